Source: an optimization exercise on an open RTL-to-GDS flow (aim: small area, a short achievable clock period and few clock cycles per item). Production flows keep margins and buffers that such runs may drop. At most, simulation tests tie the RTL to the original design; equivalence was not proved. The runs stand in the order in which they began. Some may have run side by side, so a run need not build on the results above it, and the first need not be the original design. The series may have gaps, and a smaller design here may also do less where the tests do not look. Function not checked in runs 2 and 3: the RTL went through the layout flow alone.

==> flow/design.v <==
module bfu_dif_pipe #(
  parameter int DW      = 16,
  parameter int TW_FRAC = 14
) (
  input  logic                 clk,
  input  logic                 rst,
  input  logic                 in_valid,
  output logic                 in_ready,
  input  logic                 scale,
  input  logic signed [DW-1:0] a_re,
  input  logic signed [DW-1:0] a_im,
  input  logic signed [DW-1:0] b_re,
  input  logic signed [DW-1:0] b_im,
  input  logic signed [15:0]   tw_re,
  input  logic signed [15:0]   tw_im,
  output logic                 out_valid,
  input  logic                 out_ready,
  output logic signed [DW-1:0] x_re,
  output logic signed [DW-1:0] x_im,
  output logic signed [DW-1:0] y_re,
  output logic signed [DW-1:0] y_im
);
  localparam int SW = DW + 1;
  localparam int PW = SW + 16;
  localparam int YW = PW + 1;
  localparam logic signed [YW-1:0] X_ONE  = {{(YW-1){1'b0}}, 1'b1};
  localparam logic signed [YW-1:0] RND_Y0 = X_ONE << (TW_FRAC - 1);
  localparam logic signed [YW-1:0] RND_Y1 = X_ONE << TW_FRAC;
  function automatic logic signed [DW-1:0] sat(input logic signed [YW-1:0] v);
    logic [YW-DW:0] top;
    top = v[YW-1:DW-1];
    if ((&top) || !(|top)) begin
      sat = v[DW-1:0];
    end else if (v[YW-1]) begin
      sat = {1'b1, {(DW-1){1'b0}}};
    end else begin
      sat = {1'b0, {(DW-1){1'b1}}};
    end
  endfunction
  logic en_s;
  logic                 v1_r, sc1_r;
  logic signed [SW-1:0] xs_re_r, xs_im_r, d_re_r, d_im_r;
  logic signed [15:0]   tw_re_r, tw_im_r;
  logic                 v2_r, sc2_r;
  logic signed [SW-1:0] xs2_re_r, xs2_im_r;
  logic signed [PW-1:0] pr_r, pi_r, qr_r, qi_r;
  logic signed [YW-1:0] yr_s, yi_s, xr_ext_s, xi_ext_s;
  logic signed [YW-1:0] yr_rnd_s, yi_rnd_s, xr_rnd_s, xi_rnd_s;
  assign en_s     = ~out_valid | out_ready;
  assign in_ready = en_s;
  always_comb begin
    yr_s     = YW'(pr_r) - YW'(pi_r);
    yi_s     = YW'(qr_r) + YW'(qi_r);
    xr_ext_s = YW'(xs2_re_r);
    xi_ext_s = YW'(xs2_im_r);
    if (sc2_r) begin
      yr_rnd_s = (yr_s + RND_Y1) >>> (TW_FRAC + 1);
      yi_rnd_s = (yi_s + RND_Y1) >>> (TW_FRAC + 1);
      xr_rnd_s = (xr_ext_s + X_ONE) >>> 1;
      xi_rnd_s = (xi_ext_s + X_ONE) >>> 1;
    end else begin
      yr_rnd_s = (yr_s + RND_Y0) >>> TW_FRAC;
      yi_rnd_s = (yi_s + RND_Y0) >>> TW_FRAC;
      xr_rnd_s = xr_ext_s;
      xi_rnd_s = xi_ext_s;
    end
  end
  always_ff @(posedge clk or posedge rst) begin
    if (rst) begin
      v1_r      <= 1'b0;
      sc1_r     <= 1'b0;
      xs_re_r   <= '0;
      xs_im_r   <= '0;
      d_re_r    <= '0;
      d_im_r    <= '0;
      tw_re_r   <= '0;
      tw_im_r   <= '0;
      v2_r      <= 1'b0;
      sc2_r     <= 1'b0;
      xs2_re_r  <= '0;
      xs2_im_r  <= '0;
      pr_r      <= '0;
      pi_r      <= '0;
      qr_r      <= '0;
      qi_r      <= '0;
      out_valid <= 1'b0;
      x_re      <= '0;
      x_im      <= '0;
      y_re      <= '0;
      y_im      <= '0;
    end else if (en_s) begin
      v1_r      <= in_valid;
      sc1_r     <= scale;
      xs_re_r   <= SW'(a_re) + SW'(b_re);
      xs_im_r   <= SW'(a_im) + SW'(b_im);
      d_re_r    <= SW'(a_re) - SW'(b_re);
      d_im_r    <= SW'(a_im) - SW'(b_im);
      tw_re_r   <= tw_re;
      tw_im_r   <= tw_im;
      v2_r      <= v1_r;
      sc2_r     <= sc1_r;
      xs2_re_r  <= xs_re_r;
      xs2_im_r  <= xs_im_r;
      pr_r      <= PW'(d_re_r) * PW'(tw_re_r);
      pi_r      <= PW'(d_im_r) * PW'(tw_im_r);
      qr_r      <= PW'(d_re_r) * PW'(tw_im_r);
      qi_r      <= PW'(d_im_r) * PW'(tw_re_r);
      out_valid <= v2_r;
      x_re      <= sat(xr_rnd_s);
      x_im      <= sat(xi_rnd_s);
      y_re      <= sat(yr_rnd_s);
      y_im      <= sat(yi_rnd_s);
    end
  end
endmodule
==> flow/run.sh <==
#!/bin/bash
# synth_recipe.tcl (not shown) runs the flow's synth.tcl, then flattens the netlist and writes it again
# the make line also repeats each setting of config.mk as NAME=value (left out here)
make -C /OpenROAD-flow-scripts/flow DESIGN_CONFIG=/design/flow/config.mk WORK_HOME=/design/flow/orfs CLKGATE_MAP_FILE= SYNTH_SCRIPT=/design/flow/synth_recipe.tcl finish
==> flow/config.mk <==
export PLATFORM = sky130hd
export DESIGN_NAME = bfu_dif_pipe
export DESIGN_NICKNAME = bfu_dif_pipe
export VERILOG_FILES = /design/flow/design.v
export SDC_FILE = /design/flow/constraint.sdc
export NUM_CORES = 4
export LEC_CHECK = 0
export CAP_MARGIN = 20
export CORE_MARGIN = 2
export CORE_UTILIZATION = 40
export SLEW_MARGIN = 20
==> flow/constraint.sdc <==
create_clock -name core_clock -period 8.0 [get_ports {clk}]
set_input_delay 1.6000 -clock core_clock [delete_from_list [all_inputs] [get_ports {clk}]]
set_output_delay 1.6000 -clock core_clock [all_outputs]
set_load 0.01 [all_outputs]
==> impl_metrics.toml, run 1 <==
[status]
run_status = "no timing/DRC/antenna violations"

[drt]
drt_drc_violations_left = 0
wl_um = 179000
drt-pass1-iter-count = 5
drtIter0Drc = 2895
num_vias = 46800
wl_per_cell_um = 19.7
drt.antenna.violating_nets = 0
avgViaCountPerCell = 5.15

[timing]
max_slew.worst_pin.slew_ns = 1.25
finalWorstSetupSlack_ns = 0.473
slew_headroom = 0.160
fin_worst_skew_ns = 0.0446
slew_violations = 0
rsz_0062_raised_after_global_routing = "no"
fmax_mhz = 133
final-setup-viol-count = 0
tmin_final_ns = 7.53
min_period_over_period = 0.941
fin_tns_setup_ns = 0
final_hold_viol_count = 0

[floorplan]
die_w_um = 397
initial_core_util = 0.401
fp.coreArea_mm2 = 0.154
num_io_pins = 167
dieArea_mm2 = 0.157
core.rowCount = 144
die_y_um = 397

[hold_path]
hold-path-endpoint = "v2_r"
hold-path-cell-count = 2
worstHoldStart = "v2_r"
hold_path.class = "reg2reg"

[worst_setup_path]
critical_path_required_ns = 8.51
crit_path_max_incr_delay_ns = 0.53
path_class = "reg2reg"
rr_worst_depth = 25
critical-path-top-delay-family = "adder cells"
crit_path_start_kind = "flip-flop"
critPathCaptureType = "flip-flop"
timing.critical_path.buf_inv = 4
cpMaxStageDelayCell = "fa_1"
worstReg2RegStart = "d_re_r[14]"
timing.critical_path.fanout_max = 19
regToRegSetupSlack_ns = 0.47
path_common_cell = "fa_1"
critPathArrivalTime_ns = 8.03
reg_to_reg_critical_path_endpoint = "pr_r[29]"

[clock_network]
cts-root-buf = "clkbuf_16"
tritoncts = "done"
cts.hold.buffers_added = 0
cts-buffers-inserted = 44
clock_sinks = 333
worst_skew_pair.late_latency_ns = 0.65
htree_num_levels = 2
path_clk_slew_ns = 0.08
clockBufferDepth = 3

[global_route]
largest_net_degree_at_the_start_of_global_routing = 172
groute.usage.overall = 0.233
grt_pass1_wl_um = 283000
global_route.overflow_total = 0
number_of_global_route_vias_before_repair = 48400
antenna_found_initial = 3

[finish]
fin_cells = 9083
layout-drive-gt1-share = 0.0374
mostFrequentLayoutCell = "inv_1"
layout_common_cells = "inv_1 (1,342), fa_1 (1,108), nand2_1 (1,028), and2_1 (526), ha_1 (470)"
final_net_count = 8682
n_fill_cell = 15100
area.growth.synth_to_final_pct = 9.01

[placed_design]
place_ws_ns = 0.254
placed_cells = 9001
gp_congestion = 0.924
io_buffers = 166
detailed_place_hpwl_um = 146000

[logic_synthesis]
synth_seq_area_share = 0.135
postSynth.topFlopCell = "dfrtp_1"
yosysWarnings = 1
mappedNetlistArea_mm2 = 0.0616
synth_top_cells_by_area = "fa_1 (36%), dfrtp_1 (14%), ha_1 (9.5%)"
postSynth.asyncResetShare = 1.00
synth_edf_count = 0
synth.top_cell.area_share = 0.360
synthDominantAreaCellType = "fa_1"
synthesized_area_per_cell_um2 = 8.80
ys_ff_latch = 333
post_synth_inst_count = 7006
synth_cell_types = 96

[flow_run]
max-cap-violations = 0
==> how the worst max path moves through the flow <==
| stage | startpoint | endpoint | slack [ns] | depth (start not counted) |
|---|---|---|---|---|
| 3_5_place_dp | tw_re_r[4] | pr_r[29] | 0.25 | 25 |
| 3_3_place_gp | tw_re_r[4] | pr_r[29] | 0.50 | 25 |
| 5_1_grt | d_re_r[14] | pr_r[29] | 0.006 | 25 |
| 2_1_floorplan | tw_im_r[7] | pi_r[32] | 1.05 | 29 |
| 6_report | d_re_r[14] | pr_r[29] | 0.47 | 25 |
| 4_1_cts | tw_re_r[4] | pr_r[29] | 0.23 | 25 |
==> cells by family after synthesis <==
group	synth area share
buf+inv	0.103
simple gates	0.168
flops	0.135
compound gates	0.0967
fa+ha+maj	0.460
mux	0.00252
xor+xnor	0.0346
==> per-stage QoR <==
step	util	hold slack, ns	instance area [um^2]
after floorplan	-	0.430	61600
after global routing	0.438	0.493	67200
final	0.438	0.459	67200
after CTS	0.437	0.461	67100
after global placement	0.427	0.449	65600
after detailed placement	0.427	0.448	65600
==> tightest hold or removal path: stages, from the launching register on <==
cell,delay (ns)
dfrtp_1,0.33
nand2_1,0.05
nand2_1,0.05
==> cells in the mapped netlist (all sizes together), types with 6 or more instances <==
cell type	instances
nor2b	19
a221o	19
xor2	83
o211ai	19
buf	28
o31a	8
a21oi	290
o21a	34
a31oi	27
nand3	66
clkbuf	306
nand2b	48
mux2i	11
o31ai	42
nor3	59
o22ai	18
nand2	1029
a41oi	6
nor2	284
or3	28
o21ai	246
o41ai	8
o311ai	9
a21o	76
dfrtp	333
nand4	22
a21boi	13
inv	1345
a211o	10
nor4	15
ha	470
or2	19
o21bai	37
fa	1108
and3	34
xnor2	159
and2	527
maj3	30
a211oi	25
==> sequential cells by signal, indices dropped and copies added, names as in the netlist, 16 cells and up <==
name	flops
xs_im_r	17
xs2_im_r	17
xs_re_r	16
x_im	16
x_re	16
pr_r	33
pi_r	33
xs2_re_r	17
d_im_r	16
d_re_r	17
tw_re_r	16
tw_im_r	16
qr_r	33
y_im	16
qi_r	33
y_re	16
==> layout make-up <==
class	instances	area, um^2	share of cell area
tap	2044	2560	0.0381
sequential	333	8350	0.124
clock buffer	57	1220	0.0182
timing repair buffer	285	2630	0.0392
antenna	2	5.00	0.0000745
multi-input combinational	4993	47000	0.700
inverter	1346	5060	0.0754
clock inverter	23	345	0.00514
==> layer usage <==
metal	share of wire	GRT usage	vias to the layer above
li1	-	-	21600
met1	0.43	0.313	23800
met2	0.47	0.381	1151
met3	0.047	0.0265	238
met4	0.051	0.102	2
met5	0.000073	0	-
==> what timing repair did <==
action                     in CTS  in global routing
setup endpoints to repair       0                  2
resized for setup               0                 14
setup buffers                   0                  0
Testbench counts, summed over its fixed seeds: cycles 12,024, items 12,000.
Power of run 1 is not shown: default switching activity piles up to over one toggle a cycle in this logic, so the estimate is an artifact.
## Run 2: large edit since run 1, in outline
flow/design.v: 115 -> 1775 lines; modules unchanged: 0
  bfu_dif_pipe: edited, 115 -> 1775 lines, shown in part
==> module bfu_dif_pipe, changes in run 2, first 47 of 1881 lines <==
@@ -1,115 +1,1775 @@
-module bfu_dif_pipe #(
-  parameter int DW      = 16,
-  parameter int TW_FRAC = 14
-) (
-  input  logic                 clk,
-  input  logic                 rst,
-  input  logic                 in_valid,
-  output logic                 in_ready,
-  input  logic                 scale,
-  input  logic signed [DW-1:0] a_re,
-  input  logic signed [DW-1:0] a_im,
-  input  logic signed [DW-1:0] b_re,
-  input  logic signed [DW-1:0] b_im,
-  input  logic signed [15:0]   tw_re,
-  input  logic signed [15:0]   tw_im,
-  output logic                 out_valid,
-  input  logic                 out_ready,
-  output logic signed [DW-1:0] x_re,
-  output logic signed [DW-1:0] x_im,
-  output logic signed [DW-1:0] y_re,
-  output logic signed [DW-1:0] y_im
+module bfu_dif_pipe (
+  input  logic               clk,
+  input  logic               rst,
+  input  logic               in_valid,
+  output logic               in_ready,
+  input  logic               scale,
+  input  logic signed [15:0] a_re,
+  input  logic signed [15:0] a_im,
+  input  logic signed [15:0] b_re,
+  input  logic signed [15:0] b_im,
+  input  logic signed [15:0] tw_re,
+  input  logic signed [15:0] tw_im,
+  output logic               out_valid,
+  input  logic               out_ready,
+  output logic signed [15:0] x_re,
+  output logic signed [15:0] x_im,
+  output logic signed [15:0] y_re,
+  output logic signed [15:0] y_im
 );
-  localparam int SW = DW + 1;
-  localparam int PW = SW + 16;
-  localparam int YW = PW + 1;
-  localparam logic signed [YW-1:0] X_ONE  = {{(YW-1){1'b0}}, 1'b1};
-  localparam logic signed [YW-1:0] RND_Y0 = X_ONE << (TW_FRAC - 1);
-  localparam logic signed [YW-1:0] RND_Y1 = X_ONE << TW_FRAC;
==> impl_metrics.toml, run 2 <==
[clock_network]
cts.hold.buffers_added = 0
post_cts.repair.setup_buffers = 0
clock_sinks = 293
clockBufferDepth = 3
worst_skew_pair.late_latency_ns = 0.62
path_clk_slew_ns = 0.06
cts-root-buf = "clkbuf_16"
tritoncts = "done"
cts-buffers-inserted = 37
cts_resized = 0
htree_num_levels = 2

[timing]
final-setup-viol-count = 0
tmin_final_ns = 5.83
worst_hold_slack_ns = 0.418
rsz_0062_raised_after_global_routing = "no"
fin_worst_skew_ns = 0.0303
slew_headroom = 0.226
finalWorstSetupSlack_ns = 2.17
fmax_mhz = 171
slew_violations = 0
final_hold_viol_count = 0
fin_tns_setup_ns = 0
max_slew.worst_pin.slew_ns = 1.16
min_period_over_period = 0.729

[global_route]
largest_net_degree_at_the_start_of_global_routing = 143
number_of_global_route_vias_before_repair = 29800
global_route.overflow_total = 0
groute.usage.overall = 0.233
antenna_found_initial = 1
grt_pass1_wl_um = 177000

[drt]
drt.antenna.violating_nets = 0
drt_drc_violations_left = 0
drt-pass1-iter-count = 7
avgViaCountPerCell = 5.58
drtIter0Drc = 2530
wl_um = 113000
wl_per_cell_um = 22.3
num_vias = 28300

[worst_setup_path]
critical_path_required_ns = 8.43
critical-path-top-delay-family = "buffers and inverters"
timing.critical_path.cells = "clkdlybuf4s50_1 > clkinv_1 > buf_4 > fa_1 > inv_1 > fa_1 > nand2b_1 > a221oi_1 > o211ai_1 > nand4_1 > a31oi_1 > o211ai_1 > and2_1 > inv_2 > maj3_1 > o21ai_0"
timing.critical_path.fanout_max = 35
crit_path_max_incr_delay_ns = 1.06
path_class = "in2reg"
critPathArrivalTime_ns = 6.27
cpMaxStageDelayCell = "clkdlybuf4s50_1"
timing.critical_path.buf_inv = 5
critPathCaptureType = "flip-flop"
crit_path_start_kind = "input port"

[finish]
final_net_count = 4538
n_fill_cell = 8897
diodes = 0
mostFrequentLayoutCell = "inv_1"
layout-drive-gt1-share = 0.0493
final-seq-area_mm2 = 0.00878
multi_input_area_mm2 = 0.0259
area.growth.synth_to_final_pct = 10.6
layout_common_cells = "inv_1 (589), a22oi_1 (514), fa_1 (472), xnor2_1 (366), xor2_1 (293)"

[status]
run_status = "no timing/DRC/antenna violations"

[placed_design]
place_ws_ns = 1.39
io_buffers = 166
gp_congestion = 0.904
detailed_place_hpwl_um = 80900

[logic_synthesis]
mappedNetlistArea_mm2 = 0.0382
synth_edf_count = 290
post_synth_inst_count = 3805
ys_ff_latch = 293
yosys.cell_count.top_type = "inv_1"
synth_top_cells_by_area = "fa_1 (25%), edfxtp_1 (23%), a22oi_1 (10%)"
synth_top_cells_by_count = "inv_1 (589), a22oi_1 (514), fa_1 (472), xnor2_1 (366), xor2_1 (293)"
postSynth.asyncResetShare = 0.0102
synthDominantAreaCellType = "fa_1"
postSynth.topFlopCell = "edfxtp_1"
synthesized_area_per_cell_um2 = 10.0
synth_cell_types = 68
synth_seq_area_share = 0.230
yosysWarnings = 1
synth.top_cell.area_share = 0.247

[hold_path]
hold_path.class = "reg2reg"

[floorplan]
core.rowCount = 113
die_y_um = 313
fp.coreArea_mm2 = 0.0949
num_io_pins = 167
die_w_um = 313
initial_core_util = 0.403
dieArea_mm2 = 0.0980

[flow_run]
max-cap-violations = 0
-- run 2: cell count changes after synthesis, sizes merged, moves of 210 or more --
cell,previous run,this run
a22oi,3,514
ha,470,183
xor2,83,293
fa,1108,472
dfrtp,333,3
edfxtp,0,290
inv,1345,593
and2,527,9
nand2,1029,84
-- run 2: through the flow --
stage / area (um^2) / cells / util
6_report: 42200 / 5075 / 0.445
5_1_grt: 42200 / 5075 / 0.445
4_1_cts: 42200 / 5075 / 0.445
3_5_place_dp: 41000 / 5008 / 0.432
3_3_place_gp: 41000 / 5008 / 0.432
2_1_floorplan: 38200 / 3805 / -
-- run 2: path summary, 6_finish.rpt --
path	depth (start not counted)	start	end	slack, ns
min in group asynchronous	2	rst	v2	1.18
max in group asynchronous	2	rst	out_valid	6.68
worst min register to register	0	xi3[13]	x_im[13]	0.42
worst min-delay path	0	xi3[13]	x_im[13]	0.42
worst max-delay path	16	scale	xr2[2]	2.17
worst max register to register	15	one_r2[4]	yrc3	2.23
-- run 2: kinds of logic (layout without fill, tap and decap cells) --
logic type / after synthesis / after routing / share of synthesized area
flip-flops: 293 / 293 / 0.230
XOR/XNOR: 659 / 659 / 0.151
AND/OR/NAND/NOR: 332 / 332 / 0.0435
AO/OA/AOI/OAI: 900 / 900 / 0.166
buffers and inverters: 925 / 930 / 0.0911
multiplexers: 28 / 28 / 0.00767
adder cells (fa/ha/maj): 668 / 668 / 0.311
-- run 2: layout make-up --
cell class	instances	share of cell area
Multi-Input combinational cell	2587	0.614
Sequential cell	293	0.208
Timing Repair Buffer	269	0.0579
Inverter	594	0.0528
Tap cell	1265	0.0375
Clock buffer	42	0.0224
Clock inverter	25	0.00770
-- run 2: routing by layer --
metal  vias up  share of wire  global-route usage
li1      12700              -                   -
met1     14100           0.41               0.303
met2      1300           0.47               0.380
met3       246          0.087              0.0494
met4         2          0.036              0.0890
met5         -        0.00012                   0
Power of run 2 is left out for the same reason.
==> run 3, diff against run 2 <==
--- a/flow/design.v
+++ b/flow/design.v
@@ -43,7 +43,7 @@
   logic [16:0] dr2, di2;
   logic [15:0] xr2, xi2;
   logic [7:0]  one_r2, two_r2, neg_r2, one_i2, two_i2, neg_i2;
-  logic tre_1, tre_2, tre_3, tre_4, tre_5, tre_6, tre_7, tre_8, tre_9, tre_10, tre_11, tre_12, tre_13, tre_14, tre_15, tre_16, tre_17, tre_18, tre_19, tre_20, tre_21, tre_22, tre_23, tre_24, tre_25, tre_26, tre_27, tre_28, tre_29, tre_30, tre_31, tre_32, tre_33, tre_34, tre_35, tre_36, tre_37, tre_38, tre_39, tre_40, tre_41, tre_42, tre_43, tre_44, tre_45, tre_46, tre_47, tre_48, tre_49, tre_50, tre_51, tre_52, tre_53, tre_54, tre_55, tre_56, tre_57, tre_58, tre_59, tre_60, tre_61, tre_62, tre_63, tre_64, tre_65, tre_66, tre_67, tre_68, tre_69, tre_70, tre_71, tre_72, tre_73, tre_74, tre_75, tre_76, tre_77, tre_78, tre_79, tre_80, tre_81, tre_82, tre_83, tre_84, tre_85, tre_86, tre_87, tre_88, tre_89, tre_90, tre_91, tre_92, tre_93, tre_94, tre_95, tre_96, tre_97, tre_98, tre_99, tre_100, tre_101, tre_102, tre_103, tre_104, tre_105, tre_106, tre_107, tre_108, tre_109, tre_110, tre_111, tre_112, tre_113, tre_114, tre_115, tre_116, tre_117, tre_118, tre_119, tre_120, tre_121, tre_122, tre_123, tre_124, tre_125, tre_126, tre_127, tre_128, tre_129, tre_130, tre_131, tre_132, tre_133, tre_134, tre_135, tre_136, tre_137, tre_138, tre_139, tre_140, tre_141, tre_142, tre_143, tre_144, tre_145, tre_146, tre_147, tre_148, tre_149, tre_150, tre_151, tre_152, tre_153, tre_154, tre_155, tre_156, tre_157, tre_158, tre_159, tre_160, tre_161, tre_162, tre_163, tre_164, tre_165, tre_166, tre_167, tre_168, tre_169, tre_170, tre_171, tre_172, tre_173, tre_174, tre_175, tre_176, tre_177, tre_178, tre_179, tre_180, tre_181, tre_182, tre_183, tre_184, tre_185, tre_186, tre_187, tre_188, tre_189, tre_190, tre_191, tre_192, tre_193, tre_194, tre_195, tre_196, tre_197, tre_198, tre_199, tre_200, tre_201, tre_202, tre_203, tre_204, tre_205, tre_206, tre_207, tre_208, tre_209, tre_210, tre_211, tre_212, tre_213, tre_214, tre_215, tre_216, tre_217, tre_218, tre_219, tre_220, tre_221, tre_222, tre_223, tre_224, tre_225, tre_226, tre_227, tre_228, tre_229, tre_230, tre_231, tre_232, tre_233, tre_234, tre_235, tre_236, tre_237, tre_238, tre_239, tre_240, tre_241, tre_242, tre_243, tre_244, tre_245, tre_246, tre_247, tre_248, tre_249, tre_250, tre_251, tre_252, tre_253, tre_254, tre_255, tre_256, tre_257, tre_258, tre_259, tre_260, tre_261, tre_262, tre_263, tre_264, tre_265, tre_266, tre_267, tre_268, tre_269, tre_270, tre_271, tre_272, tre_273, tre_274, tre_275, tre_276, tre_277, tre_278, tre_279, tre_280, tre_281, tre_282, tre_283, tre_284, tre_285, tre_286, tre_287, tre_288, tre_289, tre_290, tre_291, tre_292, tre_293, tre_294, tre_295, tre_296, tre_297, tre_298, tre_299, tre_300, tre_301, tre_302, tre_303, tre_304, tre_305, tre_306, tre_307, tre_308, tre_309, tre_310, tre_311, tre_312, tre_313, tre_314, tre_315, tre_316, tre_317, tre_318, tre_319, tre_320, tre_321, tre_322, tre_323, tre_324, tre_325, tre_326, tre_327, tre_328, tre_329, tre_330, tre_331, tre_332, tre_333, tre_334, tre_335, tre_336, tre_337, tre_338, tre_339, tre_340, tre_341, tre_342, tre_343, tre_344, tre_345, tre_346, tre_347, tre_348, tre_349, tre_350, tre_351, tre_352, tre_353, tre_354, tre_355, tre_356, tre_357, tre_358, tre_359, tre_360, tre_361, tre_362, tre_363, tre_364, tre_365, tre_366, tre_367, tre_368, tre_369, tre_370, tre_371, tre_372, tre_373, tre_374, tre_375, tre_376, tre_377, tre_378, tre_379, tre_380, tre_381, tre_382, tre_383, tre_384, tre_385, tre_386, tre_387, tre_388, tre_389, tre_390, tre_391, tre_392, tre_393, tre_394, tre_395, tre_396, tre_397, tre_398, tre_399, tre_400, tre_401, tre_402, tre_403, tre_404, tre_405, tre_406, tre_407, tre_408, tre_409, tre_410, tre_411, tre_412, tre_413, tre_414, tre_415, tre_416, tre_417, tre_418, tre_419, tre_420, tre_421, tre_422, tre_423, tre_424, tre_425, tre_426, tre_427, tre_428, tre_429, tre_430, tre_431, tre_432, tre_433, tre_434, tre_435, tre_436, tre_437, tre_438, tre_439, tre_440, tre_441, tre_442, tre_443, tre_444, tre_445, tre_446, tre_447, tre_448, tre_449, tre_450, tre_451, tre_452, tre_453, tre_454, tre_455, tre_456, tre_457, tre_458, tre_459, tre_460, tre_461, tre_462, tre_463, tre_464, tre_465, tre_466, tre_467, tre_468, tre_469, tre_470, tre_471, tre_472, tre_473, tre_474, tre_475, tre_476, tre_477, tre_478, tre_479, tre_480, tre_481, tre_482, tre_483, tre_484, tre_485, tre_486, tre_487, tre_488, tre_489, tre_490, tre_491, tre_492, tre_493, tre_494, tre_495, tre_496, tre_497, tre_498, tre_499, tre_500, tre_501, tre_502, tre_503, tre_504, tre_505, tre_506, tre_507, tre_508, tre_509, tre_510, tre_511, tre_512, tre_513, tre_514, tre_515, tre_516, tre_517, tre_518, tre_519, tre_520, tre_521, tre_522, tre_523, tre_524, tre_525, tre_526, tre_527, tre_528, tre_529, tre_530, tre_531, tre_532, tre_533, tre_534, tre_535, tre_536, tre_537, tre_538, tre_539, tre_540, tre_541, tre_542, tre_543, tre_544, tre_545, tre_546, tre_547, tre_548, tre_549, tre_550, tre_551, tre_552, tre_553, tre_554, tre_555, tre_556, tre_557, tre_558, tre_559, tre_560, tre_561, tre_562, tre_563, tre_564, tre_565, tre_566, tre_567, tre_568, tre_569, tre_570, tre_571, tre_572, tre_573, tre_574, tre_575, tre_576, tre_577, tre_578, tre_579, tre_580, tre_581, tre_582, tre_583, tre_584, tre_585, tre_586, tre_587, tre_588, tre_589, tre_590, tre_591, tre_592, tre_593, tre_594, tre_595, tre_596, tre_597, tre_598, tre_599, tre_600, tre_601, tre_602, tre_603, tre_604, tre_605, tre_606, tre_607, tre_608, tre_609, tre_610, tre_611, tre_612, tre_613, tre_614, tre_615, tre_616, tre_617, tre_618, tre_619, tre_620, tre_621, tre_622, tre_623, tre_624, tre_625, tre_626, tre_627, tre_628, tre_629, tre_630, tre_631, tre_632, tre_633, tre_634, tre_635, tre_636, tre_637, tre_638, tre_639, tre_640, tre_641, tre_642, tre_643, tre_644, tre_645, tre_646, tre_647, tre_648, tre_649, tre_650, tre_651, tre_652, tre_653, tre_654, tre_655, tre_656, tre_657, tre_658, tre_659, tre_660, tre_661, tre_662, tre_663, tre_664, tre_665, tre_666, tre_667, tre_668, tre_669, tre_670, tre_671, tre_672, tre_673, tre_674, tre_675, tre_676, tre_677, tre_678, tre_679, tre_680, tre_681, tre_682, tre_683, tre_684, tre_685, tre_686, tre_687, tre_688, tre_689, tre_690, tre_691, tre_692, tre_693, tre_694, tre_695, tre_696, tre_697, tre_698, tre_699, tre_700, tre_701, tre_702, tre_703, tre_704, tre_705, tre_706, tre_707, tre_708, tre_709, tre_710, tre_711, tre_712, tre_713, tre_714, tre_715, tre_716, tre_717, tre_718, tre_719, tre_720, tre_721, tre_722, tre_723, tre_724, tre_725, tre_726, tre_727, tre_728, tre_729, tre_730, tre_731, tre_732, tre_733, tre_734, tre_735, tre_736, tre_737, tre_738, tre_739, tre_740, tre_741, tre_742, tre_743, tre_744, tre_745, tre_746, tre_747, tre_748, tre_749, tre_750, tre_751, tre_752, tre_753, tre_754, tre_755, tre_756, tre_757, tre_758, tre_759, tre_760, tre_761, tre_762, tre_763, tre_764, tre_765, tre_766, tre_767, tre_768, tre_769, tre_770, tre_771, tre_772, tre_773, tre_774, tre_775, tre_776, tre_777, tre_778, tre_779, tre_780, tre_781, tre_782, tre_783, tre_784, tre_785, tre_786, tre_787, tre_788, tre_789, tre_790, tre_791, tre_792, tre_793, tre_794, tre_795, tre_796, tre_797, tre_798, tre_799, tre_800, tre_801, tre_802, tre_803, tre_804, tre_805, tre_806, tre_807, tre_808, tre_809, tre_810, tre_811, tre_812, tre_813, tre_814, tre_815, tre_816, tre_817, tre_818, tre_819, tre_820, tre_821, tre_822, tre_823, tre_824, tre_825, tre_826, tre_827, tre_828, tre_829, tre_830, tre_831, tre_832;
+  logic tre_1, tre_2, tre_3, tre_4, tre_5, tre_6, tre_7, tre_8, tre_9, tre_10, tre_11, tre_12, tre_13, tre_14, tre_15, tre_16, tre_17, tre_18, tre_19, tre_20, tre_21, tre_22, tre_23, tre_24, tre_25, tre_26, tre_27, tre_28, tre_29, tre_30, tre_31, tre_32, tre_33, tre_34, tre_35, tre_36, tre_37, tre_38, tre_39, tre_40, tre_41, tre_42, tre_43, tre_44, tre_45, tre_46, tre_47, tre_48, tre_49, tre_50, tre_51, tre_52, tre_53, tre_54, tre_55, tre_56, tre_57, tre_58, tre_59, tre_60, tre_61, tre_62, tre_63, tre_64, tre_65, tre_66, tre_67, tre_68, tre_69, tre_70, tre_71, tre_72, tre_73, tre_74, tre_75, tre_76, tre_77, tre_78, tre_79, tre_80, tre_81, tre_82, tre_83, tre_84, tre_85, tre_86, tre_87, tre_88, tre_89, tre_90, tre_91, tre_92, tre_93, tre_94, tre_95, tre_96, tre_97, tre_98, tre_99, tre_100, tre_101, tre_102, tre_103, tre_104, tre_105, tre_106, tre_107, tre_108, tre_109, tre_110, tre_111, tre_112, tre_113, tre_114, tre_115, tre_116, tre_117, tre_118, tre_119, tre_120, tre_121, tre_122, tre_123, tre_124, tre_125, tre_126, tre_127, tre_128, tre_129, tre_130, tre_131, tre_132, tre_133, tre_134, tre_135, tre_136, tre_137, tre_138, tre_139, tre_140, tre_141, tre_142, tre_143, tre_144, tre_145, tre_146, tre_147, tre_148, tre_149, tre_150, tre_151, tre_152, tre_153, tre_154, tre_155, tre_156, tre_157, tre_158, tre_159, tre_160, tre_161, tre_162, tre_163, tre_164, tre_165, tre_166, tre_167, tre_168, tre_169, tre_170, tre_171, tre_172, tre_173, tre_174, tre_175, tre_176, tre_177, tre_178, tre_179, tre_180, tre_181, tre_182, tre_183, tre_184, tre_185, tre_186, tre_187, tre_188, tre_189, tre_190, tre_191, tre_192, tre_193, tre_194, tre_195, tre_196, tre_197, tre_198, tre_199, tre_200, tre_201, tre_202, tre_203, tre_204, tre_205, tre_206, tre_207, tre_208, tre_209, tre_210, tre_211, tre_212, tre_213, tre_214, tre_215, tre_216, tre_217, tre_218, tre_219, tre_220, tre_221, tre_222, tre_223, tre_224, tre_225, tre_226, tre_227, tre_228, tre_229, tre_230, tre_231, tre_232, tre_233, tre_234, tre_235, tre_236, tre_237, tre_238, tre_239, tre_240, tre_241, tre_242, tre_243, tre_244, tre_245, tre_246, tre_247, tre_248, tre_249, tre_250, tre_251, tre_252, tre_253, tre_254, tre_255, tre_256, tre_257, tre_258, tre_259, tre_260, tre_261, tre_262, tre_263, tre_264, tre_265, tre_266, tre_267, tre_268, tre_269, tre_270, tre_271, tre_272, tre_273, tre_274, tre_275, tre_276, tre_277, tre_278, tre_279, tre_280, tre_281, tre_282, tre_283, tre_284, tre_285, tre_286, tre_287, tre_288, tre_289, tre_290, tre_291, tre_292, tre_293, tre_294, tre_295, tre_296, tre_297, tre_298, tre_299, tre_300, tre_301, tre_302, tre_303, tre_304, tre_305, tre_306, tre_307, tre_308, tre_309, tre_310, tre_311, tre_312, tre_313, tre_314, tre_315, tre_316, tre_317, tre_318, tre_319, tre_320, tre_321, tre_322, tre_323, tre_324, tre_325, tre_326, tre_327, tre_328, tre_329, tre_330, tre_331, tre_332, tre_333, tre_334, tre_335, tre_336, tre_337, tre_338, tre_339, tre_340, tre_341, tre_342, tre_343, tre_344, tre_345, tre_346, tre_347, tre_348, tre_349, tre_350, tre_351, tre_352, tre_353, tre_354, tre_355, tre_356, tre_357, tre_358, tre_359, tre_360, tre_361, tre_362, tre_363, tre_364, tre_365, tre_366, tre_367, tre_368, tre_369, tre_370, tre_371, tre_372, tre_373, tre_374, tre_375, tre_376, tre_377, tre_378, tre_379, tre_380, tre_381, tre_382, tre_383, tre_384, tre_385, tre_386, tre_387, tre_388, tre_389, tre_390, tre_391, tre_392, tre_393, tre_394, tre_395, tre_396, tre_397, tre_398, tre_399, tre_400, tre_401, tre_402, tre_403, tre_404, tre_405, tre_406, tre_407, tre_408, tre_409, tre_410, tre_411, tre_412, tre_413, tre_414, tre_415, tre_416, tre_417, tre_418, tre_419, tre_420, tre_421, tre_422, tre_423, tre_424, tre_425, tre_426, tre_427, tre_428, tre_429, tre_430, tre_431, tre_432, tre_433, tre_434, tre_435, tre_436, tre_437, tre_438, tre_439, tre_440, tre_441, tre_442, tre_443, tre_444, tre_445, tre_446, tre_447, tre_448, tre_449, tre_450, tre_451, tre_452, tre_453, tre_454, tre_455, tre_456, tre_457, tre_458, tre_459, tre_460, tre_461, tre_462, tre_463, tre_464, tre_465, tre_466, tre_467, tre_468, tre_469, tre_470, tre_471, tre_472, tre_473, tre_474, tre_475, tre_476, tre_477, tre_478, tre_479, tre_480, tre_481, tre_482, tre_483, tre_484, tre_485, tre_486, tre_487, tre_488, tre_489, tre_490, tre_491, tre_492, tre_493, tre_494, tre_495, tre_496, tre_497, tre_498, tre_499, tre_500, tre_501, tre_502, tre_503, tre_504, tre_505, tre_506, tre_507, tre_508, tre_509, tre_510, tre_511, tre_512, tre_513, tre_514, tre_515, tre_516, tre_517, tre_518, tre_519, tre_520, tre_521, tre_522, tre_523, tre_524, tre_525, tre_526, tre_527, tre_528, tre_529, tre_530, tre_531, tre_532, tre_533, tre_534, tre_535, tre_536, tre_537, tre_538, tre_539, tre_540, tre_541, tre_542, tre_543, tre_544, tre_545, tre_546, tre_547, tre_548, tre_549, tre_550, tre_551, tre_552, tre_553, tre_554, tre_555, tre_556, tre_557, tre_558, tre_559, tre_560, tre_561, tre_562, tre_563, tre_564, tre_565, tre_566, tre_567, tre_568, tre_569, tre_570, tre_571, tre_572, tre_573, tre_574, tre_575, tre_576, tre_577, tre_578, tre_579, tre_580, tre_581, tre_582, tre_583, tre_584, tre_585, tre_586, tre_587, tre_588, tre_589, tre_590, tre_591, tre_592, tre_593, tre_594, tre_595, tre_596, tre_597, tre_598, tre_599, tre_600, tre_601, tre_602, tre_603, tre_604, tre_605, tre_606, tre_607, tre_608, tre_609, tre_610, tre_611, tre_612, tre_613, tre_614, tre_615, tre_616, tre_617, tre_618, tre_619, tre_620, tre_621, tre_622, tre_623, tre_624, tre_625, tre_626, tre_627, tre_628, tre_629, tre_630, tre_631, tre_632, tre_633, tre_634, tre_635, tre_636, tre_637, tre_638, tre_639, tre_640, tre_641, tre_642, tre_643, tre_644, tre_645, tre_646, tre_647, tre_648, tre_649, tre_650, tre_651, tre_652, tre_653, tre_654, tre_655, tre_656, tre_657, tre_658, tre_659, tre_660, tre_661, tre_662, tre_663, tre_664, tre_665, tre_666, tre_667, tre_668, tre_669, tre_670, tre_671, tre_672, tre_673, tre_674, tre_675, tre_676, tre_677, tre_678, tre_679, tre_680, tre_681, tre_682, tre_683, tre_684, tre_685, tre_686, tre_687, tre_688, tre_689, tre_690, tre_691, tre_692, tre_693, tre_694, tre_695, tre_696, tre_697, tre_698, tre_699, tre_700, tre_701, tre_702, tre_703, tre_704, tre_705, tre_706, tre_707, tre_708, tre_709, tre_710, tre_711, tre_712, tre_713, tre_714, tre_715, tre_716, tre_717, tre_718, tre_719, tre_720, tre_721, tre_722, tre_723, tre_724, tre_725, tre_726, tre_727, tre_728, tre_729, tre_730, tre_731, tre_732, tre_733, tre_734, tre_735, tre_736, tre_737, tre_738, tre_739, tre_740, tre_741, tre_742, tre_743, tre_744, tre_745, tre_746, tre_747, tre_748, tre_749, tre_750, tre_751, tre_752, tre_753, tre_754, tre_755, tre_756, tre_757, tre_758, tre_759, tre_760, tre_761, tre_762, tre_763, tre_764, tre_765, tre_766, tre_767, tre_768;
   assign tre_1 = ((one_r2[0] & dr2[0]) | (two_r2[0] & 1'b0)) ^ neg_r2[0];
   assign tre_2 = ((one_r2[0] & dr2[1]) | (two_r2[0] & dr2[0])) ^ neg_r2[0];
   assign tre_3 = ((one_r2[0] & dr2[2]) | (two_r2[0] & dr2[1])) ^ neg_r2[0];
@@ -812,71 +812,7 @@
   assign tre_766 = (tre_143 & tre_287) | (tre_143 & tre_704) | (tre_287 & tre_704);
   assign tre_767 = tre_144 ^ tre_288;
   assign tre_768 = tre_144 & tre_288;
-  assign tre_769 = tre_145 ^ ~neg_i2[0];
-  assign tre_770 = tre_145 & ~neg_i2[0];
-  assign tre_771 = tre_2 ^ tre_146 ^ tre_708;
-  assign tre_772 = (tre_2 & tre_146) | (tre_2 & tre_708) | (tre_146 & tre_708);
-  assign tre_773 = ~neg_i2[1] ^ tre_599 ^ tre_709;
-  assign tre_774 = (~neg_i2[1] & tre_599) | (~neg_i2[1] & tre_709) | (tre_599 & tre_709);
-  assign tre_775 = tre_601 ^ tre_710 ^ tre_711;
-  assign tre_776 = (tre_601 & tre_710) | (tre_601 & tre_711) | (tre_710 & tre_711);
-  assign tre_777 = tre_605 ^ tre_712 ^ tre_713;
-  assign tre_778 = (tre_605 & tre_712) | (tre_605 & tre_713) | (tre_712 & tre_713);
-  assign tre_779 = tre_609 ^ tre_714 ^ tre_715;
-  assign tre_780 = (tre_609 & tre_714) | (tre_609 & tre_715) | (tre_714 & tre_715);
-  assign tre_781 = tre_613 ^ tre_716 ^ tre_717;
-  assign tre_782 = (tre_613 & tre_716) | (tre_613 & tre_717) | (tre_716 & tre_717);
-  assign tre_783 = tre_617 ^ tre_718 ^ tre_719;
-  assign tre_784 = (tre_617 & tre_718) | (tre_617 & tre_719) | (tre_718 & tre_719);
-  assign tre_785 = tre_621 ^ tre_720 ^ tre_721;
-  assign tre_786 = (tre_621 & tre_720) | (tre_621 & tre_721) | (tre_720 & tre_721);
-  assign tre_787 = tre_625 ^ tre_722 ^ tre_723;
-  assign tre_788 = (tre_625 & tre_722) | (tre_625 & tre_723) | (tre_722 & tre_723);
-  assign tre_789 = tre_629 ^ tre_724 ^ tre_725;
-  assign tre_790 = (tre_629 & tre_724) | (tre_629 & tre_725) | (tre_724 & tre_725);
-  assign tre_791 = tre_633 ^ tre_726 ^ tre_727;
-  assign tre_792 = (tre_633 & tre_726) | (tre_633 & tre_727) | (tre_726 & tre_727);
-  assign tre_793 = tre_637 ^ tre_728 ^ tre_729;
-  assign tre_794 = (tre_637 & tre_728) | (tre_637 & tre_729) | (tre_728 & tre_729);
-  assign tre_795 = tre_641 ^ tre_730 ^ tre_731;
-  assign tre_796 = (tre_641 & tre_730) | (tre_641 & tre_731) | (tre_730 & tre_731);
-  assign tre_797 = tre_645 ^ tre_732 ^ tre_733;
-  assign tre_798 = (tre_645 & tre_732) | (tre_645 & tre_733) | (tre_732 & tre_733);
-  assign tre_799 = tre_649 ^ tre_734 ^ tre_735;
-  assign tre_800 = (tre_649 & tre_734) | (tre_649 & tre_735) | (tre_734 & tre_735);
-  assign tre_801 = tre_653 ^ tre_736 ^ tre_737;
-  assign tre_802 = (tre_653 & tre_736) | (tre_653 & tre_737) | (tre_736 & tre_737);
-  assign tre_803 = tre_657 ^ tre_738 ^ tre_739;
-  assign tre_804 = (tre_657 & tre_738) | (tre_657 & tre_739) | (tre_738 & tre_739);
-  assign tre_805 = tre_661 ^ tre_740 ^ tre_741;
-  assign tre_806 = (tre_661 & tre_740) | (tre_661 & tre_741) | (tre_740 & tre_741);
-  assign tre_807 = tre_665 ^ tre_742 ^ tre_743;
-  assign tre_808 = (tre_665 & tre_742) | (tre_665 & tre_743) | (tre_742 & tre_743);
-  assign tre_809 = tre_669 ^ tre_744 ^ tre_745;
-  assign tre_810 = (tre_669 & tre_744) | (tre_669 & tre_745) | (tre_744 & tre_745);
-  assign tre_811 = tre_673 ^ tre_746 ^ tre_747;
-  assign tre_812 = (tre_673 & tre_746) | (tre_673 & tre_747) | (tre_746 & tre_747);
-  assign tre_813 = tre_677 ^ tre_748 ^ tre_749;
-  assign tre_814 = (tre_677 & tre_748) | (tre_677 & tre_749) | (tre_748 & tre_749);
-  assign tre_815 = tre_681 ^ tre_750 ^ tre_751;
-  assign tre_816 = (tre_681 & tre_750) | (tre_681 & tre_751) | (tre_750 & tre_751);
-  assign tre_817 = tre_685 ^ tre_752 ^ tre_753;
-  assign tre_818 = (tre_685 & tre_752) | (tre_685 & tre_753) | (tre_752 & tre_753);
-  assign tre_819 = tre_689 ^ tre_754 ^ tre_755;
-  assign tre_820 = (tre_689 & tre_754) | (tre_689 & tre_755) | (tre_754 & tre_755);
-  assign tre_821 = tre_693 ^ tre_756 ^ tre_757;
-  assign tre_822 = (tre_693 & tre_756) | (tre_693 & tre_757) | (tre_756 & tre_757);
-  assign tre_823 = tre_697 ^ tre_758 ^ tre_759;
-  assign tre_824 = (tre_697 & tre_758) | (tre_697 & tre_759) | (tre_758 & tre_759);
-  assign tre_825 = tre_701 ^ tre_760 ^ tre_761;
-  assign tre_826 = (tre_701 & tre_760) | (tre_701 & tre_761) | (tre_760 & tre_761);
-  assign tre_827 = tre_705 ^ tre_762 ^ tre_763;
-  assign tre_828 = (tre_705 & tre_762) | (tre_705 & tre_763) | (tre_762 & tre_763);
-  assign tre_829 = tre_706 ^ tre_764 ^ tre_765;
-  assign tre_830 = (tre_706 & tre_764) | (tre_706 & tre_765) | (tre_764 & tre_765);
-  assign tre_831 = 1'b1 ^ tre_766 ^ tre_767;
-  assign tre_832 = (1'b1 & tre_766) | (1'b1 & tre_767) | (tre_766 & tre_767);
-  logic tim_1, tim_2, tim_3, tim_4, tim_5, tim_6, tim_7, tim_8, tim_9, tim_10, tim_11, tim_12, tim_13, tim_14, tim_15, tim_16, tim_17, tim_18, tim_19, tim_20, tim_21, tim_22, tim_23, tim_24, tim_25, tim_26, tim_27, tim_28, tim_29, tim_30, tim_31, tim_32, tim_33, tim_34, tim_35, tim_36, tim_37, tim_38, tim_39, tim_40, tim_41, tim_42, tim_43, tim_44, tim_45, tim_46, tim_47, tim_48, tim_49, tim_50, tim_51, tim_52, tim_53, tim_54, tim_55, tim_56, tim_57, tim_58, tim_59, tim_60, tim_61, tim_62, tim_63, tim_64, tim_65, tim_66, tim_67, tim_68, tim_69, tim_70, tim_71, tim_72, tim_73, tim_74, tim_75, tim_76, tim_77, tim_78, tim_79, tim_80, tim_81, tim_82, tim_83, tim_84, tim_85, tim_86, tim_87, tim_88, tim_89, tim_90, tim_91, tim_92, tim_93, tim_94, tim_95, tim_96, tim_97, tim_98, tim_99, tim_100, tim_101, tim_102, tim_103, tim_104, tim_105, tim_106, tim_107, tim_108, tim_109, tim_110, tim_111, tim_112, tim_113, tim_114, tim_115, tim_116, tim_117, tim_118, tim_119, tim_120, tim_121, tim_122, tim_123, tim_124, tim_125, tim_126, tim_127, tim_128, tim_129, tim_130, tim_131, tim_132, tim_133, tim_134, tim_135, tim_136, tim_137, tim_138, tim_139, tim_140, tim_141, tim_142, tim_143, tim_144, tim_145, tim_146, tim_147, tim_148, tim_149, tim_150, tim_151, tim_152, tim_153, tim_154, tim_155, tim_156, tim_157, tim_158, tim_159, tim_160, tim_161, tim_162, tim_163, tim_164, tim_165, tim_166, tim_167, tim_168, tim_169, tim_170, tim_171, tim_172, tim_173, tim_174, tim_175, tim_176, tim_177, tim_178, tim_179, tim_180, tim_181, tim_182, tim_183, tim_184, tim_185, tim_186, tim_187, tim_188, tim_189, tim_190, tim_191, tim_192, tim_193, tim_194, tim_195, tim_196, tim_197, tim_198, tim_199, tim_200, tim_201, tim_202, tim_203, tim_204, tim_205, tim_206, tim_207, tim_208, tim_209, tim_210, tim_211, tim_212, tim_213, tim_214, tim_215, tim_216, tim_217, tim_218, tim_219, tim_220, tim_221, tim_222, tim_223, tim_224, tim_225, tim_226, tim_227, tim_228, tim_229, tim_230, tim_231, tim_232, tim_233, tim_234, tim_235, tim_236, tim_237, tim_238, tim_239, tim_240, tim_241, tim_242, tim_243, tim_244, tim_245, tim_246, tim_247, tim_248, tim_249, tim_250, tim_251, tim_252, tim_253, tim_254, tim_255, tim_256, tim_257, tim_258, tim_259, tim_260, tim_261, tim_262, tim_263, tim_264, tim_265, tim_266, tim_267, tim_268, tim_269, tim_270, tim_271, tim_272, tim_273, tim_274, tim_275, tim_276, tim_277, tim_278, tim_279, tim_280, tim_281, tim_282, tim_283, tim_284, tim_285, tim_286, tim_287, tim_288, tim_289, tim_290, tim_291, tim_292, tim_293, tim_294, tim_295, tim_296, tim_297, tim_298, tim_299, tim_300, tim_301, tim_302, tim_303, tim_304, tim_305, tim_306, tim_307, tim_308, tim_309, tim_310, tim_311, tim_312, tim_313, tim_314, tim_315, tim_316, tim_317, tim_318, tim_319, tim_320, tim_321, tim_322, tim_323, tim_324, tim_325, tim_326, tim_327, tim_328, tim_329, tim_330, tim_331, tim_332, tim_333, tim_334, tim_335, tim_336, tim_337, tim_338, tim_339, tim_340, tim_341, tim_342, tim_343, tim_344, tim_345, tim_346, tim_347, tim_348, tim_349, tim_350, tim_351, tim_352, tim_353, tim_354, tim_355, tim_356, tim_357, tim_358, tim_359, tim_360, tim_361, tim_362, tim_363, tim_364, tim_365, tim_366, tim_367, tim_368, tim_369, tim_370, tim_371, tim_372, tim_373, tim_374, tim_375, tim_376, tim_377, tim_378, tim_379, tim_380, tim_381, tim_382, tim_383, tim_384, tim_385, tim_386, tim_387, tim_388, tim_389, tim_390, tim_391, tim_392, tim_393, tim_394, tim_395, tim_396, tim_397, tim_398, tim_399, tim_400, tim_401, tim_402, tim_403, tim_404, tim_405, tim_406, tim_407, tim_408, tim_409, tim_410, tim_411, tim_412, tim_413, tim_414, tim_415, tim_416, tim_417, tim_418, tim_419, tim_420, tim_421, tim_422, tim_423, tim_424, tim_425, tim_426, tim_427, tim_428, tim_429, tim_430, tim_431, tim_432, tim_433, tim_434, tim_435, tim_436, tim_437, tim_438, tim_439, tim_440, tim_441, tim_442, tim_443, tim_444, tim_445, tim_446, tim_447, tim_448, tim_449, tim_450, tim_451, tim_452, tim_453, tim_454, tim_455, tim_456, tim_457, tim_458, tim_459, tim_460, tim_461, tim_462, tim_463, tim_464, tim_465, tim_466, tim_467, tim_468, tim_469, tim_470, tim_471, tim_472, tim_473, tim_474, tim_475, tim_476, tim_477, tim_478, tim_479, tim_480, tim_481, tim_482, tim_483, tim_484, tim_485, tim_486, tim_487, tim_488, tim_489, tim_490, tim_491, tim_492, tim_493, tim_494, tim_495, tim_496, tim_497, tim_498, tim_499, tim_500, tim_501, tim_502, tim_503, tim_504, tim_505, tim_506, tim_507, tim_508, tim_509, tim_510, tim_511, tim_512, tim_513, tim_514, tim_515, tim_516, tim_517, tim_518, tim_519, tim_520, tim_521, tim_522, tim_523, tim_524, tim_525, tim_526, tim_527, tim_528, tim_529, tim_530, tim_531, tim_532, tim_533, tim_534, tim_535, tim_536, tim_537, tim_538, tim_539, tim_540, tim_541, tim_542, tim_543, tim_544, tim_545, tim_546, tim_547, tim_548, tim_549, tim_550, tim_551, tim_552, tim_553, tim_554, tim_555, tim_556, tim_557, tim_558, tim_559, tim_560, tim_561, tim_562, tim_563, tim_564, tim_565, tim_566, tim_567, tim_568, tim_569, tim_570, tim_571, tim_572, tim_573, tim_574, tim_575, tim_576, tim_577, tim_578, tim_579, tim_580, tim_581, tim_582, tim_583, tim_584, tim_585, tim_586, tim_587, tim_588, tim_589, tim_590, tim_591, tim_592, tim_593, tim_594, tim_595, tim_596, tim_597, tim_598, tim_599, tim_600, tim_601, tim_602, tim_603, tim_604, tim_605, tim_606, tim_607, tim_608, tim_609, tim_610, tim_611, tim_612, tim_613, tim_614, tim_615, tim_616, tim_617, tim_618, tim_619, tim_620, tim_621, tim_622, tim_623, tim_624, tim_625, tim_626, tim_627, tim_628, tim_629, tim_630, tim_631, tim_632, tim_633, tim_634, tim_635, tim_636, tim_637, tim_638, tim_639, tim_640, tim_641, tim_642, tim_643, tim_644, tim_645, tim_646, tim_647, tim_648, tim_649, tim_650, tim_651, tim_652, tim_653, tim_654, tim_655, tim_656, tim_657, tim_658, tim_659, tim_660, tim_661, tim_662, tim_663, tim_664, tim_665, tim_666, tim_667, tim_668, tim_669, tim_670, tim_671, tim_672, tim_673, tim_674, tim_675, tim_676, tim_677, tim_678, tim_679, tim_680, tim_681, tim_682, tim_683, tim_684, tim_685, tim_686, tim_687, tim_688, tim_689, tim_690, tim_691, tim_692, tim_693, tim_694, tim_695, tim_696, tim_697, tim_698, tim_699, tim_700, tim_701, tim_702, tim_703, tim_704, tim_705, tim_706, tim_707, tim_708, tim_709, tim_710, tim_711, tim_712, tim_713, tim_714, tim_715, tim_716, tim_717, tim_718, tim_719, tim_720, tim_721, tim_722, tim_723, tim_724, tim_725, tim_726, tim_727, tim_728, tim_729, tim_730, tim_731, tim_732, tim_733, tim_734, tim_735, tim_736, tim_737, tim_738, tim_739, tim_740, tim_741, tim_742, tim_743, tim_744, tim_745, tim_746, tim_747, tim_748, tim_749, tim_750, tim_751, tim_752, tim_753, tim_754, tim_755, tim_756, tim_757, tim_758, tim_759, tim_760, tim_761, tim_762, tim_763, tim_764, tim_765, tim_766, tim_767, tim_768, tim_769, tim_770, tim_771, tim_772, tim_773, tim_774, tim_775, tim_776, tim_777, tim_778, tim_779, tim_780, tim_781, tim_782, tim_783, tim_784, tim_785, tim_786, tim_787, tim_788, tim_789, tim_790, tim_791, tim_792, tim_793, tim_794, tim_795, tim_796, tim_797, tim_798, tim_799, tim_800, tim_801, tim_802, tim_803, tim_804, tim_805, tim_806, tim_807, tim_808, tim_809, tim_810, tim_811, tim_812, tim_813, tim_814, tim_815, tim_816, tim_817, tim_818, tim_819, tim_820, tim_821, tim_822, tim_823, tim_824, tim_825, tim_826, tim_827, tim_828, tim_829, tim_830, tim_831, tim_832;
+  logic tim_1, tim_2, tim_3, tim_4, tim_5, tim_6, tim_7, tim_8, tim_9, tim_10, tim_11, tim_12, tim_13, tim_14, tim_15, tim_16, tim_17, tim_18, tim_19, tim_20, tim_21, tim_22, tim_23, tim_24, tim_25, tim_26, tim_27, tim_28, tim_29, tim_30, tim_31, tim_32, tim_33, tim_34, tim_35, tim_36, tim_37, tim_38, tim_39, tim_40, tim_41, tim_42, tim_43, tim_44, tim_45, tim_46, tim_47, tim_48, tim_49, tim_50, tim_51, tim_52, tim_53, tim_54, tim_55, tim_56, tim_57, tim_58, tim_59, tim_60, tim_61, tim_62, tim_63, tim_64, tim_65, tim_66, tim_67, tim_68, tim_69, tim_70, tim_71, tim_72, tim_73, tim_74, tim_75, tim_76, tim_77, tim_78, tim_79, tim_80, tim_81, tim_82, tim_83, tim_84, tim_85, tim_86, tim_87, tim_88, tim_89, tim_90, tim_91, tim_92, tim_93, tim_94, tim_95, tim_96, tim_97, tim_98, tim_99, tim_100, tim_101, tim_102, tim_103, tim_104, tim_105, tim_106, tim_107, tim_108, tim_109, tim_110, tim_111, tim_112, tim_113, tim_114, tim_115, tim_116, tim_117, tim_118, tim_119, tim_120, tim_121, tim_122, tim_123, tim_124, tim_125, tim_126, tim_127, tim_128, tim_129, tim_130, tim_131, tim_132, tim_133, tim_134, tim_135, tim_136, tim_137, tim_138, tim_139, tim_140, tim_141, tim_142, tim_143, tim_144, tim_145, tim_146, tim_147, tim_148, tim_149, tim_150, tim_151, tim_152, tim_153, tim_154, tim_155, tim_156, tim_157, tim_158, tim_159, tim_160, tim_161, tim_162, tim_163, tim_164, tim_165, tim_166, tim_167, tim_168, tim_169, tim_170, tim_171, tim_172, tim_173, tim_174, tim_175, tim_176, tim_177, tim_178, tim_179, tim_180, tim_181, tim_182, tim_183, tim_184, tim_185, tim_186, tim_187, tim_188, tim_189, tim_190, tim_191, tim_192, tim_193, tim_194, tim_195, tim_196, tim_197, tim_198, tim_199, tim_200, tim_201, tim_202, tim_203, tim_204, tim_205, tim_206, tim_207, tim_208, tim_209, tim_210, tim_211, tim_212, tim_213, tim_214, tim_215, tim_216, tim_217, tim_218, tim_219, tim_220, tim_221, tim_222, tim_223, tim_224, tim_225, tim_226, tim_227, tim_228, tim_229, tim_230, tim_231, tim_232, tim_233, tim_234, tim_235, tim_236, tim_237, tim_238, tim_239, tim_240, tim_241, tim_242, tim_243, tim_244, tim_245, tim_246, tim_247, tim_248, tim_249, tim_250, tim_251, tim_252, tim_253, tim_254, tim_255, tim_256, tim_257, tim_258, tim_259, tim_260, tim_261, tim_262, tim_263, tim_264, tim_265, tim_266, tim_267, tim_268, tim_269, tim_270, tim_271, tim_272, tim_273, tim_274, tim_275, tim_276, tim_277, tim_278, tim_279, tim_280, tim_281, tim_282, tim_283, tim_284, tim_285, tim_286, tim_287, tim_288, tim_289, tim_290, tim_291, tim_292, tim_293, tim_294, tim_295, tim_296, tim_297, tim_298, tim_299, tim_300, tim_301, tim_302, tim_303, tim_304, tim_305, tim_306, tim_307, tim_308, tim_309, tim_310, tim_311, tim_312, tim_313, tim_314, tim_315, tim_316, tim_317, tim_318, tim_319, tim_320, tim_321, tim_322, tim_323, tim_324, tim_325, tim_326, tim_327, tim_328, tim_329, tim_330, tim_331, tim_332, tim_333, tim_334, tim_335, tim_336, tim_337, tim_338, tim_339, tim_340, tim_341, tim_342, tim_343, tim_344, tim_345, tim_346, tim_347, tim_348, tim_349, tim_350, tim_351, tim_352, tim_353, tim_354, tim_355, tim_356, tim_357, tim_358, tim_359, tim_360, tim_361, tim_362, tim_363, tim_364, tim_365, tim_366, tim_367, tim_368, tim_369, tim_370, tim_371, tim_372, tim_373, tim_374, tim_375, tim_376, tim_377, tim_378, tim_379, tim_380, tim_381, tim_382, tim_383, tim_384, tim_385, tim_386, tim_387, tim_388, tim_389, tim_390, tim_391, tim_392, tim_393, tim_394, tim_395, tim_396, tim_397, tim_398, tim_399, tim_400, tim_401, tim_402, tim_403, tim_404, tim_405, tim_406, tim_407, tim_408, tim_409, tim_410, tim_411, tim_412, tim_413, tim_414, tim_415, tim_416, tim_417, tim_418, tim_419, tim_420, tim_421, tim_422, tim_423, tim_424, tim_425, tim_426, tim_427, tim_428, tim_429, tim_430, tim_431, tim_432, tim_433, tim_434, tim_435, tim_436, tim_437, tim_438, tim_439, tim_440, tim_441, tim_442, tim_443, tim_444, tim_445, tim_446, tim_447, tim_448, tim_449, tim_450, tim_451, tim_452, tim_453, tim_454, tim_455, tim_456, tim_457, tim_458, tim_459, tim_460, tim_461, tim_462, tim_463, tim_464, tim_465, tim_466, tim_467, tim_468, tim_469, tim_470, tim_471, tim_472, tim_473, tim_474, tim_475, tim_476, tim_477, tim_478, tim_479, tim_480, tim_481, tim_482, tim_483, tim_484, tim_485, tim_486, tim_487, tim_488, tim_489, tim_490, tim_491, tim_492, tim_493, tim_494, tim_495, tim_496, tim_497, tim_498, tim_499, tim_500, tim_501, tim_502, tim_503, tim_504, tim_505, tim_506, tim_507, tim_508, tim_509, tim_510, tim_511, tim_512, tim_513, tim_514, tim_515, tim_516, tim_517, tim_518, tim_519, tim_520, tim_521, tim_522, tim_523, tim_524, tim_525, tim_526, tim_527, tim_528, tim_529, tim_530, tim_531, tim_532, tim_533, tim_534, tim_535, tim_536, tim_537, tim_538, tim_539, tim_540, tim_541, tim_542, tim_543, tim_544, tim_545, tim_546, tim_547, tim_548, tim_549, tim_550, tim_551, tim_552, tim_553, tim_554, tim_555, tim_556, tim_557, tim_558, tim_559, tim_560, tim_561, tim_562, tim_563, tim_564, tim_565, tim_566, tim_567, tim_568, tim_569, tim_570, tim_571, tim_572, tim_573, tim_574, tim_575, tim_576, tim_577, tim_578, tim_579, tim_580, tim_581, tim_582, tim_583, tim_584, tim_585, tim_586, tim_587, tim_588, tim_589, tim_590, tim_591, tim_592, tim_593, tim_594, tim_595, tim_596, tim_597, tim_598, tim_599, tim_600, tim_601, tim_602, tim_603, tim_604, tim_605, tim_606, tim_607, tim_608, tim_609, tim_610, tim_611, tim_612, tim_613, tim_614, tim_615, tim_616, tim_617, tim_618, tim_619, tim_620, tim_621, tim_622, tim_623, tim_624, tim_625, tim_626, tim_627, tim_628, tim_629, tim_630, tim_631, tim_632, tim_633, tim_634, tim_635, tim_636, tim_637, tim_638, tim_639, tim_640, tim_641, tim_642, tim_643, tim_644, tim_645, tim_646, tim_647, tim_648, tim_649, tim_650, tim_651, tim_652, tim_653, tim_654, tim_655, tim_656, tim_657, tim_658, tim_659, tim_660, tim_661, tim_662, tim_663, tim_664, tim_665, tim_666, tim_667, tim_668, tim_669, tim_670, tim_671, tim_672, tim_673, tim_674, tim_675, tim_676, tim_677, tim_678, tim_679, tim_680, tim_681, tim_682, tim_683, tim_684, tim_685, tim_686, tim_687, tim_688, tim_689, tim_690, tim_691, tim_692, tim_693, tim_694, tim_695, tim_696, tim_697, tim_698, tim_699, tim_700, tim_701, tim_702, tim_703, tim_704, tim_705, tim_706, tim_707, tim_708, tim_709, tim_710, tim_711, tim_712, tim_713, tim_714, tim_715, tim_716, tim_717, tim_718, tim_719, tim_720, tim_721, tim_722, tim_723, tim_724, tim_725, tim_726, tim_727, tim_728, tim_729, tim_730, tim_731, tim_732, tim_733, tim_734, tim_735, tim_736, tim_737, tim_738, tim_739, tim_740, tim_741, tim_742, tim_743, tim_744, tim_745, tim_746, tim_747, tim_748, tim_749, tim_750, tim_751, tim_752, tim_753, tim_754, tim_755, tim_756, tim_757, tim_758, tim_759, tim_760, tim_761, tim_762, tim_763, tim_764, tim_765, tim_766, tim_767, tim_768;
   assign tim_1 = ((one_i2[0] & dr2[0]) | (two_i2[0] & 1'b0)) ^ neg_i2[0];
   assign tim_2 = ((one_i2[0] & dr2[1]) | (two_i2[0] & dr2[0])) ^ neg_i2[0];
   assign tim_3 = ((one_i2[0] & dr2[2]) | (two_i2[0] & dr2[1])) ^ neg_i2[0];
@@ -1645,87 +1581,150 @@
   assign tim_766 = (tim_143 & tim_287) | (tim_143 & tim_704) | (tim_287 & tim_704);
   assign tim_767 = tim_144 ^ tim_288;
   assign tim_768 = tim_144 & tim_288;
-  assign tim_769 = tim_145 ^ neg_r2[0];
-  assign tim_770 = tim_145 & neg_r2[0];
-  assign tim_771 = tim_2 ^ tim_146 ^ tim_708;
-  assign tim_772 = (tim_2 & tim_146) | (tim_2 & tim_708) | (tim_146 & tim_708);
-  assign tim_773 = neg_r2[1] ^ tim_599 ^ tim_709;
-  assign tim_774 = (neg_r2[1] & tim_599) | (neg_r2[1] & tim_709) | (tim_599 & tim_709);
-  assign tim_775 = tim_601 ^ tim_710 ^ tim_711;
-  assign tim_776 = (tim_601 & tim_710) | (tim_601 & tim_711) | (tim_710 & tim_711);
-  assign tim_777 = tim_605 ^ tim_712 ^ tim_713;
-  assign tim_778 = (tim_605 & tim_712) | (tim_605 & tim_713) | (tim_712 & tim_713);
-  assign tim_779 = tim_609 ^ tim_714 ^ tim_715;
-  assign tim_780 = (tim_609 & tim_714) | (tim_609 & tim_715) | (tim_714 & tim_715);
-  assign tim_781 = tim_613 ^ tim_716 ^ tim_717;
-  assign tim_782 = (tim_613 & tim_716) | (tim_613 & tim_717) | (tim_716 & tim_717);
-  assign tim_783 = tim_617 ^ tim_718 ^ tim_719;
-  assign tim_784 = (tim_617 & tim_718) | (tim_617 & tim_719) | (tim_718 & tim_719);
-  assign tim_785 = tim_621 ^ tim_720 ^ tim_721;
-  assign tim_786 = (tim_621 & tim_720) | (tim_621 & tim_721) | (tim_720 & tim_721);
-  assign tim_787 = tim_625 ^ tim_722 ^ tim_723;
-  assign tim_788 = (tim_625 & tim_722) | (tim_625 & tim_723) | (tim_722 & tim_723);
-  assign tim_789 = tim_629 ^ tim_724 ^ tim_725;
-  assign tim_790 = (tim_629 & tim_724) | (tim_629 & tim_725) | (tim_724 & tim_725);
-  assign tim_791 = tim_633 ^ tim_726 ^ tim_727;
-  assign tim_792 = (tim_633 & tim_726) | (tim_633 & tim_727) | (tim_726 & tim_727);
-  assign tim_793 = tim_637 ^ tim_728 ^ tim_729;
-  assign tim_794 = (tim_637 & tim_728) | (tim_637 & tim_729) | (tim_728 & tim_729);
-  assign tim_795 = tim_641 ^ tim_730 ^ tim_731;
-  assign tim_796 = (tim_641 & tim_730) | (tim_641 & tim_731) | (tim_730 & tim_731);
-  assign tim_797 = tim_645 ^ tim_732 ^ tim_733;
-  assign tim_798 = (tim_645 & tim_732) | (tim_645 & tim_733) | (tim_732 & tim_733);
-  assign tim_799 = tim_649 ^ tim_734 ^ tim_735;
-  assign tim_800 = (tim_649 & tim_734) | (tim_649 & tim_735) | (tim_734 & tim_735);
-  assign tim_801 = tim_653 ^ tim_736 ^ tim_737;
-  assign tim_802 = (tim_653 & tim_736) | (tim_653 & tim_737) | (tim_736 & tim_737);
-  assign tim_803 = tim_657 ^ tim_738 ^ tim_739;
-  assign tim_804 = (tim_657 & tim_738) | (tim_657 & tim_739) | (tim_738 & tim_739);
-  assign tim_805 = tim_661 ^ tim_740 ^ tim_741;
-  assign tim_806 = (tim_661 & tim_740) | (tim_661 & tim_741) | (tim_740 & tim_741);
-  assign tim_807 = tim_665 ^ tim_742 ^ tim_743;
-  assign tim_808 = (tim_665 & tim_742) | (tim_665 & tim_743) | (tim_742 & tim_743);
-  assign tim_809 = tim_669 ^ tim_744 ^ tim_745;
-  assign tim_810 = (tim_669 & tim_744) | (tim_669 & tim_745) | (tim_744 & tim_745);
-  assign tim_811 = tim_673 ^ tim_746 ^ tim_747;
-  assign tim_812 = (tim_673 & tim_746) | (tim_673 & tim_747) | (tim_746 & tim_747);
-  assign tim_813 = tim_677 ^ tim_748 ^ tim_749;
-  assign tim_814 = (tim_677 & tim_748) | (tim_677 & tim_749) | (tim_748 & tim_749);
-  assign tim_815 = tim_681 ^ tim_750 ^ tim_751;
-  assign tim_816 = (tim_681 & tim_750) | (tim_681 & tim_751) | (tim_750 & tim_751);
-  assign tim_817 = tim_685 ^ tim_752 ^ tim_753;
-  assign tim_818 = (tim_685 & tim_752) | (tim_685 & tim_753) | (tim_752 & tim_753);
-  assign tim_819 = tim_689 ^ tim_754 ^ tim_755;
-  assign tim_820 = (tim_689 & tim_754) | (tim_689 & tim_755) | (tim_754 & tim_755);
-  assign tim_821 = tim_693 ^ tim_756 ^ tim_757;
-  assign tim_822 = (tim_693 & tim_756) | (tim_693 & tim_757) | (tim_756 & tim_757);
-  assign tim_823 = tim_697 ^ tim_758 ^ tim_759;
-  assign tim_824 = (tim_697 & tim_758) | (tim_697 & tim_759) | (tim_758 & tim_759);
-  assign tim_825 = tim_701 ^ tim_760 ^ tim_761;
-  assign tim_826 = (tim_701 & tim_760) | (tim_701 & tim_761) | (tim_760 & tim_761);
-  assign tim_827 = tim_705 ^ tim_762 ^ tim_763;
-  assign tim_828 = (tim_705 & tim_762) | (tim_705 & tim_763) | (tim_762 & tim_763);
-  assign tim_829 = tim_706 ^ tim_764 ^ tim_765;
-  assign tim_830 = (tim_706 & tim_764) | (tim_706 & tim_765) | (tim_764 & tim_765);
-  assign tim_831 = 1'b1 ^ tim_766 ^ tim_767;
-  assign tim_832 = (1'b1 & tim_766) | (1'b1 & tim_767) | (tim_766 & tim_767);
-  logic [33:0] tre_a, tre_b;
-  assign tre_a = {1'b1, tre_768, tre_830, tre_828, tre_826, tre_824, tre_822, tre_820, tre_818, tre_816, tre_814, tre_812, tre_810, tre_808, tre_806, tre_804, tre_802, tre_800, tre_798, tre_796, tre_794, tre_792, tre_790, tre_788, tre_786, tre_784, tre_782, tre_780, tre_778, tre_776, tre_774, tre_772, tre_770, tre_707};
-  assign tre_b = {1'b0, tre_832, tre_831, tre_829, tre_827, tre_825, tre_823, tre_821, tre_819, tre_817, tre_815, tre_813, tre_811, tre_809, tre_807, tre_805, tre_803, tre_801, tre_799, tre_797, tre_795, tre_793, tre_791, tre_789, tre_787, tre_785, tre_783, tre_781, tre_779, tre_777, tre_775, tre_773, tre_771, tre_769};
-  logic [14:0] tre_lo;
-  assign tre_lo = {1'b0, tre_a[13:0]} + {1'b0, tre_b[13:0]};
-  logic [33:0] tim_a, tim_b;
-  assign tim_a = {1'b1, tim_768, tim_830, tim_828, tim_826, tim_824, tim_822, tim_820, tim_818, tim_816, tim_814, tim_812, tim_810, tim_808, tim_806, tim_804, tim_802, tim_800, tim_798, tim_796, tim_794, tim_792, tim_790, tim_788, tim_786, tim_784, tim_782, tim_780, tim_778, tim_776, tim_774, tim_772, tim_770, tim_707};
-  assign tim_b = {1'b0, tim_832, tim_831, tim_829, tim_827, tim_825, tim_823, tim_821, tim_819, tim_817, tim_815, tim_813, tim_811, tim_809, tim_807, tim_805, tim_803, tim_801, tim_799, tim_797, tim_795, tim_793, tim_791, tim_789, tim_787, tim_785, tim_783, tim_781, tim_779, tim_777, tim_775, tim_773, tim_771, tim_769};
-  logic [14:0] tim_lo;
-  assign tim_lo = {1'b0, tim_a[13:0]} + {1'b0, tim_b[13:0]};
   logic        v3, sc3;
   logic [15:0] xr3, xi3;
-  logic [19:0] yra3, yrb3, yia3, yib3;
-  logic        yrc3, yic3;
+  logic tre_c0_0, tre_c0_1, tre_c0_2, tre_c1_0, tre_c1_1, tre_c1_2, tre_c2_0, tre_c2_1, tre_c2_2, tre_c3_0, tre_c3_1, tre_c3_2, tre_c4_0, tre_c4_1, tre_c4_2, tre_c5_0, tre_c5_1, tre_c5_2, tre_c6_0, tre_c6_1, tre_c6_2, tre_c7_0, tre_c7_1, tre_c7_2, tre_c8_0, tre_c8_1, tre_c8_2, tre_c9_0, tre_c9_1, tre_c9_2, tre_c10_0, tre_c10_1, tre_c10_2, tre_c11_0, tre_c11_1, tre_c11_2, tre_c12_0, tre_c12_1, tre_c12_2, tre_c13_0, tre_c13_1, tre_c13_2, tre_c14_0, tre_c14_1, tre_c14_2, tre_c15_0, tre_c15_1, tre_c15_2, tre_c16_0, tre_c16_1, tre_c16_2, tre_c17_0, tre_c17_1, tre_c17_2, tre_c18_0, tre_c18_1, tre_c18_2, tre_c19_0, tre_c19_1, tre_c19_2, tre_c20_0, tre_c20_1, tre_c20_2, tre_c21_0, tre_c21_1, tre_c21_2, tre_c22_0, tre_c22_1, tre_c22_2, tre_c23_0, tre_c23_1, tre_c23_2, tre_c24_0, tre_c24_1, tre_c24_2, tre_c25_0, tre_c25_1, tre_c25_2, tre_c26_0, tre_c26_1, tre_c26_2, tre_c27_0, tre_c27_1, tre_c27_2, tre_c28_0, tre_c28_1, tre_c28_2, tre_c29_0, tre_c29_1, tre_c29_2, tre_c30_0, tre_c30_1, tre_c30_2, tre_c31_1, tre_c31_2, tre_c32_0, tim_c0_0, tim_c0_1, tim_c0_2, tim_c1_0, tim_c1_1, tim_c1_2, tim_c2_0, tim_c2_1, tim_c2_2, tim_c3_0, tim_c3_1, tim_c3_2, tim_c4_0, tim_c4_1, tim_c4_2, tim_c5_0, tim_c5_1, tim_c5_2, tim_c6_0, tim_c6_1, tim_c6_2, tim_c7_0, tim_c7_1, tim_c7_2, tim_c8_0, tim_c8_1, tim_c8_2, tim_c9_0, tim_c9_1, tim_c9_2, tim_c10_0, tim_c10_1, tim_c10_2, tim_c11_0, tim_c11_1, tim_c11_2, tim_c12_0, tim_c12_1, tim_c12_2, tim_c13_0, tim_c13_1, tim_c13_2, tim_c14_0, tim_c14_1, tim_c14_2, tim_c15_0, tim_c15_1, tim_c15_2, tim_c16_0, tim_c16_1, tim_c16_2, tim_c17_0, tim_c17_1, tim_c17_2, tim_c18_0, tim_c18_1, tim_c18_2, tim_c19_0, tim_c19_1, tim_c19_2, tim_c20_0, tim_c20_1, tim_c20_2, tim_c21_0, tim_c21_1, tim_c21_2, tim_c22_0, tim_c22_1, tim_c22_2, tim_c23_0, tim_c23_1, tim_c23_2, tim_c24_0, tim_c24_1, tim_c24_2, tim_c25_0, tim_c25_1, tim_c25_2, tim_c26_0, tim_c26_1, tim_c26_2, tim_c27_0, tim_c27_1, tim_c27_2, tim_c28_0, tim_c28_1, tim_c28_2, tim_c29_0, tim_c29_1, tim_c29_2, tim_c30_0, tim_c30_1, tim_c30_2, tim_c31_1, tim_c31_2, tim_c32_0;
   logic [19:0] yr3, yi3;
-  assign yr3 = yra3 + yrb3 + {19'd0, yrc3};
-  assign yi3 = yia3 + yib3 + {19'd0, yic3};
+  logic tre3_1, tre3_2, tre3_3, tre3_4, tre3_5, tre3_6, tre3_7, tre3_8, tre3_9, tre3_10, tre3_11, tre3_12, tre3_13, tre3_14, tre3_15, tre3_16, tre3_17, tre3_18, tre3_19, tre3_20, tre3_21, tre3_22, tre3_23, tre3_24, tre3_25, tre3_26, tre3_27, tre3_28, tre3_29, tre3_30, tre3_31, tre3_32, tre3_33, tre3_34, tre3_35, tre3_36, tre3_37, tre3_38, tre3_39, tre3_40, tre3_41, tre3_42, tre3_43, tre3_44, tre3_45, tre3_46, tre3_47, tre3_48, tre3_49, tre3_50, tre3_51, tre3_52, tre3_53, tre3_54, tre3_55, tre3_56, tre3_57, tre3_58, tre3_59, tre3_60, tre3_61, tre3_62, tre3_63, tre3_64;
+  assign tre3_1 = tre_c0_0 ^ tre_c0_1;
+  assign tre3_2 = tre_c0_0 & tre_c0_1;
+  assign tre3_3 = tre_c1_0 ^ tre_c1_1 ^ tre_c1_2;
+  assign tre3_4 = (tre_c1_0 & tre_c1_1) | (tre_c1_0 & tre_c1_2) | (tre_c1_1 & tre_c1_2);
+  assign tre3_5 = tre_c2_0 ^ tre_c2_1 ^ tre_c2_2;
+  assign tre3_6 = (tre_c2_0 & tre_c2_1) | (tre_c2_0 & tre_c2_2) | (tre_c2_1 & tre_c2_2);
+  assign tre3_7 = tre_c3_0 ^ tre_c3_1 ^ tre_c3_2;
+  assign tre3_8 = (tre_c3_0 & tre_c3_1) | (tre_c3_0 & tre_c3_2) | (tre_c3_1 & tre_c3_2);
+  assign tre3_9 = tre_c4_0 ^ tre_c4_1 ^ tre_c4_2;
+  assign tre3_10 = (tre_c4_0 & tre_c4_1) | (tre_c4_0 & tre_c4_2) | (tre_c4_1 & tre_c4_2);
+  assign tre3_11 = tre_c5_0 ^ tre_c5_1 ^ tre_c5_2;
+  assign tre3_12 = (tre_c5_0 & tre_c5_1) | (tre_c5_0 & tre_c5_2) | (tre_c5_1 & tre_c5_2);
+  assign tre3_13 = tre_c6_0 ^ tre_c6_1 ^ tre_c6_2;
+  assign tre3_14 = (tre_c6_0 & tre_c6_1) | (tre_c6_0 & tre_c6_2) | (tre_c6_1 & tre_c6_2);
+  assign tre3_15 = tre_c7_0 ^ tre_c7_1 ^ tre_c7_2;
+  assign tre3_16 = (tre_c7_0 & tre_c7_1) | (tre_c7_0 & tre_c7_2) | (tre_c7_1 & tre_c7_2);
+  assign tre3_17 = tre_c8_0 ^ tre_c8_1 ^ tre_c8_2;
+  assign tre3_18 = (tre_c8_0 & tre_c8_1) | (tre_c8_0 & tre_c8_2) | (tre_c8_1 & tre_c8_2);
+  assign tre3_19 = tre_c9_0 ^ tre_c9_1 ^ tre_c9_2;
+  assign tre3_20 = (tre_c9_0 & tre_c9_1) | (tre_c9_0 & tre_c9_2) | (tre_c9_1 & tre_c9_2);
+  assign tre3_21 = tre_c10_0 ^ tre_c10_1 ^ tre_c10_2;
+  assign tre3_22 = (tre_c10_0 & tre_c10_1) | (tre_c10_0 & tre_c10_2) | (tre_c10_1 & tre_c10_2);
+  assign tre3_23 = tre_c11_0 ^ tre_c11_1 ^ tre_c11_2;
+  assign tre3_24 = (tre_c11_0 & tre_c11_1) | (tre_c11_0 & tre_c11_2) | (tre_c11_1 & tre_c11_2);
+  assign tre3_25 = tre_c12_0 ^ tre_c12_1 ^ tre_c12_2;
+  assign tre3_26 = (tre_c12_0 & tre_c12_1) | (tre_c12_0 & tre_c12_2) | (tre_c12_1 & tre_c12_2);
+  assign tre3_27 = tre_c13_0 ^ tre_c13_1 ^ tre_c13_2;
+  assign tre3_28 = (tre_c13_0 & tre_c13_1) | (tre_c13_0 & tre_c13_2) | (tre_c13_1 & tre_c13_2);
+  assign tre3_29 = tre_c14_0 ^ tre_c14_1 ^ tre_c14_2;
+  assign tre3_30 = (tre_c14_0 & tre_c14_1) | (tre_c14_0 & tre_c14_2) | (tre_c14_1 & tre_c14_2);
+  assign tre3_31 = tre_c15_0 ^ tre_c15_1 ^ tre_c15_2;
+  assign tre3_32 = (tre_c15_0 & tre_c15_1) | (tre_c15_0 & tre_c15_2) | (tre_c15_1 & tre_c15_2);
+  assign tre3_33 = tre_c16_0 ^ tre_c16_1 ^ tre_c16_2;
+  assign tre3_34 = (tre_c16_0 & tre_c16_1) | (tre_c16_0 & tre_c16_2) | (tre_c16_1 & tre_c16_2);
+  assign tre3_35 = tre_c17_0 ^ tre_c17_1 ^ tre_c17_2;
+  assign tre3_36 = (tre_c17_0 & tre_c17_1) | (tre_c17_0 & tre_c17_2) | (tre_c17_1 & tre_c17_2);
+  assign tre3_37 = tre_c18_0 ^ tre_c18_1 ^ tre_c18_2;
+  assign tre3_38 = (tre_c18_0 & tre_c18_1) | (tre_c18_0 & tre_c18_2) | (tre_c18_1 & tre_c18_2);
+  assign tre3_39 = tre_c19_0 ^ tre_c19_1 ^ tre_c19_2;
+  assign tre3_40 = (tre_c19_0 & tre_c19_1) | (tre_c19_0 & tre_c19_2) | (tre_c19_1 & tre_c19_2);
+  assign tre3_41 = tre_c20_0 ^ tre_c20_1 ^ tre_c20_2;
+  assign tre3_42 = (tre_c20_0 & tre_c20_1) | (tre_c20_0 & tre_c20_2) | (tre_c20_1 & tre_c20_2);
+  assign tre3_43 = tre_c21_0 ^ tre_c21_1 ^ tre_c21_2;
+  assign tre3_44 = (tre_c21_0 & tre_c21_1) | (tre_c21_0 & tre_c21_2) | (tre_c21_1 & tre_c21_2);
+  assign tre3_45 = tre_c22_0 ^ tre_c22_1 ^ tre_c22_2;
+  assign tre3_46 = (tre_c22_0 & tre_c22_1) | (tre_c22_0 & tre_c22_2) | (tre_c22_1 & tre_c22_2);
+  assign tre3_47 = tre_c23_0 ^ tre_c23_1 ^ tre_c23_2;
+  assign tre3_48 = (tre_c23_0 & tre_c23_1) | (tre_c23_0 & tre_c23_2) | (tre_c23_1 & tre_c23_2);
+  assign tre3_49 = tre_c24_0 ^ tre_c24_1 ^ tre_c24_2;
+  assign tre3_50 = (tre_c24_0 & tre_c24_1) | (tre_c24_0 & tre_c24_2) | (tre_c24_1 & tre_c24_2);
+  assign tre3_51 = tre_c25_0 ^ tre_c25_1 ^ tre_c25_2;
+  assign tre3_52 = (tre_c25_0 & tre_c25_1) | (tre_c25_0 & tre_c25_2) | (tre_c25_1 & tre_c25_2);
+  assign tre3_53 = tre_c26_0 ^ tre_c26_1 ^ tre_c26_2;
+  assign tre3_54 = (tre_c26_0 & tre_c26_1) | (tre_c26_0 & tre_c26_2) | (tre_c26_1 & tre_c26_2);
+  assign tre3_55 = tre_c27_0 ^ tre_c27_1 ^ tre_c27_2;
+  assign tre3_56 = (tre_c27_0 & tre_c27_1) | (tre_c27_0 & tre_c27_2) | (tre_c27_1 & tre_c27_2);
+  assign tre3_57 = tre_c28_0 ^ tre_c28_1 ^ tre_c28_2;
+  assign tre3_58 = (tre_c28_0 & tre_c28_1) | (tre_c28_0 & tre_c28_2) | (tre_c28_1 & tre_c28_2);
+  assign tre3_59 = tre_c29_0 ^ tre_c29_1 ^ tre_c29_2;
+  assign tre3_60 = (tre_c29_0 & tre_c29_1) | (tre_c29_0 & tre_c29_2) | (tre_c29_1 & tre_c29_2);
+  assign tre3_61 = tre_c30_0 ^ tre_c30_1 ^ tre_c30_2;
+  assign tre3_62 = (tre_c30_0 & tre_c30_1) | (tre_c30_0 & tre_c30_2) | (tre_c30_1 & tre_c30_2);
+  assign tre3_63 = 1'b1 ^ tre_c31_1 ^ tre_c31_2;
+  assign tre3_64 = (1'b1 & tre_c31_1) | (1'b1 & tre_c31_2) | (tre_c31_1 & tre_c31_2);
+  logic [33:0] tre_a3, tre_b3, tre_s3;
+  assign tre_a3 = {1'b1, tre_c32_0, tre3_62, tre3_60, tre3_58, tre3_56, tre3_54, tre3_52, tre3_50, tre3_48, tre3_46, tre3_44, tre3_42, tre3_40, tre3_38, tre3_36, tre3_34, tre3_32, tre3_30, tre3_28, tre3_26, tre3_24, tre3_22, tre3_20, tre3_18, tre3_16, tre3_14, tre3_12, tre3_10, tre3_8, tre3_6, tre3_4, tre3_2, tre_c0_2};
+  assign tre_b3 = {1'b0, tre3_64, tre3_63, tre3_61, tre3_59, tre3_57, tre3_55, tre3_53, tre3_51, tre3_49, tre3_47, tre3_45, tre3_43, tre3_41, tre3_39, tre3_37, tre3_35, tre3_33, tre3_31, tre3_29, tre3_27, tre3_25, tre3_23, tre3_21, tre3_19, tre3_17, tre3_15, tre3_13, tre3_11, tre3_9, tre3_7, tre3_5, tre3_3, tre3_1};
+  assign tre_s3 = tre_a3 + tre_b3;
+  assign yr3 = tre_s3[33:14];
+  logic tim3_1, tim3_2, tim3_3, tim3_4, tim3_5, tim3_6, tim3_7, tim3_8, tim3_9, tim3_10, tim3_11, tim3_12, tim3_13, tim3_14, tim3_15, tim3_16, tim3_17, tim3_18, tim3_19, tim3_20, tim3_21, tim3_22, tim3_23, tim3_24, tim3_25, tim3_26, tim3_27, tim3_28, tim3_29, tim3_30, tim3_31, tim3_32, tim3_33, tim3_34, tim3_35, tim3_36, tim3_37, tim3_38, tim3_39, tim3_40, tim3_41, tim3_42, tim3_43, tim3_44, tim3_45, tim3_46, tim3_47, tim3_48, tim3_49, tim3_50, tim3_51, tim3_52, tim3_53, tim3_54, tim3_55, tim3_56, tim3_57, tim3_58, tim3_59, tim3_60, tim3_61, tim3_62, tim3_63, tim3_64;
+  assign tim3_1 = tim_c0_0 ^ tim_c0_1;
+  assign tim3_2 = tim_c0_0 & tim_c0_1;
+  assign tim3_3 = tim_c1_0 ^ tim_c1_1 ^ tim_c1_2;
+  assign tim3_4 = (tim_c1_0 & tim_c1_1) | (tim_c1_0 & tim_c1_2) | (tim_c1_1 & tim_c1_2);
+  assign tim3_5 = tim_c2_0 ^ tim_c2_1 ^ tim_c2_2;
+  assign tim3_6 = (tim_c2_0 & tim_c2_1) | (tim_c2_0 & tim_c2_2) | (tim_c2_1 & tim_c2_2);
+  assign tim3_7 = tim_c3_0 ^ tim_c3_1 ^ tim_c3_2;
+  assign tim3_8 = (tim_c3_0 & tim_c3_1) | (tim_c3_0 & tim_c3_2) | (tim_c3_1 & tim_c3_2);
+  assign tim3_9 = tim_c4_0 ^ tim_c4_1 ^ tim_c4_2;
+  assign tim3_10 = (tim_c4_0 & tim_c4_1) | (tim_c4_0 & tim_c4_2) | (tim_c4_1 & tim_c4_2);
+  assign tim3_11 = tim_c5_0 ^ tim_c5_1 ^ tim_c5_2;
+  assign tim3_12 = (tim_c5_0 & tim_c5_1) | (tim_c5_0 & tim_c5_2) | (tim_c5_1 & tim_c5_2);
+  assign tim3_13 = tim_c6_0 ^ tim_c6_1 ^ tim_c6_2;
+  assign tim3_14 = (tim_c6_0 & tim_c6_1) | (tim_c6_0 & tim_c6_2) | (tim_c6_1 & tim_c6_2);
+  assign tim3_15 = tim_c7_0 ^ tim_c7_1 ^ tim_c7_2;
+  assign tim3_16 = (tim_c7_0 & tim_c7_1) | (tim_c7_0 & tim_c7_2) | (tim_c7_1 & tim_c7_2);
+  assign tim3_17 = tim_c8_0 ^ tim_c8_1 ^ tim_c8_2;
+  assign tim3_18 = (tim_c8_0 & tim_c8_1) | (tim_c8_0 & tim_c8_2) | (tim_c8_1 & tim_c8_2);
+  assign tim3_19 = tim_c9_0 ^ tim_c9_1 ^ tim_c9_2;
+  assign tim3_20 = (tim_c9_0 & tim_c9_1) | (tim_c9_0 & tim_c9_2) | (tim_c9_1 & tim_c9_2);
+  assign tim3_21 = tim_c10_0 ^ tim_c10_1 ^ tim_c10_2;
+  assign tim3_22 = (tim_c10_0 & tim_c10_1) | (tim_c10_0 & tim_c10_2) | (tim_c10_1 & tim_c10_2);
+  assign tim3_23 = tim_c11_0 ^ tim_c11_1 ^ tim_c11_2;
+  assign tim3_24 = (tim_c11_0 & tim_c11_1) | (tim_c11_0 & tim_c11_2) | (tim_c11_1 & tim_c11_2);
+  assign tim3_25 = tim_c12_0 ^ tim_c12_1 ^ tim_c12_2;
+  assign tim3_26 = (tim_c12_0 & tim_c12_1) | (tim_c12_0 & tim_c12_2) | (tim_c12_1 & tim_c12_2);
+  assign tim3_27 = tim_c13_0 ^ tim_c13_1 ^ tim_c13_2;
+  assign tim3_28 = (tim_c13_0 & tim_c13_1) | (tim_c13_0 & tim_c13_2) | (tim_c13_1 & tim_c13_2);
+  assign tim3_29 = tim_c14_0 ^ tim_c14_1 ^ tim_c14_2;
+  assign tim3_30 = (tim_c14_0 & tim_c14_1) | (tim_c14_0 & tim_c14_2) | (tim_c14_1 & tim_c14_2);
+  assign tim3_31 = tim_c15_0 ^ tim_c15_1 ^ tim_c15_2;
+  assign tim3_32 = (tim_c15_0 & tim_c15_1) | (tim_c15_0 & tim_c15_2) | (tim_c15_1 & tim_c15_2);
+  assign tim3_33 = tim_c16_0 ^ tim_c16_1 ^ tim_c16_2;
+  assign tim3_34 = (tim_c16_0 & tim_c16_1) | (tim_c16_0 & tim_c16_2) | (tim_c16_1 & tim_c16_2);
+  assign tim3_35 = tim_c17_0 ^ tim_c17_1 ^ tim_c17_2;
+  assign tim3_36 = (tim_c17_0 & tim_c17_1) | (tim_c17_0 & tim_c17_2) | (tim_c17_1 & tim_c17_2);
+  assign tim3_37 = tim_c18_0 ^ tim_c18_1 ^ tim_c18_2;
+  assign tim3_38 = (tim_c18_0 & tim_c18_1) | (tim_c18_0 & tim_c18_2) | (tim_c18_1 & tim_c18_2);
+  assign tim3_39 = tim_c19_0 ^ tim_c19_1 ^ tim_c19_2;
+  assign tim3_40 = (tim_c19_0 & tim_c19_1) | (tim_c19_0 & tim_c19_2) | (tim_c19_1 & tim_c19_2);
+  assign tim3_41 = tim_c20_0 ^ tim_c20_1 ^ tim_c20_2;
+  assign tim3_42 = (tim_c20_0 & tim_c20_1) | (tim_c20_0 & tim_c20_2) | (tim_c20_1 & tim_c20_2);
+  assign tim3_43 = tim_c21_0 ^ tim_c21_1 ^ tim_c21_2;
+  assign tim3_44 = (tim_c21_0 & tim_c21_1) | (tim_c21_0 & tim_c21_2) | (tim_c21_1 & tim_c21_2);
+  assign tim3_45 = tim_c22_0 ^ tim_c22_1 ^ tim_c22_2;
+  assign tim3_46 = (tim_c22_0 & tim_c22_1) | (tim_c22_0 & tim_c22_2) | (tim_c22_1 & tim_c22_2);
+  assign tim3_47 = tim_c23_0 ^ tim_c23_1 ^ tim_c23_2;
+  assign tim3_48 = (tim_c23_0 & tim_c23_1) | (tim_c23_0 & tim_c23_2) | (tim_c23_1 & tim_c23_2);
+  assign tim3_49 = tim_c24_0 ^ tim_c24_1 ^ tim_c24_2;
+  assign tim3_50 = (tim_c24_0 & tim_c24_1) | (tim_c24_0 & tim_c24_2) | (tim_c24_1 & tim_c24_2);
+  assign tim3_51 = tim_c25_0 ^ tim_c25_1 ^ tim_c25_2;
+  assign tim3_52 = (tim_c25_0 & tim_c25_1) | (tim_c25_0 & tim_c25_2) | (tim_c25_1 & tim_c25_2);
+  assign tim3_53 = tim_c26_0 ^ tim_c26_1 ^ tim_c26_2;
+  assign tim3_54 = (tim_c26_0 & tim_c26_1) | (tim_c26_0 & tim_c26_2) | (tim_c26_1 & tim_c26_2);
+  assign tim3_55 = tim_c27_0 ^ tim_c27_1 ^ tim_c27_2;
+  assign tim3_56 = (tim_c27_0 & tim_c27_1) | (tim_c27_0 & tim_c27_2) | (tim_c27_1 & tim_c27_2);
+  assign tim3_57 = tim_c28_0 ^ tim_c28_1 ^ tim_c28_2;
+  assign tim3_58 = (tim_c28_0 & tim_c28_1) | (tim_c28_0 & tim_c28_2) | (tim_c28_1 & tim_c28_2);
+  assign tim3_59 = tim_c29_0 ^ tim_c29_1 ^ tim_c29_2;
+  assign tim3_60 = (tim_c29_0 & tim_c29_1) | (tim_c29_0 & tim_c29_2) | (tim_c29_1 & tim_c29_2);
+  assign tim3_61 = tim_c30_0 ^ tim_c30_1 ^ tim_c30_2;
+  assign tim3_62 = (tim_c30_0 & tim_c30_1) | (tim_c30_0 & tim_c30_2) | (tim_c30_1 & tim_c30_2);
+  assign tim3_63 = 1'b1 ^ tim_c31_1 ^ tim_c31_2;
+  assign tim3_64 = (1'b1 & tim_c31_1) | (1'b1 & tim_c31_2) | (tim_c31_1 & tim_c31_2);
+  logic [33:0] tim_a3, tim_b3, tim_s3;
+  assign tim_a3 = {1'b1, tim_c32_0, tim3_62, tim3_60, tim3_58, tim3_56, tim3_54, tim3_52, tim3_50, tim3_48, tim3_46, tim3_44, tim3_42, tim3_40, tim3_38, tim3_36, tim3_34, tim3_32, tim3_30, tim3_28, tim3_26, tim3_24, tim3_22, tim3_20, tim3_18, tim3_16, tim3_14, tim3_12, tim3_10, tim3_8, tim3_6, tim3_4, tim3_2, tim_c0_2};
+  assign tim_b3 = {1'b0, tim3_64, tim3_63, tim3_61, tim3_59, tim3_57, tim3_55, tim3_53, tim3_51, tim3_49, tim3_47, tim3_45, tim3_43, tim3_41, tim3_39, tim3_37, tim3_35, tim3_33, tim3_31, tim3_29, tim3_27, tim3_25, tim3_23, tim3_21, tim3_19, tim3_17, tim3_15, tim3_13, tim3_11, tim3_9, tim3_7, tim3_5, tim3_3, tim3_1};
+  assign tim_s3 = tim_a3 + tim_b3;
+  assign yi3 = tim_s3[33:14];
   function automatic logic [15:0] rsat(input logic [19:0] z, input logic s);
     logic ok;
     ok = s ? ((&z[19:16]) | ~(|z[19:16])) : ((&z[19:15]) | ~(|z[19:15]));
@@ -1760,12 +1759,198 @@
       sc3 <= sc2;
       xr3 <= xr2;
       xi3 <= xi2;
-      yra3 <= tre_a[33:14];
-      yrb3 <= tre_b[33:14];
-      yrc3 <= tre_lo[14];
-      yia3 <= tim_a[33:14];
-      yib3 <= tim_b[33:14];
-      yic3 <= tim_lo[14];
+      tre_c0_0 <= tre_145;
+      tre_c0_1 <= ~neg_i2[0];
+      tre_c0_2 <= tre_707;
+      tre_c1_0 <= tre_2;
+      tre_c1_1 <= tre_146;
+      tre_c1_2 <= tre_708;
+      tre_c2_0 <= ~neg_i2[1];
+      tre_c2_1 <= tre_599;
+      tre_c2_2 <= tre_709;
+      tre_c3_0 <= tre_601;
+      tre_c3_1 <= tre_710;
+      tre_c3_2 <= tre_711;
+      tre_c4_0 <= tre_605;
+      tre_c4_1 <= tre_712;
+      tre_c4_2 <= tre_713;
+      tre_c5_0 <= tre_609;
+      tre_c5_1 <= tre_714;
+      tre_c5_2 <= tre_715;
+      tre_c6_0 <= tre_613;
+      tre_c6_1 <= tre_716;
+      tre_c6_2 <= tre_717;
+      tre_c7_0 <= tre_617;
+      tre_c7_1 <= tre_718;
+      tre_c7_2 <= tre_719;
+      tre_c8_0 <= tre_621;
+      tre_c8_1 <= tre_720;
+      tre_c8_2 <= tre_721;
+      tre_c9_0 <= tre_625;
+      tre_c9_1 <= tre_722;
+      tre_c9_2 <= tre_723;
+      tre_c10_0 <= tre_629;
+      tre_c10_1 <= tre_724;
+      tre_c10_2 <= tre_725;
+      tre_c11_0 <= tre_633;
+      tre_c11_1 <= tre_726;
+      tre_c11_2 <= tre_727;
+      tre_c12_0 <= tre_637;
+      tre_c12_1 <= tre_728;
+      tre_c12_2 <= tre_729;
+      tre_c13_0 <= tre_641;
+      tre_c13_1 <= tre_730;
+      tre_c13_2 <= tre_731;
+      tre_c14_0 <= tre_645;
+      tre_c14_1 <= tre_732;
+      tre_c14_2 <= tre_733;
+      tre_c15_0 <= tre_649;
+      tre_c15_1 <= tre_734;
+      tre_c15_2 <= tre_735;
+      tre_c16_0 <= tre_653;
+      tre_c16_1 <= tre_736;
+      tre_c16_2 <= tre_737;
+      tre_c17_0 <= tre_657;
+      tre_c17_1 <= tre_738;
+      tre_c17_2 <= tre_739;
+      tre_c18_0 <= tre_661;
+      tre_c18_1 <= tre_740;
+      tre_c18_2 <= tre_741;
+      tre_c19_0 <= tre_665;
+      tre_c19_1 <= tre_742;
+      tre_c19_2 <= tre_743;
+      tre_c20_0 <= tre_669;
+      tre_c20_1 <= tre_744;
+      tre_c20_2 <= tre_745;
+      tre_c21_0 <= tre_673;
+      tre_c21_1 <= tre_746;
+      tre_c21_2 <= tre_747;
+      tre_c22_0 <= tre_677;
+      tre_c22_1 <= tre_748;
+      tre_c22_2 <= tre_749;
+      tre_c23_0 <= tre_681;
+      tre_c23_1 <= tre_750;
+      tre_c23_2 <= tre_751;
+      tre_c24_0 <= tre_685;
+      tre_c24_1 <= tre_752;
+      tre_c24_2 <= tre_753;
+      tre_c25_0 <= tre_689;
+      tre_c25_1 <= tre_754;
+      tre_c25_2 <= tre_755;
+      tre_c26_0 <= tre_693;
+      tre_c26_1 <= tre_756;
+      tre_c26_2 <= tre_757;
+      tre_c27_0 <= tre_697;
+      tre_c27_1 <= tre_758;
+      tre_c27_2 <= tre_759;
+      tre_c28_0 <= tre_701;
+      tre_c28_1 <= tre_760;
+      tre_c28_2 <= tre_761;
+      tre_c29_0 <= tre_705;
+      tre_c29_1 <= tre_762;
+      tre_c29_2 <= tre_763;
+      tre_c30_0 <= tre_706;
+      tre_c30_1 <= tre_764;
+      tre_c30_2 <= tre_765;
+      tre_c31_1 <= tre_766;
+      tre_c31_2 <= tre_767;
+      tre_c32_0 <= tre_768;
+      tim_c0_0 <= tim_145;
+      tim_c0_1 <= neg_r2[0];
+      tim_c0_2 <= tim_707;
+      tim_c1_0 <= tim_2;
+      tim_c1_1 <= tim_146;
+      tim_c1_2 <= tim_708;
+      tim_c2_0 <= neg_r2[1];
+      tim_c2_1 <= tim_599;
+      tim_c2_2 <= tim_709;
+      tim_c3_0 <= tim_601;
+      tim_c3_1 <= tim_710;
+      tim_c3_2 <= tim_711;
+      tim_c4_0 <= tim_605;
+      tim_c4_1 <= tim_712;
+      tim_c4_2 <= tim_713;
+      tim_c5_0 <= tim_609;
+      tim_c5_1 <= tim_714;
+      tim_c5_2 <= tim_715;
+      tim_c6_0 <= tim_613;
+      tim_c6_1 <= tim_716;
+      tim_c6_2 <= tim_717;
+      tim_c7_0 <= tim_617;
+      tim_c7_1 <= tim_718;
+      tim_c7_2 <= tim_719;
+      tim_c8_0 <= tim_621;
+      tim_c8_1 <= tim_720;
+      tim_c8_2 <= tim_721;
+      tim_c9_0 <= tim_625;
+      tim_c9_1 <= tim_722;
+      tim_c9_2 <= tim_723;
+      tim_c10_0 <= tim_629;
+      tim_c10_1 <= tim_724;
+      tim_c10_2 <= tim_725;
+      tim_c11_0 <= tim_633;
+      tim_c11_1 <= tim_726;
+      tim_c11_2 <= tim_727;
+      tim_c12_0 <= tim_637;
+      tim_c12_1 <= tim_728;
+      tim_c12_2 <= tim_729;
+      tim_c13_0 <= tim_641;
+      tim_c13_1 <= tim_730;
+      tim_c13_2 <= tim_731;
+      tim_c14_0 <= tim_645;
+      tim_c14_1 <= tim_732;
+      tim_c14_2 <= tim_733;
+      tim_c15_0 <= tim_649;
+      tim_c15_1 <= tim_734;
+      tim_c15_2 <= tim_735;
+      tim_c16_0 <= tim_653;
+      tim_c16_1 <= tim_736;
+      tim_c16_2 <= tim_737;
+      tim_c17_0 <= tim_657;
+      tim_c17_1 <= tim_738;
+      tim_c17_2 <= tim_739;
+      tim_c18_0 <= tim_661;
+      tim_c18_1 <= tim_740;
+      tim_c18_2 <= tim_741;
+      tim_c19_0 <= tim_665;
+      tim_c19_1 <= tim_742;
+      tim_c19_2 <= tim_743;
+      tim_c20_0 <= tim_669;
+      tim_c20_1 <= tim_744;
+      tim_c20_2 <= tim_745;
+      tim_c21_0 <= tim_673;
+      tim_c21_1 <= tim_746;
+      tim_c21_2 <= tim_747;
+      tim_c22_0 <= tim_677;
+      tim_c22_1 <= tim_748;
+      tim_c22_2 <= tim_749;
+      tim_c23_0 <= tim_681;
+      tim_c23_1 <= tim_750;
+      tim_c23_2 <= tim_751;
+      tim_c24_0 <= tim_685;
+      tim_c24_1 <= tim_752;
+      tim_c24_2 <= tim_753;
+      tim_c25_0 <= tim_689;
+      tim_c25_1 <= tim_754;
+      tim_c25_2 <= tim_755;
+      tim_c26_0 <= tim_693;
+      tim_c26_1 <= tim_756;
+      tim_c26_2 <= tim_757;
+      tim_c27_0 <= tim_697;
+      tim_c27_1 <= tim_758;
+      tim_c27_2 <= tim_759;
+      tim_c28_0 <= tim_701;
+      tim_c28_1 <= tim_760;
+      tim_c28_2 <= tim_761;
+      tim_c29_0 <= tim_705;
+      tim_c29_1 <= tim_762;
+      tim_c29_2 <= tim_763;
+      tim_c30_0 <= tim_706;
+      tim_c30_1 <= tim_764;
+      tim_c30_2 <= tim_765;
+      tim_c31_1 <= tim_766;
+      tim_c31_2 <= tim_767;
+      tim_c32_0 <= tim_768;
       x_re <= xr3;
       x_im <= xi3;
       y_re <= rsat(yr3, sc3);
==> impl_metrics.toml, run 3 <==
[logic_synthesis]
synth_top_cells_by_area = "edfxtp_1 (29%), fa_1 (22%), a22oi_1 (9.2%)"
post_synth_inst_count = 3966
yosysWarnings = 1
synth_top_cells_by_count = "inv_1 (557), a22oi_1 (515), fa_1 (468), edfxtp_1 (404), xnor2_1 (395)"
synth_edf_count = 404
synth.top_cell.area_share = 0.289
postSynth.topFlopCell = "edfxtp_1"
postSynth.asyncResetShare = 0.00737
synth_seq_area_share = 0.291
synth_cell_types = 78
synthDominantAreaCellType = "edfxtp_1"
yosys.cell_count.top_type = "inv_1"
mappedNetlistArea_mm2 = 0.0420
synthesized_area_per_cell_um2 = 10.6
ys_ff_latch = 407

[floorplan]
num_io_pins = 167
initial_core_util = 0.405
fp.coreArea_mm2 = 0.104
dieArea_mm2 = 0.108
die_w_um = 328
core.rowCount = 118
die_y_um = 328

[timing]
fin_worst_skew_ns = 0.0376
tmin_final_ns = 5.63
rsz_0062_raised_after_global_routing = "no"
slew_headroom = 0.288
fmax_mhz = 178
fin_tns_setup_ns = 0
final-setup-viol-count = 0
min_period_over_period = 0.704
slew_violations = 0
max_slew.worst_pin.slew_ns = 1.07
final_hold_viol_count = 0

[clock_network]
cts-root-buf = "clkbuf_16"
tritoncts = "done"
htree_num_levels = 2
cts.hold.buffers_added = 0
cts-buffers-inserted = 51
worst_skew_pair.late_latency_ns = 0.65
cts_resized = 0
path_clk_slew_ns = 0.06
clockBufferDepth = 3
post_cts.repair.setup_buffers = 0
clock_sinks = 407

[finish]
diodes = 0
area.growth.synth_to_final_pct = 11.0
top_regs = "di2: 17 flops, dr2: 17 flops"
final_net_count = 4703
mostFrequentLayoutCell = "inv_1"
layout-drive-gt1-share = 0.0537
layout_common_cells = "inv_1 (557), a22oi_1 (515), fa_1 (468), edfxtp_1 (404), xnor2_1 (395)"

[global_route]
number_of_global_route_vias_before_repair = 32300
groute.usage.overall = 0.244
largest_net_degree_at_the_start_of_global_routing = 148
grt_pass1_wl_um = 199000
global_route.overflow_total = 0
antenna_found_initial = 2

[drt]
drt-pass1-iter-count = 7
drt.antenna.violating_nets = 0
drtIter0Drc = 2900
wl_um = 131000
avgViaCountPerCell = 5.74
num_vias = 30800
wl_per_cell_um = 24.4
drt_drc_violations_left = 0

[placed_design]
io_buffers = 166
gp_congestion = 0.888
detailed_place_hpwl_um = 83800

[status]
run_status = "no timing/DRC/antenna violations"

[worst_setup_path]
timing.critical_path.fanout_max = 31
rr_worst_depth = 14
critical_path_required_ns = 8.48
critPathCaptureType = "flip-flop"
path_class = "in2reg"
critPathArrivalTime_ns = 6.11
crit_path_start_kind = "input port"
regToRegSetupSlack_ns = 3.14

[flow_run]
max-cap-violations = 0

[hold_path]
hold-path-cell-count = 0
hold_path.class = "reg2reg"
## run 3: cell count changes after synthesis, sizes merged, moves of 10 or more
cell | before | now
a21boi | 6 | 21
clkbuf | 281 | 291
edfxtp | 290 | 404
inv | 593 | 560
maj3 | 13 | 0
mux2i | 18 | 29
nand2 | 84 | 99
xnor2 | 366 | 395
xor2 | 293 | 268
## run 3: layer usage
metal  vias to the layer above  wire length (um)  GRT usage
met5                         -                30    0.00133
met4                         6              6750      0.117
met3                       442             12600     0.0644
met2                      1670             60200      0.394
met1                     15300             51400      0.304
li1                      13500                 -          -
## run 3: area by class of cell
class                      count  area (um^2)
fill                        9721        57200
timing repair buffer         265         2420
tap                         1380         1730
clock buffer                  55         1290
multi-input combinational   2661        26400
clock inverter                38          455
inverter                     562         2110
sequential                   407        12200
## run 3: worst max-delay path, cell delays in order
cell             delay (ns)
clkdlybuf4s50_1        0.46
buf_4                  0.32
inv_1                  0.14
fa_1                   0.46
inv_1                  0.08
fa_1                   0.19
nor2b_1                0.14
o21bai_1               0.08
a221oi_1               0.43
o2111ai_1              0.23
nor4_1                 0.21
o41a_1                 0.18
a2bb2oi_1              0.70
nor2_1                 0.37
or3_1                  0.42
o21ai_0                0.08
## run 3: final timing paths
kind,from,end
worst max register to register,tim_c1_0,y_im[6]
max in group asynchronous,rst,out_valid
worst max-delay path,scale,xr2[12]
worst min register to register,xi3[6],x_im[6]
min in group asynchronous,rst,v3
worst min-delay path,xi3[6],x_im[6]
## run 3: logic make-up (layout without fill, tap and decap cells)
| group | count (synthesis) | count (layout) | synth area share |
|---|---|---|---|
| fa+ha+maj | 654 | 654 | 0.279 |
| compound gates | 957 | 957 | 0.161 |
| flops | 407 | 407 | 0.291 |
| simple gates | 346 | 346 | 0.0404 |
| buf+inv | 898 | 920 | 0.0806 |
| mux | 40 | 40 | 0.00986 |
| xor+xnor | 664 | 664 | 0.139 |
## run 3: stage by stage
stage | hold WS (ns) | util | area (um^2) | setup WS (ns) | cells
after global placement | 0.401 | 0.432 | 44900 | 1.80 | 5274
after global routing | 0.416 | 0.449 | 46600 | 1.94 | 5368
after detailed placement | 0.405 | 0.432 | 44900 | 1.67 | 5274
final | 0.416 | 0.449 | 46600 | 2.37 | 5368
after floorplan | 0.400 | - | 42000 | 1.98 | 3966
after CTS | 0.411 | 0.449 | 46600 | 2.39 | 5367
Power of run 3 is left out for the same reason.
--- run 4: outline of the changes from run 3 ---
flow/design.v: 1960 -> 1257 lines; modules unchanged: 0
  bfu_dif_pipe: edited, 1960 -> 1249 lines, shown in part
  bfu_fa: new, 4 lines
  bfu_ha: new, 4 lines
==> module bfu_dif_pipe as of run 4, first 38 of 1249 lines <==
module bfu_dif_pipe (
  input  logic               clk,
  input  logic               rst,
  input  logic               in_valid,
  output logic               in_ready,
  input  logic               scale,
  input  logic signed [15:0] a_re,
  input  logic signed [15:0] a_im,
  input  logic signed [15:0] b_re,
  input  logic signed [15:0] b_im,
  input  logic signed [15:0] tw_re,
  input  logic signed [15:0] tw_im,
  output logic               out_valid,
  input  logic               out_ready,
  output logic signed [15:0] x_re,
  output logic signed [15:0] x_im,
  output logic signed [15:0] y_re,
  output logic signed [15:0] y_im
);
  logic en;
  assign en       = ~out_valid | out_ready;
  assign in_ready = en;
  logic [16:0] dr1, di1, sxr1, sxi1;
  logic [15:0] xr1, xi1;
  logic [7:0]  one_r1, two_r1, one_i1, two_i1;
  assign dr1  = {a_re[15], a_re} - {b_re[15], b_re};
  assign di1  = {a_im[15], a_im} - {b_im[15], b_im};
  assign sxr1 = {a_re[15], a_re} + {b_re[15], b_re} + {16'd0, scale};
  assign sxi1 = {a_im[15], a_im} + {b_im[15], b_im} + {16'd0, scale};
  assign xr1  = scale ? sxr1[16:1] : (sxr1[16] == sxr1[15]) ? sxr1[15:0] : {sxr1[16], {15{~sxr1[16]}}};
  assign xi1  = scale ? sxi1[16:1] : (sxi1[16] == sxi1[15]) ? sxi1[15:0] : {sxi1[16], {15{~sxi1[16]}}};
  always_comb begin
    for (int i = 0; i < 8; i++) begin
      one_r1[i] = tw_re[2*i] ^ ((i == 0) ? 1'b0 : tw_re[2*i-1]);
      two_r1[i] = (tw_re[2*i+1] & ~tw_re[2*i] & ~((i == 0) ? 1'b0 : tw_re[2*i-1])) |
                  (~tw_re[2*i+1] & tw_re[2*i] & ((i == 0) ? 1'b0 : tw_re[2*i-1]));
      one_i1[i] = tw_im[2*i] ^ ((i == 0) ? 1'b0 : tw_im[2*i-1]);
      two_i1[i] = (tw_im[2*i+1] & ~tw_im[2*i] & ~((i == 0) ? 1'b0 : tw_im[2*i-1])) |
==> module bfu_fa as of run 4 <==
module bfu_fa (input logic a, input logic b, input logic c, output logic s, output logic co);
  assign s  = a ^ b ^ c;
  assign co = (a & b) | (a & c) | (b & c);
endmodule
==> module bfu_ha as of run 4 <==
module bfu_ha (input logic a, input logic b, output logic s, output logic co);
  assign s  = a ^ b;
  assign co = a & b;
endmodule
--- a/flow/config.mk
+++ b/flow/config.mk
@@ -8,4 +8,6 @@
 export CAP_MARGIN = 20
 export CORE_MARGIN = 2
 export CORE_UTILIZATION = 40
+export SETUP_SLACK_MARGIN = 3
 export SLEW_MARGIN = 20
+export SYNTH_HIERARCHICAL = 1
==> impl_metrics.toml, run 4 <==
[logic_synthesis]
ys_ff_latch = 293
synthesized_area_per_cell_um2 = 10.9
post_synth_inst_count = 3390
mappedNetlistArea_mm2 = 0.0370
synth_top_cells_by_area = "fa_1 (27%), edfxtp_1 (24%), xnor2_1 (14%)"
synth_seq_area_share = 0.238
synth_cell_types = 81
yosys.cell_count.top_type = "xnor2_1"
postSynth.topFlopCell = "edfxtp_1"
yosysWarnings = 7
synth_top_cells_by_count = "xnor2_1 (609), a22oi_1 (514), fa_1 (490), edfxtp_1 (290), clkbuf_1 (278)"
synth_edf_count = 290
postSynth.asyncResetShare = 0.0102
synth.top_cell.area_share = 0.265
synthDominantAreaCellType = "fa_1"

[drt]
avgViaCountPerCell = 5.91
drt-pass1-iter-count = 8
num_vias = 27500
wl_per_cell_um = 24.5
drt.antenna.violating_nets = 0
drtIter0Drc = 2782
wl_um = 114000
drt_drc_violations_left = 0

[timing]
fin_tns_setup_ns = 0
tmin_final_ns = 4.92
rsz_0062_raised_after_global_routing = "yes"
fin_worst_skew_ns = 0.0339
min_period_over_period = 0.615
fmax_mhz = 203
max_slew.worst_pin.slew_ns = 1.06
final-setup-viol-count = 0
slew_violations = 0
slew_headroom = 0.275
final_hold_viol_count = 0

[clock_network]
cts-root-buf = "clkbuf_16"
path_clk_slew_ns = 0.06
cts.hold.buffers_added = 0
cts-buffers-inserted = 37
worst_skew_pair.late_latency_ns = 0.59
tritoncts = "done"
clockBufferDepth = 3
htree_num_levels = 2
clock_sinks = 293

[floorplan]
die_y_um = 308
die_w_um = 308
num_io_pins = 167
fp.coreArea_mm2 = 0.0917
dieArea_mm2 = 0.0948
core.rowCount = 111
initial_core_util = 0.403

[worst_setup_path]
crit_path_start_kind = "flip-flop"
critPathArrivalTime_ns = 5.22
rr_worst_depth = 13
regToRegSetupSlack_ns = 3.08
timing.critical_path.fanout_max = 15
path_class = "reg2reg"
critical_path_required_ns = 8.30
critPathCaptureType = "flip-flop"

[finish]
mostFrequentLayoutCell = "xnor2_1"
multi_input_area_mm2 = 0.0264
fin_cells = 4654
area.growth.synth_to_final_pct = 13.1
layout-drive-gt1-share = 0.0796
final_net_count = 4216
layout_common_cells = "xnor2_1 (606), a22oi_1 (507), fa_1 (490), edfxtp_1 (290), ha_1 (186)"
fin_util = 0.456
final-seq-area_mm2 = 0.00878
n_fill_cell = 8528

[global_route]
grt_pass1_wl_um = 175000
global_route.overflow_total = 0
groute.usage.overall = 0.240
number_of_global_route_vias_before_repair = 27800
largest_net_degree_at_the_start_of_global_routing = 69
antenna_found_initial = 5

[placed_design]
placed_cells = 4520
detailed_place_hpwl_um = 80100
gp_congestion = 0.910
io_buffers = 166

[flow_run]
max-cap-violations = 0

[hold_path]
hold_path.class = "reg2reg"
hold-path-cell-count = 0

[status]
run_status = "no timing/DRC/antenna violations"
==> run 4: cell types whose count changed after synthesis, sizes merged, moves of 11 or more <==
cell     delta
a21boi     -16
a21oi      -21
clkbuf     -13
edfxtp    -114
fa         +22
inv       -388
nand2b     +15
nor2b      +15
o21a       +11
o21ai      -25
o2bb2ai    +12
xnor2     +214
xor2      -221
==> run 4: through the flow <==
stage                     instance area, um^2  hold WS [ns]  setup WS [ns]
after detailed placement                39600         0.405           2.21
final                                   41800         0.414           3.08
after CTS                               41400         0.413           2.94
after floorplan                         37000         0.400           2.74
after global routing                    41800         0.419           2.96
after global placement                  39600         0.400           2.34
==> run 4: Yosys stat by module (local to each module, per instance) <==
module        flops+latches  cells
bfu_dif_pipe            293   2864
bfu_fa                    0      1
bfu_ha                    0      1
==> run 4: timing repair <==
action                     4_1_cts  5_1_grt
resized for setup                6       60
setup endpoints to repair       13       26
setup buffers                   48       18
pin swaps                        0        6
==> run 4: cell type report <==
class	instances	share of cell area
antenna	2	0.000120
inverter	173	0.0159
clock inverter	25	0.00823
tap	1186	0.0355
clock buffer	41	0.0225
sequential	293	0.210
timing repair buffer	332	0.0760
multi-input combinational	2602	0.632
==> run 4: cell families after synthesis <==
| kind of cell | after synthesis | share of synthesized area |
|---|---|---|
| and+or+nand+nor | 366 | 0.0485 |
| muxes | 30 | 0.00853 |
| buffers and inverters | 495 | 0.0512 |
| DFF | 293 | 0.238 |
| xor gates and xnor gates | 656 | 0.155 |
| AOI/OAI and AO/OA | 871 | 0.169 |
| adders and majority gates | 679 | 0.329 |
==> run 4: routing by layer <==
layer  track usage  share of wire  up-vias
li1              -              -    12000
met1         0.331           0.42    13900
met2         0.376           0.46     1416
met3        0.0456          0.087      222
met4        0.0859          0.036        6
met5             0        0.00040        -
==> run 4: final timing paths <==
path	from	end
setup / recovery	dr2[2]	yrc3
hold / removal	xi3[2]	x_im[2]
setup reg to reg	dr2[2]	yrc3
hold reg to reg	xi3[2]	x_im[2]
max in group asynchronous	rst	v3
min in group asynchronous	rst	out_valid
==> run 4: critical path: stages (launching register included) <==
cell and delay [ns]:
edfxtp_1 0.53, buf_6 0.23, a22oi_1 0.23, xnor2_1 0.19, fa_1 0.51, fa_1 0.52, fa_1 0.41, fa_1 0.55
fa_1 0.42, ha_1 0.29, o21a_1 0.11, o21a_1 0.19, a2111oi_2 0.35, a21oi_1 0.11
Testbench counts for the RTL of run 4, summed over its fixed seeds: cycles 12,024, items 12,000.
Power of run 4 is left out for the same reason.
## Run 5: large edit since run 4, in outline
flow/design.v: 1257 -> 2853 lines; modules unchanged: 2
  bfu_dif_pipe: edited, 1249 -> 2824 lines, shown in part
  bfu_ffa: new, 6 lines
  bfu_maj: new, 3 lines
  bfu_xor: new, 3 lines
  bfu_mux: new, 3 lines
  bfu_g0: new, 3 lines
  bfu_g1: new, 3 lines
==> module bfu_dif_pipe, changes in run 5, first 35 of 3960 lines <==
@@ -20,13 +20,841 @@
   logic en;
   assign en       = ~out_valid | out_ready;
   assign in_ready = en;
+  logic n1, n2, n3, n4, n5, n6, n7, n8;
+  logic n9, n10, n11, n12, n13, n14, n15, n16;
+  logic n17, n18, n19, n20, n21, n22, n23, n24;
+  logic n25, n26, n27, n28, n29, n30, n31, n32;
+  logic n33, n34, n35, n36, n37, n38, n39, n40;
+  logic n41, n42, n43, n44, n45, n46, n47, n48;
+  logic n49, n50, n51, n52, n53, n54, n55, n56;
+  logic n57, n58, n59, n60, n61, n62, n63, n64;
+  logic n65, n66, n67, n68, n69, n70, n71, n72;
+  logic n73, n74, n75, n76, n77, n78, n79, n80;
+  logic n81, n82, n83, n84, n85, n86, n87, n88;
+  logic n89, n90, n91, n92, n93, n94, n95, n96;
+  logic n97, n98, n99, n100, n101, n102, n103, n104;
+  logic n105, n106, n107, n108, n109, n110, n111, n112;
+  logic n113, n114, n115, n116, n117, n118, n119, n120;
+  logic n121, n122, n123, n124, n125, n126, n127, n128;
+  logic n129, n130, n131, n132, n133, n134, n135, n136;
+  logic n137, n138, n139, n140, n141, n142, n143, n144;
+  logic n145, n146, n147, n148, n149, n150, n151, n152;
+  logic n153, n154, n155, n156, n157, n158, n159, n160;
+  logic n161, n162, n163, n164, n165, n166, n167, n168;
+  logic n169, n170, n171, n172, n173, n174, n175, n176;
+  logic n177, n178, n179, n180, n181, n182, n183, n184;
+  logic n185, n186, n187, n188, n189, n190, n191, n192;
+  logic n193, n194, n195, n196, n197, n198, n199, n200;
+  logic n201, n202, n203, n204, n205, n206, n207, n208;
+  logic n209, n210, n211, n212, n213, n214, n215, n216;
+  logic n217, n218, n219, n220, n221, n222, n223, n224;
+  logic n225, n226, n227, n228, n229, n230, n231, n232;
+  logic n233, n234, n235, n236, n237, n238, n239, n240;
+  logic n241, n242, n243, n244, n245, n246, n247, n248;
==> module bfu_ffa as of run 5 <==
module bfu_ffa (input logic a, input logic b, input logic c, output logic s, output logic co);
  logic t;
  bfu_xor u_t (.a(a), .b(b), .y(t));
  bfu_xor u_s (.a(t), .b(c), .y(s));
  bfu_maj u_c (.a(a), .b(b), .c(c), .y(co));
endmodule
==> module bfu_maj as of run 5 <==
module bfu_maj (input logic a, input logic b, input logic c, output logic y);
  assign y = (a & b) | (a & c) | (b & c);
endmodule
==> module bfu_xor as of run 5 <==
module bfu_xor (input logic a, input logic b, output logic y);
  assign y = a ^ b;
endmodule
==> module bfu_mux as of run 5 <==
module bfu_mux (input logic s, input logic d1, input logic d0, output logic y);
  assign y = s ? d1 : d0;
endmodule
==> module bfu_g0 as of run 5 <==
module bfu_g0 (input logic gh, input logic ph, input logic gl, output logic g);
  assign g = ~(gh | (ph & gl));
endmodule
==> module bfu_g1 as of run 5 <==
module bfu_g1 (input logic gh, input logic ph, input logic gl, output logic g);
  assign g = ~(gh & (ph | gl));
endmodule
--- a/flow/config.mk
+++ b/flow/config.mk
@@ -8,6 +8,6 @@
 export CAP_MARGIN = 20
 export CORE_MARGIN = 2
 export CORE_UTILIZATION = 40
-export SETUP_SLACK_MARGIN = 3
+export SETUP_SLACK_MARGIN = 4
 export SLEW_MARGIN = 20
 export SYNTH_HIERARCHICAL = 1
==> impl_metrics.toml, run 5 <==
[status]
run_status = "no timing/DRC/antenna violations"

[finish]
top_regs = "di2: 17 flops, dr2: 17 flops"
layout_common_cells = "xnor2_1 (601), a22oi_1 (512), fa_1 (480), edfxtp_1 (320), ha_1 (196)"
mostFrequentLayoutCell = "xnor2_1"
area.growth.synth_to_final_pct = 12.7
layout-drive-gt1-share = 0.146
final_net_count = 4444

[hold_path]
hold-path-endpoint = "x_re[0]"
hold-path-cell-count = 0
hold_path.class = "reg2reg"
worstHoldStart = "xr3[0]"

[clock_network]
htree_num_levels = 2
clock_sinks = 405
cts.hold.buffers_added = 0
path_clk_slew_ns = 0.06
clockBufferDepth = 3
worst_skew_pair.late_latency_ns = 0.68
tritoncts = "done"
cts-root-buf = "clkbuf_16"
cts-buffers-inserted = 50

[timing]
fin_worst_skew_ns = 0.0724
final_hold_viol_count = 0
slew_headroom = 0.326
slew_violations = 0
fin_tns_setup_ns = 0
rsz_0062_raised_after_global_routing = "no"
fmax_mhz = 255
tmin_final_ns = 3.93
max_slew.worst_pin.slew_ns = 1.01
final-setup-viol-count = 0
min_period_over_period = 0.491

[drt]
num_vias = 29200
drt-pass1-iter-count = 8
avgViaCountPerCell = 5.74
drt.antenna.violating_nets = 0
drtIter0Drc = 2692
drt_drc_violations_left = 0
wl_um = 117000
wl_per_cell_um = 23.0

[floorplan]
initial_core_util = 0.402
num_io_pins = 167
fp.coreArea_mm2 = 0.103
die_w_um = 326
die_y_um = 326
core.rowCount = 118
dieArea_mm2 = 0.106

[worst_setup_path]
timing.critical_path.cells = "buf_6 > a22oi_1 > xnor2_1 > fa_1 > fa_1 > fa_1 > fa_1 > fa_1"
crit_path_start_kind = "flip-flop"
crit_path_max_incr_delay_ns = 0.59
path_class = "reg2reg"
worstReg2RegStart = "di2[11]"
timing.critical_path.buf_inv = 1
critPathArrivalTime_ns = 4.29
regToRegSetupSlack_ns = 4.07
critical_path_required_ns = 8.36
critical-path-top-delay-family = "adder cells"
path_common_cell = "fa_1"
rr_worst_depth = 8
timing.critical_path.fanout_max = 32
cpMaxStageDelayCell = "fa_1"
critPathCaptureType = "flip-flop"
reg_to_reg_critical_path_endpoint = "yre_r2_14"

[flow_run]
max-cap-violations = 0

[global_route]
largest_net_degree_at_the_start_of_global_routing = 77
global_route.overflow_total = 0
number_of_global_route_vias_before_repair = 31000
groute.usage.overall = 0.218
grt_pass1_wl_um = 181000
antenna_found_initial = 6

[placed_design]
gp_congestion = 0.879
io_buffers = 166
detailed_place_hpwl_um = 76700

[logic_synthesis]
synth.top_cell.area_share = 0.232
synth_edf_count = 320
synth_cell_types = 47
postSynth.topFlopCell = "edfxtp_1"
synth_top_cells_by_area = "edfxtp_1 (23%), fa_1 (23%), xnor2_1 (13%)"
postSynth.asyncResetShare = 0.00741
mappedNetlistArea_mm2 = 0.0414
yosys.cell_count.top_type = "xnor2_1"
synthesized_area_per_cell_um2 = 11.3
yosysWarnings = 7
synth_seq_area_share = 0.273
ys_ff_latch = 405
synth_top_cells_by_count = "xnor2_1 (603), a22oi_1 (512), fa_1 (480), edfxtp_1 (320), clkbuf_1 (256)"
synthDominantAreaCellType = "edfxtp_1"
post_synth_inst_count = 3655
==> run 5: cell types whose count changed after synthesis, moves of 23 or more <==
cell and change:
a21oi_1 -49, buf_1 -35, mux2_4 +81, buf_2 +52, edfxtp_1 +30, nand2_1 +26
a21o_1 -29, o21ai_1 +84, nor2b_1 -31, a21oi_2 +167, o21a_1 -23, xor2_1 +38
dfxtp_1 +82
==> run 5: final cells by class <==
cell class              count  area, um^2
inverters                 168         648
flip-flops and latches    405       11400
clock inverters            26         332
clock buffers              68        1430
diodes                      3        7.51
well taps                1380        1730
repair buffers            276        2790
multi-input cells        2766       28400
fillers                  9580       56500
==> run 5: worst max-delay path by stage <==
stage                   start   endpoint  cells past startpoint  slack, ns
detailed placement    a_im[0]    xi2[10]                     10       2.70
global route        one_r2[5]  yre_r2_19                      8       3.97
floorplan           out_ready   in_ready                      1       1.68
finish                di2[11]  yre_r2_14                      8       4.07
global placement      a_im[0]     xi2[4]                     10       2.76
CTS                 out_ready   in_ready                      3       3.88
==> run 5: Yosys stat by module (local to each module, per instance) <==
module        cells  cell area [um^2]  copies in the design
bfu_g0            1              8.76                   168
bfu_ha            1              12.5                   180
bfu_mux           1              15.0                    82
bfu_dif_pipe   2643             26400                     1
bfu_fa            1              20.0                   480
bfu_g1            1              5.00                   102
==> run 5: worst register-to-register path: cells and delay by family (launching register included) <==
family                   cells  cell delay, ns
adder cells (fa/ha/maj)      5            2.48
flip-flops                   1            0.38
buffers and inverters        1            0.36
AO/OA/AOI/OAI                1            0.22
XOR/XNOR                     1            0.18
==> run 5: cell families (layout without fill, tap and decap cells) <==
group           Yosys count  count (layout)  synth area share
buf+inv                 487             538            0.0465
xor+xnor                692             692             0.147
simple gates            304             306            0.0339
other cells               1               5         0.0000905
mux                     111             111            0.0368
fa+ha+maj               678             678             0.292
flops                   405             405             0.273
compound gates          977             977             0.171
==> run 5: stage by stage <==
stage | instances | hold WS, ns | util | instance area [um^2] | setup WS [ns]
global placement | 4966 | 0.401 | 0.428 | 44200 | 2.76
detailed placement | 4966 | 0.405 | 0.428 | 44200 | 2.70
global route | 5091 | 0.397 | 0.453 | 46700 | 3.97
finish | 5092 | 0.387 | 0.453 | 46700 | 4.07
CTS | 5074 | 0.376 | 0.448 | 46300 | 3.88
floorplan | 3656 | 0.400 | - | 41500 | 1.68
==> run 5: layer usage <==
layer  vias to the layer above  share of wire  wire [um]  global-route usage
li1                      12800              -          -                   -
met1                     14900           0.41      48400               0.293
met2                      1307           0.47      55100               0.354
met5                         -        0.00043         50                   0
met3                       225          0.082       9630              0.0441
met4                         8          0.032       3710              0.0706
==> run 5: timing repair <==
item / in CTS / in global routing
setup buffers: 12 / 15
cloned: 2 / 0
gates resized for setup: 60 / 77
setup endpoints to repair: 191 / 89
pin swaps: 6 / 5
Testbench counts for the RTL of run 5, summed over its fixed seeds: cycles 12,024, items 12,000.
Power of run 5 is left out for the same reason.
==> run 6: too many edits to list; what changed since run 5 <==
flow/design.v: 2853 -> 2897 lines; modules unchanged: 8
  bfu_dif_pipe: edited, 2824 -> 2868 lines, shown in part
==> module bfu_dif_pipe, changes in run 6, first 29 of 1381 lines <==
@@ -368,6 +368,21 @@
   logic n2761, n2762, n2763, n2764, n2765, n2766, n2767, n2768;
   logic n2769, n2770, n2771, n2772, n2773, n2774, n2775, n2776;
   logic n2777, n2778, n2779, n2780, n2781, n2782, n2783, n2784;
+  logic n2785, n2786, n2787, n2788, n2789, n2790, n2791, n2792;
+  logic n2793, n2794, n2795, n2796, n2797, n2798, n2799, n2800;
+  logic n2801, n2802, n2803, n2804, n2805, n2806, n2807, n2808;
+  logic n2809, n2810, n2811, n2812, n2813, n2814, n2815, n2816;
+  logic n2817, n2818, n2819, n2820, n2821, n2822, n2823, n2824;
+  logic n2825, n2826, n2827, n2828, n2829, n2830, n2831, n2832;
+  logic n2833, n2834, n2835, n2836, n2837, n2838, n2839, n2840;
+  logic n2841, n2842, n2843, n2844, n2845, n2846, n2847, n2848;
+  logic n2849, n2850, n2851, n2852, n2853, n2854, n2855, n2856;
+  logic n2857, n2858, n2859, n2860, n2861, n2862, n2863, n2864;
+  logic n2865, n2866, n2867, n2868, n2869, n2870, n2871, n2872;
+  logic n2873, n2874, n2875, n2876, n2877, n2878, n2879, n2880;
+  logic n2881, n2882, n2883, n2884, n2885, n2886, n2887, n2888;
+  logic n2889, n2890, n2891, n2892, n2893, n2894, n2895, n2896;
+  logic n2897, n2898, n2899, n2900;
   logic [16:0] dr1, di1, sxr1, sxi1;
   logic [15:0] xr1, xi1;
   logic [7:0]  one_r1, two_r1, one_i1, two_i1;
@@ -1998,22 +2013,85 @@
   bfu_fa u_n2079 (.a(n2018), .b(n2019), .c(n2016), .s(n2079), .co(n2080));
   bfu_fa u_n2081 (.a(pp979), .b(n2022), .c(n2020), .s(n2081), .co(n2082));
   bfu_ha u_n2083 (.a(pp980), .b(pp1124), .s(n2083), .co(n2084));
+  bfu_fa u_n2085 (.a(n1533), .b(n1594), .c(n1595), .s(n2085), .co(n2086));
+  bfu_fa u_n2087 (.a(n1537), .b(n1597), .c(n1596), .s(n2087), .co(n2088));
+  bfu_fa u_n2089 (.a(n1541), .b(n1599), .c(n1598), .s(n2089), .co(n2090));
--- a/flow/config.mk
+++ b/flow/config.mk
@@ -5,6 +5,7 @@
 export SDC_FILE = /design/flow/constraint.sdc
 export NUM_CORES = 4
 export LEC_CHECK = 0
+export ABC_AREA = 1
 export CAP_MARGIN = 20
 export CORE_MARGIN = 2
 export CORE_UTILIZATION = 40
==> impl_metrics.toml, run 6 <==
[logic_synthesis]
synth_adder_area_share = 0.317
synth_top_cells_by_area = "fa_1 (24%), edfxtp_1 (22%), xor2_1 (13%)"
synth_edf_count = 294
mappedNetlistArea_mm2 = 0.0403
postSynth.asyncResetShare = 0.00792
yosysWarnings = 7
main_combinational_cell_family_by_area_after_synthesis = "adder cells"
yosys.cell_count.top_type = "xor2_1"
synthDominantAreaCellType = "fa_1"
synth_top_cells_by_count = "xor2_1 (608), nand2_1 (567), o22ai_1 (512), fa_1 (480), inv_1 (349)"
synthesized_area_per_cell_um2 = 10.1
synth.mux.area_fraction = 0.00618
postSynth.topFlopCell = "edfxtp_1"
synth_xor_area_frac = 0.146
synth_cell_types = 35
post_synth_inst_count = 3993
synth_seq_area_share = 0.262
ys_ff_latch = 379
post_synthesis_compound_gate_area_fraction = 0.136
synth.top_cell.area_share = 0.239
area_fraction_in_and_or_nand_and_nor_cells_after_synthesis = 0.0697

[timing]
final_hold_viol_count = 0
fin_worst_skew_ns = 0.0488
max_slew.worst_pin.slew_ns = 1.01
final-setup-viol-count = 0
slew_headroom = 0.323
tmin_final_ns = 4.00
finalWorstSetupSlack_ns = 4.00
slew_violations = 0
rsz_0062_raised_after_global_routing = "yes"
min_period_over_period = 0.500
fin_tns_setup_ns = 0
fmax_mhz = 250

[worst_setup_path]
critical_path_depth = 8
path_common_cell = "fa_1"
crit_path_start_kind = "flip-flop"
critical_path_required_ns = 8.35
timing.critical_path.buf_inv = 1
crit_path_max_incr_delay_ns = 0.55
critPathArrivalTime_ns = 4.35
rr_worst_depth = 8
critical-path-top-delay-family = "adder cells"
critPathCaptureType = "flip-flop"
timing.critical_path.fanout_max = 9
timing.critical_path.cells = "buf_4 > o21ai_0 > xor2_1 > fa_1 > fa_1 > fa_1 > fa_1 > fa_1"
path_class = "reg2reg"
cpMaxStageDelayCell = "fa_1"

[global_route]
global_route.overflow_total = 0
grt_util_met1 = 0.304
antenna_found_initial = 2
groute.usage.overall = 0.246
globalRouteMet2Util = 0.396
number_of_global_route_vias_before_repair = 32000
grt_pass1_wl_um = 193000
grt_use_met3 = 0.0613
largest_net_degree_at_the_start_of_global_routing = 149
grt_busiest_layer = "met2"

[finish]
area.growth.synth_to_final_pct = 14.8
layout_common_cells = "xor2_1 (598), nand2_1 (563), o22ai_1 (496), fa_1 (476), inv_1 (308)"
diodes = 0
top_regs = "di2: 17 flops, dr2: 17 flops"
final_net_count = 4939
mostFrequentLayoutCell = "xor2_1"
layout-drive-gt1-share = 0.141

[clock_network]
htree_num_levels = 2
cts-buffers-inserted = 50
worst_skew_pair.late_latency_ns = 0.66
clockBufferDepth = 3
tritoncts = "done"
cts.hold.buffers_added = 0
cts-root-buf = "clkbuf_16"
path_clk_slew_ns = 0.07
clock_sinks = 379

[hold_path]
hold-path-cell-count = 0
hold_path.class = "reg2reg"

[drt]
num_vias = 31000
drt.antenna.violating_nets = 0
drt-pass1-iter-count = 9
drt_drc_violations_left = 0
avgViaCountPerCell = 5.69
wl_per_cell_um = 23.6
wl_um = 128000
drtIter0Drc = 2972

[placed_design]
detailed_place_hpwl_um = 87500
place_ws_ns = 3.14
gp_congestion = 0.942
io_buffers = 166

[status]
run_status = "no timing/DRC/antenna violations"

[flow_run]
max-cap-violations = 0

[floorplan]
die_y_um = 321
fp.coreArea_mm2 = 0.100
core.rowCount = 116
initial_core_util = 0.403
die_w_um = 321
num_io_pins = 167
dieArea_mm2 = 0.103
## run 6: changes by cell type after synthesis, moves of 67 or more
cell	previous run	this run
a22oi_1	512	0
clkbuf_1	256	189
inv_1	159	349
mux2_4	82	0
nand2_1	122	567
o22ai_1	2	512
xnor2_1	603	62
xor2_1	85	608
## run 6: what timing repair did
item | in CTS | in global routing
endpoints found under the setup margin | 111 | 307
pin swaps | 2 | 13
gates resized for setup | 103 | 135
cloned | 0 | 4
setup buffers | 34 | 32
## run 6: cell families after synthesis
family          count (synthesis)
compound gates                843
fa+ha+maj                     732
simple gates                  713
xor+xnor                      670
buf+inv                       631
flops                         379
mux                            23
other cells                     2
## run 6: path summary, 6_finish.rpt
check | start | end | slack [ns]
setup / recovery | dr2[16] | yre_r2_19 | 4.00
hold / removal | xi3[7] | x_im[7] | 0.42
setup reg to reg | dr2[16] | yre_r2_19 | 4.00
hold reg to reg | xi3[7] | x_im[7] | 0.42
max in group asynchronous | rst | v2 | 6.73
min in group asynchronous | rst | out_valid | 1.13
## run 6: worst reg2reg max path: stages (launching register included)
cell and delay (ns):
dfxtp_4 0.35, buf_4 0.18, o21ai_0 0.19, xor2_1 0.51, fa_1 0.52, fa_1 0.55
fa_1 0.43, fa_1 0.55, fa_1 0.42
## run 6: cell type report
| cell class | count | area (um^2) |
|---|---|---|
| multi-input combinational | 2988 | 27600 |
| tap | 1298 | 1620 |
| clock inverter | 23 | 279 |
| inverter | 361 | 1450 |
| clock buffer | 70 | 1410 |
| fill | 9333 | 53800 |
| timing repair inverter | 1 | 5.00 |
| timing repair buffer | 325 | 3180 |
| sequential | 379 | 10700 |
## run 6: layer usage
layer | wire (um) | vias up
li1 | - | 13700
met1 | 49100 | 15100
met2 | 58700 | 1736
met3 | 13200 | 470
met4 | 7280 | 4
met5 | 27 | -
## run 6: Yosys stat by module (local to each module, per instance)
module        copies in the design  flip-flops and latches  cells
bfu_dif_pipe                     1                     379   2683
bfu_fa                         480                       0      1
bfu_g0                         166                       0      1
bfu_g1                         100                       0      1
bfu_ha                         236                       0      1
bfu_mux                         82                       0      4
## run 6: through the flow
step,hold WS (ns),util,cells,cell area (um^2)
4_1_cts,0.414,0.454,5409,45400
3_3_place_gp,0.402,0.431,5282,43100
6_report,0.416,0.462,5445,46200
2_1_floorplan,0.400,-,3995,40300
3_5_place_dp,0.405,0.431,5282,43100
5_1_grt,0.422,0.462,5445,46200
Testbench counts for the RTL of run 6, summed over its fixed seeds: cycles 12,024, items 12,000.
Power of run 6 is left out for the same reason.
==> run 7: too many edits to list; what changed since run 6 <==
flow/design.v: 2897 -> 2394 lines; modules unchanged: 8
  bfu_dif_pipe: edited, 2868 -> 2365 lines, shown in part
==> module bfu_dif_pipe, changes in run 7, first 31 of 4470 lines <==
@@ -66,29 +66,29 @@
   logic n345, n346, n347, n348, n349, n350, n351, n352;
   logic n353, n354, n355, n356, n357, n358, n359, n360;
   logic n361, n362, n363, n364, n365, n366, n367, n368;
-  logic n369, n370, n371, n372, n373, n374, n375, n376;
-  logic n377, n378, n379, n380, n381, n382, n383, n384;
-  logic n385, n386, n387, n388, n389, n390, n391, n392;
-  logic n393, n394, n395, n396, n397, n398, n399, n400;
-  logic n401, n402, n403, n404, n405, n406, n407, n408;
-  logic n409, n410, n411, n412, n413, n414, n415, n416;
-  logic n417, n418, n419, n420, n421, n422, n423, n424;
-  logic n425, n426, n427, n428, n429, n430, n431, n432;
-  logic n433, n434, n435, n436, n437, n438, n439, n440;
-  logic n441, n442, n443, n444, n445, n446, n447, n448;
-  logic n449, n450, n451, n452, n453, n454, n455, n456;
-  logic n457, n458, n459, n460, n461, n462, n463, n464;
-  logic n465, n466, n467, n468, n469, n470, n471, n472;
-  logic n473, n474, n475, n476, n477, n478, n479, n480;
-  logic n481, n482, n483, n484, n485, n486, n487, n488;
-  logic n489, n490, n491, n492, n493, n494, n495, n496;
-  logic n497, n498, n499, n500, n501, n502, n503, n504;
-  logic n505, n506, n507, n508, n509, n510, n511, n512;
-  logic n513, n514, n515, n516, n517, n518, n519, n520;
-  logic n521, n522, n523, n524, n525, n526, n527, n528;
-  logic n529, n530, n531, n532, n533, n534, n535, n536;
-  logic n537, n538, n539, n540, n541, n542, n543, n544;
-  logic n545, n546, n547, n548, pp549, pp550, pp551, pp552;
+  logic n369, n370, n371, n372, pp373, pp374, pp375, pp376;
+  logic pp377, pp378, pp379, pp380, pp381, pp382, pp383, pp384;
+  logic pp385, pp386, pp387, pp388, pp389, pp390, pp391, pp392;
+  logic pp393, pp394, pp395, pp396, pp397, pp398, pp399, pp400;
==> impl_metrics.toml, run 7 <==
[drt]
drt.antenna.violating_nets = 0
num_vias = 29800
wl_per_cell_um = 24.1
wl_um = 126000
drt_drc_violations_left = 0
avgViaCountPerCell = 5.70
drt-pass1-iter-count = 6
drtIter0Drc = 2898

[logic_synthesis]
yosysWarnings = 7
postSynth.topFlopCell = "edfxtp_1"
synthesized_area_per_cell_um2 = 10.4
postSynth.asyncResetShare = 0.00741
synthDominantAreaCellType = "edfxtp_1"
mappedNetlistArea_mm2 = 0.0395
synth_top_cells_by_count = "xor2_1 (603), nand2_1 (535), o22ai_1 (514), fa_1 (480), edfxtp_1 (320)"
synth.top_cell.area_share = 0.243
yosys.cell_count.top_type = "xor2_1"
ys_ff_latch = 405
post_synth_inst_count = 3808
synth_edf_count = 320
synth_top_cells_by_area = "edfxtp_1 (24%), fa_1 (24%), xor2_1 (13%)"
synth_seq_area_share = 0.287
synth_cell_types = 29

[clock_network]
clock_sinks = 405
cts-root-buf = "clkbuf_16"
htree_num_levels = 2
clockBufferDepth = 3
cts-buffers-inserted = 49
tritoncts = "done"
path_clk_slew_ns = 0.06
worst_skew_pair.late_latency_ns = 0.63

[timing]
fin_tns_setup_ns = 0
fin_worst_skew_ns = 0.0277
slew_headroom = 0.330
slew_violations = 0
min_period_over_period = 0.502
rsz_0062_raised_after_global_routing = "yes"
final_hold_viol_count = 0
tmin_final_ns = 4.01
fmax_mhz = 249
max_slew.worst_pin.slew_ns = 1.00
worst_hold_slack_ns = 0.414
final-setup-viol-count = 0

[worst_setup_path]
critical_path_required_ns = 8.36
cpMaxStageDelayCell = "buf_4"
timing.critical_path.fanout_max = 35
crit_path_max_incr_delay_ns = 0.59
timing.critical_path.cells = "buf_4 > inv_1 > xor2_1 > fa_1 > fa_1 > fa_1 > fa_1"
regToRegSetupSlack_ns = 3.99
path_common_cell = "fa_1"
crit_path_start_kind = "flip-flop"
path_class = "reg2reg"
critPathArrivalTime_ns = 4.37
critPathCaptureType = "flip-flop"

[finish]
diodes = 0
fin_util = 0.462
layout_common_cells = "xor2_1 (594), nand2_1 (533), o22ai_1 (501), fa_1 (472), edfxtp_1 (320)"
area.growth.synth_to_final_pct = 14.7
final_net_count = 4678
n_fill_cell = 9185
mostFrequentLayoutCell = "xor2_1"
fin_cells = 5229
layout-drive-gt1-share = 0.133
top_regs = "di2: 17 flops, dr2: 17 flops"

[global_route]
largest_net_degree_at_the_start_of_global_routing = 186
antenna_found_initial = 2
number_of_global_route_vias_before_repair = 30300
grt_pass1_wl_um = 190000
groute.usage.overall = 0.246
global_route.overflow_total = 0

[hold_path]
hold_path.class = "reg2reg"

[placed_design]
detailed_place_hpwl_um = 84000
gp_congestion = 0.910
placed_cells = 5079
io_buffers = 166

[floorplan]
core.rowCount = 115
dieArea_mm2 = 0.101
die_w_um = 318
initial_core_util = 0.403
fp.coreArea_mm2 = 0.0981
num_io_pins = 167
die_y_um = 318

[flow_run]
max-cap-violations = 0

[status]
run_status = "no timing/DRC/antenna violations"
[run 7: timing repair]
action	CTS	global route
endpoints found under the setup margin	110	166
setup buffers	33	19
resized for setup	87	137
gates cloned	4	2
pin swaps	7	22
hold buffers	0	0
[run 7: per-stage QoR]
step / cell area [um^2] / setup WS (ns)
final: 45300 / 3.99
after floorplan: 39500 / 3.03
after global routing: 45300 / 3.97
after global placement: 42300 / 2.99
after CTS: 44600 / 4.00
after detailed placement: 42300 / 2.95
[run 7: Yosys stat by module, one instance, submodules excluded]
module / times used / cells / flip-flops and latches / area [um^2]
bfu_g0: 144 / 1 / 0 / 8.76
bfu_fa: 480 / 1 / 0 / 20.0
bfu_g1: 64 / 1 / 0 / 5.00
bfu_dif_pipe: 1 / 2612 / 405 / 24800
bfu_ha: 180 / 1 / 0 / 12.5
bfu_mux: 82 / 4 / 0 / 15.0
[run 7: worst max-delay path: cells and delay by family (launching register included)]
kind	cells	cell delay, ns
adders and majority gates	4	1.94
buffers and inverters	2	1.00
xor gates and xnor gates	1	0.39
DFF	1	0.33
[run 7: metal layers]
layer,vias up,routed length (um),track usage
li1,13000,-,-
met1,14600,48900,0.310
met2,1745,57600,0.390
met3,398,13500,0.0734
met4,2,6180,0.109
met5,-,16,0
[run 7: cell families after synthesis]
| group | Yosys count | synth area share |
|---|---|---|
| compound gates | 797 | 0.131 |
| xor+xnor | 670 | 0.148 |
| fa+ha+maj | 676 | 0.305 |
| buf+inv | 595 | 0.0609 |
| flops | 405 | 0.287 |
| mux | 19 | 0.00529 |
| other cells | 1 | 0.0000949 |
| simple gates | 645 | 0.0624 |
[run 7: final timing paths]
kind                                start         to  depth (start not counted)
worst max-delay path            neg_r2[6]  yim_r2_12                          7
max in group asynchronous             rst  out_valid                          2
worst min register to register    xr3[14]   x_re[14]                          0
worst min-delay path              xr3[14]   x_re[14]                          0
min in group asynchronous             rst         v2                          2
worst max register to register  neg_r2[6]  yim_r2_12                          7
[run 7: area by class of cell]
| cell class | instances | area, um^2 | share of cell area |
|---|---|---|---|
| Clock inverter | 24 | 280 | 0.00618 |
| Timing Repair Buffer | 307 | 3020 | 0.0666 |
| Timing Repair inverter | 1 | 7.51 | 0.000166 |
| Multi-Input combinational cell | 2814 | 26200 | 0.578 |
| Tap cell | 1287 | 1610 | 0.0355 |
| Inverter | 323 | 1320 | 0.0291 |
| Sequential cell | 405 | 11400 | 0.252 |
| Clock buffer | 68 | 1450 | 0.0321 |
Testbench counts for the RTL of run 7, summed over its fixed seeds: cycles 12,024, items 12,000.
Power of run 7 is left out for the same reason.
==> run 8, diff against run 7 <==
--- a/flow/config.mk
+++ b/flow/config.mk
@@ -8,7 +8,7 @@
 export ABC_AREA = 1
 export CAP_MARGIN = 20
 export CORE_MARGIN = 2
-export CORE_UTILIZATION = 40
+export CORE_UTILIZATION = 60
 export SETUP_SLACK_MARGIN = 4
 export SLEW_MARGIN = 20
 export SYNTH_HIERARCHICAL = 1
==> impl_metrics.toml, run 8 <==
[drt]
wl_um = 126000
num_vias = 30600
drt-pass1-iter-count = 8
avgViaCountPerCell = 6.37
wl_per_cell_um = 26.2
drt.antenna.violating_nets = 0
drtIter0Drc = 3409
drt_drc_violations_left = 0

[worst_setup_path]
reg_to_reg_critical_path_endpoint = "yre_r2_18"
cpMaxStageDelayCell = "fa_2"
critPathCapture = "yre_r2_18"
regToRegSetupSlack_ns = 4.03
path_class = "reg2reg"
timing.critical_path.cells = "buf_12 > clkinvlp_4 > buf_4 > o22ai_2 > xor2_1 > fa_1 > fa_1 > fa_1 > fa_2 > fa_1"
crit_path_max_incr_delay_ns = 0.63
critPathArrivalTime_ns = 4.33
setup.worst_path.start = "dr2[16]"
critical_path_required_ns = 8.36
critPathCaptureType = "flip-flop"
worstReg2RegStart = "dr2[16]"
rr_worst_depth = 10
crit_path_start_kind = "flip-flop"
timing.critical_path.fanout_max = 5
path_common_cell = "fa_1"

[finish]
final_net_count = 4683
layout-drive-gt1-share = 0.132
fin_cells = 4809
layout_common_cells = "xor2_1 (593), nand2_1 (533), o22ai_1 (499), fa_1 (474), edfxtp_1 (320)"
n_fill_cell = 4974
top_regs = "di2: 17 flops, dr2: 17 flops"
area.growth.synth_to_final_pct = 13.2
multi_input_area_mm2 = 0.0262
final-seq-area_mm2 = 0.0114
mostFrequentLayoutCell = "xor2_1"

[logic_synthesis]
synth.top_cell.area_share = 0.243
post_synthesis_compound_gate_area_fraction = 0.131
yosysWarnings = 7
synth_adder_area_share = 0.305
postSynth.topFlopCell = "edfxtp_1"
yosys.cell_count.top_type = "xor2_1"
synth_top_cells_by_area = "edfxtp_1 (24%), fa_1 (24%), xor2_1 (13%)"
post_synth_inst_count = 3808
mappedNetlistArea_mm2 = 0.0395
synthesized_area_per_cell_um2 = 10.4
ys_ff_latch = 405
synth_xor_area_frac = 0.148
main_combinational_cell_family_by_area_after_synthesis = "adder cells"
synth.mux.area_fraction = 0.00529
synth_top_cells_by_count = "xor2_1 (603), nand2_1 (535), o22ai_1 (514), fa_1 (480), edfxtp_1 (320)"
synth_edf_count = 320
postSynth.asyncResetShare = 0.00741
synth_seq_area_share = 0.287
synth_cell_types = 29
area_fraction_in_and_or_nand_and_nor_cells_after_synthesis = 0.0624
synthDominantAreaCellType = "edfxtp_1"

[global_route]
global_route.overflow_total = 0
largest_net_degree_at_the_start_of_global_routing = 163
number_of_global_route_vias_before_repair = 32400
groute.usage.overall = 0.375
antenna_found_initial = 3
grt_pass1_wl_um = 190000

[timing]
final_hold_viol_count = 0
fmax_mhz = 252
slew_violations = 0
fin_worst_skew_ns = 0.0296
final-setup-viol-count = 0
min_period_over_period = 0.497
rsz_0062_raised_after_global_routing = "yes"
max_slew.worst_pin.slew_ns = 1.30
finalWorstSetupSlack_ns = 4.03
tmin_final_ns = 3.97
slew_headroom = 0.128
fin_tns_setup_ns = 0

[clock_network]
path_clk_slew_ns = 0.07
cts-root-buf = "clkbuf_16"
clock_sinks = 405
clockBufferDepth = 3
cts.hold.buffers_added = 0
worst_skew_pair.late_latency_ns = 0.61
cts-buffers-inserted = 48
tritoncts = "done"
htree_num_levels = 2

[floorplan]
num_io_pins = 167
die_w_um = 261
dieArea_mm2 = 0.0679
fp.coreArea_mm2 = 0.0655
die_y_um = 261
initial_core_util = 0.603
core.rowCount = 94

[placed_design]
placed_cells = 4661
place_ws_ns = 2.96
io_buffers = 166
detailed_place_hpwl_um = 81900
gp_congestion = 0.943

[hold_path]
hold_path.class = "reg2reg"

[flow_run]
max-cap-violations = 0

[status]
run_status = "no timing/DRC/antenna violations"
## run 8: changes by cell type in the layout (fill, tap and decap cells not counted), moves of 3 or more
cell | before | now
clkinvlp_4 | 25 | 21
clkinv_1 | 15 | 12
inv_6 | 5 | 2
buf_4 | 83 | 92
clkbuf_16 | 54 | 49
buf_6 | 45 | 34
buf_8 | 6 | 9
a21oi_4 | 5 | 2
clkbuf_8 | 7 | 0
o22ai_2 | 12 | 15
inv_1 | 265 | 276
clkinv_2 | 7 | 11
buf_12 | 6 | 13
a21oi_2 | 140 | 143
## run 8: stage by stage
| step | util | hold slack, ns | area [um^2] |
|---|---|---|---|
| global placement | 0.639 | 0.402 | 41800 |
| CTS | 0.671 | 0.417 | 43900 |
| floorplan | - | 0.400 | 39500 |
| detailed placement | 0.639 | 0.405 | 41800 |
| finish | 0.683 | 0.417 | 44700 |
| global route | 0.683 | 0.424 | 44700 |
## run 8: critical path, delay by kind of cell, from the launching register on
kind                       cells  cell delay [ns]
adders and majority gates      5             2.57
buffers and inverters          3             0.41
AOI/OAI and AO/OA              1             0.19
xor gates and xnor gates       1             0.22
DFF                            1             0.35
## run 8: per-module statistics from Yosys, one instance, submodules excluded
| module | cells inside | cell area [um^2] | copies in the design |
|---|---|---|---|
| bfu_dif_pipe | 2612 | 24800 | 1 |
| bfu_fa | 1 | 20.0 | 480 |
| bfu_mux | 4 | 15.0 | 82 |
| bfu_ha | 1 | 12.5 | 180 |
| bfu_g0 | 1 | 8.76 | 144 |
| bfu_g1 | 1 | 5.00 | 64 |
## run 8: what timing repair did
action,CTS,global route
setup buffers,34,18
gates cloned,2,3
resized for setup,78,136
setup endpoints to repair,114,92
pin swaps,4,21
## run 8: per-layer routing
metal / share of wire / vias up / GRT usage
met4: 0.062 / 6 / 0.211
met5: 0.00048 / - / 0
li1: - / 13000 / -
met3: 0.12 / 585 / 0.116
met2: 0.45 / 2069 / 0.590
met1: 0.36 / 15000 / 0.460
## run 8: final cells by class
type / count / area share
multi-input combinational: 2813 / 0.586
sequential: 405 / 0.255
timing repair buffer: 315 / 0.0704
inverter: 323 / 0.0289
clock buffer: 58 / 0.0277
tap: 864 / 0.0242
clock inverter: 30 / 0.00739
antenna: 1 / 0.0000560
## run 8: how the worst min path moves through the flow
stage,cells after the start,start,slack (ns),end
3_3_place_gp,0,xi2[5],0.40,xi3[5]
3_5_place_dp,0,xr3[15],0.40,x_re[15]
2_1_floorplan,0,xi3[0],0.40,x_im[0]
5_1_grt,0,xr3[9],0.42,x_re[9]
4_1_cts,0,xr3[9],0.42,x_re[9]
6_report,0,xr3[9],0.42,x_re[9]
## run 8: cell families after synthesis
| kind of cell | Yosys count |
|---|---|
| other | 1 |
| adders and majority gates | 676 |
| DFF | 405 |
| muxes | 19 |
| xor gates and xnor gates | 670 |
| buffers and inverters | 595 |
| and+or+nand+nor | 645 |
| AOI/OAI and AO/OA | 797 |
Power of run 8 is left out for the same reason.
==> run 9, diff against run 8 <==
--- a/flow/config.mk
+++ b/flow/config.mk
@@ -9,6 +9,8 @@
 export CAP_MARGIN = 20
 export CORE_MARGIN = 2
 export CORE_UTILIZATION = 60
+export CTS_CLUSTER_DIAMETER = 100
+export CTS_CLUSTER_SIZE = 20
 export SETUP_SLACK_MARGIN = 4
 export SLEW_MARGIN = 20
 export SYNTH_HIERARCHICAL = 1
==> impl_metrics.toml, run 9 <==
[clock_network]
path_clk_slew_ns = 0.09
clock_sinks = 405
htree_num_levels = 1
clockBufferDepth = 3
cts-root-buf = "clkbuf_16"
tritoncts = "done"
cts-buffers-inserted = 28
worst_skew_pair.late_latency_ns = 0.64

[logic_synthesis]
synth_top_cells_by_area = "edfxtp_1 (24%), fa_1 (24%), xor2_1 (13%)"
synth_top_cells_by_count = "xor2_1 (603), nand2_1 (535), o22ai_1 (514), fa_1 (480), edfxtp_1 (320)"
yosys.cell_count.top_type = "xor2_1"
yosysWarnings = 7
mappedNetlistArea_mm2 = 0.0395
synthDominantAreaCellType = "edfxtp_1"
postSynth.topFlopCell = "edfxtp_1"
synth_edf_count = 320
post_synth_inst_count = 3808
synthesized_area_per_cell_um2 = 10.4
ys_ff_latch = 405
postSynth.asyncResetShare = 0.00741
synth_cell_types = 29
synth.top_cell.area_share = 0.243
synth_seq_area_share = 0.287

[worst_setup_path]
cpMaxStageDelayCell = "fa_2"
path_class = "reg2reg"
path_common_cell = "fa_1"
critical_path_required_ns = 8.37
critPathArrivalTime_ns = 4.38
timing.critical_path.buf_inv = 3
timing.critical_path.fanout_max = 5
crit_path_max_incr_delay_ns = 0.62
critical-path-top-delay-family = "adder cells"
timing.critical_path.cells = "buf_12 > clkinvlp_4 > buf_4 > o22ai_2 > xor2_2 > fa_1 > fa_1 > fa_1 > fa_2 > fa_1"
crit_path_start_kind = "flip-flop"
critPathCaptureType = "flip-flop"
rr_worst_depth = 10
critical_path_depth = 10

[timing]
slew_headroom = 0.270
final_hold_viol_count = 0
rsz_0062_raised_after_global_routing = "yes"
fmax_mhz = 249
tmin_final_ns = 4.01
fin_tns_setup_ns = 0
max_slew.worst_pin.slew_ns = 1.09
min_period_over_period = 0.501
slew_violations = 0
final-setup-viol-count = 0
worst_hold_slack_ns = 0.421
fin_worst_skew_ns = 0.0228
finalWorstSetupSlack_ns = 3.99

[global_route]
groute.usage.overall = 0.370
number_of_global_route_vias_before_repair = 31900
largest_net_degree_at_the_start_of_global_routing = 163
grt_pass1_wl_um = 188000
antenna_found_initial = 0
global_route.overflow_total = 0

[floorplan]
dieArea_mm2 = 0.0679
die_y_um = 261
num_io_pins = 167
fp.coreArea_mm2 = 0.0655
die_w_um = 261
core.rowCount = 94
initial_core_util = 0.603

[drt]
wl_um = 126000
wl_per_cell_um = 26.3
drt-pass1-iter-count = 6
drtIter0Drc = 3710
drt_drc_violations_left = 0
num_vias = 30600
avgViaCountPerCell = 6.39
drt.antenna.violating_nets = 0

[flow_run]
max-cap-violations = 0

[placed_design]
detailed_place_hpwl_um = 81900
io_buffers = 166
place_ws_ns = 2.96
gp_congestion = 0.943

[finish]
diodes = 0
n_fill_cell = 5030
layout_common_cells = "xor2_1 (592), nand2_1 (533), o22ai_1 (494), fa_1 (476), edfxtp_1 (320)"
layout-drive-gt1-share = 0.127
fin_util = 0.676
mostFrequentLayoutCell = "xor2_1"
final_net_count = 4672
area.growth.synth_to_final_pct = 12.0
top_regs = "di2: 17 flops, dr2: 17 flops"

[hold_path]
hold-path-cell-count = 0
hold_path.class = "reg2reg"

[status]
run_status = "no timing/DRC/antenna violations"
run 9: cell counts after synthesis:
Identical to the previous run, type by type.
run 9: per-layer routing:
layer	vias up	global-route usage	wire length (um)
met5	-	0	0
met4	0	0.200	7720
met3	546	0.108	15500
met2	2064	0.587	56900
met1	15000	0.457	45600
li1	13000	-	-
run 9: worst reg2reg max path: cells and delay by family (launching register included):
kind	cells	cell delay (ns)
buffers and inverters	3	0.42
xor gates and xnor gates	1	0.21
AOI/OAI and AO/OA	1	0.22
DFF	1	0.36
adders and majority gates	5	2.56
run 9: cells by family (layout without fill, tap and decap cells):
kind of cell / Yosys count / after routing / share of synthesized area
adders and majority gates: 676 / 676 / 0.305
and+or+nand+nor: 645 / 650 / 0.0624
other: 1 / 2 / 0.0000949
muxes: 19 / 19 / 0.00529
xor gates and xnor gates: 670 / 670 / 0.148
DFF: 405 / 405 / 0.287
AOI/OAI and AO/OA: 797 / 797 / 0.131
buffers and inverters: 595 / 698 / 0.0609
run 9: worst paths after layout:
path / startpoint / end / slack [ns]
setup / recovery: dr2[16] / yre_r2_18 / 3.99
max in group asynchronous: rst / out_valid / 6.74
setup reg to reg: dr2[16] / yre_r2_18 / 3.99
hold / removal: xr3[5] / x_re[5] / 0.42
min in group asynchronous: rst / v2 / 1.13
hold reg to reg: xr3[5] / x_re[5] / 0.42
run 9: Yosys stat by module, one instance, submodules excluded:
module / cell area (um^2) / copies in the design / flops+latches
bfu_dif_pipe: 24800 / 1 / 405
bfu_fa: 20.0 / 480 / 0
bfu_g0: 8.76 / 144 / 0
bfu_g1: 5.00 / 64 / 0
bfu_ha: 12.5 / 180 / 0
bfu_mux: 15.0 / 82 / 0
run 9: cell type report:
type	count	area [um^2]	area share
multi-input combinational	2814	26200	0.593
sequential	405	11400	0.258
timing repair buffer	322	3310	0.0748
inverter	323	1300	0.0293
tap	864	1080	0.0244
clock buffer	41	759	0.0172
clock inverter	11	136	0.00308
timing repair inverter	1	5.00	0.000113
run 9: per-stage QoR:
stage | cell area [um^2] | std cells
2_1_floorplan | 39500 | 3809
3_3_place_gp | 41800 | 4661
3_5_place_dp | 41800 | 4661
4_1_cts | 43300 | 4748
5_1_grt | 44300 | 4781
6_report | 44300 | 4781
run 9: what timing repair did:
item,4_1_cts,5_1_grt
endpoints found under the hold margin,0,0
setup buffers,33,25
endpoints found under the setup margin,113,84
resized for setup,80,157
gates cloned,2,8
hold buffers,0,0
pin swaps,3,23
Power of run 9 is left out for the same reason.
==> run 10, diff against run 9 <==
==> flow/flow/run.sh (new file) <==
#!/bin/bash
# Own layout flow: the standard flow (standard.sh: standard synthesis,
# floorplan, placement, CTS, routing, finish) with one change: the buffer that
# port buffering puts on every input and output port is
# sky130_fd_sc_hd__buf_2 instead of buffer_ports' default choice
# (clkdlybuf4s50_1, a slower and larger delay buffer).
cp standard.sh standard_sh.txt
export BUFFER_PORTS_ARGS="-buffer_cell sky130_fd_sc_hd__buf_2"
bash standard.sh > standard.log 2>&1
status=$?
grep -h "RSZ-002[78]" orfs/logs/*/*/*/3_3_place_gp.log > port_buffers.log 2>&1
exit $status
==> flow/standard.sh (new file) <==
#!/bin/bash
# synth_recipe.tcl (not shown) runs the flow's synth.tcl, then flattens the netlist and writes it again
# the make line also repeats each setting of config.mk as NAME=value (left out here)
make -C /OpenROAD-flow-scripts/flow DESIGN_CONFIG=/design/flow/config.mk WORK_HOME=/design/flow/orfs CLKGATE_MAP_FILE= SYNTH_SCRIPT=/design/flow/synth_recipe.tcl "${@:-finish}"
removed: flow/run.sh
==> impl_metrics.toml, run 10 <==
[clock_network]
path_clk_slew_ns = 0.09
cts-root-buf = "clkbuf_16"
cts.hold.buffers_added = 0
clockBufferDepth = 3
cts-buffers-inserted = 27
worst_skew_pair.late_latency_ns = 0.66
clock_sinks = 405
htree_num_levels = 1
tritoncts = "done"

[timing]
final_hold_viol_count = 0
fin_worst_skew_ns = 0.0398
min_period_over_period = 0.505
max_slew.worst_pin.slew_ns = 1.16
fmax_mhz = 248
final-setup-viol-count = 0
worst_hold_slack_ns = 0.412
tmin_final_ns = 4.04
slew_violations = 0
slew_headroom = 0.230
fin_tns_setup_ns = 0
rsz_0062_raised_after_global_routing = "yes"

[finish]
mostFrequentLayoutCell = "xor2_1"
n_fill_cell = 5234
fin_util = 0.665
multi_input_area_mm2 = 0.0263
final-seq-area_mm2 = 0.0114
layout-drive-gt1-share = 0.171
layout_common_cells = "xor2_1 (589), nand2_1 (534), o22ai_1 (486), fa_1 (473), edfxtp_1 (320)"
area.growth.synth_to_final_pct = 10.3
top_regs = "di2: 17 flops, dr2: 17 flops"
final_net_count = 4677

[placed_design]
gp_congestion = 0.963
io_buffers = 166
detailed_place_hpwl_um = 82900

[logic_synthesis]
yosysWarnings = 7
postSynth.topFlopCell = "edfxtp_1"
synth_cell_types = 29
synth_seq_area_share = 0.287
mappedNetlistArea_mm2 = 0.0395
synth_edf_count = 320
synth.top_cell.area_share = 0.243
ys_ff_latch = 405
synth_top_cells_by_count = "xor2_1 (603), nand2_1 (535), o22ai_1 (514), fa_1 (480), edfxtp_1 (320)"
synth_top_cells_by_area = "edfxtp_1 (24%), fa_1 (24%), xor2_1 (13%)"
synthesized_area_per_cell_um2 = 10.4
post_synth_inst_count = 3808
postSynth.asyncResetShare = 0.00741
yosys.cell_count.top_type = "xor2_1"
synthDominantAreaCellType = "edfxtp_1"

[worst_setup_path]
crit_path_max_incr_delay_ns = 0.61
crit_path_start_kind = "flip-flop"
timing.critical_path.fanout_max = 24
timing.critical_path.buf_inv = 2
cpMaxStageDelayCell = "fa_2"
path_common_cell = "fa_2"
critical-path-top-delay-family = "adder cells"
critical_path_required_ns = 8.37
path_class = "reg2reg"
timing.critical_path.cells = "clkinvlp_4 > buf_8 > o22ai_2 > xor2_1 > fa_1 > fa_2 > fa_2 > fa_2 > fa_1"
critPathCaptureType = "flip-flop"
critPathArrivalTime_ns = 4.41

[drt]
drt.antenna.violating_nets = 0
wl_per_cell_um = 26.2
drt-pass1-iter-count = 7
drt_drc_violations_left = 0
wl_um = 125000
num_vias = 30600
drtIter0Drc = 3510
avgViaCountPerCell = 6.39

[floorplan]
dieArea_mm2 = 0.0679
die_y_um = 261
fp.coreArea_mm2 = 0.0655
initial_core_util = 0.603
die_w_um = 261
core.rowCount = 94
num_io_pins = 167

[flow_run]
max-cap-violations = 0

[global_route]
global_route.overflow_total = 0
groute.usage.overall = 0.368
antenna_found_initial = 3
number_of_global_route_vias_before_repair = 32100
grt_pass1_wl_um = 188000
largest_net_degree_at_the_start_of_global_routing = 230

[status]
run_status = "no timing/DRC/antenna violations"

[hold_path]
hold_path.class = "reg2reg"
-- run 10: modules after synthesis (local to each module, per instance) --
module / cells / cell area, um^2 / flops+latches
bfu_dif_pipe: 2612 / 24800 / 405
bfu_fa: 1 / 20.0 / 0
bfu_g0: 1 / 8.76 / 0
bfu_g1: 1 / 5.00 / 0
bfu_ha: 1 / 12.5 / 0
bfu_mux: 4 / 15.0 / 0
-- run 10: per-stage QoR --
step | worst slack [ns] | area [um^2] | instances
floorplan | 3.03 | 39500 | 3809
global placement | 3.46 | 41000 | 4658
detailed placement | 3.34 | 41000 | 4658
CTS | 4.00 | 42300 | 4730
global route | 3.91 | 43600 | 4785
finish | 3.96 | 43600 | 4786
-- run 10: path summary, 6_finish.rpt --
kind	start	end	slack (ns)	cells after the start
max in group asynchronous	rst	v2	7.06	2
min in group asynchronous	rst	out_valid	0.82	2
min	xr3[10]	x_re[10]	0.41	0
max	one_i2[2]	yim_r2_17	3.96	9
max reg2reg	one_i2[2]	yim_r2_17	3.96	9
min reg2reg	xr3[10]	x_re[10]	0.41	0
-- run 10: kinds of logic (layout without fill, tap and decap cells) --
family / Yosys count / after routing / synth area share
buf+inv: 595 / 704 / 0.0609
mux: 19 / 19 / 0.00529
compound gates: 797 / 797 / 0.131
fa+ha+maj: 676 / 676 / 0.305
other cells: 1 / 3 / 0.0000949
simple gates: 645 / 648 / 0.0624
xor+xnor: 670 / 670 / 0.148
flops: 405 / 405 / 0.287
-- run 10: cell type report --
type | instances | share of cell area
inverter | 323 | 0.0302
sequential | 405 | 0.262
multi-input combinational | 2812 | 0.604
clock inverter | 8 | 0.00258
timing repair buffer | 331 | 0.0592
antenna | 1 | 0.0000574
tap | 864 | 0.0248
clock buffer | 42 | 0.0173
-- run 10: layer usage --
layer  vias up  routed length [um]  global-route usage
li1      13000                   -                   -
met1     15100               46800               0.465
met2      1988               56500               0.579
met3       522               14300               0.101
met4         6                7600               0.198
met5         -                 123             0.00855
-- run 10: what timing repair did --
item | 4_1_cts | 5_1_grt
endpoints found under the setup margin | 84 | 89
resized for setup | 74 | 184
setup buffers | 22 | 50
gates cloned | 0 | 5
pin swaps | 3 | 48
Power of run 10 is left out for the same reason.
==> run 11, diff against run 10 <==
--- a/flow/config.mk
+++ b/flow/config.mk
@@ -9,8 +9,6 @@
 export CAP_MARGIN = 20
 export CORE_MARGIN = 2
 export CORE_UTILIZATION = 60
-export CTS_CLUSTER_DIAMETER = 100
-export CTS_CLUSTER_SIZE = 20
 export SETUP_SLACK_MARGIN = 4
 export SLEW_MARGIN = 20
 export SYNTH_HIERARCHICAL = 1
==> impl_metrics.toml, run 11 <==
[global_route]
grt_pass1_wl_um = 189000
number_of_global_route_vias_before_repair = 32200
grt_util_met1 = 0.466
largest_net_degree_at_the_start_of_global_routing = 230
globalRouteMet2Util = 0.576
grt_use_met3 = 0.111
groute.usage.overall = 0.371
antenna_found_initial = 2
grt_busiest_layer = "met2"
global_route.overflow_total = 0

[logic_synthesis]
synth_cell_types = 29
yosysWarnings = 7
postSynth.asyncResetShare = 0.00741
synth_top_cells_by_count = "xor2_1 (603), nand2_1 (535), o22ai_1 (514), fa_1 (480), edfxtp_1 (320)"
post_synth_inst_count = 3808
synthesized_area_per_cell_um2 = 10.4
synthDominantAreaCellType = "edfxtp_1"
synth_top_cells_by_area = "edfxtp_1 (24%), fa_1 (24%), xor2_1 (13%)"
yosys.cell_count.top_type = "xor2_1"
ys_ff_latch = 405
mappedNetlistArea_mm2 = 0.0395
synth_edf_count = 320
synth.top_cell.area_share = 0.243
postSynth.topFlopCell = "edfxtp_1"
synth_seq_area_share = 0.287

[worst_setup_path]
rr_worst_depth = 7
worstReg2RegStart = "one_r2[0]"
regToRegSetupSlack_ns = 4.03
critical_path_required_ns = 8.34
timing.critical_path.fanout_max = 6
crit_path_max_incr_delay_ns = 0.57
crit_path_start_kind = "flip-flop"
critPathCaptureType = "flip-flop"
timing.critical_path.cells = "o21ai_1 > xor2_1 > fa_1 > fa_1 > fa_1 > fa_1 > fa_1"
timing.critical_path.buf_inv = 0
critPathArrivalTime_ns = 4.31
path_common_cell = "fa_1"
reg_to_reg_critical_path_endpoint = "yim_r2_17"
cpMaxStageDelayCell = "fa_1"
critical-path-top-delay-family = "adder cells"
path_class = "reg2reg"

[drt]
avgViaCountPerCell = 6.36
num_vias = 30500
drt_drc_violations_left = 0
drtIter0Drc = 3521
wl_per_cell_um = 26.0
wl_um = 125000
drt.antenna.violating_nets = 0
drt-pass1-iter-count = 6

[hold_path]
hold_path.class = "reg2reg"
hold-path-endpoint = "x_re[11]"
worstHoldStart = "xr3[11]"
hold-path-cell-count = 0

[finish]
layout-drive-gt1-share = 0.163
layout_common_cells = "xor2_1 (599), nand2_1 (534), o22ai_1 (507), fa_1 (478), edfxtp_1 (320)"
mostFrequentLayoutCell = "xor2_1"
top_regs = "di2: 17 flops, dr2: 17 flops"
final_net_count = 4672
area.growth.synth_to_final_pct = 10.3

[floorplan]
initial_core_util = 0.603
fp.coreArea_mm2 = 0.0655
dieArea_mm2 = 0.0679
num_io_pins = 167
die_w_um = 261
core.rowCount = 94
die_y_um = 261

[timing]
final-setup-viol-count = 0
final_hold_viol_count = 0
rsz_0062_raised_after_global_routing = "yes"
slew_headroom = 0.221
slew_violations = 0
fin_worst_skew_ns = 0.0300
tmin_final_ns = 3.97
fin_tns_setup_ns = 0
min_period_over_period = 0.497
max_slew.worst_pin.slew_ns = 1.17
fmax_mhz = 252

[clock_network]
cts.hold.buffers_added = 0
worst_skew_pair.late_latency_ns = 0.62
tritoncts = "done"
path_clk_slew_ns = 0.06
cts-root-buf = "clkbuf_16"
htree_num_levels = 2
clockBufferDepth = 3
cts-buffers-inserted = 47
clock_sinks = 405

[placed_design]
detailed_place_hpwl_um = 82900
gp_congestion = 0.963
io_buffers = 166

[flow_run]
max-cap-violations = 0

[status]
run_status = "no timing/DRC/antenna violations"
==> run 11: cell counts after synthesis <==
Identical to the previous run, type by type.
==> run 11: worst max-delay path by stage <==
stage	from	end	slack [ns]	cells after the start
after floorplan	out_ready	in_ready	3.03	2
after global placement	yre_r0_15	y_re[11]	3.46	19
after detailed placement	yre_r0_15	y_re[14]	3.34	17
after CTS	di2[16]	yim_r2_19	4.01	10
after global routing	yim_r0_3	y_im[3]	3.95	20
final	one_r2[0]	yim_r2_17	4.03	7
==> run 11: final cells by class <==
cell class	count	area, um^2
diodes	1	2.50
clock buffers	57	1220
flip-flops and latches	405	11400
repair buffers	306	2190
well taps	864	1080
clock inverters	30	305
inverters	323	1300
fillers	5235	21900
multi-input cells	2812	26100
==> run 11: kinds of logic after synthesis <==
family	share of synthesized area
XOR/XNOR	0.148
multiplexers	0.00529
AO/OA/AOI/OAI	0.131
flip-flops	0.287
AND/OR/NAND/NOR	0.0624
adder cells (fa/ha/maj)	0.305
other	0.0000949
buffers and inverters	0.0609
==> run 11: routing by layer <==
layer	part of all wire	vias up
li1	-	13000
met1	0.37	14900
met2	0.45	2045
met3	0.12	533
met4	0.061	2
met5	0.000088	-
==> run 11: Yosys stat by module, one instance, submodules excluded <==
module / cell area, um^2 / cells / times used / flops+latches
bfu_dif_pipe: 24800 / 2612 / 1 / 405
bfu_fa: 20.0 / 1 / 480 / 0
bfu_g0: 8.76 / 1 / 144 / 0
bfu_g1: 5.00 / 1 / 64 / 0
bfu_ha: 12.5 / 1 / 180 / 0
bfu_mux: 15.0 / 4 / 82 / 0
==> run 11: through the flow <==
step / setup slack [ns] / instance area [um^2] / util / std cells / hold slack, ns
after floorplan: 3.03 / 39500 / - / 3809 / 0.400
after global placement: 3.46 / 41000 / 0.626 / 4658 / 0.401
after detailed placement: 3.34 / 41000 / 0.626 / 4658 / 0.405
after CTS: 4.01 / 42900 / 0.655 / 4767 / 0.411
after global routing: 3.95 / 43600 / 0.665 / 4797 / 0.414
final: 4.03 / 43600 / 0.665 / 4798 / 0.409
==> run 11: timing repair <==
item | CTS | global route
setup buffers | 22 | 27
endpoints found under the setup margin | 83 | 91
pin swaps | 2 | 21
resized for setup | 70 | 104
gates cloned | 0 | 3
Power of run 11 is left out for the same reason.

[afterwards: timing with drivers on the ports]
How much do the figures lean on ideal ports? The routed layouts below were timed once more, with nothing changed but the port constraints. Step 1 assumes that a clkbuf_16 drives the clock port and a buf_2 every other input. Step 2 adds t to the input delays and takes it off the output delays; t is the mean of the earliest and latest rising clock arrival at the registers after step 1. Input paths then give back, and output paths get back, about the clock's delay inside the block. a / b / c = ideal / step 1 / step 2; a / b = the first two.
| run | shift t [ns] | slack for setup (ns) | hold WS [ns] | cell pins on the clock port's net |
|---|---|---|---|---|
| run 1 | 0.708 | 0.473 / 0.473 / 0.473 | 0.459 / 0.459 / 0.459 | 1 |
| run 2 | 0.680 | 2.166 / 2.218 / 1.538 | 0.418 / 0.418 / 0.418 | 1 |
| run 3 | 0.706 | 2.369 / 2.416 / 1.710 | 0.416 / 0.416 / 0.416 | 1 |
| run 4 | 0.634 | 3.082 / 3.082 / 2.639 | 0.414 / 0.414 / 0.414 | 1 |
| run 5 | 0.720 | 4.071 / 4.071 / 3.457 | 0.387 / 0.387 / 0.387 | 1 |
| run 6 | 0.702 | 4.000 / 4.000 / 3.518 | 0.416 / 0.416 / 0.416 | 1 |
| run 7 | 0.686 | 3.988 / 3.988 / 3.582 | 0.414 / 0.414 / 0.414 | 1 |
| run 8 | 0.665 | 4.028 / 4.028 / 3.551 | 0.417 / 0.417 / 0.417 | 1 |
| run 9 | 0.692 | 3.991 / 3.991 / 3.515 | 0.421 / 0.421 / 0.421 | 1 |
| run 10 | 0.711 | 3.960 / 3.960 / 3.510 | 0.412 / 0.412 / 0.412 | 1 |
| run 11 | 0.663 | 4.027 / 4.027 / 3.595 | 0.409 / 0.409 / 0.409 | 1 |
After both steps every run listed still meets setup and hold. The setup slack of run 3, which loses most, moves by +0.047 ns with the drivers and by -0.659 ns with both steps.
